What follows belongs to an exercise in optimizing a design on an open flow for small area; a production flow would make more cautious choices. RTL that was checked went through simulation tests only; none was proved equivalent to the original. Runs are listed by start time; runs that overlapped did not see each other's results, and the first one shown may already differ from the original design. Some runs may be left out. An edit can pass the tests and still lose a function that they never use. For runs 19 and 20, only the layout was checked, not whether the RTL still works.

**flow/config.mk**
```make
export PLATFORM = sky130hd
export DESIGN_NAME = featuremap_streamer
export DESIGN_NICKNAME = featuremap_streamer
export VERILOG_FILES = /design/flow/design.v
export SDC_FILE = /design/flow/constraint.sdc
export NUM_CORES = 4
export LEC_CHECK = 0
export CAP_MARGIN = 20
export CORE_MARGIN = 2
export CORE_UTILIZATION = 45
export PLACE_DENSITY = 0.6
export SLEW_MARGIN = 20
```
**flow/design.v**
```verilog
module featuremap_streamer #(
  parameter int DATA_WIDTH = 24,
  parameter int IMG_W      = 12,
  parameter int IMG_H      = 12
) (
  input  logic                  clk,
  input  logic                  rst,
  input  logic                  wr_en,
  input  logic [DATA_WIDTH-1:0] wr_data,
  input  logic                  clr,
  input  logic                  start,
  output logic [DATA_WIDTH-1:0] data_out,
  output logic                  valid_out,
  output logic                  done,
  output logic                  busy,
  output logic                  frame_ready,
  output logic                  err
);
  localparam int N   = IMG_W * IMG_H;
  localparam int AW  = (N > 1) ? $clog2(N) : 1;
  localparam int WPW = $clog2(N + 1);
  typedef enum logic [1:0] {IDLE, STREAM, DRAIN} state_t;
  state_t                state_q, state_d;
  logic [WPW-1:0]        wp_q, wp_d;
  logic [AW-1:0]         rp_q, rp_d;
  logic                  frame_ready_q, frame_ready_d;
  logic                  err_q, err_d;
  logic                  rd_valid_q, rd_valid_d;
  logic                  rd_last_q, rd_last_d;
  logic [DATA_WIDTH-1:0] data_out_q, data_out_d;
  logic                  valid_out_q, valid_out_d;
  logic                  done_q, done_d;
  logic                  idle;
  logic                  mem_we;
  logic                  mem_re;
  logic [DATA_WIDTH-1:0] mem [N];
  logic [DATA_WIDTH-1:0] rd_data_q;
  localparam int PW = IMG_W + 4;
  localparam int PH = IMG_H + 4;
  localparam int CW = $clog2(PW);
  localparam int RW = $clog2(PH);
  logic [CW-1:0] col_q, col_d;
  logic [RW-1:0] row_q, row_d;
  logic          rd_zero_q, rd_zero_d;
  logic          interior;
  assign idle = (state_q == IDLE) && !valid_out_q;
  always_comb begin
    state_d       = state_q;
    wp_d          = wp_q;
    rp_d          = rp_q;
    frame_ready_d = frame_ready_q;
    err_d         = err_q;
    rd_valid_d    = 1'b0;
    rd_last_d     = 1'b0;
    valid_out_d   = rd_valid_q;
    done_d        = rd_last_q;
    mem_we        = 1'b0;
    mem_re        = 1'b0;
    col_d         = col_q;
    row_d         = row_q;
    rd_zero_d     = 1'b0;
    interior      = 1'b0;
    data_out_d    = rd_valid_q ? (rd_zero_q ? '0 : rd_data_q) : data_out_q;
    if (idle) begin
      if (clr) begin
        wp_d          = '0;
        frame_ready_d = 1'b0;
        err_d         = 1'b0;
      end else if (wr_en) begin
        if (wp_q < WPW'(N)) begin
          mem_we = 1'b1;
          wp_d   = wp_q + WPW'(1);
          if (wp_q == WPW'(N - 1)) frame_ready_d = 1'b1;
        end else begin
          err_d = 1'b1;
        end
      end
    end else if (wr_en) begin
      err_d = 1'b1;
    end
    case (state_q)
      IDLE: begin
        if (idle && start && frame_ready_q && !clr) begin
          state_d = STREAM;
          rp_d    = '0;
          col_d   = '0;
          row_d   = '0;
        end
      end
      STREAM: begin
        rd_valid_d = 1'b1;
        interior  = (int'(row_q) >= 2) && (int'(row_q) < IMG_H + 2) &&
                    (int'(col_q) >= 2) && (int'(col_q) < IMG_W + 2);
        mem_re    = interior;
        rd_zero_d = !interior;
        if (interior) rp_d = rp_q + AW'(1);
        if (col_q == CW'(PW - 1)) begin
          col_d = '0;
          if (row_q == RW'(PH - 1)) begin
            row_d     = '0;
            rd_last_d = 1'b1;
            state_d   = DRAIN;
          end else begin
            row_d = row_q + RW'(1);
          end
        end else begin
          col_d = col_q + CW'(1);
        end
      end
      DRAIN:   state_d = IDLE;
      default: state_d = IDLE;
    endcase
  end
  always_ff @(posedge clk) begin
    if (mem_we) mem[wp_q[AW-1:0]] <= wr_data;
    if (mem_re) rd_data_q <= mem[rp_q];
  end
  always_ff @(posedge clk or posedge rst) begin
    if (rst) begin
      state_q       <= IDLE;
      wp_q          <= '0;
      rp_q          <= '0;
      frame_ready_q <= 1'b0;
      err_q         <= 1'b0;
      rd_valid_q    <= 1'b0;
      rd_last_q     <= 1'b0;
      data_out_q    <= '0;
      valid_out_q   <= 1'b0;
      done_q        <= 1'b0;
      col_q         <= '0;
      row_q         <= '0;
      rd_zero_q     <= 1'b0;
    end else begin
      state_q       <= state_d;
      wp_q          <= wp_d;
      rp_q          <= rp_d;
      frame_ready_q <= frame_ready_d;
      err_q         <= err_d;
      rd_valid_q    <= rd_valid_d;
      rd_last_q     <= rd_last_d;
      data_out_q    <= data_out_d;
      valid_out_q   <= valid_out_d;
      done_q        <= done_d;
      col_q         <= col_d;
      row_q         <= row_d;
      rd_zero_q     <= rd_zero_d;
    end
  end
  assign data_out    = data_out_q;
  assign valid_out   = valid_out_q;
  assign done        = done_q;
  assign busy        = (state_q != IDLE) || valid_out_q;
  assign frame_ready = frame_ready_q;
  assign err         = err_q;
endmodule
```
**flow/constraint.sdc**
```tcl
create_clock -name core_clock -period 5.0 [get_ports {clk}]
set_input_delay 1.0000 -clock core_clock [delete_from_list [all_inputs] [get_ports {clk}]]
set_output_delay 1.0000 -clock core_clock [all_outputs]
set_load 0.01 [all_outputs]
```
**flow/run.sh**
```bash
#!/bin/bash
# synth_recipe.tcl (not shown) runs the flow's synth.tcl, then flattens the netlist and writes it again
# the make line also repeats each setting of config.mk as NAME=value (left out here)
make -C /OpenROAD-flow-scripts/flow DESIGN_CONFIG=/design/flow/config.mk WORK_HOME=/design/flow/orfs CLKGATE_MAP_FILE= SYNTH_SCRIPT=/design/flow/synth_recipe.tcl finish
```
==> results of run 1 <==
==> cells by family after synthesis <==
| logic type | count (synthesis) |
|---|---|
| flip-flops | 3537 |
| multiplexers | 1268 |
| AO/OA/AOI/OAI | 723 |
| AND/OR/NAND/NOR | 570 |
| buffers and inverters | 419 |
| XOR/XNOR | 12 |
| adder cells (fa/ha/maj) | 9 |
==> final timing paths <==
check	from	endpoint	slack (ns)	cells past startpoint
worst max-delay path	rp_q[0]$_DFFE_PP0P_	rd_data_q[12]$_DFFE_PP_	0.70	7
worst min-delay path	rd_last_q$_DFF_PP0_	done_q$_DFF_PP0_	0.36	0
worst max register to register	rp_q[0]$_DFFE_PP0P_	rd_data_q[12]$_DFFE_PP_	0.70	7
worst min register to register	rd_last_q$_DFF_PP0_	done_q$_DFF_PP0_	0.36	0
max in group asynchronous	rst	rp_q[1]$_DFFE_PP0P_	3.54	3
min in group asynchronous	rst	data_out_q[5]$_DFFE_PP0P_	0.45	2
==> per-layer routing <==
layer | share of wire, % | GRT usage (%) | vias to the layer above
li1 | - | - | 28100
met1 | 41 | 36.3 | 37400
met2 | 45 | 37.2 | 3522
met3 | 10 | 5.31 | 565
met4 | 3.5 | 8.05 | 4
met5 | 0.0070 | 0 | -
==> stage by stage <==
step                hold slack (ns)  area (um2)  setup WS [ns]  cells
floorplan                     0.331      137000           1.53   6538
global placement              0.342      144000          0.630  10600
detailed placement            0.348      144000          0.794  10600
CTS                           0.362      156000          0.784  11200
global route                  0.362      156000          0.671  11200
finish                        0.358      156000          0.705  11200
==> final cells by class <==
| type | instances | area, um2 | area share [%] |
|---|---|---|---|
| antenna | 11 | 27.5 | 0.0176 |
| clock buffer | 439 | 9450 | 6.06 |
| clock inverter | 211 | 2370 | 1.52 |
| inverter | 39 | 159 | 0.102 |
| multi-input combinational | 2582 | 28900 | 18.5 |
| sequential | 3537 | 106000 | 67.9 |
| tap | 3978 | 4980 | 3.19 |
| timing repair buffer | 445 | 4230 | 2.71 |
==> state kept, by name, summed over array words and instances (netlist names) <==
name	flops
frame_ready_q	1
rd_last_q	1
rd_zero_q	1
valid_out_q	1
done_q	1
data_out_q	24
rd_data_q	24
mem	3456
err_q	1
rp_q	8
wp_q	8
state_q	2
col_q	4
rd_valid_q	1
row_q	4
==> placed cells by master (no fill, tap or decap), types with 13 or more instances in the layout <==
cell type	instances
clkbuf_16	367
clkdlybuf4s50_1	33
a211oi_1	38
buf_12	55
nor2_2	122
mux2_2	26
clkinvlp_4	14
clkbuf_1	72
a22o_1	13
dfrtp_1	51
buf_6	16
o21ai_0	103
nand2b_1	13
nand3_1	18
o221ai_1	74
mux4_2	636
inv_1	34
nor2_4	27
nor3_1	30
a22oi_1	66
mux2i_1	606
nor2b_1	13
clkinv_1	72
a221oi_1	42
nor2_1	84
bufinv_16	36
nand2_1	208
buf_4	337
a31oi_1	49
edfxtp_1	3480
o22ai_1	46
a21oi_1	174
clkinv_2	58
a221o_1	14
o211ai_1	15
==> notes.md, run 1 <==
- Status: no timing/DRC/antenna violations
- CTS Buffer Depth: 4
- Adder-cell share of the synthesized area: 0.0824%
- Mux share of post-synthesis cell area: 15.1%
- Total Wirelength: between 300000 and 400000 um
- Register bit total from synthesis: 3537
- Synth async-reset ratio: 1.61%
- Post-Syn Area: 137000 um2
- Most common cell in the synthesized netlist: edfxtp_1
- Max_slew headroom: ~16%
- Crit-path slowest cell: dfrtp_4
- Util after Layout: 51.6%
- Kind of critical path: flop to flop
- CTS tree: done
- Vias in the first global route: 67800
- Via total after detailed routing: 69600
- Most frequent CP cell: buf_12
- Post-CTS setup buffers: 0
- Initial antenna violation count: 23
- Clk slew on worst S/H paths: around 0.060 ns
- Share of cells above drive strength 1: 24.5%
- CP Launch Type: flop
- Global placer's final weighted congestion: 0.904
- Synth Flop Type: edfxtp_1
- Drt pass-1 iters: 5
- Post-synthesis compound-gate area fraction: ~3.6%
- Site row count: slightly above 200
- Clock root buffer: clkbuf_16
- Resized Gates After CTS: 0
- DIE AREA: 308000 um2
- Largest cells by area after synthesis: edfxtp_1, mux4_2, mux2i_1, dfrtp_1, a21oi_1
- Least-Margin Pin Slew: 1.25 ns
- Final HPWL DP: approximately 230000 um
- CP arrival: 4.94 ns
- Number of port buffers: 57
- RSZ-0062 raised after global routing: no
- Worst Hold Class: flop to flop
- Hold Buf Count CTS: 0
- Drt drc: 0
- Avg Inst Size Synth: 20.9 um2
- Ports: 58
- TNS Setup: 0 ns
- Simple-gate portion of the synthesized area: 1.79%
- Post-synth EDFFs: ~3500
- Clock skew: between 0.05 and 0.06 ns
- Total clock sinks: 3537
- F_max: 0.233 GHz
- Fin. Hold Viols: 0
- Worst skew pair latency: 0.95 ns
- Via density: 6.19
- Inserted Clock Buffers: about 370
- CP endpoint kind: flop
- Final Critical Period: 4.30 ns
- Register area share after synthesis: 77.5%
- Drt wl/cell: 34.4 um
- Die W: 555 um
- Post-synth net total: 6576
- Buf+Inv Stages, Crit Path: 2
- Post-Synthesis Cells: 6538
- Xor/xnor share of the synthesized area: 0.0769%
- Tot GR Track Use: 24.8%
- Core area: 303000 um2
- # H-tree levels: 5
- Post-synth top cells: edfxtp_1, mux4_2, mux2i_1
- Initial core utilization: between 40% and 50%
- Nets@finish: roughly 7000
- Required time of the critical path: 5.64 ns
- Area grow syn2layout: 14.1%
- Pin count of the biggest net entering global routing: around 150
- Die Y: approximately 560 um
- Kind of cell adding the most delay to the critical path: compound AO/OA/AOI/OAI gates
- Ys Warns: 1
- Max-cap check violation count: 0
- Cell variety after synth: 69
- Remaining global-route overflow: 0
- Initial DRC count: ~9500
- Crit-path max cell delay: around 0.90 ns
- # setup viols final: 0
- Final ANT Viol Nets: 0
- Max Slew Vio Count: 0
- Fill count: 23500
- Largest family of logic cells by synthesized area: multiplexers
- Crit-path cells: buf_12 > buf_12 > mux4_2 > o21ai_0 > a221oi_1 > nor4_1 > nor3_1
- Area leader, netlist: edfxtp_1
- Post-synth top area share: 76.4%
- Crit Path Max Fanout: 32
- Crit share post-route: a little under nine tenths
- First-pass GRT wire length: 537000 um
Power of run 1 is not shown: the default activity estimate is doubtful for this run.
==> run 2: changes to the inputs <==
==> flow/design.v (replaced) <==
module featuremap_streamer #(
  parameter int DATA_WIDTH = 24,
  parameter int IMG_W      = 12,
  parameter int IMG_H      = 12
) (
  input  logic                  clk,
  input  logic                  rst,
  input  logic                  wr_en,
  input  logic [DATA_WIDTH-1:0] wr_data,
  input  logic                  clr,
  input  logic                  start,
  output logic [DATA_WIDTH-1:0] data_out,
  output logic                  valid_out,
  output logic                  done,
  output logic                  busy,
  output logic                  frame_ready,
  output logic                  err
);
  localparam int N = IMG_W * IMG_H;
  localparam int PW = IMG_W + 4;
  localparam int PH = IMG_H + 4;
  localparam int BEATS = PW * PH;
  localparam int CNTW  = $clog2(BEATS) > $clog2(N) ? $clog2(BEATS) : $clog2(N);
  localparam int CW    = $clog2(PW);
  logic [CNTW-1:0]         cnt_q;
  logic                    busy_q;
  logic                    valid_q;
  logic                    frame_ready_q;
  logic                    err_q;
  logic [N*DATA_WIDTH-1:0] sr_q;
  logic                    idle;
  logic                    we;
  logic                    last;
  logic                    lead_end;
  logic                    go;
  logic                    interior;
  logic                    shift;
  logic [DATA_WIDTH-1:0]   tail;
  logic [DATA_WIDTH-1:0]   head;
  assign idle     = !busy_q;
  assign we       = idle && !clr && wr_en && !frame_ready_q;
  assign last     = (cnt_q == CNTW'(BEATS - 1));
  assign lead_end = (cnt_q == {CNTW{1'b1}});
  assign go       = idle && start && frame_ready_q && !clr;
  logic [CNTW-CW-1:0] row;
  logic [CW-1:0]      col;
  assign row      = cnt_q[CNTW-1:CW];
  assign col      = cnt_q[CW-1:0];
  assign interior = (row >= (CNTW-CW)'(2)) && (row < (CNTW-CW)'(IMG_H + 2)) &&
                    (col >= CW'(2)) && (col < CW'(IMG_W + 2));
  assign tail  = sr_q[N*DATA_WIDTH-1 -: DATA_WIDTH];
  assign head  = busy_q ? tail : wr_data;
  assign shift = we || (valid_q && interior);
  always_ff @(posedge clk) begin
    if (shift) sr_q <= {sr_q[(N-1)*DATA_WIDTH-1:0], head};
  end
  always_ff @(posedge clk or posedge rst) begin
    if (rst) begin
      cnt_q         <= '0;
      busy_q        <= 1'b0;
      valid_q       <= 1'b0;
      frame_ready_q <= 1'b0;
      err_q         <= 1'b0;
    end else begin
      if (busy_q) begin
        if (wr_en) err_q <= 1'b1;
        cnt_q <= cnt_q + CNTW'(1);
        if (valid_q) begin
          if (last) begin
            valid_q <= 1'b0;
            busy_q  <= 1'b0;
          end
        end else if (lead_end) begin
          valid_q <= 1'b1;
        end
      end else if (clr) begin
        cnt_q         <= '0;
        frame_ready_q <= 1'b0;
        err_q         <= 1'b0;
      end else begin
        if (wr_en) begin
          if (frame_ready_q) begin
            err_q <= 1'b1;
          end else begin
            cnt_q <= cnt_q + CNTW'(1);
            if (cnt_q == CNTW'(N - 1)) frame_ready_q <= 1'b1;
          end
        end
        if (go) begin
          busy_q <= 1'b1;
          cnt_q  <= {{(CNTW-1){1'b1}}, 1'b0};
        end
      end
    end
  end
  assign data_out    = (valid_q && interior) ? tail : '0;
  assign valid_out   = valid_q;
  assign done        = valid_q && last;
  assign busy        = busy_q;
  assign frame_ready = frame_ready_q;
  assign err         = err_q;
endmodule
==> run 2 against run 1 <==
Maximum frequency grew 7.5%. Routed wire length fell by 67%. Non-clock buffer count fell by 332. Clock-buffer cell count shrank 13. Global-route usage down 14 points. Sequential cell count is 69 lower. Cell count down 35%. Worst setup slack better by 0.30 ns. Largest cell class unchanged. Synthesized cell count shrank 45%. Highest routed layer is now met4.
==> notes.md, run 2 <==
- CP Launch Type: flop
- Final Non-Filler Cells: 7359
- Area grow syn2layout: 15.2%
- # H-tree levels: 5
- Clk slew on worst S/H paths: 0.06 ns
- Hold Buf Count CTS: 0
- Post-CTS setup buffers: 0
- Crit share post-route: between 70 and 80%
- Register area share after synthesis: 99.1%
- Ports: 58
- Crit-path cells: inv_1 > ha_1 > nor4_1 > nor2_2 > buf_4 > and2_2 > clkdlybuf4s50_1
- Remaining global-route overflow: 0
- Post-synth EDFFs: approximately 3500
- Status: no timing/DRC/antenna violations
- RSZ-0062 raised after global routing: no
- Pin count of the biggest net entering global routing: about 190
- Max Slew Vio Count: 0
- Worst skew pair latency: 0.92 ns
- Most common cell in the synthesized netlist: edfxtp_1
- Post-synth net total: about 3600
- R2R Path Start: cnt_q[6]$_DFFE_PP0P_
- Number of port buffers: 57
- Synth Flop Type: edfxtp_1
- Final WS setup: 1.00 ns
- Clock skew: 0.0603 ns
- DIE AREA: 237000 um2
- Inst Count DP: between 6000 and 7000
- Via density: 4.71
- Buf+Inv Stages, Crit Path: 3
- Final Critical Period: 4.00 ns
- Crit Path Max Fanout: 25
- CTS Buffer Depth: 4
- Site row count: 177
- Fin. Hold Viols: 0
- Most frequent cells in the layout: edfxtp_1, clkbuf_16, clkinv_1
- Crit-path max cell delay: 0.49 ns
- Worst Hold Class: flop to flop
- Register bit total from synthesis: 3468
- Global placer's final weighted congestion: 0.718
- Least-Margin Pin Slew: 0.989 ns
- TNS Setup: 0 ns
- Drt pass-1 iters: 5
- Post-synth top area share: 98.9%
- Via total after detailed routing: 34600
- Die Y: 487 um
- Die W: 487 um
- Drt wl/cell: 17.4 um
- First-pass GRT wire length: 197000 um
- Worst Setup SP: cnt_q[0]$_DFFE_PP0P_
- Final HPWL DP: 55300 um
- Final ANT Viol Nets: 0
- Core area: between 200000 and 250000 um2
- Initial DRC count: 3501
- Tot GR Track Use: 10.5%
- Nets@finish: slightly above 4000
- Share of cells above drive strength 1: 13.1%
- F_max: 0.250 GHz
- # setup viols final: 0
- Initial core utilization: 45.2%
- Fin area: 121000 um2
- Resized Gates After CTS: 0
- Ys Warns: 1
- Total clock sinks: 3468
- Max FFs per register: 3456
- Clock root buffer: clkbuf_16
- Area leader, netlist: edfxtp_1
- Required time of the critical path: roughly 4 ns
- Largest cells by area after synthesis: edfxtp_1, dfrtp_1, mux2_2, and2_2, and2_1
- Kind of cell adding the most delay to the critical path: buffers and inverters
- Area after DPL: 110000 um2
- Post-Syn Area: 105000 um2
- HP Start: sr_q[2717]$_DFFE_PP_
- Kind of critical path: flop to primary output
- Drt drc: 0
- Post-Synthesis Cells: 3588
- CP arrival: around 3 ns
- Commonest non-fill, non-tap cell in the layout: edfxtp_1
- CTS tree: done
- Max_slew headroom: 34.0%
- Synth async-reset ratio: less than 1%
- Max-cap check violation count: 0
- Initial antenna violation count: 5
- Cell variety after synth: 32
- Crit-path slowest cell: clkdlybuf4s50_1
- Total Wirelength: 128000 um
- Avg Inst Size Synth: 29.3 um2
- Vias in the first global route: 34000
- CP endpoint kind: primary output
- Inserted Clock Buffers: 350
- Pre-CTS setup slack: 1.47 ns
- Post-synth top cells: edfxtp_1, mux2_2, and2_1
==> run 2: cell types whose count changed in the layout (fill, tap and decap cells not counted), moves of 46 or more <==
cell,delta
mux4_2,-636
mux2i_1,-605
buf_4,-308
nand2_1,-203
a21oi_1,-167
nor2_2,-120
o21ai_0,-97
nor2_1,-80
o221ai_1,-74
a22oi_1,-66
a31oi_1,-47
o22ai_1,-46
==> run 2: layout make-up <==
type	count	area, um2
well taps	3043	3810
repair buffers	113	1330
diodes	2	5.00
multi-input cells	108	841
fillers	17200	111000
clock buffers	426	9190
clock inverters	193	1660
flip-flops and latches	3468	104000
inverters	6	22.5
==> run 2: worst register-to-register path, stage by stage (launching register included) <==
cell and delay [ns]:
dfrtp_1 0.45, or3_1 0.16, nand4_1 0.11, nor2_2 0.11, buf_4 0.32, a31o_4 0.19
buf_12 0.22, buf_12 0.46, buf_12 0.59
==> run 2: kinds of logic after synthesis <==
group | count (synthesis) | synth area share, %
AO/OA/AOI/OAI | 27 | 0.173
adder cells (fa/ha/maj) | 4 | 0.0477
buffers and inverters | 12 | 0.0620
flip-flops | 3468 | 99.1
multiplexers | 26 | 0.278
AND/OR/NAND/NOR | 51 | 0.292
==> run 2: metal layers <==
layer / vias up / GRT usage, % / part of all wire, %
li1: 15600 / - / -
met1: 18100 / 17.1 / 52
met2: 608 / 13.4 / 41
met3: 332 / 2.50 / 4.3
met4: 0 / 4.43 / 3.0
met5: - / 0 / 0
==> run 2: path summary, 6_finish.rpt <==
kind | to | slack [ns] | depth (start not counted)
min in group asynchronous | cnt_q[3]$_DFFE_PP0P_ | 0.40 | 2
max in group asynchronous | busy_q$_DFF_PP0_ | 4.24 | 2
worst min-delay path | sr_q[2741]$_DFFE_PP_ | 0.36 | 0
worst max-delay path | data_out[14] | 1.00 | 7
worst min register to register | sr_q[2741]$_DFFE_PP_ | 0.36 | 0
worst max register to register | sr_q[3106]$_DFFE_PP_ | 1.97 | 8
==> run 2: per-stage QoR <==
| step | util, % | hold WS [ns] |
|---|---|---|
| floorplan | - | 0.400 |
| global placement | 47.4 | 0.400 |
| detailed placement | 47.4 | 0.405 |
| CTS | 52.1 | 0.315 |
| global route | 52.1 | 0.372 |
| finish | 52.1 | 0.364 |
Power of run 2 is not shown: the default activity estimate is doubtful for this run.
==> run 3: changes to the inputs <==
--- a/flow/config.mk
+++ b/flow/config.mk
@@ -9,4 +9,7 @@
 export CORE_MARGIN = 2
-export CORE_UTILIZATION = 45
-export PLACE_DENSITY = 0.6
+export CORE_UTILIZATION = 60
+export CTS_BUF_LIST = sky130_fd_sc_hd__clkbuf_8
+export CTS_CLUSTER_DIAMETER = 50
+export CTS_CLUSTER_SIZE = 20
+export PLACE_DENSITY = 0.75
 export SLEW_MARGIN = 20
==> run 3 against run 2 <==
Synthesized area unchanged. Maximum frequency down 1.8%. Utilization up 13 points. Worst hold slack worse by 0.053 ns. Critical path type unchanged. Non-clock buffer count up 49. Sequential share of layout area up 5.3 points. Die area down 25%.
==> notes.md, run 3 <==
- Commonest non-fill, non-tap cell in the layout: edfxtp_1
- Clk slew on worst S/H paths: 0.10 ns
- Least-Margin Pin Slew: about 0.84 ns
- Most common cell in the synthesized netlist: edfxtp_1
- Drt drc: 0
- Required time of the critical path: 4.00 ns
- Die W: 422 um
- Initial DRC count: 2909
- # H-tree levels: 4
- Most frequent cells in the layout: edfxtp_1, clkbuf_8, clkdlybuf4s50_1
- CP Launch Type: flop
- Remaining global-route overflow: 0
- Worst skew pair latency: 0.98 ns
- Inst Count DP: 6069
- Final Non-Filler Cells: 6391
- Number of port buffers: 57
- Drt pass-1 iters: 5
- DIE AREA: about 180000 um2
- Crit-path slowest cell: clkdlybuf4s50_1
- Fin. Hold Viols: 0
- Drt wl/cell: 18.7 um
- Ys Warns: 1
- Max FFs per register: 3456
- R2R Path Start: cnt_q[0]$_DFFE_PP0P_
- Cell variety after synth: 32
- Resized Gates After CTS: 0
- Max_slew headroom: 43.7%
- Tot GR Track Use: 13.0%
- Via total after detailed routing: roughly 33000
- Worst Hold Class: primary input to async pin
- Nets@finish: about 4000
- Ports: 58
- # setup viols final: 0
- Crit-path cells: inv_1 > ha_1 > nor4_1 > nor2_2 > buf_4 > and2_2 > clkdlybuf4s50_1
- Post-synth net total: 3621
- Area leader, netlist: edfxtp_1
- Total Wirelength: 119000 um
- Max-cap check violation count: 0
- RSZ-0062 raised after global routing: no
- Via density: 5.19
- First-pass GRT wire length: 179000 um
- Site row count: 153
- R2R cell count: 8
- Total clock sinks: 3468
- Crit Path Max Fanout: 25
- Final Critical Period: 4.07 ns
- Core area: roughly 170000 um2
- Hold Buf Count CTS: 0
- Inserted Clock Buffers: 211
- Crit-path max cell delay: between 0.4 and 0.5 ns
- Clock skew: approximately 0.062 ns
- Kind of critical path: flop to primary output
- CP arrival: 3.07 ns
- Pre-CTS setup slack: approximately 1.5 ns
- F_max: 0.246 GHz
- Post-synth EDFFs: 3456
- Largest cells by area after synthesis: edfxtp_1, dfrtp_1, mux2_2, and2_2, and2_1
- Avg Inst Size Synth: roughly 29 um2
- TNS Setup: 0 ns
- Post-synth top cells: edfxtp_1, mux2_2, and2_1
- WHS: around 0.31 ns
- Crit share post-route: 81.4%
- Initial core utilization: about 60%
- Area grow syn2layout: 8.51%
- Global placer's final weighted congestion: 0.761
- Register area share after synthesis: 99.1%
- R2R Setup Slk: 2.04 ns
- Synth async-reset ratio: 0.346%
- Post-Synthesis Cells: 3588
- Share of cells above drive strength 1: 10.6%
- Post-CTS setup buffers: 0
- Register bit total from synthesis: between 3000 and 4000
- Post-synth top area share: 98.9%
- Max Slew Vio Count: 0
- Fill count: 10400
- Final WS setup: about 0.93 ns
- Pin count of the biggest net entering global routing: between 150 and 200
- Status: no timing/DRC/antenna violations
- CP endpoint kind: primary output
- Clock root buffer: clkbuf_8
- Vias in the first global route: 31100
- Final HPWL DP: 56700 um
- Die Y: 422 um
- Synth Flop Type: edfxtp_1
- RR Endpoint: sr_q[108]$_DFFE_PP_
- CTS tree: done
- CTS Buffer Depth: 3
- Initial antenna violation count: 4
- Post-Syn Area: between 100000 and 150000 um2
- Final ANT Viol Nets: 0
-- run 3: cell counts after synthesis --
Identical to the previous run, type by type.
-- run 3: cell families (layout without fill, tap and decap cells) --
family | count (synthesis) | after routing | synth area share (%)
fa+ha+maj | 4 | 4 | 0.0477
other cells | 0 | 3 | 0
buf+inv | 12 | 487 | 0.0620
compound gates | 27 | 27 | 0.173
simple gates | 51 | 51 | 0.292
mux | 26 | 26 | 0.278
flops | 3468 | 3468 | 99.1
-- run 3: worst max-delay path, delay by kind of cell (launching register included) --
kind          cells  cell delay [ns]
simple gates      3             0.61
fa+ha+maj         1             0.21
buf+inv           3             0.80
flops             1             0.45
-- run 3: area by class of cell --
cell class,count,area [um2],area share (%)
Antenna cell,3,7.51,0.00659
Sequential cell,3468,104000,91.4
Tap cell,2325,2910,2.55
Clock inverter,105,1080,0.945
Multi-Input combinational cell,108,841,0.738
Inverter,6,22.5,0.0198
Clock buffer,214,2950,2.59
Timing Repair Buffer,162,2020,1.78
-- run 3: stage by stage --
| step | cell area [um2] | utilization, % |
|---|---|---|
| finish | 114000 | 65.5 |
| global route | 114000 | 65.5 |
| CTS | 114000 | 65.5 |
| detailed placement | 110000 | 63.2 |
| global placement | 110000 | 63.2 |
| floorplan | 105000 | - |
-- run 3: per-layer routing --
metal | global-route usage [%] | share of wire [%] | vias up
met2 | 17.1 | 41 | 508
met4 | 4.05 | 2.0 | 0
met5 | 0 | 0 | -
met3 | 2.68 | 4.0 | 185
met1 | 22.2 | 53 | 17300
li1 | - | - | 15200
-- run 3: how the worst max path moves through the flow --
stage | start | to | slack (ns) | cells after the start
after global routing | cnt_q[0]$_DFFE_PP0P_ | data_out[8] | 0.76 | 7
after floorplan | clr | sr_q[0]$_DFFE_PP_ | -22.28 | 2
after CTS | cnt_q[0]$_DFFE_PP0P_ | data_out[11] | 0.77 | 7
after global placement | clr | sr_q[3129]$_DFFE_PP_ | 1.48 | 6
after detailed placement | clr | sr_q[3129]$_DFFE_PP_ | 1.45 | 6
final | cnt_q[0]$_DFFE_PP0P_ | data_out[11] | 0.93 | 7
Power of run 3 is not shown: the default activity estimate is doubtful for this run.
==> run 4: changes to the inputs <==
--- a/flow/config.mk
+++ b/flow/config.mk
@@ -9,7 +9,7 @@
 export CORE_MARGIN = 2
-export CORE_UTILIZATION = 60
+export CORE_UTILIZATION = 45
 export CTS_BUF_LIST = sky130_fd_sc_hd__clkbuf_8
-export CTS_CLUSTER_DIAMETER = 50
-export CTS_CLUSTER_SIZE = 20
-export PLACE_DENSITY = 0.75
+export CTS_CLUSTER_DIAMETER = 60
+export CTS_CLUSTER_SIZE = 18
+export PLACE_DENSITY = 0.6
 export SLEW_MARGIN = 20
==> run 4 against run 3 <==
Still clean on timing, DRC and antenna. Utilization is 17 points lower. Critical path depth stayed put. Sequential cell count did not move. Sequential share of layout area up 0.21 points. Routed wire length is 4.1% higher. Critical path type unchanged. Critical endpoint is now data_out[14]. Largest cell class unchanged.
==> notes.md, run 4 <==
- Status: no timing/DRC/antenna violations
- Initial antenna violation count: 4
- Post-synth net total: approximately 3600
- Resized Gates After CTS: 0
- Area after DPL: 110000 um2
- Ports: 58
- Most common cell in the synthesized netlist: edfxtp_1
- Hold Buf Count CTS: 0
- Pin count of the biggest net entering global routing: between 150 and 200
- Post-synth top cells: edfxtp_1, mux2_2, and2_1
- Global placer's final weighted congestion: 0.718
- # H-tree levels: 4
- Worst skew pair latency: 0.98 ns
- Top Usage Layer GRT: met1
- Max FFs per register: approximately 3500
- Die Y: 487 um
- Adder-cell share of the synthesized area: 0.0477%
- Clock root buffer: clkbuf_8
- # setup viols final: 0
- Inserted Clock Buffers: 220
- Final HPWL DP: 55300 um
- Worst Hold Class: primary input to async pin
- Tot GR Track Use: 10.1%
- Drt drc: 0
- Crit Path Max Fanout: 25
- Total clock sinks: 3468
- Fin. Hold Viols: 0
- Post-synth EDFFs: ~3500
- Die W: 487 um
- Fin area: 114000 um2
- Clk slew on worst S/H paths: 0.11 ns
- Final Non-Filler Cells: about 7000
- CP arrival: ~3.1 ns
- Required time of the critical path: 4.00 ns
- Register area share after synthesis: approximately 100%
- Area leader, netlist: edfxtp_1
- CTS tree: done
- RSZ-0062 raised after global routing: no
- Commonest non-fill, non-tap cell in the layout: edfxtp_1
- Register bit total from synthesis: between 3000 and 4000
- Core area: 232000 um2
- Drt pass-1 iters: 5
- F_max: 0.247 GHz
- Drt wl/cell: ~18 um
- Via density: 4.73
- Crit share post-route: roughly four fifths
- Nets@finish: 3950
- Inst Count DP: slightly below 7000
- Simple-gate portion of the synthesized area: less than 1%
- Remaining global-route overflow: 0
- Most frequent cells in the layout: edfxtp_1, clkbuf_8, clkdlybuf4s50_1
- Max_slew headroom: about a third
- Site row count: roughly 180
- Met1 Use GR: 16.8%
- Post-CTS setup buffers: 0
- Initial core utilization: 45.2%
- Share of cells above drive strength 1: 8.97%
- Max-cap check violation count: 0
- Kind of critical path: flop to primary output
- CP endpoint kind: primary output
- Avg Inst Size Synth: 29.3 um2
- Clock skew: about 0.052 ns
- GR Layer Usage met3: 2.35%
- Largest cells by area after synthesis: edfxtp_1, dfrtp_1, mux2_2, and2_2, and2_1
- Post-Syn Area: 105000 um2
- Cell variety after synth: 32
- CP Launch Type: flop
- Final Critical Period: just over 4 ns
- Ys Warns: 1
- Post-synthesis compound-gate area fraction: 0.173%
- Synth async-reset ratio: 0.346%
- First-pass GRT wire length: between 150000 and 200000 um
- Total Wirelength: 124000 um
- TNS Setup: 0 ns
- Least-Margin Pin Slew: between 0.9 and 1 ns
- Initial DRC count: 3625
- Vias in the first global route: 32400
- Synth Flop Type: edfxtp_1
- Number of port buffers: 57
- Post-Synthesis Cells: 3588
- Post-synth top area share: 98.9%
- Final ANT Viol Nets: 0
- Worst Setup SP: cnt_q[0]$_DFFE_PP0P_
- Area grow syn2layout: 8.26%
- Mux share of post-synthesis cell area: less than 1%
- Largest family of logic cells by synthesized area: simple AND/OR/NAND/NOR gates
- R2R Path Start: cnt_q[5]$_DFFE_PP0P_
- Via total after detailed routing: 33200
- Max Slew Vio Count: 0
- Xor/xnor share of the synthesized area: 0%
- Met2 Resource Use GR: 13.1%
- DIE AREA: 237000 um2
- CTS Buffer Depth: 3
[run 4: area by class of cell]
| class | count | area [um2] |
|---|---|---|
| well taps | 3043 | 3810 |
| flip-flops and latches | 3468 | 104000 |
| fillers | 17900 | 119000 |
| clock buffers | 225 | 3100 |
| diodes | 3 | 7.51 |
| inverters | 6 | 22.5 |
| clock inverters | 58 | 460 |
| multi-input cells | 108 | 841 |
| repair buffers | 113 | 1330 |
[run 4: through the flow]
step | utilization, % | setup WS, ns | hold slack (ns)
final | 48.9 | 0.952 | 0.328
after global routing | 48.9 | 0.748 | 0.253
after CTS | 48.9 | 0.759 | 0.173
after detailed placement | 47.4 | 1.47 | 0.405
after global placement | 47.4 | 1.51 | 0.400
after floorplan | - | -22.28 | 0.400
[run 4: critical path, stage by stage (launching register included)]
cell             delay [ns]
dfrtp_1                0.43
inv_1                  0.06
ha_1                   0.19
nor4_1                 0.32
nor2_2                 0.08
buf_4                  0.24
and2_2                 0.24
clkdlybuf4s50_1        0.48
[run 4: path summary, 6_finish.rpt]
path	to	slack [ns]	cells past startpoint
worst min register to register	sr_q[592]$_DFFE_PP_	0.39	0
max in group asynchronous	busy_q$_DFF_PP0_	4.33	2
worst max register to register	sr_q[3157]$_DFFE_PP_	1.98	8
worst max-delay path	data_out[14]	0.95	7
min in group core_clock	sr_q[592]$_DFFE_PP_	0.39	0
worst min-delay path	err_q$_DFFE_PP0P_	0.33	2
[run 4: cell families (layout without fill, tap and decap cells)]
kind of cell,count (synthesis),in the layout
AOI/OAI and AO/OA,27,27
adders and majority gates,4,4
buffers and inverters,12,402
DFF,3468,3468
muxes,26,26
other,0,3
and+or+nand+nor,51,51
[run 4: metal layers]
| layer | share of wire, % | vias up | wire (um) |
|---|---|---|---|
| met5 | 0 | - | 0 |
| met4 | 2.3 | 0 | 2840 |
| met3 | 4.0 | 229 | 5020 |
| met2 | 40 | 442 | 50300 |
| met1 | 53 | 17500 | 66100 |
| li1 | - | 15100 | - |
Power of run 4 is not shown: the default activity estimate is doubtful for this run.
==> run 5: changes to the inputs <==
--- a/flow/config.mk
+++ b/flow/config.mk
@@ -7,9 +7,9 @@
 export LEC_CHECK = 0
-export CAP_MARGIN = 20
+export CAP_MARGIN = 0
 export CORE_MARGIN = 2
 export CORE_UTILIZATION = 45
-export CTS_BUF_LIST = sky130_fd_sc_hd__clkbuf_8
+export CTS_BUF_LIST = sky130_fd_sc_hd__clkbuf_16
 export CTS_CLUSTER_DIAMETER = 60
-export CTS_CLUSTER_SIZE = 18
+export CTS_CLUSTER_SIZE = 32
 export PLACE_DENSITY = 0.6
-export SLEW_MARGIN = 20
+export SLEW_MARGIN = 0
==> run 5 against run 4 <==
Synthesized cell count unchanged. First-iteration DRC count shrank 3.3%. Routed wire length decreased by 0.57%. Synthesized area stayed put. Clock skew down 0.011 ns.
==> notes.md, run 5 <==
- CP Launch Type: flop
- Initial core utilization: 45.2%
- Site row count: 177
- Post-Synthesis Cells: 3588
- Ys Warns: 1
- Resized Gates After CTS: 0
- Remaining global-route overflow: 0
- Synth Flop Type: edfxtp_1
- Nets@finish: between 3000 and 4000
- Area after DPL: 110000 um2
- RSZ-0062 raised after global routing: no
- DIE AREA: ~240000 um2
- CP endpoint kind: primary output
- Pin count of the biggest net entering global routing: 189
- CTS Buffer Depth: 3
- Top Usage Layer GRT: met1
- Clk slew on worst S/H paths: 0.11 ns
- Drt drc: 0
- Drt wl/cell: 17.5 um
- Least-Margin Pin Slew: ~0.98 ns
- Kind of critical path: flop to primary output
- Initial antenna violation count: 3
- Fill count: 17600
- Post-synth top area share: 98.9%
- Clock root buffer: clkbuf_16
- Global placer's final weighted congestion: approximately 0.7
- Crit-path cells: inv_1 > ha_1 > nor4_1 > nor2_2 > buf_4 > and2_2 > clkdlybuf4s50_1
- Crit share post-route: approximately four fifths
- Post-Syn Area: 105000 um2
- F_max: ~0.26 GHz
- R2R cell count: 9
- Clock skew: between 0.04 and 0.05 ns
- # setup viols final: 0
- Core area: 232000 um2
- Final Non-Filler Cells: 7051
- Post-synth top cells: edfxtp_1, mux2_2, and2_1
- Inst Count DP: 6738
- Crit-path slowest cell: clkdlybuf4s50_1
- Register area share after synthesis: 99.1%
- Required time of the critical path: 4.00 ns
- Final Critical Period: 3.91 ns
- Largest cells by area after synthesis: edfxtp_1, dfrtp_1, mux2_2, and2_2, and2_1
- Most common cell in the synthesized netlist: edfxtp_1
- TNS Setup: 0 ns
- Max-cap check violation count: 0
- Ports: 58
- Initial DRC count: 3507
- Post-synth EDFFs: ~3500
- Crit-path max cell delay: 0.48 ns
- Number of port buffers: 57
- Total clock sinks: around 3500
- Avg Inst Size Synth: 29.3 um2
- Worst skew pair latency: about 0.85 ns
- Hold Buf Count CTS: 0
- # H-tree levels: 4
- Area grow syn2layout: 11.0%
- Cells on Worst Hold Path: 0
- First-pass GRT wire length: 188000 um
- Max FFs per register: 3456
- Crit Path Max Fanout: 25
- Fin area: roughly 120000 um2
- GR Layer Usage met3: 2.16%
- Max Slew Vio Count: 0
- Met1 Use GR: between 15 and 20%
- Area leader, netlist: edfxtp_1
- Status: no timing/DRC/antenna violations
- Max_slew headroom: 34.6%
- Util after Layout: 50.1%
- Via density: roughly 4.7
- Synth async-reset ratio: less than 1%
- Met2 Resource Use GR: 13.2%
- Total Wirelength: 124000 um
- Most frequent cells in the layout: edfxtp_1, clkbuf_16, clkdlybuf4s50_1
- Register bit total from synthesis: 3468
- Post-CTS setup buffers: 0
- Final HPWL DP: 55300 um
- Tot GR Track Use: approximately 10%
- Final ANT Viol Nets: 0
- Worst Hold Class: flop to flop
- Fin. Hold Viols: 0
- Cell variety after synth: 32
- Post-synth net total: ~3600
- Die W: between 400 and 500 um
- Die Y: slightly below 500 um
- CTS tree: done
- Share of cells above drive strength 1: between 10% and 20%
- Inserted Clock Buffers: 173
- Drt pass-1 iters: 5
- Commonest non-fill, non-tap cell in the layout: edfxtp_1
- CP arrival: 2.91 ns
- Vias in the first global route: between 30000 and 40000
- Via total after detailed routing: between 30000 and 40000
[run 5: through the flow]
| stage | hold WS [ns] | setup WS (ns) |
|---|---|---|
| 2_1_floorplan | 0.400 | -22.28 |
| 3_3_place_gp | 0.400 | 1.51 |
| 3_5_place_dp | 0.405 | 1.47 |
| 4_1_cts | 0.398 | 0.966 |
| 5_1_grt | 0.398 | 0.942 |
| 6_report | 0.400 | 1.09 |
[run 5: area by class of cell]
type	count	area (um2)	share of cell area (%)
diodes	1	2.50	0.00215
repair buffers	113	1330	1.14
clock buffers	177	4430	3.80
flip-flops and latches	3468	104000	89.3
multi-input cells	108	841	0.722
inverters	6	22.5	0.0193
well taps	3043	3810	3.27
clock inverters	135	1970	1.69
[run 5: cells by family after synthesis]
group                    Yosys count  synth area share (%)
AO/OA/AOI/OAI                     27                 0.173
adder cells (fa/ha/maj)            4                0.0477
buffers and inverters             12                0.0620
flip-flops                      3468                  99.1
multiplexers                      26                 0.278
AND/OR/NAND/NOR                   51                 0.292
[run 5: critical path: cells and delay by family, from the launching register on]
kind / cells / cell delay [ns]
flip-flops: 1 / 0.43
buffers and inverters: 3 / 0.78
adder cells (fa/ha/maj): 1 / 0.19
AND/OR/NAND/NOR: 3 / 0.66
[run 5: worst paths after layout]
path                                 startpoint                   end  slack (ns)
max                        cnt_q[0]$_DFFE_PP0P_          data_out[14]        1.09
min                         sr_q[421]$_DFFE_PP_   sr_q[445]$_DFFE_PP_        0.40
max reg2reg                cnt_q[0]$_DFFE_PP0P_  sr_q[3130]$_DFFE_PP_        2.01
min reg2reg                 sr_q[421]$_DFFE_PP_   sr_q[445]$_DFFE_PP_        0.40
max in group asynchronous                   rst      busy_q$_DFF_PP0_        4.15
min in group asynchronous                   rst  cnt_q[0]$_DFFE_PP0P_        0.49
[run 5: routing by layer]
layer	up-vias	routed length, um
met5	-	0
met4	0	2830
met3	206	4600
met2	395	50800
met1	17600	65300
li1	15100	-
Power of run 5 is not shown: the default activity estimate is doubtful for this run.
==> run 6: changes to the inputs <==
==> flow/flow/run.sh (new file) <==
#!/bin/bash
# Standard layout, with the clock tree built without dummy loads from clkbuf_8 leaf clusters,
# and the port buffers made with the smallest buffer cell.
set -euo pipefail
bash standard.sh \
  'CTS_ARGS=-sink_clustering_enable -repair_clock_nets -dont_use_dummy_load -buf_list sky130_fd_sc_hd__clkbuf_8 -sink_clustering_size 20 -sink_clustering_max_diameter 40' \
  'BUFFER_PORTS_ARGS=-buffer_cell sky130_fd_sc_hd__buf_1' \
  finish > standard.log 2>&1
==> flow/standard.sh (new file) <==
#!/bin/bash
# synth_recipe.tcl (not shown) runs the flow's synth.tcl, then flattens the netlist and writes it again
# the make line also repeats each setting of config.mk as NAME=value (left out here)
make -C /OpenROAD-flow-scripts/flow DESIGN_CONFIG=/design/flow/config.mk WORK_HOME=/design/flow/orfs CLKGATE_MAP_FILE= SYNTH_SCRIPT=/design/flow/synth_recipe.tcl "${@:-finish}"
==> flow/config.mk (replaced) <==
export PLATFORM = sky130hd
export DESIGN_NAME = featuremap_streamer
export DESIGN_NICKNAME = featuremap_streamer
export VERILOG_FILES = /design/flow/design.v
export SDC_FILE = /design/flow/constraint.sdc
export NUM_CORES = 4
export LEC_CHECK = 0
export CAP_MARGIN = 20
export CORE_MARGIN = 2
export CORE_UTILIZATION = 45
export PLACE_DENSITY = 0.6
export SLEW_MARGIN = 20
removed: flow/run.sh
==> run 6 against run 5 <==
Clock skew up 0.087 ns. Via count up 3.0%. Routed wire length up 4.6%. Largest cell class unchanged. Design area down 0.54%. Global-route usage up 0.57 points. Synthesized area unchanged. Critical endpoint is now data_out[8]. Critical path depth unchanged. Die area unchanged. Non-clock buffer count up 16. Sequential cell count unchanged. Register-to-register slack worse by 0.19 ns. Still clean on timing, DRC and antenna.
==> notes.md, run 6 <==
- First-pass GRT wire length: 198000 um
- Inserted Clock Buffers: between 400 and 500
- Global placer's final weighted congestion: ~0.72
- Crit-path slowest cell: dfrtp_1
- Total clock sinks: 3468
- Drt drc: 0
- Crit Path Max Fanout: 25
- CTS Buffer Depth: 4
- Core area: roughly 230000 um2
- RR Endpoint: sr_q[2001]$_DFFE_PP_
- Synth async-reset ratio: 0.346%
- HP Start: wr_data[4]
- Post-Syn Area: ~100000 um2
- Clock skew: 0.128 ns
- Largest cells by area after synthesis: edfxtp_1, dfrtp_1, mux2_2, and2_2, and2_1
- Final ANT Viol Nets: 0
- Max_slew headroom: 38.2%
- Synth Flop Type: edfxtp_1
- Tot GR Track Use: 10.6%
- Avg Inst Size Synth: a little under 30 um2
- DIE AREA: approximately 240000 um2
- WHS: 0.259 ns
- Commonest non-fill, non-tap cell in the layout: edfxtp_1
- Register area share after synthesis: approximately 100%
- Required time of the critical path: 4.00 ns
- Post-synth net total: 3621
- Die W: 487 um
- Via total after detailed routing: roughly 34000
- CP arrival: 2.72 ns
- Worst Hold Class: primary input to flop
- RSZ-0062 raised after global routing: no
- Clk slew on worst S/H paths: 0.06 ns
- Crit-path max cell delay: 0.43 ns
- Number of port buffers: 57
- TNS Setup: 0 ns
- Kind of cell adding the most delay to the critical path: simple AND/OR/NAND/NOR gates
- Max FFs per register: 3456
- Most common cell in the synthesized netlist: edfxtp_1
- Pin count of the biggest net entering global routing: 178
- Final Critical Period: 3.72 ns
- Initial DRC count: ~3200
- Via density: between 4 and 5
- CP endpoint kind: primary output
- Max Slew Vio Count: 0
- Remaining global-route overflow: 0
- Area grow syn2layout: 10.4%
- Initial antenna violation count: 5
- Worst skew pair latency: 1.05 ns
- Least-Margin Pin Slew: 0.927 ns
- Fin. Hold Viols: 0
- Buf+Inv Stages, Crit Path: 3
- Post-synth top cells: edfxtp_1, mux2_2, and2_1
- Nets@finish: roughly 4200
- Most frequent cells in the layout: edfxtp_1, clkbuf_8, buf_1
- Vias in the first global route: between 30000 and 40000
- Share of cells above drive strength 1: a little over an eighth
- Crit-path cells: inv_1 > ha_1 > nor4_1 > nor2_2 > buf_4 > and2_2 > buf_1
- Ports: 58
- Post-synth top area share: 98.9%
- Post-Synthesis Cells: 3588
- # setup viols final: 0
- Max-cap check violation count: 0
- R2R Setup Slk: 1.82 ns
- Post-synth EDFFs: about 3500
- Post-CTS setup buffers: 0
- Drt wl/cell: between 15 and 20 um
- F_max: 0.269 GHz
- Site row count: 177
- Kind of critical path: flop to primary output
- R2R Path Start: cnt_q[0]$_DFFE_PP0P_
- Clock root buffer: clkbuf_8
- Drt pass-1 iters: 5
- R2R cell count: 8
- Cells on Worst Hold Path: 2
- Hold endpoint: sr_q[4]$_DFFE_PP_
- Area leader, netlist: edfxtp_1
- Die Y: approximately 490 um
- Crit share post-route: 74.4%
- CP Launch Type: flop
- # H-tree levels: 5
- Cell variety after synth: 32
- Ys Warns: 1
- CTS tree: done
- Status: no timing/DRC/antenna violations
- Register bit total from synthesis: 3468
- Total Wirelength: approximately 130000 um
- Final HPWL DP: 57300 um
- Initial core utilization: between 40% and 50%
==> run 6: changes by cell type in the layout (fill, tap and decap cells not counted), sizes merged <==
cell / before / now
buf: 56 / 128
bufinv: 2 / 0
clkbuf: 177 / 428
clkdlybuf4s50: 57 / 0
clkinv: 58 / 0
clkinvlp: 5 / 0
diode: 1 / 5
dlygate4sd3: 0 / 1
inv: 76 / 6
==> run 6: cells by family (layout without fill, tap and decap cells) <==
kind of cell    Yosys count  count (layout)  share of synthesized area, %
flops                  3468            3468                          99.1
simple gates             51              51                         0.292
compound gates           27              27                         0.173
mux                      26              26                         0.278
buf+inv                  12             563                        0.0620
fa+ha+maj                 4               4                        0.0477
other cells               0               5                             0
==> run 6: area by class of cell <==
class / instances / area (um2)
Multi-Input combinational cell: 108 / 841
Inverter: 6 / 22.5
Tap cell: 3043 / 3810
Antenna cell: 5 / 12.5
Timing Repair Buffer: 129 / 1210
Clock buffer: 428 / 5890
Sequential cell: 3468 / 104000
Fill cell: 17800 / 116000
==> run 6: worst max-delay path by stage <==
stage	end	start	slack, ns	depth (start not counted)
final	data_out[8]	cnt_q[0]$_DFFE_PP0P_	1.28	7
after global routing	data_out[13]	cnt_q[0]$_DFFE_PP0P_	1.10	7
after CTS	data_out[8]	cnt_q[0]$_DFFE_PP0P_	1.16	7
after detailed placement	sr_q[1737]$_DFFE_PP_	clr	1.65	5
after global placement	sr_q[1713]$_DFFE_PP_	clr	1.72	5
after floorplan	sr_q[0]$_DFFE_PP_	clr	-22.28	2
==> run 6: routing by layer <==
| metal | wire length (um) | global-route usage [%] | share of wire (%) |
|---|---|---|---|
| met3 | 6290 | 2.76 | 4.9 |
| met1 | 66500 | 17.1 | 51 |
| met5 | 0 | 0 | 0 |
| met2 | 52500 | 13.6 | 41 |
| met4 | 3880 | 4.36 | 3.0 |
==> run 6: timing repair <==
action | CTS | global route
gates resized for setup | 0 | 0
hold endpoints to repair | 12 | 0
hold buffers | 1 | 0
==> run 6: per-stage QoR <==
step                      utilization, %  setup slack [ns]  area (um2)  cells
after floorplan                        -            -22.28      105000   3588
after global placement              47.3              1.72      110000   6753
after detailed placement            47.3              1.65      110000   6753
after CTS                           49.9              1.16      116000   7182
after global routing                49.9              1.10      116000   7186
final                               49.9              1.28      116000   7187
==> run 6: worst register-to-register path, stage by stage, from the launching register on <==
cell and delay, ns:
dfrtp_1 0.43, inv_1 0.08, ha_1 0.15, nor4_1 0.06
nor2_2 0.11, buf_4 0.31, a31o_4 0.61, buf_12 0.37
buf_4 0.59
Power of run 6 is not shown: the default activity estimate is doubtful for this run.
==> run 7: changes to the inputs <==
==> flow/flow/run.sh (replaced) <==
#!/bin/bash
# Standard layout, with the clock tree built without dummy loads from clkbuf_8 leaf clusters,
# and the port buffers made with the smallest buffer cell.
set -euo pipefail
bash standard.sh \
  'CTS_ARGS=-sink_clustering_enable -repair_clock_nets -dont_use_dummy_load -buf_list sky130_fd_sc_hd__clkbuf_8 -sink_clustering_size 18 -sink_clustering_max_diameter 60' \
  'BUFFER_PORTS_ARGS=-buffer_cell sky130_fd_sc_hd__buf_1' \
  finish > standard.log 2>&1
==> run 7 against run 6 <==
Sequential share of layout area grew 2.3 points. Synthesized area unchanged. Still clean on timing, DRC and antenna. Largest cell class unchanged. Via count is 3.2% lower.
==> notes.md, run 7 <==
- DIE AREA: 237000 um2
- TNS Setup: 0 ns
- Post-synth top area share: 98.9%
- Ports: 58
- Status: no timing/DRC/antenna violations
- Drt wl/cell: between 15 and 20 um
- Die W: 487 um
- Crit-path max cell delay: 0.46 ns
- Crit-path cells: or3_1 > nand4_1 > nor2_2 > buf_4 > and2_2 > buf_1
- Initial core utilization: between 40% and 50%
- Max FFs per register: 3456
- Commonest non-fill, non-tap cell in the layout: edfxtp_1
- Pin count of the biggest net entering global routing: about 180
- Via density: 4.77
- Vias in the first global route: 32000
- Synth Flop Type: edfxtp_1
- Core area: 232000 um2
- Worst Hold Class: flop to flop
- Register area share after synthesis: about 100%
- Final ANT Viol Nets: 0
- Post-synth EDFFs: 3456
- Worst skew pair latency: 0.97 ns
- Ys Warns: 1
- Most frequent cells in the layout: edfxtp_1, clkbuf_8, buf_1
- Via total after detailed routing: 33300
- Most common cell in the synthesized netlist: edfxtp_1
- Area leader, netlist: edfxtp_1
- WHS: ~0.3 ns
- Max_slew headroom: 38.6%
- Drt drc: 0
- First-pass GRT wire length: 191000 um
- Share of cells above drive strength 1: about 8.5%
- Post-CTS setup buffers: 0
- Drt pass-1 iters: 4
- Avg Inst Size Synth: 29.3 um2
- Largest cells by area after synthesis: edfxtp_1, dfrtp_1, mux2_2, and2_2, and2_1
- Die Y: 487 um
- Kind of critical path: flop to primary output
- CP endpoint kind: primary output
- Fin. Hold Viols: 0
- Site row count: about 180
- RSZ-0062 raised after global routing: no
- Remaining global-route overflow: 0
- Final WS setup: 1.42 ns
- Inserted Clock Buffers: 221
- Cell variety after synth: 32
- Number of port buffers: 57
- Final Critical Period: 3.58 ns
- Total Wirelength: 125000 um
- Clock root buffer: clkbuf_8
- Post-synth net total: 3621
- CTS tree: done
- CTS Buffer Depth: 3
- Synth async-reset ratio: 0.346%
- F_max: 0.279 GHz
- CP arrival: 2.58 ns
- Final HPWL DP: 57300 um
- Crit share post-route: just over 70%
- Tot GR Track Use: 10.3%
- CP Launch Type: flop
- Post-synth top cells: edfxtp_1, mux2_2, and2_1
- Initial DRC count: roughly 3300
- Crit Path Max Fanout: 25
- Total clock sinks: approximately 3500
- # setup viols final: 0
- # H-tree levels: 4
- Nets@finish: 3967
- Clock skew: 0.134 ns
- Max Slew Vio Count: 0
- Max-cap check violation count: 0
- Post-Syn Area: 105000 um2
- Register bit total from synthesis: 3468
- Global placer's final weighted congestion: 0.724
- Clk slew on worst S/H paths: 0.10 ns
- Post-Synthesis Cells: 3588
- Fill count: 18000
- Least-Margin Pin Slew: just over 0.9 ns
- Pre-CTS setup slack: around 1.7 ns
- Area grow syn2layout: 7.65%
- Initial antenna violation count: 5
- Required time of the critical path: around 4 ns
- Crit-path slowest cell: dfrtp_1
## run 7: cell type report
class	count	area [um2]	area share, %
diodes	3	7.51	0.00664
clock buffers	221	3040	2.69
inverters	6	22.5	0.0199
multi-input cells	108	841	0.744
flip-flops and latches	3468	104000	92.1
well taps	3043	3810	3.37
repair buffers	129	1210	1.07
## run 7: cells by family (layout without fill, tap and decap cells)
family                     after synthesis  count (layout)  share of synthesized area [%]
DFF                                   3468            3468                           99.1
and+or+nand+nor                         51              51                          0.292
AOI/OAI and AO/OA                       27              27                          0.173
muxes                                   26              26                          0.278
buffers and inverters                   12             356                         0.0620
adders and majority gates                4               4                         0.0477
other                                    0               3                              0
## run 7: final timing paths
kind | from | endpoint | slack, ns | cells after the start
max | cnt_q[5]$_DFFE_PP0P_ | data_out[8] | 1.42 | 6
min | sr_q[126]$_DFFE_PP_ | sr_q[150]$_DFFE_PP_ | 0.30 | 0
max reg2reg | cnt_q[5]$_DFFE_PP0P_ | sr_q[368]$_DFFE_PP_ | 1.88 | 7
min reg2reg | sr_q[126]$_DFFE_PP_ | sr_q[150]$_DFFE_PP_ | 0.30 | 0
max in group asynchronous | rst | busy_q$_DFF_PP0_ | 4.05 | 3
min in group asynchronous | rst | err_q$_DFFE_PP0P_ | 0.60 | 3
## run 7: what timing repair did
item,4_1_cts,5_1_grt
resized for setup,0,0
hold buffers,1,0
hold endpoints to repair,12,0
## run 7: routing by layer
| layer | part of all wire [%] | up-vias | track usage, % |
|---|---|---|---|
| met1 | 52 | 17500 | 17.0 |
| li1 | - | 15000 | - |
| met4 | 2.3 | 0 | 3.22 |
| met5 | 0 | - | 0 |
| met3 | 4.1 | 237 | 2.26 |
| met2 | 41 | 451 | 13.5 |
## run 7: per-stage QoR
| step | cell area [um2] | utilization, % | instances |
|---|---|---|---|
| 2_1_floorplan | 105000 | - | 3588 |
| 3_3_place_gp | 110000 | 47.3 | 6753 |
| 3_5_place_dp | 110000 | 47.3 | 6753 |
| 4_1_cts | 113000 | 48.6 | 6975 |
| 5_1_grt | 113000 | 48.6 | 6977 |
| 6_report | 113000 | 48.6 | 6978 |
## run 7: worst max-delay path: cells and delay by family (launching register included)
kind                   cells  cell delay [ns]
flip-flops                 1             0.46
AND/OR/NAND/NOR            4             0.79
buffers and inverters      2             0.35
Power of run 7 is not shown: the default activity estimate is doubtful for this run.
==> run 8: changes to the inputs <==
==> flow/flow/run.sh (replaced) <==
#!/bin/bash
# Standard layout, with the clock tree built without dummy loads from clkbuf_8 leaf clusters,
# and the port buffers made with the smallest buffer cell.
set -euo pipefail
bash standard.sh \
  'CTS_ARGS=-sink_clustering_enable -repair_clock_nets -dont_use_dummy_load -buf_list sky130_fd_sc_hd__clkbuf_8 -sink_clustering_size 22 -sink_clustering_max_diameter 60' \
  'BUFFER_PORTS_ARGS=-buffer_cell sky130_fd_sc_hd__buf_1' \
  finish > standard.log 2>&1
==> run 8 against run 7 <==
Still clean on timing, DRC and antenna. Via count about the same. Sequential share of layout area up 0.27 points. Synthesized cell count unchanged. Largest cell class unchanged.
==> notes.md, run 8 <==
- Status: no timing/DRC/antenna violations
- Nets@finish: roughly 3900
- Post-CTS setup buffers: 0
- Crit-path cells: or3_1 > nand4_1 > nor2_2 > buf_4 > and2_2 > buf_1
- WHS: 0.304 ns
- Register area share after synthesis: 99.1%
- CP Launch Type: flop
- Worst skew pair latency: around 0.96 ns
- Via density: 4.78
- Drt wl/cell: 18.0 um
- CTS tree: done
- First-pass GRT wire length: 190000 um
- Share of cells above drive strength 1: 7.91%
- Required time of the critical path: 4.00 ns
- CP endpoint kind: primary output
- Post-synth net total: roughly 3600
- Die Y: slightly below 500 um
- CP arrival: 2.59 ns
- Total clock sinks: 3468
- F_max: 0.278 GHz
- Number of port buffers: 57
- TNS Setup: 0 ns
- Pin count of the biggest net entering global routing: 178
- Area leader, netlist: edfxtp_1
- Initial core utilization: 45.2%
- Register bit total from synthesis: ~3500
- Kind of critical path: flop to primary output
- RSZ-0062 raised after global routing: no
- Crit Path Max Fanout: 25
- Max-cap check violation count: 0
- Initial DRC count: 3382
- Post-synth EDFFs: 3456
- Synth async-reset ratio: less than 1%
- Die W: 487 um
- Most frequent cells in the layout: edfxtp_1, clkbuf_8, buf_1
- DIE AREA: 237000 um2
- # setup viols final: 0
- Clk slew on worst S/H paths: 0.11 ns
- Final Critical Period: 3.59 ns
- Remaining global-route overflow: 0
- Max_slew headroom: 30.6%
- Largest cells by area after synthesis: edfxtp_1, dfrtp_1, mux2_2, and2_2, and2_1
- Vias in the first global route: 31900
- Met2 Resource Use GR: a little over an eighth
- Final ANT Viol Nets: 0
- Hold Buf Count CTS: 1
- Final Non-Filler Cells: 6957
- Core area: 232000 um2
- Total Wirelength: 125000 um
- Post-synth top cells: edfxtp_1, mux2_2, and2_1
- Crit share post-route: a little under three quarters
- Clock skew: 0.115 ns
- Drt drc: 0
- Top Usage Layer GRT: met1
- Worst Hold Class: flop to flop
- Crit-path max cell delay: roughly 0.46 ns
- Post-Synthesis Cells: 3588
- Met1 Use GR: 16.9%
- Ports: 58
- CTS Buffer Depth: 3
- Most common cell in the synthesized netlist: edfxtp_1
- Inst Count DP: 6753
- Area grow syn2layout: 7.33%
- Clock root buffer: clkbuf_8
- Post-synth top area share: 98.9%
- # H-tree levels: 4
- Cell variety after synth: 32
- Post-Syn Area: 105000 um2
- Drt pass-1 iters: 5
- Crit-path slowest cell: dfrtp_1
- Site row count: 177
- GR Layer Usage met3: 2.12%
- Util after Layout: 48.5%
- Tot GR Track Use: 10.2%
- Commonest non-fill, non-tap cell in the layout: edfxtp_1
- Max FFs per register: approximately 3500
- Global placer's final weighted congestion: 0.724
- Resized Gates After CTS: 0
- Least-Margin Pin Slew: ~1.0 ns
- Final HPWL DP: 57300 um
- Initial antenna violation count: 6
- Via total after detailed routing: 33200
- Synth Flop Type: edfxtp_1
- Max Slew Vio Count: 0
- Avg Inst Size Synth: 29.3 um2
- Ys Warns: 1
- Inserted Clock Buffers: 196
- Fin. Hold Viols: 0
==> run 8: area by class of cell <==
| type | count | area (um2) |
|---|---|---|
| fillers | 18000 | 120000 |
| flip-flops and latches | 3468 | 104000 |
| well taps | 3043 | 3810 |
| clock buffers | 196 | 2700 |
| repair buffers | 129 | 1210 |
| multi-input cells | 108 | 841 |
| inverters | 6 | 22.5 |
| diodes | 7 | 17.5 |
==> run 8: final timing paths <==
kind                                        end                  from  cells past startpoint  slack (ns)
max                                 data_out[8]  cnt_q[5]$_DFFE_PP0P_                      6        1.41
min                         sr_q[150]$_DFFE_PP_   sr_q[126]$_DFFE_PP_                      0        0.30
max reg2reg                 sr_q[368]$_DFFE_PP_  cnt_q[5]$_DFFE_PP0P_                      7        1.88
min reg2reg                 sr_q[150]$_DFFE_PP_   sr_q[126]$_DFFE_PP_                      0        0.30
max in group asynchronous      busy_q$_DFF_PP0_                   rst                      3        4.07
min in group asynchronous  cnt_q[2]$_DFFE_PP0P_                   rst                      3        0.58
==> run 8: layer usage <==
metal / up-vias / part of all wire [%]
met5: - / 0
met4: 0 / 2.4
li1: 15000 / -
met2: 465 / 41
met3: 242 / 3.9
met1: 17500 / 53
==> run 8: kinds of logic after synthesis <==
family                   share of synthesized area, %
multiplexers                                    0.278
AND/OR/NAND/NOR                                 0.292
buffers and inverters                          0.0620
adder cells (fa/ha/maj)                        0.0477
AO/OA/AOI/OAI                                   0.173
flip-flops                                       99.1
==> run 8: critical path: cells and delay by family (launching register included) <==
family        cells  cell delay (ns)
simple gates      4             0.79
buf+inv           2             0.35
flops             1             0.46
==> run 8: metrics by stage <==
step / cell area [um2] / setup slack [ns]
floorplan: 105000 / -22.28
global placement: 110000 / 1.72
detailed placement: 110000 / 1.65
CTS: 113000 / 1.23
global route: 113000 / 1.19
finish: 113000 / 1.41
Power of run 8 is not shown: the default activity estimate is doubtful for this run.
==> run 9: changes to the inputs <==
==> flow/flow/run.sh (replaced) <==
#!/bin/bash
# Standard layout, with the clock tree built without dummy loads from clkbuf_8 leaf clusters,
# and the port buffers made with the smallest buffer cell.
set -euo pipefail
bash standard.sh \
  'CTS_ARGS=-sink_clustering_enable -repair_clock_nets -dont_use_dummy_load -buf_list sky130_fd_sc_hd__clkbuf_8 -sink_clustering_size 20 -sink_clustering_max_diameter 80' \
  'BUFFER_PORTS_ARGS=-buffer_cell sky130_fd_sc_hd__buf_1' \
  finish > standard.log 2>&1
--- a/flow/config.mk
+++ b/flow/config.mk
@@ -7,6 +7,7 @@
 export LEC_CHECK = 0
-export CAP_MARGIN = 20
+export CAP_MARGIN = 0
 export CORE_MARGIN = 2
 export CORE_UTILIZATION = 45
+export GPL_TIMING_DRIVEN = 0
 export PLACE_DENSITY = 0.6
-export SLEW_MARGIN = 20
+export SLEW_MARGIN = 0
==> run 9 against run 8 <==
Utilization rose by 0.49 points. First-iteration DRC count fell by 0.15%. Register-to-register slack got worse by 1.5 ns. Cell count rose by 0.16%. Highest routed layer unchanged.
==> notes.md, run 9 <==
- R2R Setup Slk: 0.41 ns
- Most frequent CP cell: buf_16
- Initial core utilization: 45.2%
- Final Critical Period: 4.59 ns
- Status: no timing/DRC/antenna violations
- Drt pass-1 iters: 4
- Post-synth EDFFs: approximately 3500
- Ys Warns: 1
- CP endpoint kind: flop
- CTS tree: done
- Pin count of the biggest net entering global routing: 74
- Max_slew headroom: 48.3%
- F_max: 0.218 GHz
- Avg Inst Size Synth: around 29 um2
- CP arrival: 5.22 ns
- RSZ-0062 raised after global routing: no
- Via density: between 4 and 5
- Synth Flop Type: edfxtp_1
- Fin. Hold Viols: 0
- Post-synth top cells: edfxtp_1, mux2_2, and2_1
- Final Non-Filler Cells: 6968
- Max FFs per register: 3456
- Register Area: 104000 um2
- First-pass GRT wire length: between 150000 and 200000 um
- Post-Synthesis Cells: 3588
- Nets@finish: about 4000
- # H-tree levels: 4
- Clock root buffer: clkbuf_8
- Area leader, netlist: edfxtp_1
- Tot GR Track Use: 9.87%
- Crit-path max cell delay: roughly 0.46 ns
- Buf+Inv Stages, Crit Path: 12
- Least-Margin Pin Slew: between 0.7 and 0.8 ns
- Crit Path Max Fanout: 36
- CTS Buffer Depth: 3
- Ports: 58
- Register bit total from synthesis: 3468
- Drt wl/cell: 17.4 um
- Crit-path cells: or3_1 > nand4_1 > nor2_4 > buf_6 > a31o_4 > buf_16 > buf_16 > buf_16 > buf_16 > buf_16 > buf_16 > buf_16 > buf_16 > buf_16 > buf_16 > bufbuf_16
- Clock skew: approximately 0.14 ns
- Initial DRC count: between 3000 and 4000
- Synth async-reset ratio: 0.346%
- Required time of the critical path: 5.63 ns
- Final HPWL DP: about 54000 um
- Area grow syn2layout: 8.43%
- # setup viols final: 0
- Largest cells by area after synthesis: edfxtp_1, dfrtp_1, mux2_2, and2_2, and2_1
- DIE AREA: ~240000 um2
- Most common cell in the synthesized netlist: edfxtp_1
- Kind of cell adding the most delay to the critical path: buffers and inverters
- Share of cells above drive strength 1: 8.19%
- CP Launch Type: flop
- Inst Count DP: 6744
- Total clock sinks: ~3500
- Number of port buffers: 57
- Clk slew on worst S/H paths: ~0.12 ns
- Max-cap check violation count: 0
- Core area: ~230000 um2
- Final ANT Viol Nets: 0
- Post-synth net total: ~3600
- Commonest non-fill, non-tap cell in the layout: edfxtp_1
- Crit share post-route: 91.8%
- Inserted Clock Buffers: 196
- Via total after detailed routing: 33200
- Post-Syn Area: 105000 um2
- Fill count: ~18000
- Die W: 487 um
- Remaining global-route overflow: 0
- Kind of critical path: flop to flop
- Die Y: 487 um
- Initial antenna violation count: 3
- Crit-path slowest cell: dfrtp_1
- Worst Hold Class: flop to flop
- Register area share after synthesis: 99.1%
- Worst skew pair latency: 0.92 ns
- Post-synth top area share: 98.9%
- Total Wirelength: 121000 um
- TNS Setup: 0 ns
- Global placer's final weighted congestion: 0.708
- Most frequent cells in the layout: edfxtp_1, clkbuf_8, buf_1
- Vias in the first global route: approximately 32000
- Multi-input logic area: 863 um2
- Max Slew Vio Count: 0
- Cell variety after synth: 32
- Drt drc: 0
- Site row count: around 180
==> run 9: cell counts after synthesis <==
No cell type changed its count.
==> run 9: timing repair <==
action / CTS / global route
gates resized for setup: 0 / 2
gates cloned: 14 / 7
hold endpoints to repair: 12 / 0
hold buffers: 1 / 0
pin swaps: 0 / 0
endpoints found under the setup margin: 1618 / 710
setup buffers: 1 / 0
==> run 9: kinds of logic after synthesis <==
logic type               count (synthesis)  share of synthesized area, %
flip-flops                            3468                          99.1
AND/OR/NAND/NOR                         51                         0.292
AO/OA/AOI/OAI                           27                         0.173
multiplexers                            26                         0.278
buffers and inverters                   12                        0.0620
adder cells (fa/ha/maj)                  4                        0.0477
==> run 9: per-layer routing <==
layer | part of all wire, % | GRT usage, % | vias to the layer above
li1 | - | - | 15000
met1 | 56 | 17.3 | 17600
met2 | 38 | 11.7 | 359
met3 | 3.6 | 2.18 | 201
met4 | 2.8 | 3.34 | 0
met5 | 0 | 0 | -
==> run 9: area by class of cell <==
class / count / share of cell area [%]
antenna: 5 / 0.0110
tap: 3043 / 3.35
timing repair buffer: 134 / 2.01
clock buffer: 196 / 2.37
buffer: 6 / 0.0374
inverter: 6 / 0.0198
multi-input combinational: 110 / 0.759
sequential: 3468 / 91.4
==> run 9: final timing paths <==
kind / startpoint / end / cells after the start
worst min-delay path: sr_q[1432]$_DFFE_PP_ / sr_q[1456]$_DFFE_PP_ / 0
worst max-delay path: cnt_q[5]$_DFFE_PP0P_ / sr_q[564]$_DFFE_PP_ / 16
min in group asynchronous: rst / cnt_q[2]$_DFFE_PP0P_ / 3
worst max register to register: cnt_q[5]$_DFFE_PP0P_ / sr_q[564]$_DFFE_PP_ / 16
max in group asynchronous: rst / valid_q$_DFFE_PP0P_ / 3
worst min register to register: sr_q[1432]$_DFFE_PP_ / sr_q[1456]$_DFFE_PP_ / 0
==> run 9: worst reg2reg max path, delay by kind of cell (launching register included) <==
kind	cells	cell delay [ns]
buf+inv	12	3.15
simple gates	3	0.49
flops	1	0.46
compound gates	1	0.20
==> run 9: through the flow <==
step	utilization, %	hold WS, ns	setup WS (ns)	area, um2
final	49.0	0.309	0.408	114000
after global routing	49.0	0.233	0.0498	114000
after CTS	48.9	0.201	0.00973	114000
after detailed placement	47.6	0.405	-1.47	110000
after global placement	46.9	0.402	-32.04	109000
after floorplan	-	0.400	-22.28	105000
Power of run 9 is not shown: the default activity estimate is doubtful for this run.
==> run 10: changes to the inputs <==
--- a/flow/config.mk
+++ b/flow/config.mk
@@ -10,3 +10,2 @@
 export CORE_UTILIZATION = 45
-export GPL_TIMING_DRIVEN = 0
 export PLACE_DENSITY = 0.6
==> run 10 against run 9 <==
Non-clock buffer count decreased by 11. Still clean on timing, DRC and antenna. Maximum frequency increased by 28%. Design area decreased by 1.0%. Register-to-register slack improved by 1.5 ns.
==> notes.md, run 10 <==
- Synth Flop Type: edfxtp_1
- Register area share after synthesis: 99.1%
- Largest cells by area after synthesis: edfxtp_1, dfrtp_1, mux2_2, and2_2, and2_1
- Register bit total from synthesis: 3468
- Crit Path Max Fanout: 7
- Post-synth top cells: edfxtp_1, mux2_2, and2_1
- Post-synth EDFFs: 3456
- Status: no timing/DRC/antenna violations
- # H-tree levels: 4
- Max_slew headroom: 36.5%
- CTS tree: done
- Area after DPL: ~110000 um2
- CP endpoint kind: primary output
- Kind of critical path: flop to primary output
- Number of port buffers: between 50 and 60
- Fin. Hold Viols: 0
- R2R cell count: 8
- Kind of cell adding the most delay to the critical path: simple AND/OR/NAND/NOR gates
- Max FFs per register: approximately 3500
- Final HPWL DP: approximately 57000 um
- Initial core utilization: 45.2%
- Post-synth top area share: 98.9%
- Crit-path slowest cell: dfrtp_1
- HP Start: sr_q[295]$_DFFE_PP_
- Final ANT Viol Nets: 0
- Buf+Inv Stages, Crit Path: 1
- Post-Synthesis Cells: 3588
- Clk slew on worst S/H paths: roughly 0.1 ns
- Synth async-reset ratio: 0.346%
- CP Launch Type: flop
- Avg Inst Size Synth: 29.3 um2
- Area grow syn2layout: 7.33%
- Commonest non-fill, non-tap cell in the layout: edfxtp_1
- Ys Warns: 1
- Crit-path cells: ha_1 > and3_1 > nand3_1 > nor2_1 > ha_1 > buf_1
- Cells on Worst Hold Path: 0
- Final Critical Period: between 3 and 4 ns
- R2R Setup Slk: 1.87 ns
- Clock skew: about 0.12 ns
- Site row count: 177
- Worst skew pair latency: 0.93 ns
- Die Y: 487 um
- Most frequent cells in the layout: edfxtp_1, clkbuf_8, buf_1
- Drt drc: 0
- Max Slew Vio Count: 0
- Drt pass-1 iters: 5
- Fin area: 113000 um2
- Worst Hold Class: flop to flop
- Total Wirelength: 125000 um
- Total clock sinks: 3468
- TNS Setup: 0 ns
- Clock root buffer: clkbuf_8
- Initial DRC count: 3378
- Cell variety after synth: 32
- Core area: 232000 um2
- CP arrival: 2.59 ns
- Pin count of the biggest net entering global routing: 178
- Resized Gates After CTS: 0
- R2R Path Start: cnt_q[0]$_DFFE_PP0P_
- Post-synth net total: 3621
- Max-cap check violation count: 0
- Via density: about 4.8
- Most common cell in the synthesized netlist: edfxtp_1
- Initial antenna violation count: 5
- Via total after detailed routing: 33100
- Vias in the first global route: 31900
- Nets@finish: 3942
- Most frequent CP cell: ha_1
- Post-Syn Area: 105000 um2
- Least-Margin Pin Slew: 0.953 ns
- Crit-path max cell delay: 0.47 ns
- Required time of the critical path: 4.00 ns
- Remaining global-route overflow: 0
- DIE AREA: 237000 um2
- Tot GR Track Use: 10.2%
- Inserted Clock Buffers: 196
- RSZ-0062 raised after global routing: no
- F_max: 0.278 GHz
- Share of cells above drive strength 1: 7.91%
- Ports: 58
- Hold endpoint: sr_q[319]$_DFFE_PP_
- Crit share post-route: a little over 70%
- CTS Buffer Depth: 3
- Die W: between 400 and 500 um
- First-pass GRT wire length: 190000 um
- Drt wl/cell: 17.9 um
- Global placer's final weighted congestion: roughly 0.72
- # setup viols final: 0
- Area leader, netlist: edfxtp_1
- RR Endpoint: sr_q[323]$_DFFE_PP_
-- run 10: cell counts after synthesis --
No cell type changed its count.
-- run 10: logic make-up after synthesis --
group | count (synthesis) | share of synthesized area [%]
multiplexers | 26 | 0.278
buffers and inverters | 12 | 0.0620
AO/OA/AOI/OAI | 27 | 0.173
adder cells (fa/ha/maj) | 4 | 0.0477
flip-flops | 3468 | 99.1
AND/OR/NAND/NOR | 51 | 0.292
-- run 10: what timing repair did --
item	CTS	global route
endpoints found under the hold margin	12	0
setup buffers	0	0
hold buffers	1	0
-- run 10: final cells by class --
class | count | area [um2]
multi-input cells | 108 | 841
diodes | 3 | 7.51
well taps | 3043 | 3810
repair buffers | 129 | 1210
inverters | 6 | 22.5
fillers | 18000 | 120000
flip-flops and latches | 3468 | 104000
clock buffers | 196 | 2700
-- run 10: worst max-delay path by stage --
stage | start | end | slack [ns] | cells after the start
after floorplan | clr | sr_q[0]$_DFFE_PP_ | -22.28 | 2
after global placement | clr | sr_q[1713]$_DFFE_PP_ | 1.72 | 5
after detailed placement | clr | sr_q[1737]$_DFFE_PP_ | 1.65 | 5
after CTS | cnt_q[5]$_DFFE_PP0P_ | data_out[8] | 1.22 | 6
after global routing | cnt_q[1]$_DFFE_PP0P_ | done | 1.18 | 6
final | cnt_q[1]$_DFFE_PP0P_ | done | 1.41 | 6
-- run 10: through the flow --
step                cells  hold slack [ns]  setup WS (ns)  util (%)
global placement     6753            0.400           1.72      47.3
detailed placement   6753            0.405           1.65      47.3
finish               6953            0.329           1.41      48.5
global route         6953            0.230           1.18      48.5
CTS                  6950            0.197           1.22      48.5
floorplan            3588            0.400         -22.28         -
-- run 10: per-layer routing --
layer  part of all wire [%]  routed length [um]  up-vias  GRT usage [%]
met1                     52               65100    17500           16.8
met4                    2.3                2890        0           3.22
met3                    3.9                4820      208           2.11
met2                     41               51700      415           13.5
li1                       -                   -    15000              -
met5                      0                   0        -              0
Power of run 10 is not shown: the default activity estimate is doubtful for this run.
==> run 11: changes to the inputs <==
--- a/flow/config.mk
+++ b/flow/config.mk
@@ -7,3 +7,3 @@
 export LEC_CHECK = 0
-export CAP_MARGIN = 0
+export CAP_MARGIN = 20
 export CORE_MARGIN = 2
@@ -11,2 +11,2 @@
 export PLACE_DENSITY = 0.6
-export SLEW_MARGIN = 0
+export SLEW_MARGIN = 20
==> run 11 against run 10 <==
Design area unchanged. Die area unchanged. Register-to-register slack about the same. Synthesized area unchanged. Clock-buffer cell count unchanged. Synthesized cell count unchanged. Sequential share of layout area unchanged. Maximum frequency unchanged. Via count unchanged. Clock skew unchanged. First-iteration DRC count unchanged. Worst hold slack unchanged. Largest cell class unchanged. Highest routed layer unchanged.
==> notes.md, run 11 <==
- Drt wl/cell: between 15 and 20 um
- Tot GR Track Use: 10.2%
- Final Critical Period: 3.59 ns
- Via total after detailed routing: 33100
- Post-synth EDFFs: 3456
- Worst skew pair latency: 0.93 ns
- Max_slew headroom: 36.5%
- Resized Gates After CTS: 0
- Drt pass-1 iters: 5
- Initial core utilization: approximately 45%
- TNS Setup: 0 ns
- Ys Warns: 1
- Final HPWL DP: 57300 um
- Global placer's final weighted congestion: 0.724
- Kind of cell adding the most delay to the critical path: simple AND/OR/NAND/NOR gates
- Clock skew: 0.119 ns
- Synth async-reset ratio: less than 1%
- Vias in the first global route: around 32000
- First-pass GRT wire length: 190000 um
- Avg Inst Size Synth: 29.3 um2
- Max Slew Vio Count: 0
- Site row count: 177
- Most common cell in the synthesized netlist: edfxtp_1
- Crit-path slowest cell: dfrtp_1
- Remaining global-route overflow: 0
- Post-synth top cells: edfxtp_1, mux2_2, and2_1
- Final ANT Viol Nets: 0
- Share of cells above drive strength 1: 7.91%
- Fin. Hold Viols: 0
- HP Start: sr_q[295]$_DFFE_PP_
- Least-Margin Pin Slew: 0.953 ns
- Status: no timing/DRC/antenna violations
- Worst Setup SP: cnt_q[1]$_DFFE_PP0P_
- Clk slew on worst S/H paths: about 0.1 ns
- Total Wirelength: 125000 um
- Most frequent CP cell: ha_1
- Nets@finish: 3942
- Crit Path Max Fanout: 7
- Register area share after synthesis: 99.1%
- Inserted Clock Buffers: roughly 200
- WHS: 0.329 ns
- CTS Buffer Depth: 3
- Total clock sinks: 3468
- Initial DRC count: 3378
- Util after Layout: 48.5%
- Post-Syn Area: 105000 um2
- Max-cap check violation count: 0
- Post-synth net total: 3621
- Post-Synthesis Cells: 3588
- Core area: 232000 um2
- CTS tree: done
- Initial antenna violation count: 5
- F_max: ~0.28 GHz
- Worst Hold Class: flop to flop
- Commonest non-fill, non-tap cell in the layout: edfxtp_1
- Die Y: slightly below 500 um
- Buf+Inv Stages, Crit Path: 1
- Kind of critical path: flop to primary output
- # H-tree levels: 4
- Crit-path max cell delay: 0.47 ns
- Area leader, netlist: edfxtp_1
- Pin count of the biggest net entering global routing: about 180
- Post-synth top area share: 98.9%
- Number of port buffers: 57
- Largest cells by area after synthesis: edfxtp_1, dfrtp_1, mux2_2, and2_2, and2_1
- # setup viols final: 0
- Die W: slightly below 500 um
- Clock root buffer: clkbuf_8
- R2R cell count: 8
- Via density: 4.76
- Area grow syn2layout: 7.33%
- CP Depth: 6
- Drt drc: 0
- Most frequent cells in the layout: edfxtp_1, clkbuf_8, buf_1
- CP Launch Type: flop
- CP endpoint kind: primary output
- Crit-path cells: ha_1 > and3_1 > nand3_1 > nor2_1 > ha_1 > buf_1
- Ports: 58
- Cell variety after synth: 32
- R2R Setup Slk: 1.87 ns
- R2R Path Start: cnt_q[0]$_DFFE_PP0P_
- DIE AREA: 237000 um2
- Crit share post-route: 71.8%
- Register bit total from synthesis: 3468
- Max FFs per register: 3456
- Required time of the critical path: approximately 4.0 ns
- Synth Flop Type: edfxtp_1
- RSZ-0062 raised after global routing: no
- Cells on Worst Hold Path: 0
- CP arrival: around 2.6 ns
## run 11: worst paths after layout
kind                                       end
max                                       done
min                        sr_q[319]$_DFFE_PP_
max reg2reg                sr_q[323]$_DFFE_PP_
min reg2reg                sr_q[319]$_DFFE_PP_
max in group asynchronous     busy_q$_DFF_PP0_
min in group asynchronous    err_q$_DFFE_PP0P_
## run 11: per-stage QoR
step	worst slack [ns]	cells	instance area [um2]
2_1_floorplan	-22.28	3588	105000
5_1_grt	1.18	6953	113000
3_3_place_gp	1.72	6753	110000
3_5_place_dp	1.65	6753	110000
6_report	1.41	6953	113000
4_1_cts	1.22	6950	113000
## run 11: kinds of logic after synthesis
group | after synthesis | synth area share, %
adder cells (fa/ha/maj) | 4 | 0.0477
AND/OR/NAND/NOR | 51 | 0.292
buffers and inverters | 12 | 0.0620
multiplexers | 26 | 0.278
flip-flops | 3468 | 99.1
AO/OA/AOI/OAI | 27 | 0.173
## run 11: area by class of cell
| cell class | instances | area (um2) |
|---|---|---|
| fill | 18000 | 120000 |
| clock buffer | 196 | 2700 |
| sequential | 3468 | 104000 |
| antenna | 3 | 7.51 |
| multi-input combinational | 108 | 841 |
| tap | 3043 | 3810 |
| inverter | 6 | 22.5 |
| timing repair buffer | 129 | 1210 |
## run 11: layer usage
metal | track usage [%] | vias to the layer above | routed length, um
met4 | 3.22 | 0 | 2890
met2 | 13.5 | 415 | 51700
met3 | 2.11 | 208 | 4820
met5 | 0 | - | 0
li1 | - | 15000 | -
met1 | 16.8 | 17500 | 65100
## run 11: worst reg2reg max path: cells and delay by family (launching register included)
kind	cells	cell delay, ns
adder cells (fa/ha/maj)	1	0.15
flip-flops	1	0.45
AND/OR/NAND/NOR	2	0.16
buffers and inverters	4	1.27
AO/OA/AOI/OAI	1	0.60
## run 11: timing repair
| action | CTS | global route |
|---|---|---|
| hold endpoints to repair | 12 | 0 |
| hold buffers | 1 | 0 |
| setup buffers | 0 | 0 |
Power of run 11 is not shown: the default activity estimate is doubtful for this run.
==> run 12: changes to the inputs <==
--- a/flow/config.mk
+++ b/flow/config.mk
@@ -9,4 +9,4 @@
 export CORE_MARGIN = 2
-export CORE_UTILIZATION = 45
-export PLACE_DENSITY = 0.6
+export CORE_UTILIZATION = 60
+export PLACE_DENSITY = 0.7
 export SLEW_MARGIN = 20
==> run 12 against run 11 <==
Still clean on timing, DRC and antenna. Design area down 0.66%. Non-clock buffer count up 25. Die area down 25%. Maximum frequency up 1.0%. Routed wire length down 4.8%. Clock skew down 0.051 ns. Cell count down 10%. Clock-buffer cell count down 5. Worst setup slack better by 0.036 ns. Sequential cell count unchanged.
==> notes.md, run 12 <==
- Ys Warns: 1
- Die Y: 422 um
- Area grow syn2layout: 6.62%
- Initial antenna violation count: 6
- Post-synth EDFFs: 3456
- F_max: 0.281 GHz
- Avg Inst Size Synth: 29.3 um2
- CP Launch Type: flop
- Clock root buffer: clkbuf_8
- # H-tree levels: 4
- CTS Buffer Depth: 3
- Worst skew pair latency: 0.94 ns
- # setup viols final: 0
- Fill count: approximately 11000
- Post-synth top cells: edfxtp_1, mux2_2, and2_1
- Tot GR Track Use: about an eighth
- Largest cells by area after synthesis: edfxtp_1, dfrtp_1, mux2_2, and2_2, and2_1
- Final HPWL DP: 56300 um
- Crit Path Max Fanout: 25
- Status: no timing/DRC/antenna violations
- Total Wirelength: 119000 um
- Vias in the first global route: 31200
- Fin area: 112000 um2
- Crit-path max cell delay: roughly 0.48 ns
- Number of port buffers: 57
- Drt drc: 0
- Core area: 174000 um2
- First-pass GRT wire length: 180000 um
- Inserted Clock Buffers: roughly 190
- Required time of the critical path: 4.00 ns
- Crit-path slowest cell: dfrtp_1
- Most common cell in the synthesized netlist: edfxtp_1
- WHS: 0.374 ns
- Initial core utilization: 60.4%
- Most frequent cells in the layout: edfxtp_1, clkbuf_8, buf_1, buf_4, buf_12
- CP endpoint kind: primary output
- Crit-path cells: or3_1 > nand4_1 > nor2_2 > buf_4 > and2_2 > buf_1
- Util after Layout: ~64%
- Max FFs per register: 3456
- Worst Hold Class: flop to flop
- Remaining global-route overflow: 0
- Resized Gates After CTS: 0
- R2R Path Start: cnt_q[5]$_DFFE_PP0P_
- Initial DRC count: 3322
- TNS Setup: 0 ns
- Pin count of the biggest net entering global routing: around 160
- Share of cells above drive strength 1: 8.35%
- Post-Synthesis Cells: ~3600
- Via density: between 5 and 6
- Max_slew headroom: 39.5%
- Cell variety after synth: 32
- Kind of cell adding the most delay to the critical path: simple AND/OR/NAND/NOR gates
- CP arrival: 2.56 ns
- Post-CTS setup buffers: 0
- Drt wl/cell: ~19 um
- Hold Buf Count CTS: 1
- Via total after detailed routing: between 30000 and 40000
- Final ANT Viol Nets: 0
- Least-Margin Pin Slew: 0.908 ns
- Global placer's final weighted congestion: approximately 0.76
- Total clock sinks: 3468
- HP Start: sr_q[1552]$_DFFE_PP_
- Clk slew on worst S/H paths: 0.11 ns
- Die W: between 400 and 500 um
- Area after DPL: 109000 um2
- Register area share after synthesis: 99.1%
- Max-cap check violation count: 0
- DIE AREA: between 150000 and 200000 um2
- Commonest non-fill, non-tap cell in the layout: edfxtp_1
- Post-Syn Area: 105000 um2
- Area leader, netlist: edfxtp_1
- Post-synth net total: 3621
- Synth async-reset ratio: less than 1%
- Buf+Inv Stages, Crit Path: 2
- Max Slew Vio Count: 0
- Ports: 58
- Worst Setup SP: cnt_q[5]$_DFFE_PP0P_
- Post-synth top area share: a little over nine tenths
- Site row count: around 150
- Nets@finish: between 3000 and 4000
- Fin. Hold Viols: 0
- CTS tree: done
- Kind of critical path: flop to primary output
- Synth Flop Type: edfxtp_1
- Final Critical Period: ~3.6 ns
- Drt pass-1 iters: 5
- RSZ-0062 raised after global routing: no
- Clock skew: 0.0678 ns
- Register bit total from synthesis: 3468
- Crit share post-route: ~70%
## run 12: cell count changes in the layout (fill, tap and decap cells not counted), sizes merged
cell	change
clkbuf	-5
diode	-1
buf	+25
## run 12: path summary, 6_finish.rpt
kind	end	slack [ns]	depth (start not counted)
worst max-delay path	data_out[8]	1.44	6
worst min-delay path	sr_q[1576]$_DFFE_PP_	0.37	0
worst max register to register	sr_q[1713]$_DFFE_PP_	1.90	7
worst min register to register	sr_q[1576]$_DFFE_PP_	0.37	0
max in group asynchronous	cnt_q[3]$_DFFE_PP0P_	4.05	3
min in group asynchronous	err_q$_DFFE_PP0P_	0.63	3
## run 12: worst register-to-register path, stage by stage, from the launching register on
cell and delay, ns:
dfrtp_1 0.49, or3_1 0.16, nand4_1 0.11, nor2_2 0.10, buf_4 0.30, a31o_4 0.73
buf_12 0.45, buf_4 0.45
## run 12: cell families (layout without fill, tap and decap cells)
| group | after synthesis | after routing | synth area share (%) |
|---|---|---|---|
| other cells | 0 | 2 | 0 |
| fa+ha+maj | 4 | 4 | 0.0477 |
| simple gates | 51 | 51 | 0.292 |
| mux | 26 | 26 | 0.278 |
| compound gates | 27 | 27 | 0.173 |
| buf+inv | 12 | 351 | 0.0620 |
| flops | 3468 | 3468 | 99.1 |
## run 12: metrics by stage
step,setup slack (ns),instances
final,1.44,6254
after detailed placement,1.63,6060
after global routing,1.25,6254
after global placement,1.69,6060
after floorplan,-22.28,3588
after CTS,1.27,6252
## run 12: layout make-up
cell class	count	area, um2	area share, %
Inverter	6	22.5	0.0201
Clock buffer	191	2630	2.35
Timing Repair Buffer	154	1430	1.28
Sequential cell	3468	104000	93.0
Tap cell	2325	2910	2.60
Multi-Input combinational cell	108	841	0.751
Antenna cell	2	5.00	0.00447
## run 12: layer usage
metal	global-route usage, %	part of all wire [%]
met5	0	0
met4	4.05	2.4
met3	2.74	4.2
met2	16.9	41
met1	22.4	52
Power of run 12 is not shown: the default activity estimate is doubtful for this run.
==> run 13: changes to the inputs <==
==> flow/flow/run.sh (replaced) <==
#!/bin/bash
# Standard layout, except: the enable net of the frame register gets a one-level buffer tree
# (flow/enable_tree.tcl, run after the placement resize), the clock tree is built without dummy
# loads from clkbuf_8 clusters, and the port buffers use the smallest buffer cell.
set -euo pipefail
here=$(pwd)
bash standard.sh \
  'CTS_ARGS=-sink_clustering_enable -repair_clock_nets -dont_use_dummy_load -buf_list sky130_fd_sc_hd__clkbuf_8 -sink_clustering_size 20 -sink_clustering_max_diameter 80' \
  'BUFFER_PORTS_ARGS=-buffer_cell sky130_fd_sc_hd__buf_1' \
  "POST_RESIZE_TCL=$here/flow/enable_tree.tcl" \
  finish > standard.log 2>&1
==> flow/flow/enable_tree.tcl (new file) <==
# Rebuild the buffer tree on the flip-flop enable net as one level of K buffers, each driving the
# enable pins of one cluster of flip-flops, in place of the deeper tree repair_design builds.
proc et_is_buffer { inst } {
  set m [[$inst getMaster] getName]
  return [regexp {^sky130_fd_sc_hd__(buf|clkbuf)_[0-9]+$} $m]
}
set et_k 16
set et_cell sky130_fd_sc_hd__buf_8
set block [ord::get_db_block]
# The enable pins: DE of every enable flip-flop.
set de_pins {}
foreach inst [$block getInsts] {
  if { [[$inst getMaster] getName] eq "sky130_fd_sc_hd__edfxtp_1" } {
    lappend de_pins [$inst findITerm DE]
  }
}
puts "enable_tree: [llength $de_pins] enable pins"
# Walk back from each enable pin through buffers to the net driven by logic.
set bufs [dict create]
set roots [dict create]
foreach it $de_pins {
  set net [$it getNet]
  while { 1 } {
    set drv ""
    foreach t [$net getITerms] { if { [$t isOutputSignal] } { set drv $t } }
    if { $drv eq "" } { break }
    set di [$drv getInst]
    if { ![et_is_buffer $di] } { break }
    dict set bufs [$di getName] 1
    set net [[$di findITerm A] getNet]
  }
  dict set roots [$net getName] 1
}
puts "enable_tree: roots [dict keys $roots], [dict size $bufs] buffers"
if { [dict size $roots] == 1 && [dict size $bufs] > 0 } {
  remove_buffers {*}[dict keys $bufs]
  set root [lindex [dict keys $roots] 0]
  # Cluster the pins on the root net: sort by y into bands, then each band by x.
  set pts {}
  foreach it $de_pins {
    set inst [$it getInst]
    set bb [$inst getBBox]
    lappend pts [list [expr {([$bb xMin] + [$bb xMax]) / 2}] [expr {([$bb yMin] + [$bb yMax]) / 2}] [$inst getName]]
  }
  set n [llength $pts]
  set nb [expr { int(sqrt($et_k)) }]
  set nx [expr { $et_k / $nb }]
  set pts [lsort -integer -index 1 $pts]
  set per_band [expr { ($n + $nb - 1) / $nb }]
  set idx 0
  for { set b 0 } { $b < $nb } { incr b } {
    set band [lsort -integer -index 0 [lrange $pts [expr {$b * $per_band}] [expr {($b + 1) * $per_band - 1}]]]
    set m [llength $band]
    set per [expr { ($m + $nx - 1) / $nx }]
    for { set c 0 } { $c < $nx } { incr c } {
      set grp [lrange $band [expr {$c * $per}] [expr {($c + 1) * $per - 1}]]
      if { [llength $grp] == 0 } { continue }
      set sx 0; set sy 0; set pins {}
      foreach p $grp {
        set sx [expr {$sx + [lindex $p 0]}]
        set sy [expr {$sy + [lindex $p 1]}]
        lappend pins [get_pins "[lindex $p 2]/DE"]
      }
      set dbu [$block getDbUnitsPerMicron]
      set cx [expr {double($sx) / [llength $grp] / $dbu}]
      set cy [expr {double($sy) / [llength $grp] / $dbu}]
      insert_buffer -buffer_cell $et_cell -net [get_nets $root] -load_pins $pins \
        -location [list $cx $cy] -buffer_name "enbuf_$idx" -net_name "enbuf_net_$idx"
      incr idx
    }
  }
  puts "enable_tree: inserted $idx $et_cell buffers on $root"
  estimate_parasitics -placement
  repair_design -verbose
}
--- a/flow/config.mk
+++ b/flow/config.mk
@@ -9,4 +9,4 @@
 export CORE_MARGIN = 2
-export CORE_UTILIZATION = 60
-export PLACE_DENSITY = 0.7
+export CORE_UTILIZATION = 45
+export PLACE_DENSITY = 0.6
 export SLEW_MARGIN = 20
==> run 13 against run 12 <==
Cell count is 11% higher. Maximum frequency shrank 6.3%. Die area up 33%. Worst setup slack worse by 0.24 ns. Largest cell class unchanged.
==> notes.md, run 13 <==
- Post-synth top area share: 98.9%
- Final HPWL DP: 53100 um
- Max_slew headroom: approximately 28%
- Cell variety after synth: 32
- Die Y: 487 um
- Largest cells by area after synthesis: edfxtp_1, dfrtp_1, mux2_2, and2_2, and2_1
- Drt pass-1 iters: 5
- Synth Flop Type: edfxtp_1
- Drt wl/cell: 18.1 um
- Least-Margin Pin Slew: 1.08 ns
- Post-Synthesis Cells: ~3600
- Worst Hold Class: primary input to flop
- First-pass GRT wire length: 187000 um
- Final ANT Viol Nets: 0
- CP Launch Type: flop
- Via total after detailed routing: 33100
- Initial DRC count: about 3700
- Most common cell in the synthesized netlist: edfxtp_1
- R2R Path Start: cnt_q[2]$_DFFE_PP0P_
- Synth async-reset ratio: less than 1%
- Crit share post-route: 75.9%
- Util after Layout: 48.5%
- Crit Path Max Fanout: 115
- Max-cap check violation count: 0
- Core area: 232000 um2
- HP Start: wr_data[10]
- Die W: 487 um
- Via density: 4.77
- Worst skew pair latency: 0.97 ns
- Commonest non-fill, non-tap cell in the layout: edfxtp_1
- Most frequent cells in the layout: edfxtp_1, clkbuf_8, buf_1
- Site row count: 177
- Number of port buffers: 57
- # setup viols final: 0
- Crit-path max cell delay: 0.82 ns
- Clock root buffer: clkbuf_8
- Total clock sinks: 3468
- DIE AREA: about 240000 um2
- Hold endpoint: sr_q[10]$_DFFE_PP_
- Ys Warns: 1
- Crit-path cells: nand3_1 > nand4_1 > nor2_2 > buf_4 > a31o_4 > buf_8 > buf_16
- R2R Setup Slk: about 1.2 ns
- Post-Syn Area: 105000 um2
- Nets@finish: 3912
- Fin. Hold Viols: 0
- R2R cell count: 7
- Final WS setup: about 1.2 ns
- Tot GR Track Use: 10.1%
- RSZ-0062 raised after global routing: no
- Pin count of the biggest net entering global routing: 217
- Cells on Worst Hold Path: 2
- CP arrival: 4.30 ns
- Kind of cell adding the most delay to the critical path: buffers and inverters
- CP endpoint kind: flop
- Global placer's final weighted congestion: 0.724
- Kind of critical path: flop to flop
- Inserted Clock Buffers: 195
- Post-synth net total: 3621
- Status: no timing/DRC/antenna violations
- Area leader, netlist: edfxtp_1
- Final Critical Period: between 3 and 4 ns
- F_max: 0.264 GHz
- Post-synth EDFFs: roughly 3500
- Clock skew: between 0.1 and 0.15 ns
- RR Endpoint: sr_q[339]$_DFFE_PP_
- Required time of the critical path: 5.50 ns
- Share of cells above drive strength 1: 7.20%
- Initial antenna violation count: 4
- Vias in the first global route: 31400
- Post-synth top cells: edfxtp_1, mux2_2, and2_1
- Remaining global-route overflow: 0
- Avg Inst Size Synth: 29.3 um2
- Register area share after synthesis: roughly 99%
- Total Wirelength: around 130000 um
- Fill count: 18000
- Crit-path slowest cell: a31o_4
- Clk slew on worst S/H paths: roughly 0.12 ns
- Max FFs per register: roughly 3500
- Ports: slightly below 60
- Register bit total from synthesis: 3468
- CTS tree: done
- Resized Gates After CTS: 0
- Buf+Inv Stages, Crit Path: 3
- Initial core utilization: 45.2%
- Area grow syn2layout: 7.25%
- Drt drc: 0
- TNS Setup: 0 ns
- CTS Buffer Depth: 3
- Pre-CTS setup slack: 1.02 ns
- Max Slew Vio Count: 0
- # H-tree levels: 4
-- run 13: area by class of cell --
| cell class | instances | area, um2 | share of cell area (%) |
|---|---|---|---|
| Antenna cell | 6 | 15.0 | 0.0133 |
| Clock buffer | 195 | 2680 | 2.38 |
| Inverter | 6 | 22.5 | 0.0200 |
| Multi-Input combinational cell | 108 | 841 | 0.747 |
| Sequential cell | 3468 | 104000 | 92.4 |
| Tap cell | 3043 | 3810 | 3.38 |
| Timing Repair Buffer | 100 | 1140 | 1.01 |
-- run 13: how the worst max path moves through the flow --
stage	from	cells past startpoint	endpoint
floorplan	clr	2	sr_q[0]$_DFFE_PP_
global placement	clr	5	sr_q[1713]$_DFFE_PP_
CTS	cnt_q[5]$_DFFE_PP0P_	6	sr_q[360]$_DFFE_PP_
global route	cnt_q[0]$_DFFE_PP0P_	8	sr_q[336]$_DFFE_PP_
finish	cnt_q[2]$_DFFE_PP0P_	7	sr_q[339]$_DFFE_PP_
-- run 13: cell families after synthesis --
group | count (synthesis) | share of synthesized area, %
adder cells (fa/ha/maj) | 4 | 0.0477
AO/OA/AOI/OAI | 27 | 0.173
AND/OR/NAND/NOR | 51 | 0.292
flip-flops | 3468 | 99.1
multiplexers | 26 | 0.278
buffers and inverters | 12 | 0.0620
-- run 13: routing by layer --
metal  wire (um)  GRT usage, %
met5           0             0
met4        3040          3.23
met3        4770          2.15
met2       51400          13.3
met1       66400          16.7
-- run 13: stage by stage --
step	instances	instance area (um2)	hold WS (ns)
after global placement	6753	110000	0.400
after floorplan	3588	105000	0.400
after global routing	6924	113000	0.206
final	6926	113000	0.332
after detailed placement	6700	109000	0.405
after CTS	6896	112000	0.159
-- run 13: timing repair --
action | 4_1_cts | 5_1_grt
hold buffers | 1 | 0
hold endpoints to repair | 12 | 0
setup buffers | 0 | 0
Power of run 13 is not shown: the default activity estimate is doubtful for this run.
==> run 14: changes to the inputs <==
--- a/flow/config.mk
+++ b/flow/config.mk
@@ -7,3 +7,3 @@
 export LEC_CHECK = 0
-export CAP_MARGIN = 20
+export CAP_MARGIN = 0
 export CORE_MARGIN = 2
@@ -11,2 +11,2 @@
 export PLACE_DENSITY = 0.6
-export SLEW_MARGIN = 20
+export SLEW_MARGIN = 0
==> run 14 against run 13 <==
Still clean on timing, DRC and antenna. Worst setup slack improved by 0.0042 ns. Maximum frequency increased by 0.11%. Die area unchanged. Critical endpoint is now sr_q[368]$_DFFE_PP_.
==> notes.md, run 14 <==
- Status: no timing/DRC/antenna violations
- Synth Flop Type: edfxtp_1
- Area leader, netlist: edfxtp_1
- Pin count of the biggest net entering global routing: 217
- Nets@finish: 3904
- Ports: 58
- Crit-path max cell delay: 0.83 ns
- Max_slew headroom: 28.5%
- Die W: 487 um
- Post-Syn Area: 105000 um2
- Drt pass-1 iters: 7
- Die Y: just under 500 um
- TNS Setup: 0 ns
- R2R Setup Slk: 1.21 ns
- # H-tree levels: 4
- First-pass GRT wire length: 187000 um
- Max FFs per register: 3456
- Buf+Inv Stages, Crit Path: 3
- Initial core utilization: 45.2%
- Crit-path slowest cell: a31o_4
- Area grow syn2layout: 7.05%
- Core area: 232000 um2
- Ys Warns: 1
- Max Slew Vio Count: 0
- Fin. Hold Viols: 0
- Via total after detailed routing: 33100
- Cells on Worst Hold Path: 2
- Worst Hold Class: primary input to flop
- Site row count: 177
- Crit Path Max Fanout: 117
- Initial antenna violation count: 4
- Wl on met1: approximately 66000 um
- DIE AREA: 237000 um2
- Most frequent cells in the layout: edfxtp_1, clkbuf_8, buf_1
- Top Layer Used: met4
- CP Launch Type: flop
- CP Depth: 7
- Register bit total from synthesis: 3468
- Tot GR Track Use: between 10% and 20%
- Final HPWL DP: 53100 um
- Final Critical Period: 3.79 ns
- # setup viols final: 0
- Metal3 WL: 5040 um
- Vias in the first global route: 31400
- Commonest non-fill, non-tap cell in the layout: edfxtp_1
- Global placer's final weighted congestion: between 0.7 and 0.8
- Met2 routed WL: 51400 um
- Initial DRC count: between 3000 and 4000
- Post-Synthesis Cells: 3588
- Total Wirelength: around 130000 um
- Max-cap check violation count: 0
- Number of port buffers: 57
- F_max: 0.264 GHz
- Clock root buffer: clkbuf_8
- Drt drc: 0
- Largest cells by area after synthesis: edfxtp_1, dfrtp_1, mux2_2, and2_2, and2_1
- Resized Gates After CTS: 0
- Crit-path cells: nand3_1 > nand4_1 > nor2_2 > buf_4 > a31o_4 > buf_8 > buf_16
- CTS tree: done
- Inserted Clock Buffers: 195
- Required time of the critical path: 5.50 ns
- Post-synth top cells: edfxtp_1, mux2_2, and2_1
- Kind of cell adding the most delay to the critical path: buffers and inverters
- Post-synth EDFFs: 3456
- Clock skew: 0.102 ns
- R2R cell count: 7
- Total clock sinks: 3468
- Most common cell in the synthesized netlist: edfxtp_1
- Kind of critical path: flop to flop
- Least-Margin Pin Slew: ~1.1 ns
- Clk slew on worst S/H paths: 0.12 ns
- Avg Inst Size Synth: about 29 um2
- Synth async-reset ratio: 0.346%
- CTS Buffer Depth: 3
- Via density: 4.78
- CP endpoint kind: flop
- Share of cells above drive strength 1: about 7%
- Post-synth top area share: 98.9%
- Register area share after synthesis: between 90 and 100%
- Cell variety after synth: 32
- Crit share post-route: around three quarters
- Post-synth net total: 3621
- Worst skew pair latency: slightly below 1 ns
- Drt wl/cell: 18.1 um
- Remaining global-route overflow: 0
- Final ANT Viol Nets: 0
- RSZ-0062 raised after global routing: no
- CP arrival: approximately 4.3 ns
## run 14: worst paths after layout
path                                        endpoint                 start
max                              sr_q[368]$_DFFE_PP_  cnt_q[2]$_DFFE_PP0P_
min                               sr_q[10]$_DFFE_PP_           wr_data[10]
max reg2reg                      sr_q[368]$_DFFE_PP_  cnt_q[2]$_DFFE_PP0P_
min reg2reg                     sr_q[2079]$_DFFE_PP_  sr_q[2055]$_DFFE_PP_
max in group asynchronous           busy_q$_DFF_PP0_                   rst
min in group asynchronous  frame_ready_q$_DFFE_PP0P_                   rst
## run 14: kinds of logic (layout without fill, tap and decap cells)
kind of cell	count (synthesis)	in the layout	synth area share (%)
flip-flops	3468	3468	99.1
AND/OR/NAND/NOR	51	51	0.292
AO/OA/AOI/OAI	27	27	0.173
multiplexers	26	26	0.278
buffers and inverters	12	293	0.0620
adder cells (fa/ha/maj)	4	4	0.0477
other	0	6	0
## run 14: cell type report
class	instances	area, um2
well taps	3043	3810
multi-input cells	108	841
diodes	6	15.0
repair buffers	92	920
clock buffers	195	2680
flip-flops and latches	3468	104000
fillers	18000	120000
inverters	6	22.5
## run 14: worst reg2reg max path, stage by stage, from the launching register on
cell and delay, ns:
dfrtp_1 0.48, nand3_1 0.13, nand4_1 0.14, nor2_2 0.14
buf_4 0.33, a31o_4 0.83, buf_8 0.74, buf_16 0.49
## run 14: per-layer routing
metal  track usage, %  vias to the layer above
met2             13.3                      475
met5                0                        -
met1             16.7                    17500
met3             2.15                      237
met4             3.23                        0
li1                 -                    14900
## run 14: per-stage QoR
| stage | setup WS (ns) | hold WS (ns) | util (%) | instance area [um2] | std cells |
|---|---|---|---|---|---|
| after floorplan | -22.28 | 0.400 | - | 105000 | 3588 |
| after global routing | 0.971 | 0.209 | 48.4 | 112000 | 6918 |
| after detailed placement | 1.02 | 0.405 | 47.0 | 109000 | 6700 |
| after CTS | 1.03 | 0.159 | 48.2 | 112000 | 6896 |
| after global placement | 1.72 | 0.400 | 47.3 | 110000 | 6753 |
| final | 1.21 | 0.338 | 48.4 | 112000 | 6918 |
## run 14: timing repair
action                                 4_1_cts  5_1_grt
endpoints found under the hold margin       12        0
hold buffers                                 1        0
setup buffers                                0        0
Power of run 14 is not shown: the default activity estimate is doubtful for this run.
==> run 15: changes to the inputs <==
--- a/flow/flow/enable_tree.tcl
+++ b/flow/flow/enable_tree.tcl
@@ -6,4 +6,4 @@
 }
-set et_k 16
-set et_cell sky130_fd_sc_hd__buf_8
+set et_k 12
+set et_cell sky130_fd_sc_hd__buf_16
 set block [ord::get_db_block]
--- a/flow/config.mk
+++ b/flow/config.mk
@@ -7,3 +7,3 @@
 export LEC_CHECK = 0
-export CAP_MARGIN = 0
+export CAP_MARGIN = 20
 export CORE_MARGIN = 2
@@ -11,2 +11,2 @@
 export PLACE_DENSITY = 0.6
-export SLEW_MARGIN = 0
+export SLEW_MARGIN = 20
==> run 15 against run 14 <==
Worst hold slack lost 0.0033 ns. Global-route usage about the same. Register-to-register slack lost 0.19 ns. Critical path depth rose by 1. Clock skew decreased by 0.017 ns. Critical path type unchanged. Maximum frequency decreased by 4.7%. Cell count fell by 0.13%.
==> notes.md, run 15 <==
- Drt pass-1 iters: 5
- RR Endpoint: sr_q[59]$_DFFE_PP_
- Commonest non-fill, non-tap cell in the layout: edfxtp_1
- Register bit total from synthesis: 3468
- Crit-path cells: or3_1 > nand4_1 > nor2_2 > buf_4 > a31o_4 > buf_16 > buf_16 > buf_16
- Crit Path Max Fanout: 114
- Die Y: 487 um
- Final Critical Period: 3.98 ns
- CP Launch Type: flop
- Cells on Worst Hold Path: 2
- Share of cells above drive strength 1: under 10%
- R2R Setup Slk: around 1 ns
- Least-Margin Pin Slew: 1.14 ns
- Inserted Clock Buffers: 194
- Site row count: 177
- Via density: 4.79
- Mux share of post-synthesis cell area: 0.278%
- # setup viols final: 0
- Simple-gate portion of the synthesized area: less than 1%
- Largest family of logic cells by synthesized area: simple AND/OR/NAND/NOR gates
- CTS tree: done
- Clock root buffer: clkbuf_8
- Total Wirelength: 124000 um
- Initial antenna violation count: 5
- Crit share post-route: 79.6%
- Post-Synthesis Cells: 3588
- RSZ-0062 raised after global routing: no
- Max-cap check violation count: 0
- Required time of the critical path: 5.55 ns
- Global placer's final weighted congestion: 0.724
- Via total after detailed routing: 33100
- Buf+Inv Stages, Crit Path: 4
- Remaining global-route overflow: 0
- Most frequent cells in the layout: edfxtp_1, clkbuf_8, buf_1
- Ports: 58
- Post-synth top cells: edfxtp_1, mux2_2, and2_1
- Area grow syn2layout: 7.04%
- Die W: 487 um
- Kind of cell adding the most delay to the critical path: buffers and inverters
- F_max: 0.251 GHz
- Resized Gates After CTS: 0
- Drt drc: 0
- Largest cells by area after synthesis: edfxtp_1, dfrtp_1, mux2_2, and2_2, and2_1
- First-pass GRT wire length: between 150000 and 200000 um
- Initial DRC count: about 3600
- Final ANT Viol Nets: 0
- Core area: 232000 um2
- TNS Setup: 0 ns
- Nets@finish: slightly below 4000
- Tot GR Track Use: 10.1%
- Synth async-reset ratio: less than 1%
- Crit-path max cell delay: 0.88 ns
- Worst skew pair latency: 0.94 ns
- Most frequent CP cell: buf_16
- Adder-cell share of the synthesized area: 0.0477%
- Most common cell in the synthesized netlist: edfxtp_1
- Pin count of the biggest net entering global routing: about 290
- HP Start: wr_data[13]
- CTS Buffer Depth: 3
- Max_slew headroom: 24.0%
- Max FFs per register: 3456
- Total clock sinks: 3468
- Register area share after synthesis: 99.1%
- # H-tree levels: 4
- Post-synth top area share: 98.9%
- Final HPWL DP: 52500 um
- Vias in the first global route: 31100
- Cell variety after synth: 32
- Ys Warns: 1
- CP endpoint kind: flop
- Drt wl/cell: 18.0 um
- Clk slew on worst S/H paths: around 0.11 ns
- Initial core utilization: 45.2%
- CP arrival: 4.53 ns
- Hold endpoint: sr_q[13]$_DFFE_PP_
- Area leader, netlist: edfxtp_1
- Status: no timing/DRC/antenna violations
- Post-synthesis compound-gate area fraction: less than 1%
- Worst Setup SP: cnt_q[5]$_DFFE_PP0P_
- Clock skew: 0.0848 ns
- R2R cell count: 8
- Crit-path slowest cell: a31o_4
- Post-synth EDFFs: 3456
- Avg Inst Size Synth: roughly 29 um2
- Fin. Hold Viols: 0
- DIE AREA: 237000 um2
- Number of port buffers: 57
- Synth Flop Type: edfxtp_1
- Xor/xnor share of the synthesized area: 0%
- Post-synth net total: ~3600
- R2R Path Start: cnt_q[5]$_DFFE_PP0P_
- Max Slew Vio Count: 0
- Kind of critical path: flop to flop
- Post-Syn Area: 105000 um2
- Post-CTS setup buffers: 0
- Worst Hold Class: primary input to flop
run 15: cell type report:
cell class	instances	area, um2
sequential	3468	104000
tap	3043	3810
fill	18000	120000
antenna	5	12.5
clock buffer	194	2670
inverter	6	22.5
multi-input combinational	108	841
timing repair buffer	85	927
run 15: what timing repair did:
action,in CTS,in global routing
endpoints found under the hold margin,12,0
hold buffers,1,0
endpoints found under the setup margin,0,0
run 15: cells by family after synthesis:
group           after synthesis
compound gates               27
simple gates                 51
flops                      3468
fa+ha+maj                     4
mux                          26
buf+inv                      12
run 15: worst max path at each step:
stage / end / slack (ns) / cells after the start
floorplan: sr_q[0]$_DFFE_PP_ / -22.28 / 2
global placement: sr_q[1713]$_DFFE_PP_ / 1.72 / 5
detailed placement: sr_q[2483]$_DFFE_PP_ / 1.18 / 4
CTS: data_out[14] / 1.23 / 7
global route: sr_q[27]$_DFFE_PP_ / 0.79 / 8
finish: sr_q[59]$_DFFE_PP_ / 1.02 / 8
run 15: through the flow:
stage / hold WS, ns / util, % / area, um2 / worst slack, ns / std cells
floorplan: 0.400 / - / 105000 / -22.28 / 3588
global placement: 0.400 / 47.3 / 110000 / 1.72 / 6753
detailed placement: 0.405 / 47.1 / 109000 / 1.18 / 6696
CTS: 0.177 / 48.2 / 112000 / 1.23 / 6891
global route: 0.216 / 48.4 / 112000 / 0.789 / 6906
finish: 0.335 / 48.4 / 112000 / 1.02 / 6909
run 15: worst register-to-register path, cell delays in order (launching register included):
cell	delay, ns
dfrtp_1	0.47
or3_1	0.15
nand4_1	0.11
nor2_2	0.11
buf_4	0.32
a31o_4	0.88
buf_16	0.47
buf_16	0.42
buf_16	0.56
run 15: layer usage:
layer  share of wire [%]  up-vias  GRT usage [%]
met5                   0        -              0
li1                    -    14900              -
met1                  53    17500           16.8
met4                 2.3        0           3.05
met3                 4.2      242           2.31
met2                  41      444           13.0
Power of run 15 is not shown: the default activity estimate is doubtful for this run.
==> run 16: changes to the inputs <==
--- a/flow/flow/enable_tree.tcl
+++ b/flow/flow/enable_tree.tcl
@@ -6,3 +6,3 @@
 }
-set et_k 12
+set et_k 16
 set et_cell sky130_fd_sc_hd__buf_16
==> run 16 against run 15 <==
Still clean on timing, DRC and antenna. Sequential cell count unchanged. Routed wire length increased by 0.11%. Worst setup slack improved by 0.37 ns. Synthesized cell count unchanged. Sequential share of layout area increased by 0.18 points. First-iteration DRC count increased by 5.7%. Die area unchanged. Critical path type is now flop to primary output. Critical endpoint is now done.
==> notes.md, run 16 <==
- Crit share post-route: approximately 72%
- Final HPWL DP: between 50000 and 60000 um
- Ports: between 50 and 60
- Register area share after synthesis: 99.1%
- Adder-cell share of the synthesized area: 0.0477%
- CTS Buffer Depth: 3
- CP arrival: between 2 and 3 ns
- Post-Synthesis Cells: 3588
- Initial core utilization: 45.2%
- Nets@finish: 3888
- CP endpoint kind: primary output
- R2R Path Start: cnt_q[2]$_DFFE_PP0P_
- CTS tree: done
- Pin count of the biggest net entering global routing: 217
- Post-synth top area share: slightly below 100%
- Fill count: 18000
- Area leader, netlist: edfxtp_1
- Total clock sinks: 3468
- R2R Setup Slk: 1.87 ns
- Area grow syn2layout: 6.83%
- Share of cells above drive strength 1: ~6.6%
- Final Critical Period: around 3.6 ns
- DIE AREA: 237000 um2
- Largest cells by area after synthesis: edfxtp_1, dfrtp_1, mux2_2, and2_2, and2_1
- Number of port buffers: 57
- TNS Setup: 0 ns
- F_max: between 0.2 and 0.3 GHz
- Most common cell in the synthesized netlist: edfxtp_1
- Vias in the first global route: 31300
- Tot GR Track Use: 10.1%
- RSZ-0062 raised after global routing: no
- Initial antenna violation count: 3
- First-pass GRT wire length: 187000 um
- R2R cell count: 7
- Clock root buffer: clkbuf_8
- Status: no timing/DRC/antenna violations
- Post-synthesis compound-gate area fraction: 0.173%
- Max-cap check violation count: 0
- Synth Flop Type: edfxtp_1
- Final WS setup: about 1.4 ns
- Max_slew headroom: 29.4%
- RR Endpoint: sr_q[1879]$_DFFE_PP_
- Clock skew: 0.0840 ns
- # setup viols final: 0
- Remaining global-route overflow: 0
- Drt drc: 0
- Total Wirelength: 125000 um
- Post-CTS setup buffers: 0
- Worst skew pair latency: 0.94 ns
- Core area: ~230000 um2
- Post-synth net total: ~3600
- Max FFs per register: 3456
- Die Y: a little under 500 um
- Mux share of post-synthesis cell area: 0.278%
- Register bit total from synthesis: between 3000 and 4000
- Kind of critical path: flop to primary output
- Required time of the critical path: 4.00 ns
- Drt wl/cell: ~18 um
- Worst Setup SP: cnt_q[1]$_DFFE_PP0P_
- Most frequent cells in the layout: edfxtp_1, clkbuf_8, buf_1
- Cell variety after synth: 32
- # H-tree levels: 4
- Avg Inst Size Synth: 29.3 um2
- Resized Gates After CTS: 0
- Commonest non-fill, non-tap cell in the layout: edfxtp_1
- Via density: 4.80
- Pre-CTS setup slack: 1.78 ns
- Die W: approximately 490 um
- Crit Path Max Fanout: 7
- Ys Warns: 1
- Site row count: 177
- Max Slew Vio Count: 0
- Clk slew on worst S/H paths: around 0.11 ns
- Least-Margin Pin Slew: 1.06 ns
- Worst Setup EP: done
- Via total after detailed routing: 33100
- Synth async-reset ratio: 0.346%
- Post-Syn Area: approximately 100000 um2
- Post-synth top cells: edfxtp_1, mux2_2, and2_1
- Initial DRC count: 3825
- Global placer's final weighted congestion: 0.724
- Worst Hold Class: flop to flop
- Drt pass-1 iters: 7
- Xor/xnor share of the synthesized area: 0%
- CP Launch Type: flop
- Final ANT Viol Nets: 0
- Post-synth EDFFs: 3456
- Fin. Hold Viols: 0
- Simple-gate portion of the synthesized area: 0.292%
- Inserted Clock Buffers: 194
- Largest family of logic cells by synthesized area: simple AND/OR/NAND/NOR gates
run 16: kinds of logic after synthesis:
group,Yosys count
AOI/OAI and AO/OA,27
and+or+nand+nor,51
buffers and inverters,12
DFF,3468
muxes,26
adders and majority gates,4
run 16: how the worst min path moves through the flow:
stage / start / endpoint / cells after the start
detailed placement: sr_q[1077]$_DFFE_PP_ / sr_q[1101]$_DFFE_PP_ / 0
finish: sr_q[367]$_DFFE_PP_ / sr_q[391]$_DFFE_PP_ / 0
CTS: wr_data[6] / sr_q[6]$_DFFE_PP_ / 2
floorplan: sr_q[976]$_DFFE_PP_ / sr_q[1000]$_DFFE_PP_ / 0
global route: wr_data[15] / sr_q[15]$_DFFE_PP_ / 2
global placement: sr_q[2454]$_DFFE_PP_ / sr_q[2478]$_DFFE_PP_ / 0
run 16: through the flow:
stage	utilization, %	std cells	area (um2)	hold WS, ns
6_report	48.3	6900	112000	0.329
2_1_floorplan	-	3588	105000	0.400
3_5_place_dp	47.1	6701	109000	0.405
5_1_grt	48.3	6900	112000	0.219
4_1_cts	48.3	6896	112000	0.173
3_3_place_gp	47.3	6753	110000	0.400
run 16: layer usage:
metal	wire length (um)	track usage [%]
met5	0	0
met4	2690	3.11
met3	4910	2.16
met2	51400	13.2
met1	65500	16.8
run 16: critical path, cell delays in order (launching register included):
cell	delay, ns
dfrtp_1	0.47
ha_1	0.27
and3_1	0.20
nand3_1	0.13
nor2_1	0.22
ha_1	0.22
buf_1	0.16
run 16: timing repair:
action | 4_1_cts | 5_1_grt
hold buffers | 1 | 0
setup endpoints to repair | 0 | 0
hold endpoints to repair | 12 | 0
run 16: layout make-up:
| cell class | instances | area (um2) | share of cell area (%) |
|---|---|---|---|
| flip-flops and latches | 3468 | 104000 | 92.8 |
| diodes | 4 | 10.0 | 0.00893 |
| repair buffers | 77 | 707 | 0.630 |
| inverters | 6 | 22.5 | 0.0201 |
| clock buffers | 194 | 2670 | 2.38 |
| well taps | 3043 | 3810 | 3.40 |
| multi-input cells | 108 | 841 | 0.750 |
Power of run 16 is not shown: the default activity estimate is doubtful for this run.
==> run 17: changes to the inputs <==
--- a/flow/design.v
+++ b/flow/design.v
@@ -37,2 +37,3 @@
   logic                    shift;
+  logic                    rot;
   logic [DATA_WIDTH-1:0]   tail;
@@ -51,4 +52,5 @@
   assign tail  = sr_q[N*DATA_WIDTH-1 -: DATA_WIDTH];
-  assign head  = busy_q ? tail : wr_data;
-  assign shift = we || (valid_q && interior);
+  assign rot   = valid_q && interior;
+  assign head  = data_out | (wr_data & {DATA_WIDTH{idle}});
+  assign shift = we || rot;
   always_ff @(posedge clk) begin
@@ -95,3 +97,3 @@
   end
-  assign data_out    = (valid_q && interior) ? tail : '0;
+  assign data_out    = rot ? tail : '0;
   assign valid_out   = valid_q;
--- a/flow/config.mk
+++ b/flow/config.mk
@@ -10,3 +10,3 @@
 export CORE_UTILIZATION = 45
-export PLACE_DENSITY = 0.6
+export PLACE_DENSITY = 0.8
 export SLEW_MARGIN = 20
==> run 17 against run 16 <==
Still clean on timing, DRC and antenna. Non-clock buffer count decreased by 1. Die area hardly changed. Via count is 0.73% lower. Register-to-register slack got worse by 0.57 ns. Clock-buffer cell count increased by 1. Worst hold slack better by 0.015 ns. Global-route usage fell by 0.18 points. Cell count grew 0.10%. Design area is essentially flat. First-iteration DRC count shrank 11%. Synthesized cell count grew 0.39%. Sequential cell count unchanged. Highest routed layer unchanged.
==> notes.md, run 17 <==
- HP Start: wr_data[8]
- Max-cap check violation count: 0
- Hold endpoint: sr_q[8]$_DFFE_PP_
- Multi-input logic area: 798 um2
- Worst skew pair latency: ~0.95 ns
- Global placer's final weighted congestion: around 0.73
- Worst Setup SP: cnt_q[0]$_DFFE_PP0P_
- Cells on Worst Hold Path: 2
- Initial antenna violation count: 4
- Via density: 4.76
- Clock skew: 0.113 ns
- R2R cell count: 8
- CTS tree: done
- RR Endpoint: sr_q[339]$_DFFE_PP_
- Util after Layout: 48.3%
- Crit share post-route: 85.9%
- CP endpoint kind: primary output
- Final HPWL DP: 57500 um
- Vias in the first global route: 30800
- Synth async-reset ratio: less than 1%
- Register Area: 104000 um2
- # setup viols final: 0
- Commonest non-fill, non-tap cell in the layout: edfxtp_1
- Synth Flop Type: edfxtp_1
- Die W: 487 um
- Least-Margin Pin Slew: 1.05 ns
- Fill count: 17200
- R2R Setup Slk: between 1 and 1.5 ns
- Crit-path max cell delay: 0.58 ns
- Post-synth EDFFs: 3456
- Total clock sinks: 3468
- Via total after detailed routing: 32800
- Avg Inst Size Synth: 29.1 um2
- Post-Syn Area: about 100000 um2
- Cell variety after synth: 31
- Remaining global-route overflow: 0
- Tot GR Track Use: 9.90%
- Most common cell in the synthesized netlist: edfxtp_1
- Inserted Clock Buffers: 195
- Ports: 58
- Die Y: between 400 and 500 um
- Kind of critical path: flop to primary output
- Pin count of the biggest net entering global routing: between 200 and 250
- Resized Gates After CTS: 0
- Fin area: ~110000 um2
- Clock root buffer: clkbuf_8
- Post-CTS setup buffers: 0
- Share of cells above drive strength 1: 5.78%
- CP Launch Type: flop
- Register area share after synthesis: 99.2%
- Max Slew Vio Count: 0
- Number of port buffers: 57
- # H-tree levels: 4
- Required time of the critical path: around 4 ns
- CP arrival: 3.30 ns
- Post-synth top area share: 98.9%
- Post-synth net total: between 3000 and 4000
- Site row count: 177
- Post-synth top cells: edfxtp_1, a22o_1, and2_1
- RSZ-0062 raised after global routing: no
- First-pass GRT wire length: 181000 um
- Hold Buf Count CTS: 1
- CTS Buffer Depth: 3
- Initial core utilization: 45.2%
- R2R Path Start: cnt_q[0]$_DFFE_PP0P_
- F_max: 0.233 GHz
- Drt wl/cell: 17.7 um
- Register bit total from synthesis: 3468
- Crit Path Max Fanout: 28
- Crit-path slowest cell: nor3_4
- Final ANT Viol Nets: 0
- Ys Warns: 1
- Area grow syn2layout: 6.82%
- Nets@finish: 3896
- Status: no timing/DRC/antenna violations
- Area leader, netlist: edfxtp_1
- DIE AREA: 237000 um2
- Post-Synthesis Cells: 3602
- Drt pass-1 iters: 7
- Largest cells by area after synthesis: edfxtp_1, dfrtp_1, a22o_1, and2_1, a21oi_1
- Worst Hold Class: primary input to flop
- TNS Setup: 0 ns
- Drt drc: 0
- Area after DPL: between 100000 and 150000 um2
- Max_slew headroom: 29.7%
- Most frequent cells in the layout: edfxtp_1, clkbuf_8, buf_1
- Final Critical Period: 4.30 ns
- Max FFs per register: 3456
- Total Wirelength: around 120000 um
- Fin. Hold Viols: 0
- Crit-path cells: inv_1 > ha_1 > or4_4 > nand3_2 > nor3_4 > buf_4 > and2_1 > buf_1
- Core area: 232000 um2
- Initial DRC count: roughly 3400
- Clk slew on worst S/H paths: 0.12 ns
[run 17: cell count changes in the layout (fill, tap and decap cells not counted), sizes merged, moves of 2 or more]
cell,before,now
nand2,5,9
a21oi,7,12
mux2,25,1
nor2b,0,2
o22a,4,0
a31o,1,4
nor3,0,2
a22o,3,24
[run 17: how the worst max path moves through the flow]
stage          slack [ns]  depth (start not counted)                   end
3_3_place_gp         1.75                          8   sr_q[940]$_DFFE_PP_
6_report             0.70                          8           data_out[1]
2_1_floorplan      -22.29                          2     sr_q[0]$_DFFE_PP_
4_1_cts              0.52                          8           data_out[1]
5_1_grt              0.45                          8          data_out[11]
3_5_place_dp         1.05                          7  sr_q[2407]$_DFFE_PP_
[run 17: kinds of logic after synthesis]
kind of cell | after synthesis | share of synthesized area (%)
DFF | 3468 | 99.2
and+or+nand+nor | 58 | 0.322
adders and majority gates | 4 | 0.0477
AOI/OAI and AO/OA | 52 | 0.359
muxes | 1 | 0.0107
buffers and inverters | 19 | 0.0894
[run 17: area by class of cell]
class	instances	share of cell area, %
Antenna cell	3	0.00670
Inverter	7	0.0234
Clock buffer	195	2.39
Sequential cell	3468	92.8
Timing Repair Buffer	76	0.624
Tap cell	3043	3.40
Multi-Input combinational cell	115	0.712
[run 17: metrics by stage]
stage / hold slack, ns / instances / setup WS [ns]
floorplan: 0.400 / 3602 / -22.29
global placement: 0.400 / 6785 / 1.75
detailed placement: 0.405 / 6707 / 1.05
CTS: 0.191 / 6903 / 0.522
global route: 0.262 / 6906 / 0.452
finish: 0.345 / 6907 / 0.703
[run 17: per-layer routing]
metal	share of wire, %	GRT usage, %	up-vias
li1	-	-	14900
met1	50	15.7	17100
met2	43	13.8	608
met3	4.6	1.89	203
met4	2.3	3.38	0
met5	0	0	-
[run 17: worst max-delay path, delay by kind of cell (launching register included)]
family / cells / cell delay, ns
adder cells (fa/ha/maj): 1 / 0.15
buffers and inverters: 3 / 0.72
flip-flops: 1 / 0.42
AND/OR/NAND/NOR: 4 / 0.99
Power of run 17 is not shown: the default activity estimate is doubtful for this run.
==> run 18: changes to the inputs <==
--- a/flow/config.mk
+++ b/flow/config.mk
@@ -10,3 +10,3 @@
 export CORE_UTILIZATION = 45
-export PLACE_DENSITY = 0.8
+export PLACE_DENSITY = 0.6
 export SLEW_MARGIN = 20
==> run 18 against run 17 <==
First-iteration DRC count up 14%. Sequential share of layout area about the same. Clock-buffer cell count unchanged. Critical path type unchanged. Die area unchanged. Clock skew up 0.025 ns. Worst setup slack better by 0.37 ns. Synthesized cell count unchanged. Synthesized area unchanged. Maximum frequency up 9.5%. Sequential cell count unchanged. Utilization about the same. Critical endpoint is now data_out[12].
==> notes.md, run 18 <==
- Xor/xnor share of the synthesized area: 0%
- R2R Path Start: cnt_q[1]$_DFFE_PP0P_
- Max FFs per register: 3456
- Cell variety after synth: 31
- Number of port buffers: 57
- Drt wl/cell: approximately 18 um
- Post-synthesis compound-gate area fraction: 0.359%
- Clock root buffer: clkbuf_8
- Remaining global-route overflow: 0
- Post-synth net total: 3635
- CTS tree: done
- Pin count of the biggest net entering global routing: 217
- Initial core utilization: 45.2%
- CP arrival: slightly below 3 ns
- Ports: 58
- Most frequent cells in the layout: edfxtp_1, clkbuf_8, buf_1
- Final Non-Filler Cells: 6905
- # H-tree levels: 4
- Global placer's final weighted congestion: 0.718
- Site row count: 177
- Clock skew: 0.137 ns
- Post-synth top area share: between 90% and 100%
- Inserted Clock Buffers: 195
- R2R cell count: 7
- Via total after detailed routing: 33200
- Fin area: 112000 um2
- Post-Syn Area: 105000 um2
- Final HPWL DP: around 53000 um
- Via density: approximately 4.8
- Post-CTS setup buffers: 0
- RR Endpoint: sr_q[25]$_DFFE_PP_
- Fill count: 18000
- Post-synth top cells: edfxtp_1, a22o_1, and2_1
- HP Start: wr_data[0]
- Post-synth EDFFs: roughly 3500
- CP endpoint kind: primary output
- Core area: 232000 um2
- Area grow syn2layout: 6.81%
- Commonest non-fill, non-tap cell in the layout: edfxtp_1
- Initial antenna violation count: 3
- Area after DPL: 109000 um2
- Mux share of post-synthesis cell area: less than 1%
- Least-Margin Pin Slew: 1.07 ns
- CTS Buffer Depth: 3
- Required time of the critical path: 4.00 ns
- Fin. Hold Viols: 0
- Hold endpoint: sr_q[0]$_DFFE_PP_
- Most common cell in the synthesized netlist: edfxtp_1
- # setup viols final: 0
- Worst Hold Class: primary input to flop
- Final ANT Viol Nets: 0
- Synth Flop Type: edfxtp_1
- Drt pass-1 iters: 5
- Total clock sinks: between 3000 and 4000
- Avg Inst Size Synth: 29.1 um2
- Crit share post-route: 78.5%
- DIE AREA: 237000 um2
- Nets@finish: about 3900
- Register bit total from synthesis: 3468
- Die Y: between 400 and 500 um
- Register area share after synthesis: 99.2%
- Max-cap check violation count: 0
- RSZ-0062 raised after global routing: no
- Final Critical Period: between 3 and 4 ns
- Largest cells by area after synthesis: edfxtp_1, dfrtp_1, a22o_1, and2_1, a21oi_1
- Vias in the first global route: 31500
- Worst skew pair latency: 0.97 ns
- Drt drc: 0
- CP Launch Type: flop
- Share of cells above drive strength 1: 5.78%
- Post-Synthesis Cells: 3602
- TNS Setup: 0 ns
- Simple-gate portion of the synthesized area: less than 1%
- Area leader, netlist: edfxtp_1
- Max Slew Vio Count: 0
- Resized Gates After CTS: 0
- Kind of critical path: flop to primary output
- Cells on Worst Hold Path: 2
- Ys Warns: 1
- Initial DRC count: 3857
- Status: no timing/DRC/antenna violations
- Synth async-reset ratio: 0.346%
- Clk slew on worst S/H paths: 0.12 ns
- Die W: 487 um
- Crit Path Max Fanout: 48
- First-pass GRT wire length: 188000 um
- Total Wirelength: 124000 um
- R2R Setup Slk: 1.98 ns
- Largest family of logic cells by synthesized area: compound AO/OA/AOI/OAI gates
- Max_slew headroom: roughly 29%
- F_max: 0.255 GHz
- Inst Count DP: 6708
- Adder-cell share of the synthesized area: 0.0477%
- Tot GR Track Use: 10.1%
-- run 18: cell count changes in the layout (fill, tap and decap cells not counted), sizes merged --
cell   previous run  this run
diode             3         1
-- run 18: kinds of logic (layout without fill, tap and decap cells) --
family,after synthesis,after routing
buffers and inverters,19,278
multiplexers,1,1
other,0,1
flip-flops,3468,3468
adder cells (fa/ha/maj),4,4
AND/OR/NAND/NOR,58,58
AO/OA/AOI/OAI,52,52
-- run 18: per-layer routing --
metal / GRT usage (%) / wire length [um]
met1: 17.1 / 66400
met2: 12.9 / 49800
met3: 2.11 / 5060
met4: 3.39 / 2990
met5: 0 / 0
-- run 18: what timing repair did --
action,4_1_cts,5_1_grt
hold endpoints to repair,12,0
setup endpoints to repair,0,0
hold buffers,1,0
-- run 18: worst max path at each step --
stage / startpoint / to / slack (ns) / cells past startpoint
finish: cnt_q[1]$_DFFE_PP0P_ / data_out[12] / 1.08 / 7
floorplan: clr / sr_q[0]$_DFFE_PP_ / -22.29 / 2
CTS: cnt_q[1]$_DFFE_PP0P_ / data_out[12] / 0.89 / 7
detailed placement: clr / sr_q[2942]$_DFFE_PP_ / 1.80 / 5
global placement: clr / sr_q[1115]$_DFFE_PP_ / 1.73 / 4
global route: cnt_q[1]$_DFFE_PP0P_ / data_out[11] / 0.82 / 7
-- run 18: cell type report --
class                           instances  area [um2]  area share, %
Inverter                                7        26.3         0.0234
Sequential cell                      3468      104000           92.8
Timing Repair Buffer                   76         699          0.624
Antenna cell                            1        2.50        0.00223
Clock buffer                          195        2680           2.39
Tap cell                             3043        3810           3.40
Multi-Input combinational cell        115         798          0.712
-- run 18: critical path, stage by stage (launching register included) --
cell     delay, ns
dfrtp_1       0.47
ha_1          0.22
or4_4         0.41
nand3_2       0.11
nor3_4        0.04
buf_4         0.29
and2_1        0.25
buf_1         0.12
-- run 18: through the flow --
step	hold WS, ns	setup slack, ns	util [%]
global route	0.192	0.816	48.3
global placement	0.400	1.73	47.4
detailed placement	0.405	1.80	47.1
floorplan	0.400	-22.29	-
finish	0.322	1.08	48.3
CTS	0.140	0.886	48.3
Power of run 18 is not shown: the default activity estimate is doubtful for this run.
==> run 19: changes to the inputs <==
--- a/flow/design.v
+++ b/flow/design.v
@@ -22,8 +22,9 @@
   localparam int BEATS = PW * PH;
-  localparam int CNTW  = $clog2(BEATS) > $clog2(N) ? $clog2(BEATS) : $clog2(N);
+  localparam int CNTW  = $clog2(BEATS);
   localparam int CW    = $clog2(PW);
+  localparam logic [CNTW-1:0] CNT0 = CNTW'((1 << CNTW) - N);
   logic [CNTW-1:0]         cnt_q;
   logic                    busy_q;
+  logic                    lead_q;    
   logic                    valid_q;
-  logic                    frame_ready_q;
   logic                    err_q;
@@ -31,5 +32,5 @@
   logic                    idle;
+  logic                    full;
   logic                    we;
   logic                    last;
-  logic                    lead_end;
   logic                    go;
@@ -41,6 +42,6 @@
   assign idle     = !busy_q;
-  assign we       = idle && !clr && wr_en && !frame_ready_q;
-  assign last     = (cnt_q == CNTW'(BEATS - 1));
-  assign lead_end = (cnt_q == {CNTW{1'b1}});
-  assign go       = idle && start && frame_ready_q && !clr;
+  assign full     = (cnt_q == '0);
+  assign we       = idle && !clr && wr_en && !full;
+  assign last     = (cnt_q == {CNTW{1'b1}});
+  assign go       = idle && start && full && !clr;
   logic [CNTW-CW-1:0] row;
@@ -60,36 +61,22 @@
     if (rst) begin
-      cnt_q         <= '0;
-      busy_q        <= 1'b0;
-      valid_q       <= 1'b0;
-      frame_ready_q <= 1'b0;
-      err_q         <= 1'b0;
+      cnt_q   <= CNT0;
+      busy_q  <= 1'b0;
+      lead_q  <= 1'b0;
+      valid_q <= 1'b0;
+      err_q   <= 1'b0;
     end else begin
-      if (busy_q) begin
-        if (wr_en) err_q <= 1'b1;
-        cnt_q <= cnt_q + CNTW'(1);
-        if (valid_q) begin
-          if (last) begin
-            valid_q <= 1'b0;
-            busy_q  <= 1'b0;
-          end
-        end else if (lead_end) begin
-          valid_q <= 1'b1;
-        end
-      end else if (clr) begin
-        cnt_q         <= '0;
-        frame_ready_q <= 1'b0;
-        err_q         <= 1'b0;
+      lead_q <= go;
+      if (idle && clr) begin
+        cnt_q <= CNT0;
+        err_q <= 1'b0;
       end else begin
-        if (wr_en) begin
-          if (frame_ready_q) begin
-            err_q <= 1'b1;
-          end else begin
-            cnt_q <= cnt_q + CNTW'(1);
-            if (cnt_q == CNTW'(N - 1)) frame_ready_q <= 1'b1;
-          end
-        end
-        if (go) begin
-          busy_q <= 1'b1;
-          cnt_q  <= {{(CNTW-1){1'b1}}, 1'b0};
-        end
+        if (we || valid_q) cnt_q <= cnt_q + CNTW'(1);
+        if (wr_en && (busy_q || full)) err_q <= 1'b1;
+      end
+      if (go) busy_q <= 1'b1;
+      else if (valid_q && last) busy_q <= 1'b0;
+      if (valid_q) begin
+        if (last) valid_q <= 1'b0;
+      end else if (busy_q && !lead_q) begin
+        valid_q <= 1'b1;
       end
@@ -101,3 +88,3 @@
   assign busy        = busy_q;
-  assign frame_ready = frame_ready_q;
+  assign frame_ready = busy_q || full;
   assign err         = err_q;
==> run 19 against run 18 <==
Non-clock buffer count up 1. Maximum frequency decreased by 3.8%. Register-to-register slack worse by 0.53 ns. Critical path depth rose by 1. Sequential cell count unchanged. Worst hold slack worse by 0.031 ns. Utilization barely moved. Die area hardly changed. Global-route usage down 0.054 points. Critical endpoint is now data_out[10]. Sequential share of layout area about the same. Still clean. Cell count is 0.10% lower. Synthesized cell count shrank 0.31%.
==> notes.md, run 19 <==
- Status: no timing/DRC/antenna violations
- Global placer's final weighted congestion: 0.726
- Max FFs per register: 3456
- Die Y: 487 um
- Pre-CTS setup slack: 0.898 ns
- Max Slew Vio Count: 0
- Clock root buffer: clkbuf_8
- Clock skew: 0.136 ns
- Ports: 58
- Initial core utilization: approximately 45%
- Most common cell in the synthesized netlist: edfxtp_1
- Fill count: 18000
- Clk slew on worst S/H paths: 0.11 ns
- F_max: ~0.25 GHz
- Max_slew headroom: 27.3%
- CP endpoint kind: primary output
- Ys Warns: 1
- RSZ-0062 raised after global routing: no
- Tot GR Track Use: 10.1%
- Share of cells above drive strength 1: 5.97%
- CTS tree: done
- Drt wl/cell: between 15 and 20 um
- Total Wirelength: around 120000 um
- Kind of critical path: flop to primary output
- Final Critical Period: 4.08 ns
- Vias in the first global route: around 31000
- Least-Margin Pin Slew: 1.09 ns
- Initial antenna violation count: 4
- TNS Setup: 0 ns
- Drt pass-1 iters: 5
- Post-synth top cells: edfxtp_1, a22o_1, and2_1
- Commonest non-fill, non-tap cell in the layout: edfxtp_1
- Largest cells by area after synthesis: edfxtp_1, dfrtp_1, a22o_1, and2_1, dfstp_2
- Avg Inst Size Synth: 29.2 um2
- Remaining global-route overflow: 0
- First-pass GRT wire length: 186000 um
- CTS Buffer Depth: 3
- Inst Count DP: between 6000 and 7000
- Max-cap check violation count: 0
- Synth async-reset ratio: 0.346%
- CP arrival: just over 3 ns
- Fin. Hold Viols: 0
- Drt drc: 0
- Synth Flop Type: edfxtp_1
- Final Non-Filler Cells: 6898
- Worst skew pair latency: a little under 1 ns
- Inserted Clock Buffers: about 190
- Area grow syn2layout: 6.84%
- Required time of the critical path: 4.00 ns
- Via total after detailed routing: 33100
- Die W: 487 um
- Total clock sinks: 3468
- Site row count: around 180
- Initial DRC count: 4013
- Area leader, netlist: edfxtp_1
- Crit Path Max Fanout: 48
- Number of port buffers: 57
- Worst Hold Class: primary input to flop
- Post-Syn Area: between 100000 and 150000 um2
- Pin count of the biggest net entering global routing: 217
- Register Area: 104000 um2
- Post-Synthesis Cells: 3591
- # H-tree levels: 4
- Cell variety after synth: 37
- Most frequent cells in the layout: edfxtp_1, clkbuf_8, buf_1
- Core area: between 200000 and 250000 um2
- Register area share after synthesis: 99.2%
- Post-synth net total: 3623
- Via density: 4.79
- # setup viols final: 0
- DIE AREA: 237000 um2
- Nets@finish: between 3000 and 4000
- Crit share post-route: 81.6%
- CP Launch Type: flop
- Multi-input logic area: ~840 um2
- Final WS setup: 0.922 ns
- Post-synth EDFFs: ~3500
- Post-synth top area share: 98.9%
- Register bit total from synthesis: 3468
- Final ANT Viol Nets: 0
- Final HPWL DP: 52400 um
[run 19: critical path, stage by stage (launching register included)]
cell and delay (ns):
dfrtp_1 0.44, inv_1 0.18, ha_1 0.18, nor4_1 0.05, a31oi_1 0.14, and4b_2 0.26, buf_4 0.45, and2_1 0.21
buf_1 0.16
[run 19: cells by family (layout without fill, tap and decap cells)]
family | after synthesis | after routing | share of synthesized area [%]
buf+inv | 14 | 276 | 0.0548
other cells | 0 | 2 | 0
flops | 3468 | 3468 | 99.2
mux | 4 | 4 | 0.0382
compound gates | 41 | 41 | 0.334
simple gates | 61 | 61 | 0.361
fa+ha+maj | 3 | 3 | 0.0358
[run 19: worst paths after layout]
path | slack, ns | startpoint | endpoint | cells past startpoint
worst max-delay path | 0.92 | cnt_q[0]$_DFFE_PP0P_ | data_out[10] | 8
worst min-delay path | 0.29 | start | lead_q$_DFF_PP0_ | 2
worst max register to register | 1.45 | cnt_q[1]$_DFFE_PP0P_ | sr_q[3151]$_DFFE_PP_ | 6
worst min register to register | 0.33 | sr_q[3347]$_DFFE_PP_ | sr_q[3371]$_DFFE_PP_ | 0
max in group asynchronous | 4.10 | rst | cnt_q[6]$_DFFE_PP1P_ | 3
min in group asynchronous | 0.55 | rst | cnt_q[1]$_DFFE_PP0P_ | 3
[run 19: area by class of cell]
cell class | count | share of cell area [%]
antenna | 2 | 0.00446
clock buffer | 194 | 2.38
inverter | 5 | 0.0167
multi-input combinational | 109 | 0.745
sequential | 3468 | 92.8
tap | 3043 | 3.40
timing repair buffer | 77 | 0.630
[run 19: through the flow]
stage	cell area, um2	util, %	hold WS, ns
after floorplan	105000	-	0.400
after global placement	110000	47.4	0.400
after detailed placement	109000	47.1	0.405
after CTS	112000	48.3	0.124
after global routing	112000	48.3	0.174
final	112000	48.3	0.291
[run 19: what timing repair did]
action	CTS	global route
gates resized for setup	0	0
endpoints found under the hold margin	9	0
hold buffers	1	0
setup buffers	0	0
[run 19: metal layers]
layer / up-vias / share of wire, % / track usage [%]
li1: 14900 / - / -
met1: 17500 / 53 / 16.9
met2: 395 / 40 / 12.9
met3: 225 / 3.7 / 2.07
met4: 0 / 2.7 / 3.55
met5: - / 0 / 0
Power of run 19 is not shown: the default activity estimate is doubtful for this run.
==> run 20: changes to the inputs <==
--- a/flow/config.mk
+++ b/flow/config.mk
@@ -7,2 +7,3 @@
 export LEC_CHECK = 0
+export ABC_CLOCK_PERIOD_IN_PS = 20000
 export CAP_MARGIN = 20
==> run 20 against run 19 <==
Critical path depth unchanged. Synthesized area unchanged. Design area is the same. Worst setup slack did not move. Clock-buffer cell count unchanged. Synthesized cell count stayed put. Non-clock buffer count is the same. Via count is the same. Cell count did not move. Routed wire length unchanged. Critical endpoint unchanged. Register-to-register slack about the same. Sequential cell count unchanged.
==> notes.md, run 20 <==
- Status: no timing/DRC/antenna violations
- Number of port buffers: 57
- R2R cell count: 6
- Most frequent cells in the layout: edfxtp_1, clkbuf_8, buf_1
- Most common cell in the synthesized netlist: edfxtp_1
- Crit share post-route: 81.6%
- Area leader, netlist: edfxtp_1
- Post-synth EDFFs: ~3500
- Post-synth top cells: edfxtp_1, a22o_1, and2_1
- Final Critical Period: 4.08 ns
- Vias in the first global route: 31200
- Area grow syn2layout: 6.84%
- Max Slew Vio Count: 0
- R2R Path Start: cnt_q[1]$_DFFE_PP0P_
- Pin count of the biggest net entering global routing: 217
- Commonest non-fill, non-tap cell in the layout: edfxtp_1
- Post-synth top area share: 98.9%
- HP Start: start
- Max-cap check violation count: 0
- First-pass GRT wire length: between 150000 and 200000 um
- Drt pass-1 iters: 5
- Mux share of post-synthesis cell area: less than 1%
- Clock skew: 0.136 ns
- Kind of cell adding the most delay to the critical path: buffers and inverters
- Clk slew on worst S/H paths: 0.11 ns
- Ys Warns: 1
- Post-synthesis compound-gate area fraction: 0.334%
- Max FFs per register: 3456
- Register area share after synthesis: 99.2%
- Site row count: 177
- Nets@finish: 3887
- Synth Flop Type: edfxtp_1
- Crit-path max cell delay: between 0.4 and 0.5 ns
- Final HPWL DP: ~52000 um
- Share of cells above drive strength 1: 5.97%
- Avg Inst Size Synth: ~30 um2
- Core area: 232000 um2
- # setup viols final: 0
- Via density: ~4.8
- CP endpoint kind: primary output
- Resized Gates After CTS: 0
- Initial DRC count: 4013
- Post-Synthesis Cells: between 3000 and 4000
- Via total after detailed routing: 33100
- Fill count: 18000
- Worst skew pair latency: ~0.97 ns
- Total clock sinks: 3468
- Largest cells by area after synthesis: edfxtp_1, dfrtp_1, a22o_1, and2_1, dfstp_2
- Tot GR Track Use: 10.1%
- R2R Setup Slk: 1.45 ns
- Required time of the critical path: about 4 ns
- Simple-gate portion of the synthesized area: 0.361%
- Post-synth net total: between 3000 and 4000
- Cell variety after synth: 37
- Xor/xnor share of the synthesized area: 0%
- CP arrival: 3.08 ns
- Largest family of logic cells by synthesized area: simple AND/OR/NAND/NOR gates
- Kind of critical path: flop to primary output
- Ports: 58
- Crit-path cells: inv_1 > ha_1 > nor4_1 > a31oi_1 > and4b_2 > buf_4 > and2_1 > buf_1
- Die Y: 487 um
- Max_slew headroom: 27.3%
- Synth async-reset ratio: 0.346%
- Fin. Hold Viols: 0
- Buf+Inv Stages, Crit Path: 3
- Drt wl/cell: 17.9 um
- Final ANT Viol Nets: 0
- Post-Syn Area: approximately 100000 um2
- Cells on Worst Hold Path: 2
- DIE AREA: 237000 um2
- Remaining global-route overflow: 0
- Die W: 487 um
- Initial antenna violation count: 4
- CP Launch Type: flop
- CTS tree: done
- Hold endpoint: lead_q$_DFF_PP0_
- # H-tree levels: 4
- Adder-cell share of the synthesized area: 0.0358%
- RSZ-0062 raised after global routing: no
- Total Wirelength: 124000 um
- Least-Margin Pin Slew: 1.09 ns
- Global placer's final weighted congestion: 0.726
- RR Endpoint: sr_q[3151]$_DFFE_PP_
- TNS Setup: 0 ns
- Crit-path slowest cell: buf_4
- Worst Hold Class: primary input to flop
- Crit Path Max Fanout: 48
- F_max: 0.245 GHz
- Drt drc: 0
- CTS Buffer Depth: 3
- Initial core utilization: roughly 45%
- Register bit total from synthesis: roughly 3500
- Clock root buffer: clkbuf_8
- Inserted Clock Buffers: 194
[run 20: kinds of logic after synthesis]
group / after synthesis
AND/OR/NAND/NOR: 61
adder cells (fa/ha/maj): 3
multiplexers: 4
flip-flops: 3468
buffers and inverters: 14
AO/OA/AOI/OAI: 41
[run 20: worst reg2reg max path, cell delays in order (launching register included)]
cell      delay [ns]
dfrtp_1         0.49
inv_1           0.13
ha_1            0.27
a311oi_4        0.35
or2_4           0.55
buf_16          0.33
buf_16          0.82
[run 20: per-stage QoR]
stage	instances	hold WS [ns]	util, %	setup WS [ns]	cell area (um2)
after CTS	6895	0.124	48.3	0.746	112000
after detailed placement	6700	0.405	47.1	0.898	109000
final	6898	0.291	48.3	0.922	112000
after global placement	6788	0.400	47.4	1.35	110000
after floorplan	3591	0.400	-	-21.99	105000
after global routing	6897	0.174	48.3	0.658	112000
[run 20: metal layers]
metal,global-route usage (%),up-vias,part of all wire (%)
met1,16.9,17500,53
met2,12.9,395,40
met3,2.07,225,3.7
li1,-,14900,-
met5,0,-,0
met4,3.55,0,2.7
[run 20: area by class of cell]
cell class	count	area, um2	share of cell area, %
Tap cell	3043	3810	3.40
Inverter	5	18.8	0.0167
Timing Repair Buffer	77	707	0.630
Multi-Input combinational cell	109	836	0.745
Clock buffer	194	2670	2.38
Antenna cell	2	5.00	0.00446
Sequential cell	3468	104000	92.8
[run 20: worst max path at each step]
stage,startpoint,end,slack (ns),cells past startpoint
final,cnt_q[0]$_DFFE_PP0P_,data_out[10],0.92,8
after global routing,cnt_q[0]$_DFFE_PP0P_,data_out[10],0.66,8
after CTS,cnt_q[0]$_DFFE_PP0P_,data_out[12],0.75,8
after detailed placement,clr,sr_q[531]$_DFFE_PP_,0.90,5
after global placement,clr,sr_q[270]$_DFFE_PP_,1.35,7
after floorplan,clr,sr_q[0]$_DFFE_PP_,-21.99,3
[run 20: timing repair]
action,CTS,global route
hold buffers,1,0
setup buffers,0,0
endpoints found under the hold margin,9,0
Power of run 20 is not shown: the default activity estimate is doubtful for this run.
==> run 21: changes to the inputs <==
==> flow/design.v: back to that of run 17 <==
==> run 21 against run 20 <==
Sequential share of layout area about the same. Register-to-register slack improved by 0.53 ns. Clock skew increased by 0.0017 ns. Critical endpoint is now data_out[12]. Largest cell class unchanged.
==> notes.md, run 21 <==
- Status: no timing/DRC/antenna violations
- Pin count of the biggest net entering global routing: 217
- Max Slew Vio Count: 0
- Area leader, netlist: edfxtp_1
- Tot GR Track Use: about 10%
- Ports: 58
- Max-cap check violation count: 0
- Post-synth net total: approximately 3600
- Site row count: approximately 180
- Initial core utilization: 45.2%
- Number of port buffers: 57
- First-pass GRT wire length: between 150000 and 200000 um
- Ys Warns: 1
- TNS Setup: 0 ns
- Via total after detailed routing: 33200
- DIE AREA: 237000 um2
- Fin. Hold Viols: 0
- Required time of the critical path: 4.00 ns
- Initial DRC count: approximately 3900
- Cell variety after synth: 31
- CTS Buffer Depth: 3
- Kind of cell adding the most delay to the critical path: simple AND/OR/NAND/NOR gates
- CP arrival: 2.92 ns
- Post-Syn Area: ~100000 um2
- Max_slew headroom: 28.6%
- Max FFs per register: around 3500
- F_max: 0.255 GHz
- Clock root buffer: clkbuf_8
- Buf+Inv Stages, Crit Path: 2
- Cells on Worst Hold Path: 2
- Largest cells by area after synthesis: edfxtp_1, dfrtp_1, a22o_1, and2_1, a21oi_1
- # setup viols final: 0
- Core area: 232000 um2
- Drt wl/cell: roughly 18 um
- Initial antenna violation count: 3
- Total Wirelength: 124000 um
- Nets@finish: approximately 4000
- Crit-path cells: ha_1 > or4_4 > nand3_2 > nor3_4 > buf_4 > and2_1 > buf_1
- Post-CTS setup buffers: 0
- Final HPWL DP: 52600 um
- Global placer's final weighted congestion: approximately 0.72
- Commonest non-fill, non-tap cell in the layout: edfxtp_1
- Share of cells above drive strength 1: 5.78%
- Die W: 487 um
- Via density: between 4 and 5
- Clock skew: 0.137 ns
- Kind of critical path: flop to primary output
- Crit share post-route: 78.5%
- Remaining global-route overflow: 0
- CP Launch Type: flop
- Crit-path max cell delay: 0.47 ns
- RSZ-0062 raised after global routing: no
- Clk slew on worst S/H paths: 0.12 ns
- RR Endpoint: sr_q[25]$_DFFE_PP_
- Die Y: about 490 um
- Post-Synthesis Cells: 3602
- Hold Buf Count CTS: 1
- Crit Path Max Fanout: 48
- Most common cell in the synthesized netlist: edfxtp_1
- Area grow syn2layout: 6.81%
- Final ANT Viol Nets: 0
- R2R Setup Slk: 1.98 ns
- Total clock sinks: around 3500
- Hold endpoint: sr_q[0]$_DFFE_PP_
- Drt pass-1 iters: 5
- Post-synth EDFFs: 3456
- Resized Gates After CTS: 0
- Register bit total from synthesis: around 3500
- Synth Flop Type: edfxtp_1
- Least-Margin Pin Slew: approximately 1.1 ns
- Register area share after synthesis: between 90% and 100%
- Inserted Clock Buffers: approximately 200
- Worst Hold Class: primary input to flop
- CTS tree: done
- Most frequent cells in the layout: edfxtp_1, clkbuf_8, buf_1
- Crit-path slowest cell: dfrtp_1
- Post-synth top area share: 98.9%
- R2R Path Start: cnt_q[1]$_DFFE_PP0P_
- Avg Inst Size Synth: slightly below 30 um2
- Worst skew pair latency: 0.97 ns
- Post-synth top cells: edfxtp_1, a22o_1, and2_1
- Synth async-reset ratio: 0.346%
- Vias in the first global route: 31500
- HP Start: wr_data[0]
- Final Critical Period: just under 4 ns
- # H-tree levels: 4
- Drt drc: 0
- R2R cell count: 7
- CP endpoint kind: primary output
run 21: worst max path at each step:
stage	slack, ns	startpoint	cells past startpoint	end
finish	1.08	cnt_q[1]$_DFFE_PP0P_	7	data_out[12]
global route	0.82	cnt_q[1]$_DFFE_PP0P_	7	data_out[11]
CTS	0.89	cnt_q[1]$_DFFE_PP0P_	7	data_out[12]
detailed placement	1.80	clr	5	sr_q[2942]$_DFFE_PP_
global placement	1.73	clr	4	sr_q[1115]$_DFFE_PP_
floorplan	-22.29	clr	2	sr_q[0]$_DFFE_PP_
run 21: cells by family after synthesis:
group,Yosys count,share of synthesized area [%]
flops,3468,99.2
fa+ha+maj,4,0.0477
mux,1,0.0107
buf+inv,19,0.0894
compound gates,52,0.359
simple gates,58,0.322
run 21: layout make-up:
| cell class | instances | area, um2 |
|---|---|---|
| diodes | 1 | 2.50 |
| clock buffers | 195 | 2680 |
| fillers | 18000 | 120000 |
| inverters | 7 | 26.3 |
| multi-input cells | 115 | 798 |
| flip-flops and latches | 3468 | 104000 |
| well taps | 3043 | 3810 |
| repair buffers | 76 | 699 |
run 21: metrics by stage:
stage	hold WS [ns]	setup WS, ns	std cells	instance area, um2	util (%)
detailed placement	0.405	1.80	6708	109000	47.1
global route	0.192	0.816	6905	112000	48.3
global placement	0.400	1.73	6779	110000	47.4
finish	0.322	1.08	6905	112000	48.3
CTS	0.140	0.886	6904	112000	48.3
floorplan	0.400	-22.29	3602	105000	-
run 21: metal layers:
| metal | GRT usage (%) | up-vias | part of all wire [%] |
|---|---|---|---|
| li1 | - | 14900 | - |
| met1 | 17.1 | 17600 | 53 |
| met2 | 12.9 | 461 | 40 |
| met3 | 2.11 | 216 | 4.1 |
| met4 | 3.39 | 0 | 2.4 |
| met5 | 0 | - | 0 |
Power of run 21 is not shown: the default activity estimate is doubtful for this run.
==> run 22: changes to the inputs <==
--- a/flow/flow/enable_tree.tcl
+++ b/flow/flow/enable_tree.tcl
@@ -7,3 +7,3 @@
 set et_k 16
-set et_cell sky130_fd_sc_hd__buf_16
+set et_cell sky130_fd_sc_hd__buf_12
 set block [ord::get_db_block]
--- a/flow/config.mk
+++ b/flow/config.mk
@@ -7,3 +7,2 @@
 export LEC_CHECK = 0
-export ABC_CLOCK_PERIOD_IN_PS = 20000
 export CAP_MARGIN = 20
==> run 22 against run 21 <==
Highest routed layer unchanged. Worst hold slack improved by 0.012 ns. Maximum frequency is essentially flat. Design area hardly changed. Sequential cell count did not move. Global-route usage about the same. Critical endpoint unchanged. Register-to-register slack lost 0.23 ns. Sequential share of layout area is essentially flat. Critical path type unchanged. Routed wire length barely moved. Clock-buffer cell count shrank 2. Utilization about the same. Via count decreased by 0.14%. Non-clock buffer count grew 4.
==> notes.md, run 22 <==
- Synth Flop Type: edfxtp_1
- Die W: 487 um
- Post-synth top area share: 98.9%
- Least-Margin Pin Slew: 1.14 ns
- Drt wl/cell: between 15 and 20 um
- Most frequent cells in the layout: edfxtp_1, clkbuf_8, buf_1
- Worst Hold Class: primary input to flop
- F_max: 0.255 GHz
- RR Endpoint: sr_q[2517]$_DFFE_PP_
- Pin count of the biggest net entering global routing: around 220
- CTS tree: done
- Post-Syn Area: 105000 um2
- Cells on Worst Hold Path: 2
- Crit Path Max Fanout: 48
- Share of cells above drive strength 1: 5.82%
- Status: no timing/DRC/antenna violations
- Area leader, netlist: edfxtp_1
- Fin. Hold Viols: 0
- Drt pass-1 iters: 4
- Max_slew headroom: 23.8%
- Die Y: 487 um
- Initial DRC count: 4059
- Total clock sinks: 3468
- Post-synth top cells: edfxtp_1, a22o_1, and2_1
- R2R Path Start: cnt_q[0]$_DFFE_PP0P_
- Tot GR Track Use: 10.1%
- Remaining global-route overflow: 0
- Final ANT Viol Nets: 0
- DIE AREA: 237000 um2
- Synth async-reset ratio: less than 1%
- Final Critical Period: 3.92 ns
- Kind of critical path: flop to primary output
- CP endpoint kind: primary output
- Max-cap check violation count: 0
- Max Slew Vio Count: 0
- Largest cells by area after synthesis: edfxtp_1, dfrtp_1, a22o_1, and2_1, a21oi_1
- Total Wirelength: ~120000 um
- # H-tree levels: 4
- Fill count: 17900
- CP arrival: 2.92 ns
- Clock skew: approximately 0.093 ns
- Final HPWL DP: 52700 um
- Post-Synthesis Cells: 3602
- CTS Buffer Depth: 3
- Register bit total from synthesis: 3468
- R2R cell count: 9
- HP Start: wr_data[21]
- Global placer's final weighted congestion: 0.718
- Worst skew pair latency: 0.95 ns
- Area grow syn2layout: 6.78%
- Ports: 58
- Number of port buffers: 57
- Ys Warns: 1
- Via total after detailed routing: approximately 33000
- Crit share post-route: 78.4%
- RSZ-0062 raised after global routing: no
- Clk slew on worst S/H paths: 0.12 ns
- Cell variety after synth: 31
- Clock root buffer: clkbuf_8
- Resized Gates After CTS: 0
- Post-synth EDFFs: 3456
- Register area share after synthesis: 99.2%
- Site row count: 177
- Drt drc: 0
- Required time of the critical path: approximately 4.0 ns
- Hold endpoint: sr_q[21]$_DFFE_PP_
- Nets@finish: a little under 4000
- CP Launch Type: flop
- # setup viols final: 0
- R2R Setup Slk: 1.75 ns
- Vias in the first global route: 31600
- Max FFs per register: 3456
- First-pass GRT wire length: 188000 um
- Inserted Clock Buffers: 193
- Most common cell in the synthesized netlist: edfxtp_1
- Via density: 4.79
- Post-synth net total: 3635
- Commonest non-fill, non-tap cell in the layout: edfxtp_1
- Avg Inst Size Synth: 29.1 um2
- Initial antenna violation count: 2
- Initial core utilization: 45.2%
- TNS Setup: 0 ns
- Core area: around 230000 um2
[run 22: changes by cell type in the layout (fill, tap and decap cells not counted)]
cell | before | now
buf_12 | 0 | 16
buf_16 | 17 | 5
clkbuf_8 | 195 | 193
[run 22: worst max-delay path, stage by stage, from the launching register on]
cell and delay, ns:
dfrtp_1 0.40, inv_1 0.09, ha_1 0.21, or4_4 0.41
nand3_2 0.11, nor3_4 0.04, buf_4 0.28, and2_1 0.25
buf_1 0.12
[run 22: kinds of logic after synthesis]
family / after synthesis / synth area share (%)
compound gates: 52 / 0.359
fa+ha+maj: 4 / 0.0477
buf+inv: 19 / 0.0894
flops: 3468 / 99.2
mux: 1 / 0.0107
simple gates: 58 / 0.322
[run 22: metrics by stage]
stage / utilization, % / setup slack [ns] / hold WS, ns / area (um2) / cells
4_1_cts: 48.2 / 0.878 / 0.163 / 112000 / 6901
3_5_place_dp: 47.0 / 1.26 / 0.405 / 109000 / 6707
2_1_floorplan: - / -22.29 / 0.400 / 105000 / 3602
3_3_place_gp: 47.4 / 1.73 / 0.400 / 110000 / 6779
5_1_grt: 48.2 / 0.789 / 0.215 / 112000 / 6907
6_report: 48.2 / 1.08 / 0.334 / 112000 / 6907
[run 22: per-layer routing]
metal,part of all wire (%),up-vias,track usage (%)
li1,-,14900,-
met2,40,391,13.0
met5,0,-,0
met3,3.5,208,2.04
met1,54,17600,17.0
met4,2.4,0,3.39
[run 22: final cells by class]
| cell class | count | area [um2] | area share, % |
|---|---|---|---|
| Sequential cell | 3468 | 104000 | 92.9 |
| Clock buffer | 193 | 2660 | 2.37 |
| Multi-Input combinational cell | 115 | 798 | 0.712 |
| Tap cell | 3043 | 3810 | 3.40 |
| Timing Repair Buffer | 80 | 689 | 0.615 |
| Inverter | 7 | 26.3 | 0.0234 |
| Antenna cell | 1 | 2.50 | 0.00223 |
[run 22: what timing repair did]
item / CTS / global route
setup buffers: 0 / 0
hold buffers: 1 / 0
hold endpoints to repair: 12 / 0
[run 22: worst max-delay path by stage]
stage,start,end,slack (ns),cells after the start
finish,cnt_q[0]$_DFFE_PP0P_,data_out[12],1.08,8
global route,cnt_q[0]$_DFFE_PP0P_,data_out[11],0.79,8
CTS,cnt_q[1]$_DFFE_PP0P_,data_out[12],0.88,7
detailed placement,clr,sr_q[734]$_DFFE_PP_,1.26,4
global placement,clr,sr_q[1115]$_DFFE_PP_,1.73,4
floorplan,clr,sr_q[0]$_DFFE_PP_,-22.29,2
Power of run 22 is not shown: the default activity estimate is doubtful for this run.
==> run 23: changes to the inputs <==
--- a/flow/flow/run.sh
+++ b/flow/flow/run.sh
@@ -7,3 +7,3 @@
 bash standard.sh \
-  'CTS_ARGS=-sink_clustering_enable -repair_clock_nets -dont_use_dummy_load -buf_list sky130_fd_sc_hd__clkbuf_8 -sink_clustering_size 20 -sink_clustering_max_diameter 80' \
+  'CTS_ARGS=-sink_clustering_enable -repair_clock_nets -dont_use_dummy_load -buf_list sky130_fd_sc_hd__clkbuf_8 -sink_clustering_size 21 -sink_clustering_max_diameter 80' \
   'BUFFER_PORTS_ARGS=-buffer_cell sky130_fd_sc_hd__buf_1' \
--- a/flow/flow/enable_tree.tcl
+++ b/flow/flow/enable_tree.tcl
@@ -6,3 +6,3 @@
 }
-set et_k 16
+set et_k 20
 set et_cell sky130_fd_sc_hd__buf_12
==> run 23 against run 22 <==
Synthesized area stayed put. Routed wire length is 0.33% higher. Critical path depth unchanged. Design area about the same. Maximum frequency up 0.50%. Sequential share of layout area rose by 0.082 points. Worst hold slack got worse by 0.022 ns. Utilization hardly changed. Critical endpoint is now data_out[2]. Register-to-register slack better by 0.07 ns. Via count grew 0.38%. Sequential cell count unchanged. Largest cell class unchanged. First-iteration DRC count grew 1.1%.
==> notes.md, run 23 <==
- Most common cell in the synthesized netlist: edfxtp_1
- Clock skew: 0.111 ns
- Post-synth EDFFs: 3456
- CTS Buffer Depth: 3
- Vias in the first global route: ~32000
- Area leader, netlist: edfxtp_1
- CP endpoint kind: primary output
- Area after DPL: 109000 um2
- Worst skew pair latency: 0.95 ns
- Commonest non-fill, non-tap cell in the layout: edfxtp_1
- Post-synth top area share: 98.9%
- CP arrival: 2.90 ns
- Cell variety after synth: 31
- Fin area: between 100000 and 150000 um2
- RSZ-0062 raised after global routing: no
- Area grow syn2layout: 6.68%
- Initial DRC count: 4105
- Number of port buffers: 57
- Ports: between 50 and 60
- Pin count of the biggest net entering global routing: 174
- Nets@finish: about 3900
- TNS Setup: 0 ns
- Pre-CTS setup slack: 1.29 ns
- Met2 Resource Use GR: between 10% and 20%
- Top Usage Layer GRT: met1
- Avg Inst Size Synth: 29.1 um2
- Synth Flop Type: edfxtp_1
- Max_slew headroom: between 30% and 40%
- Largest cells by area after synthesis: edfxtp_1, dfrtp_1, a22o_1, and2_1, a21oi_1
- Max Slew Vio Count: 0
- Total clock sinks: 3468
- Post-synth net total: 3635
- Crit-path max cell delay: 0.41 ns
- Buf+Inv Stages, Crit Path: 3
- Share of cells above drive strength 1: 5.70%
- DIE AREA: roughly 240000 um2
- Final HPWL DP: 53600 um
- WHS: 0.312 ns
- Post-CTS setup buffers: 0
- Least-Margin Pin Slew: 0.900 ns
- Crit Path Max Fanout: 48
- Initial core utilization: 45.2%
- Inserted Clock Buffers: 188
- Via total after detailed routing: 33200
- Site row count: about 180
- Core area: ~230000 um2
- Die Y: 487 um
- Post-Syn Area: 105000 um2
- Via density: between 4 and 5
- # setup viols final: 0
- Max-cap check violation count: 0
- Tot GR Track Use: between 10% and 20%
- Final Critical Period: slightly below 4 ns
- Met1 Use GR: 17.0%
- CP Launch Type: flop
- Drt pass-1 iters: 7
- Crit-path slowest cell: or4_4
- Final WS setup: 1.10 ns
- CTS tree: done
- Kind of critical path: flop to primary output
- Post-synth top cells: edfxtp_1, a22o_1, and2_1
- Fill count: 18000
- Synth async-reset ratio: 0.346%
- Total Wirelength: 125000 um
- GR Layer Usage met3: ~2.2%
- Clk slew on worst S/H paths: 0.11 ns
- F_max: 0.256 GHz
- Worst Hold Class: flop to flop
- Drt drc: 0
- Final ANT Viol Nets: 0
- Most frequent cells in the layout: edfxtp_1, clkbuf_8, buf_1
- Max FFs per register: 3456
- Register area share after synthesis: 99.2%
- Post-Synthesis Cells: ~3600
- # H-tree levels: 4
- Clock root buffer: clkbuf_8
- Global placer's final weighted congestion: 0.718
- Crit-path cells: inv_1 > ha_1 > or4_4 > nand3_2 > nor3_4 > buf_4 > and2_1 > buf_1
- Ys Warns: 1
- Kind of cell adding the most delay to the critical path: simple AND/OR/NAND/NOR gates
- Initial antenna violation count: 3
- Fin. Hold Viols: 0
- Required time of the critical path: 4.00 ns
- First-pass GRT wire length: 189000 um
- Drt wl/cell: 18.0 um
- Register bit total from synthesis: 3468
- Status: no timing/DRC/antenna violations
- Crit share post-route: 78.1%
- Die W: 487 um
- Remaining global-route overflow: 0
## run 23: cell types whose count changed in the layout (fill, tap and decap cells not counted), sizes merged
cell	delta
clkbuf	-5
## run 23: timing repair
item | 4_1_cts | 5_1_grt
hold buffers | 1 | 0
endpoints found under the hold margin | 12 | 0
gates resized for setup | 0 | 0
## run 23: cell type report
cell class                 count  area [um2]  area share (%)
antenna                        1        2.50         0.00224
inverter                       7        26.3          0.0235
multi-input combinational    115         798           0.713
sequential                  3468      104000            93.0
tap                         3043        3810            3.40
timing repair buffer          80         659           0.589
clock buffer                 188        2590            2.31
## run 23: worst register-to-register path: cells and delay by family (launching register included)
kind | cells | cell delay, ns
DFF | 1 | 0.42
and+or+nand+nor | 3 | 0.36
adders and majority gates | 1 | 0.17
buffers and inverters | 3 | 1.17
AOI/OAI and AO/OA | 1 | 0.48
## run 23: stage by stage
stage / utilization, % / std cells
floorplan: - / 3602
global placement: 47.4 / 6779
detailed placement: 47.1 / 6711
CTS: 48.2 / 6900
global route: 48.2 / 6902
finish: 48.2 / 6902
## run 23: worst paths after layout
kind | endpoint | slack (ns) | cells after the start | start
max | data_out[2] | 1.10 | 8 | cnt_q[0]$_DFFE_PP0P_
min | sr_q[566]$_DFFE_PP_ | 0.31 | 0 | sr_q[542]$_DFFE_PP_
max reg2reg | sr_q[3073]$_DFFE_PP_ | 1.82 | 8 | cnt_q[0]$_DFFE_PP0P_
min reg2reg | sr_q[566]$_DFFE_PP_ | 0.31 | 0 | sr_q[542]$_DFFE_PP_
max in group asynchronous | cnt_q[3]$_DFFE_PP0P_ | 4.08 | 3 | rst
min in group asynchronous | cnt_q[4]$_DFFE_PP0P_ | 0.59 | 3 | rst
## run 23: cell families (layout without fill, tap and decap cells)
family,after synthesis,in the layout,share of synthesized area [%]
other,0,1,0
buffers and inverters,19,275,0.0894
AND/OR/NAND/NOR,58,58,0.322
adder cells (fa/ha/maj),4,4,0.0477
flip-flops,3468,3468,99.2
AO/OA/AOI/OAI,52,52,0.359
multiplexers,1,1,0.0107
## run 23: per-layer routing
metal	up-vias	share of wire (%)
met2	400	41
met5	-	0
met4	0	2.3
li1	14900	-
met1	17700	53
met3	204	3.9
Power of run 23 is not shown: the default activity estimate is doubtful for this run.
==> run 24: changes to the inputs <==
--- a/flow/flow/run.sh
+++ b/flow/flow/run.sh
@@ -7,3 +7,3 @@
 bash standard.sh \
-  'CTS_ARGS=-sink_clustering_enable -repair_clock_nets -dont_use_dummy_load -buf_list sky130_fd_sc_hd__clkbuf_8 -sink_clustering_size 21 -sink_clustering_max_diameter 80' \
+  'CTS_ARGS=-sink_clustering_enable -repair_clock_nets -dont_use_dummy_load -buf_list sky130_fd_sc_hd__clkbuf_8 -sink_clustering_size 21 -sink_clustering_max_diameter 70' \
   'BUFFER_PORTS_ARGS=-buffer_cell sky130_fd_sc_hd__buf_1' \
==> run 24 against run 23 <==
Design area barely moved. Sequential share of layout area barely moved. Still clean. Worst setup slack improved by 0.078 ns. Largest cell class unchanged. Utilization barely moved.
==> notes.md, run 24 <==
- Die W: between 400 and 500 um
- Crit-path slowest cell: or4_4
- Hold Buf Count CTS: 1
- RSZ-0062 raised after global routing: no
- Register area share after synthesis: 99.2%
- Worst skew pair latency: ~0.96 ns
- Commonest non-fill, non-tap cell in the layout: edfxtp_1
- Status: no timing/DRC/antenna violations
- Buf+Inv Stages, Crit Path: 3
- Via total after detailed routing: about 33000
- Ys Warns: 1
- Die Y: just under 500 um
- Final Non-Filler Cells: 6906
- Global placer's final weighted congestion: 0.718
- Crit-path cells: inv_1 > ha_1 > or4_4 > nand3_2 > nor3_4 > buf_4 > and2_1 > buf_1
- Clock skew: about 0.14 ns
- HP Start: sr_q[542]$_DFFE_PP_
- RR Endpoint: sr_q[3014]$_DFFE_PP_
- Top Usage Layer GRT: met1
- Least-Margin Pin Slew: slightly above 0.9 ns
- Avg Inst Size Synth: 29.1 um2
- Inserted Clock Buffers: 192
- Synth Flop Type: edfxtp_1
- Number of port buffers: 57
- First-pass GRT wire length: 189000 um
- GR Layer Usage met3: 2.02%
- CP endpoint kind: primary output
- F_max: 0.261 GHz
- Remaining global-route overflow: 0
- Met1 Use GR: 17.0%
- Post-synth top area share: 98.9%
- Resized Gates After CTS: 0
- Tot GR Track Use: 10.2%
- Core area: roughly 230000 um2
- Max_slew headroom: roughly two fifths
- Post-Syn Area: 105000 um2
- Initial antenna violation count: 3
- Pin count of the biggest net entering global routing: between 150 and 200
- Post-synth net total: 3635
- Crit share post-route: 76.5%
- Area after DPL: 109000 um2
- R2R Path Start: cnt_q[0]$_DFFE_PP0P_
- Final HPWL DP: 53600 um
- Max-cap check violation count: 0
- Final ANT Viol Nets: 0
- Cells on Worst Hold Path: 0
- Drt pass-1 iters: 7
- Site row count: 177
- Post-CTS setup buffers: 0
- Met2 Resource Use GR: 13.2%
- Worst Hold Class: flop to flop
- Final Critical Period: 3.82 ns
- Drt wl/cell: 18.1 um
- Area grow syn2layout: 6.73%
- Drt drc: 0
- Post-Synthesis Cells: around 3600
- Most common cell in the synthesized netlist: edfxtp_1
- CP Launch Type: flop
- Area leader, netlist: edfxtp_1
- Total clock sinks: 3468
- Crit Path Max Fanout: 48
- R2R cell count: 8
- Max Slew Vio Count: 0
- Required time of the critical path: ~4.0 ns
- Via density: 4.81
- Fin. Hold Viols: 0
- R2R Setup Slk: between 1.5 and 2 ns
- Clock root buffer: clkbuf_8
- CP arrival: ~2.8 ns
- Initial DRC count: about 4000
- Share of cells above drive strength 1: 5.80%
- Fin area: 112000 um2
- Util after Layout: 48.2%
- Inst Count DP: 6711
- Max FFs per register: 3456
- Kind of cell adding the most delay to the critical path: simple AND/OR/NAND/NOR gates
- Largest cells by area after synthesis: edfxtp_1, dfrtp_1, a22o_1, and2_1, a21oi_1
- CTS tree: done
- Register bit total from synthesis: 3468
- Ports: 58
- Most frequent cells in the layout: edfxtp_1, clkbuf_8, buf_1
- CTS Buffer Depth: 3
- Crit-path max cell delay: between 0.4 and 0.5 ns
- Post-synth EDFFs: ~3500
- Cell variety after synth: 31
- Clk slew on worst S/H paths: 0.11 ns
- Nets@finish: 3897
- # setup viols final: 0
- Post-synth top cells: edfxtp_1, a22o_1, and2_1
- Vias in the first global route: 31600
- # H-tree levels: 4
- DIE AREA: 237000 um2
- Total Wirelength: 125000 um
- Initial core utilization: 45.2%
- TNS Setup: 0 ns
- Hold endpoint: sr_q[566]$_DFFE_PP_
- Synth async-reset ratio: less than 1%
- Kind of critical path: flop to primary output
## run 24: final cells by class
cell class,instances,area (um2)
Fill cell,18000,120000
Sequential cell,3468,104000
Tap cell,3043,3810
Clock buffer,192,2640
Multi-Input combinational cell,115,798
Timing Repair Buffer,80,659
Inverter,7,26.3
Antenna cell,1,2.50
## run 24: worst max-delay path by stage
stage | startpoint | end | slack (ns) | depth (start not counted)
after floorplan | clr | sr_q[0]$_DFFE_PP_ | -22.29 | 2
after global placement | clr | sr_q[1115]$_DFFE_PP_ | 1.73 | 4
after detailed placement | clr | sr_q[1423]$_DFFE_PP_ | 1.29 | 4
after CTS | cnt_q[2]$_DFFE_PP0P_ | data_out[2] | 0.99 | 6
after global routing | cnt_q[0]$_DFFE_PP0P_ | data_out[11] | 0.94 | 8
final | cnt_q[0]$_DFFE_PP0P_ | data_out[2] | 1.18 | 8
## run 24: layer usage
layer  wire, um  part of all wire, %
met4       3060                  2.5
met1      66200                   53
met2      50700                   41
met5          0                    0
met3       4630                  3.7
## run 24: cells by family (layout without fill, tap and decap cells)
logic type                 after synthesis  count (layout)  synth area share [%]
other                                    0               1                     0
and+or+nand+nor                         58              58                 0.322
DFF                                   3468            3468                  99.2
AOI/OAI and AO/OA                       52              52                 0.359
buffers and inverters                   19             279                0.0894
adders and majority gates                4               4                0.0477
muxes                                    1               1                0.0107
## run 24: worst reg2reg max path, delay by kind of cell, from the launching register on
family,cells,cell delay (ns)
flops,1,0.40
compound gates,1,0.48
fa+ha+maj,1,0.17
simple gates,3,0.36
buf+inv,3,1.17
## run 24: per-stage QoR
| step | hold slack [ns] | setup slack, ns |
|---|---|---|
| final | 0.286 | 1.18 |
| after CTS | 0.141 | 0.994 |
| after floorplan | 0.400 | -22.29 |
| after global routing | 0.211 | 0.940 |
| after detailed placement | 0.405 | 1.29 |
| after global placement | 0.400 | 1.73 |
Power of run 24 is not shown: the default activity estimate is doubtful for this run.
==> run 25: changes to the inputs <==
--- a/flow/flow/run.sh
+++ b/flow/flow/run.sh
@@ -7,3 +7,3 @@
 bash standard.sh \
-  'CTS_ARGS=-sink_clustering_enable -repair_clock_nets -dont_use_dummy_load -buf_list sky130_fd_sc_hd__clkbuf_8 -sink_clustering_size 21 -sink_clustering_max_diameter 70' \
+  'CTS_ARGS=-sink_clustering_enable -repair_clock_nets -dont_use_dummy_load -buf_list sky130_fd_sc_hd__clkbuf_8 -sink_clustering_size 20 -sink_clustering_max_diameter 80' \
   'BUFFER_PORTS_ARGS=-buffer_cell sky130_fd_sc_hd__buf_1' \
==> run 25 against run 24 <==
Global-route usage hardly changed. Critical endpoint unchanged. Utilization hardly changed. Maximum frequency is 1.7% lower. Still clean on timing, DRC and antenna.
==> notes.md, run 25 <==
- Register area share after synthesis: between 90% and 100%
- Avg Inst Size Synth: 29.1 um2
- Pin count of the biggest net entering global routing: 174
- Resized Gates After CTS: 0
- Synth async-reset ratio: less than 1%
- Max FFs per register: roughly 3500
- Post-Synthesis Cells: ~3600
- Most common cell in the synthesized netlist: edfxtp_1
- Inserted Clock Buffers: 195
- Initial DRC count: 3923
- Final Critical Period: roughly 3.9 ns
- Area grow syn2layout: 6.77%
- Post-synth net total: ~3600
- Kind of critical path: flop to primary output
- Max_slew headroom: 35.1%
- Via density: 4.82
- Crit share post-route: 77.8%
- Largest cells by area after synthesis: edfxtp_1, dfrtp_1, a22o_1, and2_1, a21oi_1
- Initial antenna violation count: 3
- Die Y: around 500 um
- Crit Path Max Fanout: 48
- First-pass GRT wire length: 189000 um
- # setup viols final: 0
- Share of cells above drive strength 1: 5.87%
- R2R Setup Slk: 1.81 ns
- CP endpoint kind: primary output
- Commonest non-fill, non-tap cell in the layout: edfxtp_1
- Initial core utilization: 45.2%
- Cell variety after synth: 31
- Total Wirelength: 125000 um
- Final HPWL DP: 53600 um
- TNS Setup: 0 ns
- CTS Buffer Depth: 3
- Ys Warns: 1
- CTS tree: done
- Post-Syn Area: 105000 um2
- Global placer's final weighted congestion: 0.718
- Clock root buffer: clkbuf_8
- Least-Margin Pin Slew: 0.973 ns
- Clock skew: between 0.1 and 0.15 ns
- R2R Path Start: cnt_q[0]$_DFFE_PP0P_
- Core area: about 230000 um2
- Area leader, netlist: edfxtp_1
- Synth Flop Type: edfxtp_1
- Drt wl/cell: 18.1 um
- CP arrival: 2.89 ns
- F_max: approximately 0.26 GHz
- Final Non-Filler Cells: 6909
- Post-synth top area share: 98.9%
- Hold Buf Count CTS: 1
- Ports: 58
- Fill count: 18000
- Util after Layout: 48.2%
- CP Launch Type: flop
- Number of port buffers: 57
- RSZ-0062 raised after global routing: no
- Max-cap check violation count: 0
- Drt drc: 0
- Drt pass-1 iters: 5
- DIE AREA: around 240000 um2
- Total clock sinks: 3468
- Register bit total from synthesis: between 3000 and 4000
- Vias in the first global route: 31600
- Post-synth top cells: edfxtp_1, a22o_1, and2_1
- Inst Count DP: between 6000 and 7000
- Required time of the critical path: 4.00 ns
- Worst skew pair latency: 0.96 ns
- Max Slew Vio Count: 0
- Die W: 487 um
- Status: no timing/DRC/antenna violations
- Fin. Hold Viols: 0
- Worst Setup SP: cnt_q[1]$_DFFE_PP0P_
- Final ANT Viol Nets: 0
- Post-synth EDFFs: 3456
- Worst Hold Class: flop to flop
- Tot GR Track Use: 10.2%
- Site row count: between 150 and 200
- WHS: roughly 0.32 ns
- Most frequent cells in the layout: edfxtp_1, clkbuf_8, buf_1
- # H-tree levels: 4
- Via total after detailed routing: about 33000
- HP Start: sr_q[542]$_DFFE_PP_
- Nets@finish: approximately 4000
- Post-CTS setup buffers: 0
- Remaining global-route overflow: 0
- Clk slew on worst S/H paths: 0.11 ns
-- run 25: changes by cell type in the layout (fill, tap and decap cells not counted), sizes merged --
cell	delta
clkbuf	+3
-- run 25: path summary, 6_finish.rpt --
kind                                             end  depth (start not counted)
worst max-delay path                     data_out[2]                          7
worst min-delay path             sr_q[566]$_DFFE_PP_                          0
worst max register to register  sr_q[3218]$_DFFE_PP_                          8
worst min register to register   sr_q[566]$_DFFE_PP_                          0
max in group asynchronous       cnt_q[3]$_DFFE_PP0P_                          3
min in group asynchronous          err_q$_DFFE_PP0P_                          3
-- run 25: kinds of logic (layout without fill, tap and decap cells) --
group,after synthesis,count (layout),synth area share [%]
flip-flops,3468,3468,99.2
AND/OR/NAND/NOR,58,58,0.322
AO/OA/AOI/OAI,52,52,0.359
buffers and inverters,19,282,0.0894
adder cells (fa/ha/maj),4,4,0.0477
multiplexers,1,1,0.0107
other,0,1,0
-- run 25: through the flow --
stage	instance area, um2	setup slack (ns)
final	112000	1.11
after global routing	112000	0.891
after CTS	112000	0.940
after detailed placement	109000	1.29
after global placement	110000	1.73
after floorplan	105000	-22.29
-- run 25: metal layers --
layer  part of all wire [%]  up-vias  track usage (%)
li1                       -    14900                -
met1                     53    17700             17.0
met2                     41      446             13.1
met3                    3.9      201             2.16
met4                    2.3        0             3.23
met5                      0        -                0
-- run 25: layout make-up --
type / count / area (um2) / area share, %
sequential: 3468 / 104000 / 92.9
timing repair buffer: 80 / 659 / 0.588
clock buffer: 195 / 2680 / 2.40
multi-input combinational: 115 / 798 / 0.712
tap: 3043 / 3810 / 3.40
inverter: 7 / 26.3 / 0.0234
antenna: 1 / 2.50 / 0.00223
-- run 25: critical path: stages (launching register included) --
cell,delay (ns)
dfrtp_1,0.47
ha_1,0.22
or4_4,0.41
nand3_2,0.11
nor3_4,0.04
buf_4,0.29
and2_1,0.25
buf_1,0.12
Power of run 25 is not shown: the default activity estimate is doubtful for this run.
==> run 26: changes to the inputs <==
--- a/flow/flow/run.sh
+++ b/flow/flow/run.sh
@@ -7,3 +7,3 @@
 bash standard.sh \
-  'CTS_ARGS=-sink_clustering_enable -repair_clock_nets -dont_use_dummy_load -buf_list sky130_fd_sc_hd__clkbuf_8 -sink_clustering_size 20 -sink_clustering_max_diameter 80' \
+  'CTS_ARGS=-sink_clustering_enable -repair_clock_nets -dont_use_dummy_load -buf_list {sky130_fd_sc_hd__clkbuf_4 sky130_fd_sc_hd__clkbuf_8} -root_buf sky130_fd_sc_hd__clkbuf_8 -tree_buf sky130_fd_sc_hd__clkbuf_8 -sink_clustering_buffer sky130_fd_sc_hd__clkbuf_4 -sink_clustering_size 11 -sink_clustering_max_diameter 50' \
   'BUFFER_PORTS_ARGS=-buffer_cell sky130_fd_sc_hd__buf_1' \
==> run 26 against run 25 <==
Critical path type unchanged. Synthesized area unchanged. Cell count increased by 2.7%. Non-clock buffer count unchanged.
==> notes.md, run 26 <==
- Status: no timing/DRC/antenna violations
- Crit-path cells: inv_1 > ha_1 > or4_4 > nand3_2 > nor3_4 > buf_4 > and2_1 > buf_1
- CTS Buffer Depth: 4
- Least-Margin Pin Slew: 0.911 ns
- Area leader, netlist: edfxtp_1
- Ports: between 50 and 60
- Buf+Inv Stages, Crit Path: 3
- Ys Warns: 1
- Worst skew pair latency: 1.01 ns
- Max Slew Vio Count: 0
- CP Launch Type: flop
- Synth async-reset ratio: less than 1%
- Final ANT Viol Nets: 0
- Initial antenna violation count: 4
- GR Layer Usage met3: 2.46%
- CTS tree: done
- Remaining global-route overflow: 0
- Site row count: ~180
- Tot GR Track Use: between 10% and 20%
- Pin count of the biggest net entering global routing: 174
- Crit share post-route: 78.7%
- Met1 Use GR: 17.2%
- Kind of critical path: flop to primary output
- Die Y: 487 um
- Commonest non-fill, non-tap cell in the layout: edfxtp_1
- Post-synth top area share: approximately 99%
- Post-synth EDFFs: 3456
- Crit-path slowest cell: or4_4
- Post-CTS setup buffers: 0
- Crit-path max cell delay: 0.41 ns
- Drt pass-1 iters: 5
- F_max: 0.254 GHz
- TNS Setup: 0 ns
- Max FFs per register: 3456
- Clock root buffer: clkbuf_8
- DIE AREA: 237000 um2
- Die W: between 400 and 500 um
- Initial core utilization: a little under half
- Register bit total from synthesis: approximately 3500
- Fin. Hold Viols: 0
- Area grow syn2layout: 7.23%
- Inserted Clock Buffers: 379
- Final Critical Period: 3.93 ns
- Most common cell in the synthesized netlist: edfxtp_1
- First-pass GRT wire length: slightly below 200000 um
- Initial DRC count: 3604
- Met2 Resource Use GR: 13.2%
- Post-Syn Area: 105000 um2
- Most frequent cells in the layout: edfxtp_1, clkbuf_4, buf_1
- CP endpoint kind: primary output
- RSZ-0062 raised after global routing: no
- # H-tree levels: 5
- Vias in the first global route: 33300
- Crit Path Max Fanout: 48
- Global placer's final weighted congestion: 0.718
- Cell variety after synth: 31
- Resized Gates After CTS: 0
- Total Wirelength: 128000 um
- Avg Inst Size Synth: 29.1 um2
- Synth Flop Type: edfxtp_1
- Share of cells above drive strength 1: 10.2%
- Drt drc: 0
- Total clock sinks: 3468
- R2R Setup Slk: about 1.9 ns
- Nets@finish: 4084
- Number of port buffers: 57
- Clk slew on worst S/H paths: 0.11 ns
- Core area: 232000 um2
- Max-cap check violation count: 0
- Via density: 4.83
- Hold Buf Count CTS: 1
- # setup viols final: 0
- Required time of the critical path: 4.00 ns
- Post-synth top cells: edfxtp_1, a22o_1, and2_1
- Max_slew headroom: between 30% and 40%
- Post-synth net total: about 3600
- Final HPWL DP: 53600 um
- Register area share after synthesis: approximately 99%
- Top Usage Layer GRT: met1
- CP arrival: 2.93 ns
- Kind of cell adding the most delay to the critical path: simple AND/OR/NAND/NOR gates
- Post-Synthesis Cells: 3602
- Largest cells by area after synthesis: edfxtp_1, dfrtp_1, a22o_1, and2_1, a21oi_1
- Clock skew: 0.0961 ns
- Worst Hold Class: primary input to flop
- Via total after detailed routing: 34300
- Drt wl/cell: between 15 and 20 um
run 26: worst paths after layout:
check / from / end / depth (start not counted)
setup / recovery: cnt_q[0]$_DFFE_PP0P_ / data_out[2] / 8
hold / removal: wr_data[21] / sr_q[21]$_DFFE_PP_ / 2
setup reg to reg: cnt_q[0]$_DFFE_PP0P_ / sr_q[3194]$_DFFE_PP_ / 8
hold reg to reg: sr_q[98]$_DFFE_PP_ / sr_q[122]$_DFFE_PP_ / 0
max in group asynchronous: rst / cnt_q[3]$_DFFE_PP0P_ / 3
min in group asynchronous: rst / cnt_q[4]$_DFFE_PP0P_ / 3
run 26: through the flow:
stage | setup slack [ns] | area, um2 | utilization, % | hold WS, ns | instances
floorplan | -22.29 | 105000 | - | 0.400 | 3602
global placement | 1.73 | 110000 | 47.4 | 0.400 | 6779
detailed placement | 1.29 | 109000 | 47.1 | 0.405 | 6711
CTS | 0.899 | 112000 | 48.4 | 0.140 | 7091
global route | 0.824 | 113000 | 48.4 | 0.170 | 7096
finish | 1.07 | 113000 | 48.4 | 0.290 | 7096
run 26: final cells by class:
class                      count  area, um2
clock buffer                 379       3150
fill                       18100     120000
tap                         3043       3810
multi-input combinational    115        798
timing repair buffer          80        659
inverter                       7       26.3
sequential                  3468     104000
antenna                        4       10.0
run 26: layer usage:
layer	vias to the layer above	wire length, um
met1	17800	66500
met5	-	0
met2	633	51100
met3	382	5900
li1	15500	-
met4	0	4570
run 26: kinds of logic (layout without fill, tap and decap cells):
logic type	Yosys count	in the layout	synth area share [%]
flip-flops	3468	3468	99.2
AND/OR/NAND/NOR	58	58	0.322
AO/OA/AOI/OAI	52	52	0.359
buffers and inverters	19	466	0.0894
adder cells (fa/ha/maj)	4	4	0.0477
multiplexers	1	1	0.0107
other	0	4	0
run 26: worst reg2reg max path, stage by stage, from the launching register on:
cell and delay [ns]:
dfrtp_1 0.40, inv_1 0.11, ha_1 0.17, or4_4 0.12, nand3_2 0.09, nor3_4 0.15, a31o_4 0.49, buf_16 0.35
buf_12 0.77
Power of run 26 is not shown: the default activity estimate is doubtful for this run.
==> run 27: changes to the inputs <==
--- a/flow/flow/run.sh
+++ b/flow/flow/run.sh
@@ -7,3 +7,3 @@
 bash standard.sh \
-  'CTS_ARGS=-sink_clustering_enable -repair_clock_nets -dont_use_dummy_load -buf_list {sky130_fd_sc_hd__clkbuf_4 sky130_fd_sc_hd__clkbuf_8} -root_buf sky130_fd_sc_hd__clkbuf_8 -tree_buf sky130_fd_sc_hd__clkbuf_8 -sink_clustering_buffer sky130_fd_sc_hd__clkbuf_4 -sink_clustering_size 11 -sink_clustering_max_diameter 50' \
+  'CTS_ARGS=-sink_clustering_enable -repair_clock_nets -dont_use_dummy_load -buf_list sky130_fd_sc_hd__clkbuf_8 -sink_clustering_size 20 -sink_clustering_max_diameter 80' \
   'BUFFER_PORTS_ARGS=-buffer_cell sky130_fd_sc_hd__buf_1' \
--- a/flow/flow/enable_tree.tcl
+++ b/flow/flow/enable_tree.tcl
@@ -6,4 +6,4 @@
 }
-set et_k 20
-set et_cell sky130_fd_sc_hd__buf_12
+set et_k 25
+set et_cell sky130_fd_sc_hd__buf_8
 set block [ord::get_db_block]
==> run 27 against run 26 <==
Highest routed layer unchanged. Still clean. Synthesized cell count unchanged. Synthesized area is the same. Clock-buffer cell count is 184 lower. Via count shrank 3.0%. Design area decreased by 0.44%. Critical endpoint is now data_out[3]. First-iteration DRC count grew 3.7%. Die area stayed put.
==> notes.md, run 27 <==
- Final ANT Viol Nets: 0
- Commonest non-fill, non-tap cell in the layout: edfxtp_1
- Fin area: 112000 um2
- RSZ-0062 raised after global routing: no
- Nets@finish: 3905
- Number of port buffers: 57
- GR Layer Usage met3: 2.01%
- Most frequent cells in the layout: edfxtp_1, clkbuf_8, buf_1
- Initial antenna violation count: 3
- Fill count: 18000
- Synth Flop Type: edfxtp_1
- Worst Setup EP: data_out[3]
- Die Y: 487 um
- Remaining global-route overflow: 0
- Largest cells by area after synthesis: edfxtp_1, dfrtp_1, a22o_1, and2_1, a21oi_1
- Kind of critical path: flop to primary output
- # setup viols final: 0
- Pin count of the biggest net entering global routing: 140
- Area after DPL: 109000 um2
- Worst skew pair latency: about 0.95 ns
- Share of cells above drive strength 1: 5.99%
- CTS Buffer Depth: 3
- Die W: slightly below 500 um
- Ports: 58
- Synth async-reset ratio: 0.346%
- Met1 Use GR: 17.1%
- Vias in the first global route: 31500
- Post-synth top area share: a little under 100%
- Required time of the critical path: 4.00 ns
- Clk slew on worst S/H paths: between 0.1 and 0.15 ns
- Post-Synthesis Cells: between 3000 and 4000
- Drt wl/cell: 18.0 um
- Area grow syn2layout: 6.75%
- Worst Setup SP: cnt_q[0]$_DFFE_PP0P_
- DIE AREA: about 240000 um2
- # H-tree levels: 4
- TNS Setup: 0 ns
- Ys Warns: 1
- Clock root buffer: clkbuf_8
- R2R Setup Slk: 1.85 ns
- Tot GR Track Use: 10.1%
- Post-synth top cells: edfxtp_1, a22o_1, and2_1
- Inserted Clock Buffers: about 200
- Max Slew Vio Count: 0
- Final Critical Period: 3.90 ns
- R2R cell count: 8
- R2R Path Start: cnt_q[0]$_DFFE_PP0P_
- Final HPWL DP: 54400 um
- Via density: 4.80
- Area leader, netlist: edfxtp_1
- Drt drc: 0
- WHS: 0.331 ns
- Register bit total from synthesis: 3468
- Register area share after synthesis: 99.2%
- Drt pass-1 iters: 7
- Core area: 232000 um2
- Crit share post-route: 77.9%
- Site row count: 177
- Initial DRC count: 3738
- Post-synth EDFFs: 3456
- Top Usage Layer GRT: met1
- RR Endpoint: sr_q[3230]$_DFFE_PP_
- Worst Hold Class: flop to flop
- Max-cap check violation count: 0
- Crit Path Max Fanout: 48
- Fin. Hold Viols: 0
- CP endpoint kind: primary output
- Least-Margin Pin Slew: 1.04 ns
- CP Launch Type: flop
- Global placer's final weighted congestion: 0.718
- Avg Inst Size Synth: between 20 and 30 um2
- First-pass GRT wire length: around 190000 um
- Total clock sinks: 3468
- Met2 Resource Use GR: 13.1%
- F_max: between 0.2 and 0.3 GHz
- Cells on Worst Hold Path: 0
- Max_slew headroom: between 30 and 40%
- Total Wirelength: between 100000 and 150000 um
- CTS tree: done
- Post-synth net total: 3635
- Post-Syn Area: between 100000 and 150000 um2
- Clock skew: 0.0972 ns
- Cell variety after synth: 31
- Initial core utilization: 45.2%
- Via total after detailed routing: between 30000 and 40000
- Max FFs per register: 3456
- CP arrival: between 2 and 3 ns
- Status: no timing/DRC/antenna violations
- Most common cell in the synthesized netlist: edfxtp_1
[run 27: layer usage]
layer	vias to the layer above	part of all wire (%)
li1	14900	-
met3	218	3.6
met2	429	41
met4	0	2.5
met1	17600	53
met5	-	0
[run 27: timing repair]
item,CTS,global route
hold buffers,1,0
gates resized for setup,0,0
setup buffers,0,0
hold endpoints to repair,12,0
[run 27: cell type report]
class	instances	area (um2)	share of cell area, %
Antenna cell	2	5.00	0.00447
Sequential cell	3468	104000	92.9
Timing Repair Buffer	85	634	0.566
Clock buffer	195	2680	2.40
Inverter	7	26.3	0.0235
Tap cell	3043	3810	3.40
Multi-Input combinational cell	115	798	0.713
[run 27: cells by family after synthesis]
family | synth area share, %
adders and majority gates | 0.0477
DFF | 99.2
muxes | 0.0107
and+or+nand+nor | 0.322
buffers and inverters | 0.0894
AOI/OAI and AO/OA | 0.359
[run 27: worst max-delay path, cell delays in order (launching register included)]
cell	delay [ns]
dfrtp_1	0.39
inv_1	0.09
ha_1	0.21
or4_4	0.41
nand3_2	0.11
nor3_4	0.04
buf_4	0.29
and2_1	0.26
buf_1	0.12
[run 27: worst min-delay path by stage]
stage,slack [ns],endpoint,start
final,0.33,sr_q[3385]$_DFFE_PP_,sr_q[3361]$_DFFE_PP_
after global routing,0.20,sr_q[0]$_DFFE_PP_,wr_data[0]
after CTS,0.16,sr_q[21]$_DFFE_PP_,wr_data[21]
after detailed placement,0.40,sr_q[102]$_DFFE_PP_,sr_q[78]$_DFFE_PP_
after global placement,0.40,sr_q[1618]$_DFFE_PP_,sr_q[1594]$_DFFE_PP_
after floorplan,0.40,sr_q[1000]$_DFFE_PP_,sr_q[976]$_DFFE_PP_
[run 27: through the flow]
stage	std cells	setup slack [ns]	utilization [%]
floorplan	3602	-22.29	-
global placement	6779	1.73	47.4
detailed placement	6717	1.60	47.1
CTS	6913	0.948	48.2
global route	6915	0.856	48.2
finish	6915	1.10	48.2
Power of run 27 is not shown: the default activity estimate is doubtful for this run.

[re-timing with driven ports]
The results above use ideal ports. As a check the final layouts listed here were re-extracted and re-timed, cells and wires unchanged. Step 1, drivers: a clkbuf_16 drives clk and a buf_2 each remaining input, both assumed. Step 2 adds t to the input delays and takes it off the output delays; t is the mean of the earliest and latest rising clock arrival at the registers after step 1. Input paths then give back, and output paths get back, about the clock's delay inside the block. Three values: ideal, step 1, step 2; two values: the first two.
| run | t, ns | setup WS [ns] | hold slack, ns | worst data-port slew with drivers (ns) | pins driven straight from the clock port |
|---|---|---|---|---|---|
| run 1 | 1.023 | 0.705 / 0.705 / 0.705 | 0.358 / 0.358 / 0.358 | 0.08 | 1 |
| run 2 | 0.976 | 1.005 / 0.920 / 1.422 | 0.364 / 0.334 / 0.364 | 0.05 | 1 |
| run 3 | 1.030 | 0.932 / 0.858 / 1.497 | 0.311 / 0.261 / 0.388 | 0.06 | 1 |
| run 4 | 1.030 | 0.952 / 0.870 / 1.443 | 0.328 / 0.268 / 0.390 | 0.05 | 1 |
| run 5 | 0.899 | 1.088 / 1.006 / 1.440 | 0.400 / 0.400 / 0.400 | 0.05 | 1 |
| run 6 | 1.066 | 1.281 / 1.206 / 1.664 | 0.259 / 0.213 / 0.341 | 0.05 | 1 |
| run 7 | 0.990 | 1.416 / 1.339 / 1.694 | 0.299 / 0.299 / 0.299 | 0.05 | 1 |
| run 8 | 0.992 | 1.406 / 1.331 / 1.707 | 0.304 / 0.297 / 0.304 | 0.05 | 1 |
| run 9 | 0.963 | 0.408 / 0.408 / 0.144 | 0.309 / 0.309 / 0.309 | 0.04 | 1 |
| run 10 | 0.968 | 1.408 / 1.325 / 1.708 | 0.329 / 0.319 / 0.329 | 0.05 | 1 |
| run 11 | 0.968 | 1.408 / 1.325 / 1.708 | 0.329 / 0.319 / 0.329 | 0.05 | 1 |
| run 12 | 0.977 | 1.444 / 1.369 / 1.689 | 0.374 / 0.328 / 0.374 | 0.04 | 1 |
| run 13 | 1.006 | 1.205 / 1.205 / 1.117 | 0.332 / 0.284 / 0.346 | 0.05 | 1 |
| run 14 | 1.000 | 1.209 / 1.209 / 1.097 | 0.338 / 0.289 / 0.349 | 0.05 | 1 |
| run 15 | 0.995 | 1.021 / 1.021 / 0.874 | 0.335 / 0.300 / 0.361 | 0.04 | 1 |
| run 16 | 0.991 | 1.388 / 1.307 / 1.689 | 0.329 / 0.289 / 0.329 | 0.05 | 1 |
| run 17 | 0.973 | 0.703 / 0.624 / 1.297 | 0.345 / 0.293 / 0.353 | 0.05 | 1 |
| run 18 | 0.995 | 1.076 / 0.998 / 1.693 | 0.322 / 0.274 / 0.337 | 0.04 | 1 |
| run 19 | 0.982 | 0.922 / 0.846 / 1.118 | 0.291 / 0.241 / 0.328 | 0.09 | 1 |
| run 20 | 0.982 | 0.922 / 0.846 / 1.118 | 0.291 / 0.241 / 0.328 | 0.09 | 1 |
| run 21 | 0.995 | 1.076 / 0.998 / 1.693 | 0.322 / 0.274 / 0.337 | 0.04 | 1 |
| run 22 | 1.014 | 1.078 / 0.999 / 1.458 | 0.334 / 0.290 / 0.347 | 0.04 | 1 |
| run 23 | 0.979 | 1.097 / 1.019 / 1.558 | 0.312 / 0.295 / 0.312 | 0.04 | 1 |
| run 24 | 0.972 | 1.176 / 1.098 / 1.559 | 0.286 / 0.273 / 0.286 | 0.04 | 1 |
| run 25 | 0.980 | 1.111 / 1.036 / 1.532 | 0.324 / 0.296 / 0.324 | 0.04 | 1 |
| run 26 | 1.046 | 1.066 / 0.987 / 1.591 | 0.290 / 0.240 / 0.352 | 0.04 | 1 |
| run 27 | 0.992 | 1.103 / 1.024 / 1.527 | 0.331 / 0.290 / 0.331 | 0.04 | 1 |
After both steps every run listed still meets setup and hold. The setup slack of run 9, which loses most, moves by 0.000 ns with the drivers and by -0.264 ns with both steps.
